Source: an optimization exercise on an open RTL-to-GDS flow (aim: small area and a short achievable clock period). Production flows keep margins and buffers that such runs may drop. At most, simulation tests tie the RTL to the original design; equivalence was not proved. Order is by start time. A run may have started before the one above it ended, and the first run may already hold edits. Some runs may be left out. An edit can pass the tests and still lose a function that they never use. No functional check of the RTL was part of runs 2 to 4. Power and IR drop assume default switching activity.

**flow/run.sh**
```bash
#!/bin/bash
# synth_recipe.tcl (not shown) runs the flow's synth.tcl, then flattens the netlist and writes it again
# the make line also repeats each setting of config.mk as NAME=value (left out here)
make -C /OpenROAD-flow-scripts/flow DESIGN_CONFIG=/design/flow/config.mk WORK_HOME=/design/flow/orfs CLKGATE_MAP_FILE= SYNTH_SCRIPT=/design/flow/synth_recipe.tcl finish
```
**flow/config.mk**
```make
export PLATFORM = sky130hd
export DESIGN_NAME = cpu_top
export DESIGN_NICKNAME = cpu_top
export VERILOG_FILES = /design/flow/design.v
export SDC_FILE = /design/flow/constraint.sdc
export NUM_CORES = 4
export LEC_CHECK = 0
export CAP_MARGIN = 20
export CORE_MARGIN = 2
export CORE_UTILIZATION = 30
export PLACE_DENSITY = 0.5
export SLEW_MARGIN = 20
```
**flow/constraint.sdc**
```tcl
create_clock -name core_clock -period 6.0 [get_ports {in_clk}]
set_input_delay 1.2000 -clock core_clock [delete_from_list [all_inputs] [get_ports {in_clk}]]
set_output_delay 1.2000 -clock core_clock [all_outputs]
set_load 0.01 [all_outputs]
```
**flow/design.v**
```verilog
`timescale 1ns/1ps
module reg_file (
    input  logic        in_clk,
    input  logic        in_rst,
    input  logic [4:0]  rs_addr,
    input  logic [4:0]  rt_addr,
    output logic [31:0] rs_data,
    output logic [31:0] rt_data,
    input  logic        wr_valid,
    input  logic [4:0]  wr_addr,
    input  logic [31:0] wr_data
);
    localparam int reg_count = 32;
    logic [31:0] regs [1:reg_count-1];
    always_ff @(posedge in_clk or posedge in_rst)
    begin
        if (in_rst)
        begin
            for (int i = 1; i < reg_count; i++)
            begin
                regs[i] <= '0;
            end
        end
        else if (wr_valid && (wr_addr != '0))
        begin
            regs[wr_addr] <= wr_data;
        end
    end
    assign rs_data = (rs_addr == '0) ? '0 : regs[rs_addr];
    assign rt_data = (rt_addr == '0) ? '0 : regs[rt_addr];
endmodule
`timescale 1ns/1ps
module forward_unit (
    input  logic [4:0]  src,
    input  logic [31:0] rf_data,
    input  logic        ex_valid,
    input  logic [4:0]  ex_addr,
    input  logic [31:0] ex_data,
    input  logic        wb_valid,
    input  logic [4:0]  wb_addr,
    input  logic [31:0] wb_data,
    output logic [31:0] data
);
    logic ex_hit;
    logic wb_hit;
    assign ex_hit = ex_valid && (ex_addr == src);
    assign wb_hit = wb_valid && (wb_addr == src);
    always_comb
    begin
        if (ex_hit)
        begin
            data = ex_data;
        end
        else if (wb_hit)
        begin
            data = wb_data;
        end
        else
        begin
            data = rf_data;
        end
    end
endmodule
`timescale 1ns/1ps
module decode_stage (
    input  logic              in_clk,
    input  logic              in_rst,
    input  logic              instr_valid,
    input  logic [31:0]       instr,
    input  logic              ex_valid,
    input  logic [4:0]        ex_addr,
    input  logic [31:0]       ex_data,
    input  logic              wb_valid,
    input  logic [4:0]        wb_addr,
    input  logic [31:0]       wb_data,
    output logic              exe_valid,
    output logic [3:0]        exe_alu_op,
    output logic [31:0]       exe_op_a,
    output logic [31:0]       exe_op_b,
    output logic [4:0]        exe_dest
);
    localparam int lui_shift = 16;
    localparam logic [5:0] op_rtype = 6'h00;
    localparam logic [5:0] op_addiu = 6'h09;
    localparam logic [5:0] op_slti  = 6'h0a;
    localparam logic [5:0] op_andi  = 6'h0c;
    localparam logic [5:0] op_ori   = 6'h0d;
    localparam logic [5:0] op_xori  = 6'h0e;
    localparam logic [5:0] op_lui   = 6'h0f;
    localparam logic [5:0] fn_sll  = 6'h00;
    localparam logic [5:0] fn_srl  = 6'h02;
    localparam logic [5:0] fn_sra  = 6'h03;
    localparam logic [5:0] fn_addu = 6'h21;
    localparam logic [5:0] fn_subu = 6'h23;
    localparam logic [5:0] fn_and  = 6'h24;
    localparam logic [5:0] fn_or   = 6'h25;
    localparam logic [5:0] fn_xor  = 6'h26;
    localparam logic [5:0] fn_nor  = 6'h27;
    localparam logic [5:0] fn_slt  = 6'h2a;
    localparam logic [5:0] fn_sltu = 6'h2b;
    localparam logic [3:0] alu_add  = 4'd0;
    localparam logic [3:0] alu_sub  = 4'd1;
    localparam logic [3:0] alu_and  = 4'd2;
    localparam logic [3:0] alu_or   = 4'd3;
    localparam logic [3:0] alu_xor  = 4'd4;
    localparam logic [3:0] alu_nor  = 4'd5;
    localparam logic [3:0] alu_slt  = 4'd6;
    localparam logic [3:0] alu_sltu = 4'd7;
    localparam logic [3:0] alu_sll  = 4'd8;
    localparam logic [3:0] alu_srl  = 4'd9;
    localparam logic [3:0] alu_sra  = 4'd10;
    logic        fd_valid;
    logic [31:0] fd_instr;
    logic [5:0]  opcode;
    logic [5:0]  funct;
    logic [4:0]  shamt;
    logic [15:0] imm;
    logic [4:0]  rs;
    logic [4:0]  rt;
    logic [4:0]  rd;
    logic [4:0]  dest;
    logic [3:0] alu_op;
    logic    known;
    logic    use_imm;
    logic    use_shamt;
    logic    use_lui;
    logic    sign_ext;
    logic    wr_valid;
    logic [31:0] rs_rf;
    logic [31:0] rt_rf;
    logic [31:0] rs_fwd;
    logic [31:0] rt_fwd;
    logic [31:0] imm_ext;
    logic [31:0] op_a;
    logic [31:0] op_b;
    always_ff @(posedge in_clk or posedge in_rst)
    begin
        if (in_rst)
        begin
            fd_valid <= 1'b0;
        end
        else
        begin
            fd_valid <= instr_valid;
        end
    end
    always_ff @(posedge in_clk)
    begin
        fd_instr <= instr;
    end
    assign opcode = fd_instr[31:26];
    assign funct  = fd_instr[5:0];
    assign shamt  = fd_instr[10:6];
    assign imm    = fd_instr[15:0];
    assign rs     = fd_instr[25:21];
    assign rt     = fd_instr[20:16];
    assign rd     = fd_instr[15:11];
    always_comb
    begin
        alu_op    = alu_add;
        known     = 1'b1;
        use_imm   = 1'b1;
        use_shamt = 1'b0;
        use_lui   = 1'b0;
        sign_ext  = 1'b1;
        dest      = rt;
        case (opcode)
            op_rtype:
            begin
                use_imm = 1'b0;
                dest    = rd;
                case (funct)
                    fn_addu: alu_op = alu_add;
                    fn_subu: alu_op = alu_sub;
                    fn_and:  alu_op = alu_and;
                    fn_or:   alu_op = alu_or;
                    fn_xor:  alu_op = alu_xor;
                    fn_nor:  alu_op = alu_nor;
                    fn_slt:  alu_op = alu_slt;
                    fn_sltu: alu_op = alu_sltu;
                    fn_sll:
                    begin
                        alu_op    = alu_sll;
                        use_shamt = 1'b1;
                    end
                    fn_srl:
                    begin
                        alu_op    = alu_srl;
                        use_shamt = 1'b1;
                    end
                    fn_sra:
                    begin
                        alu_op    = alu_sra;
                        use_shamt = 1'b1;
                    end
                    default: known = 1'b0;
                endcase
            end
            op_addiu: alu_op = alu_add;
            op_slti:  alu_op = alu_slt;
            op_andi:
            begin
                alu_op   = alu_and;
                sign_ext = 1'b0;
            end
            op_ori:
            begin
                alu_op   = alu_or;
                sign_ext = 1'b0;
            end
            op_xori:
            begin
                alu_op   = alu_xor;
                sign_ext = 1'b0;
            end
            op_lui:
            begin
                alu_op  = alu_sll;
                use_lui = 1'b1;
            end
            default: known = 1'b0;
        endcase
    end
    assign wr_valid = fd_valid && known && (dest != '0);
    assign imm_ext = sign_ext ? {{16{imm[15]}}, imm} : {16'b0, imm};
    reg_file u_reg_file (
        .in_clk  (in_clk),
        .in_rst  (in_rst),
        .rs_addr (rs),
        .rt_addr (rt),
        .rs_data (rs_rf),
        .rt_data (rt_rf),
        .wr_valid (wb_valid),
        .wr_addr  (wb_addr),
        .wr_data  (wb_data)
    );
    forward_unit u_fwd_rs (
        .src       (rs),
        .rf_data   (rs_rf),
        .ex_valid  (ex_valid),
        .ex_addr   (ex_addr),
        .ex_data   (ex_data),
        .wb_valid  (wb_valid),
        .wb_addr   (wb_addr),
        .wb_data   (wb_data),
        .data      (rs_fwd)
    );
    forward_unit u_fwd_rt (
        .src       (rt),
        .rf_data   (rt_rf),
        .ex_valid  (ex_valid),
        .ex_addr   (ex_addr),
        .ex_data   (ex_data),
        .wb_valid  (wb_valid),
        .wb_addr   (wb_addr),
        .wb_data   (wb_data),
        .data      (rt_fwd)
    );
    always_comb
    begin
        if (use_lui)
        begin
            op_a = 32'(lui_shift);
        end
        else if (use_shamt)
        begin
            op_a = 32'(shamt);
        end
        else
        begin
            op_a = rs_fwd;
        end
    end
    assign op_b = use_imm ? imm_ext : rt_fwd;
    always_ff @(posedge in_clk or posedge in_rst)
    begin
        if (in_rst)
        begin
            exe_valid <= 1'b0;
        end
        else
        begin
            exe_valid <= wr_valid;
        end
    end
    always_ff @(posedge in_clk)
    begin
        exe_alu_op <= alu_op;
        exe_op_a   <= op_a;
        exe_op_b   <= op_b;
        exe_dest   <= dest;
    end
endmodule
`timescale 1ns/1ps
module execute_stage (
    input  logic        in_clk,
    input  logic        in_rst,
    input  logic        exe_valid,
    input  logic [3:0]  exe_alu_op,
    input  logic [31:0] exe_op_a,
    input  logic [31:0] exe_op_b,
    input  logic [4:0]  exe_dest,
    output logic        ex_valid,
    output logic [4:0]  ex_addr,
    output logic [31:0] ex_data,
    output logic        wb_valid,
    output logic [4:0]  wb_addr,
    output logic [31:0] wb_data
);
    localparam logic [3:0] alu_add  = 4'd0;
    localparam logic [3:0] alu_sub  = 4'd1;
    localparam logic [3:0] alu_and  = 4'd2;
    localparam logic [3:0] alu_or   = 4'd3;
    localparam logic [3:0] alu_xor  = 4'd4;
    localparam logic [3:0] alu_nor  = 4'd5;
    localparam logic [3:0] alu_slt  = 4'd6;
    localparam logic [3:0] alu_sltu = 4'd7;
    localparam logic [3:0] alu_sll  = 4'd8;
    localparam logic [3:0] alu_srl  = 4'd9;
    localparam logic [3:0] alu_sra  = 4'd10;
    logic [31:0] alu_y;
    logic [4:0]  sh;
    logic        wb_valid_q;
    logic [4:0]  wb_addr_q;
    logic [31:0] wb_data_q;
    assign sh = exe_op_a[4:0];
    always_comb
    begin
        case (exe_alu_op)
            alu_add:  alu_y = exe_op_a + exe_op_b;
            alu_sub:  alu_y = exe_op_a - exe_op_b;
            alu_and:  alu_y = exe_op_a & exe_op_b;
            alu_or:   alu_y = exe_op_a | exe_op_b;
            alu_xor:  alu_y = exe_op_a ^ exe_op_b;
            alu_nor:  alu_y = ~(exe_op_a | exe_op_b);
            alu_slt:  alu_y = ($signed(exe_op_a) < $signed(exe_op_b)) ? 32'd1 : 32'd0;
            alu_sltu: alu_y = (exe_op_a < exe_op_b) ? 32'd1 : 32'd0;
            alu_sll:  alu_y = exe_op_b << sh;
            alu_srl:  alu_y = exe_op_b >> sh;
            alu_sra:  alu_y = $signed(exe_op_b) >>> sh;
            default:  alu_y = '0;
        endcase
    end
    assign ex_valid = exe_valid;
    assign ex_addr  = exe_dest;
    assign ex_data  = alu_y;
    always_ff @(posedge in_clk or posedge in_rst)
    begin
        if (in_rst)
        begin
            wb_valid_q <= 1'b0;
        end
        else
        begin
            wb_valid_q <= ex_valid;
        end
    end
    always_ff @(posedge in_clk)
    begin
        wb_addr_q <= ex_addr;
        wb_data_q <= ex_data;
    end
    assign wb_valid = wb_valid_q;
    assign wb_addr  = wb_addr_q;
    assign wb_data  = wb_data_q;
endmodule
`timescale 1ns/1ps
module cpu_top (
    input  logic        in_clk,
    input  logic        in_rst,
    input  logic        instr_valid,
    input  logic [31:0] instr,
    output logic        wb_valid,
    output logic [4:0]  wb_addr,
    output logic [31:0] wb_data
);
    logic        ex_valid;
    logic [4:0]  ex_addr;
    logic [31:0] ex_data;
    logic        wbr_valid;
    logic [4:0]  wbr_addr;
    logic [31:0] wbr_data;
    logic        exe_valid;
    logic [3:0]  exe_alu_op;
    logic [31:0] exe_op_a;
    logic [31:0] exe_op_b;
    logic [4:0]  exe_dest;
    decode_stage u_decode (
        .in_clk      (in_clk),
        .in_rst      (in_rst),
        .instr_valid (instr_valid),
        .instr       (instr),
        .ex_valid    (ex_valid),
        .ex_addr     (ex_addr),
        .ex_data     (ex_data),
        .wb_valid    (wbr_valid),
        .wb_addr     (wbr_addr),
        .wb_data     (wbr_data),
        .exe_valid   (exe_valid),
        .exe_alu_op  (exe_alu_op),
        .exe_op_a    (exe_op_a),
        .exe_op_b    (exe_op_b),
        .exe_dest    (exe_dest)
    );
    execute_stage u_execute (
        .in_clk     (in_clk),
        .in_rst     (in_rst),
        .exe_valid  (exe_valid),
        .exe_alu_op (exe_alu_op),
        .exe_op_a   (exe_op_a),
        .exe_op_b   (exe_op_b),
        .exe_dest   (exe_dest),
        .ex_valid   (ex_valid),
        .ex_addr    (ex_addr),
        .ex_data    (ex_data),
        .wb_valid   (wbr_valid),
        .wb_addr    (wbr_addr),
        .wb_data    (wbr_data)
    );
    assign wb_valid = wbr_valid;
    assign wb_addr  = wbr_addr;
    assign wb_data  = wbr_data;
endmodule
```
==> key figures, run 1 <==
Final layout
  • Fin util: 34.9%
  • Sequential Area: 27800 sq um
  • Share of layout cells above drive strength 1: 28.0%
  • Nets@finish: 6014
  • Area Overhead vs Synth: 15.5%
  • Fillers: 20600
  • Multi-input logic area: 33000 sq um
  • Cell Count, Final, Fillers Out: 8776

Setup path
  • WP buf/inv: 1
  • Crit-path max cell delay: 1.03 ns
  • Critical path class: reg -> reg
  • Req. time, crit path: 6.70 ns
  • CP Cell Sequence: nand2b_1 > nor2_4 > buf_4 > a22oi_1 > nand4_1 > nor3_1 > a211oi_1 > a211oi_1 > a211oi_1
  • Crit-path max FO: 15
  • CP delay by family, top: simple AND/OR/NAND/NOR gates
  • CP dominant cell by count: a211oi_1
  • Critical path capture point type: flip-flop
  • Crit path arrival time: 5.70 ns
  • Crit start category: flip-flop
  • CP max-delay cell: nor2_4

Floorplan
  • Die ar.: 213000 sq um
  • Initial Utilization: 30.2%
  • # rows: 167
  • Die width: 461 um
  • Core area: 207000 sq um
  • Die Y: 461 um
  • Io pins: 73

Logic synthesis
  • Adder-Cell Fraction of Synth Area: 2.12%
  • Asr flop ratio synth: 87.5%
  • FF+latch count, synth: 1137
  • Multiplexer share of the synthesized area: 20.4%
  • Synth area leader: dfrtp_1
  • Seq/Total Area, Yosys: 44.3%
  • Top-count cell post-synth: mux2_2
  • Synth cell types: 101
  • Synth Flop Type: dfrtp_1
  • Largest family of logic cells by synthesized area: multiplexers
  • Post-synthesis cell count: 5974
  • Top post-synthesis cells by count: 1010 x mux2_2, 995 x dfrtp_1, 832 x a22oi_1
  • Compound-Gate Fraction of Synth Area: 20.0%
  • Synth Warn #: 5
  • Synth Cell Area: 62700 sq um
  • Post-synthesis simple-gate area fraction: 8.64%
  • Syn_area_per_cell: 10.5 sq um
  • Synth top area share: 39.7%
  • XOR/XNOR Fraction of Synth Area: 0.405%
  • Synthesized Nets: 6114
  • Largest cells by area after synthesis: dfrtp_1 40%, mux2_2 18%, a22oi_1 10%
  • EDFF count, synth: 0

Detailed routing
  • ANT nets after route: 0
  • 1st-iter DRT viols: 11300
  • Wire per inst: 39.3 um
  • Vias/cell: 6.72
  • Detailed Route WL: 345000 um
  • Vias: 58900
  • DRC viols: 0
  • Router iterations before antenna repair: 11

STA
  • RSZ-0062 raised after global routing: false
  • Clk_skew: 0.0806 ns
  • Slew Limit Fails: 0
  • Slew @ Worst Pin: 1.30 ns
  • Fmax: 200 MHz
  • Crit path time final: 5.00 ns
  • Final Setup Violations: 0
  • Fin. Hold Viols: 0
  • Relative slew margins: 12.5%
  • Final period utilization: 83.3%
  • Worst setup margin: 1.00 ns

Global routing
  • Largest net degree at the start of global routing: 119
  • GR Util All Layers: 31.5%
  • Global-route wire length before repair: 470000 um
  • Vias in the first global route: 55600
  • Antenna violations before repair: 16
  • Gr ovfl total: 0

Placed design
  • Post-DP HPWL: 216000 um
  • Setup slack at placement: 1.24 ns
  • Port bufs: 72
  • GPL Wtd Cong: 1.01
  • Placed Cells: 8527

Clocking
  • Worst-path clk slew: 0.06 ns
  • CTS Sinks: 1137
  • CTS tree: done
  • CTS resizes: 0
  • CTS HTree Levels: 4
  • CTS Buf Count: 133
  • CTS Root Cell: clkbuf_16
  • Post-CTS Hold Fix Bufs: 0
  • Post-CTS Setup Bufs: 0
  • Clock Latency Late Sink: 0.85 ns
  • CTS Buffer Depth: 3

Pwr
  • VDD IR max: 304 uV
  • Pwr Density: 272 nW/um^2
  • Pleak: 0.0321 uW

Job
  • Max Cap Viol: 0

Worst hold path
  • Min-delay worst type: reg -> reg

Outcome
  • Status: complete, no violations
path summary, 6_finish.rpt:
kind | from | to | slack [ns] | cells after the start
setup / recovery | u_decode.fd_instr[25] | u_decode.exe_op_a[17] | 1.00 | 9
hold / removal | u_decode.exe_dest[2] | u_execute.wb_addr_q[2] | 0.40 | 0
setup reg to reg | u_decode.fd_instr[25] | u_decode.exe_op_a[17] | 1.00 | 9
hold reg to reg | u_decode.exe_dest[2] | u_execute.wb_addr_q[2] | 0.40 | 0
max in group asynchronous | in_rst | u_decode.u_reg_file.regs[1][14] | 3.77 | 4
min in group asynchronous | in_rst | u_decode.u_reg_file.regs[11][21] | 0.75 | 2
metrics by stage:
step	area [sq um]	total power (uW)	TNS [ns]	hold WS [ns]
after floorplan	62700	9840	-8863.76	0.373
after global placement	67700	11000	0	0.396
after detailed placement	67800	11000	0	0.389
after CTS	72400	19600	0	0.398
after global routing	72400	20200	0	0.401
final	72400	19700	0	0.401
registers in the layout, summed over array words and instances (netlist names):
signal / flops
u_decode.u_reg_file.regs: 992
u_decode.exe_op_a: 32
u_decode.exe_op_b: 32
u_decode.fd_instr: 32
u_execute.wb_data_q: 32
u_decode.exe_dest: 5
u_execute.wb_addr_q: 5
u_decode.exe_alu_op: 4
u_decode.exe_valid: 1
u_decode.fd_valid: 1
u_execute.wb_valid_q: 1
routing by layer:
layer	GRT usage [%]	up-vias	wire length, um
li1	-	22500	-
met5	0.528	-	284
met4	18.4	18	25000
met1	40.7	29800	133000
met2	44.6	5139	140000
met3	11.8	1420	46800
power breakdown:
| group | leakage (uW) | switching (uW) | internal (uW) |
|---|---|---|---|
| Combinational | 0.0149 | 1650 | 779 |
| Sequential | 0.0150 | 506 | 8050 |
| Clock | 0.00224 | 3770 | 4930 |
cells by family (layout without fill, tap and decap cells):
logic type,after synthesis,after routing
adder cells (fa/ha/maj),105,105
AO/OA/AOI/OAI,1762,1762
other,0,11
XOR/XNOR,29,29
AND/OR/NAND/NOR,1156,1156
flip-flops,1137,1137
multiplexers,1096,1096
buffers and inverters,689,692
area by class of cell:
cell class | count | share of cell area, %
Multi-Input combinational cell | 4148 | 45.5
Sequential cell | 1137 | 38.3
Clock buffer | 184 | 5.22
Tap cell | 2788 | 4.82
Timing Repair Buffer | 329 | 4.27
Clock inverter | 54 | 1.15
Inverter | 125 | 0.653
Antenna cell | 11 | 0.0380
placed cells by master, fill, tap and decap left out, drive strengths merged, types with 15 or more instances in the layout:
cell	count
a221oi	37
a31oi	15
o211ai	31
nor3	117
clkinv	36
nand2	385
xor2	20
buf	257
mux2	1010
nand4	116
nand3	104
ha	103
a222oi	58
a21oi	289
nor4	33
o22ai	18
inv	127
mux2i	44
nor2	275
and3	22
clkdlybuf4s50	72
clkbuf	184
o21ai	188
a211oi	81
a221o	16
a21o	22
dfrtp	995
dfxtp	142
o21a	22
a22oi	832
o221ai	18
mux4	42
nand2b	21
o31ai	15
==> inputs of run 2 (changes only) <==
==> flow/design.v (replaced) <==
`timescale 1ns/1ps
module reg_file (
    input  logic        in_clk,
    input  logic        in_rst,
    input  logic [4:0]  rs_addr,
    input  logic [4:0]  rt_addr,
    output logic [31:0] rs_data,
    output logic [31:0] rt_data,
    input  logic        wr_valid,
    input  logic [4:0]  wr_addr,
    input  logic [31:0] wr_data
);
    localparam int reg_count = 32;
    logic [31:0] regs [1:reg_count-1];
    logic [reg_count-1:1] vld_q;
    logic [reg_count-1:0] vld;
    assign vld = {vld_q, 1'b0};
    always_ff @(posedge in_clk or posedge in_rst)
    begin
        if (in_rst)
        begin
            vld_q <= '0;
        end
        else
        begin
            for (int i = 1; i < reg_count; i++)
            begin
                if (wr_valid && (wr_addr == 5'(i)))
                begin
                    vld_q[i] <= 1'b1;
                end
            end
        end
    end
    always_ff @(posedge in_clk)
    begin
        for (int i = 1; i < reg_count; i++)
        begin
            if (wr_valid && (wr_addr == 5'(i)))
            begin
                regs[i] <= wr_data;
            end
        end
    end
    logic [31:0] rs_raw;
    logic [31:0] rt_raw;
    assign rs_raw = (rs_addr == '0) ? '0 : regs[rs_addr];
    assign rt_raw = (rt_addr == '0) ? '0 : regs[rt_addr];
    assign rs_data = rs_raw & {32{vld[rs_addr]}};
    assign rt_data = rt_raw & {32{vld[rt_addr]}};
endmodule
`timescale 1ns/1ps
module forward_unit (
    input  logic [4:0]  src,
    input  logic        used,
    input  logic [31:0] rf_data,
    input  logic        ex_valid,
    input  logic [4:0]  ex_addr,
    input  logic        wb_valid,
    input  logic [4:0]  wb_addr,
    input  logic [31:0] wb_data,
    output logic        ex_hit,
    output logic [31:0] data
);
    logic wb_hit;
    assign ex_hit = used && ex_valid && (ex_addr == src);
    assign wb_hit = wb_valid && (wb_addr == src);
    always_comb
    begin
        if (!used)
        begin
            data = '0;
        end
        else if (wb_hit)
        begin
            data = wb_data;
        end
        else
        begin
            data = rf_data;
        end
    end
endmodule
`timescale 1ns/1ps
module decode_stage (
    input  logic              in_clk,
    input  logic              in_rst,
    input  logic              instr_valid,
    input  logic [31:0]       instr,
    input  logic              ex_valid,
    input  logic [4:0]        ex_addr,
    input  logic              wb_valid,
    input  logic [4:0]        wb_addr,
    input  logic [31:0]       wb_data,
    output logic              exe_valid,
    output logic [10:0]       exe_op,
    output logic              exe_fwd_a,
    output logic              exe_fwd_b,
    output logic [31:0]       exe_op_a,
    output logic [31:0]       exe_op_b,
    output logic [4:0]        exe_sh,
    output logic [4:0]        exe_dest
);
    localparam logic [5:0] op_rtype = 6'h00;
    localparam logic [5:0] op_addiu = 6'h09;
    localparam logic [5:0] op_slti  = 6'h0a;
    localparam logic [5:0] op_andi  = 6'h0c;
    localparam logic [5:0] op_ori   = 6'h0d;
    localparam logic [5:0] op_xori  = 6'h0e;
    localparam logic [5:0] op_lui   = 6'h0f;
    localparam logic [5:0] fn_sll  = 6'h00;
    localparam logic [5:0] fn_srl  = 6'h02;
    localparam logic [5:0] fn_sra  = 6'h03;
    localparam logic [5:0] fn_addu = 6'h21;
    localparam logic [5:0] fn_subu = 6'h23;
    localparam logic [5:0] fn_and  = 6'h24;
    localparam logic [5:0] fn_or   = 6'h25;
    localparam logic [5:0] fn_xor  = 6'h26;
    localparam logic [5:0] fn_nor  = 6'h27;
    localparam logic [5:0] fn_slt  = 6'h2a;
    localparam logic [5:0] fn_sltu = 6'h2b;
    localparam int b_add  = 0;
    localparam int b_sub  = 1;
    localparam int b_and  = 2;
    localparam int b_or   = 3;
    localparam int b_xor  = 4;
    localparam int b_nor  = 5;
    localparam int b_slt  = 6;
    localparam int b_sltu = 7;
    localparam int b_sll  = 8;
    localparam int b_srl  = 9;
    localparam int b_sra  = 10;
    logic        fd_valid;
    logic [31:0] fd_instr;
    logic [5:0]  opcode;
    logic [5:0]  funct;
    logic [4:0]  shamt;
    logic [15:0] imm;
    logic [4:0]  rs;
    logic [4:0]  rt;
    logic [4:0]  rd;
    logic [4:0]  dest;
    logic [10:0] op;
    logic        known;
    logic        use_rs;
    logic        use_rt;
    logic        use_lui;
    logic        sign_ext;
    logic        wr_valid;
    logic [31:0] rs_rf;
    logic [31:0] rt_rf;
    logic [31:0] rs_fwd;
    logic [31:0] rt_fwd;
    logic        rs_ex_hit;
    logic        rt_ex_hit;
    logic [31:0] imm_ext;
    logic [31:0] op_b;
    always_ff @(posedge in_clk or posedge in_rst)
    begin
        if (in_rst)
        begin
            fd_valid <= 1'b0;
        end
        else
        begin
            fd_valid <= instr_valid;
        end
    end
    always_ff @(posedge in_clk)
    begin
        fd_instr <= instr;
    end
    assign opcode = fd_instr[31:26];
    assign funct  = fd_instr[5:0];
    assign shamt  = fd_instr[10:6];
    assign imm    = fd_instr[15:0];
    assign rs     = fd_instr[25:21];
    assign rt     = fd_instr[20:16];
    assign rd     = fd_instr[15:11];
    always_comb
    begin
        op       = '0;
        known    = 1'b1;
        use_rs   = 1'b1;
        use_rt   = 1'b0;
        use_lui  = 1'b0;
        sign_ext = 1'b1;
        dest     = rt;
        case (opcode)
            op_rtype:
            begin
                use_rt = 1'b1;
                dest   = rd;
                case (funct)
                    fn_addu: op[b_add]  = 1'b1;
                    fn_subu: op[b_sub]  = 1'b1;
                    fn_and:  op[b_and]  = 1'b1;
                    fn_or:   op[b_or]   = 1'b1;
                    fn_xor:  op[b_xor]  = 1'b1;
                    fn_nor:  op[b_nor]  = 1'b1;
                    fn_slt:  op[b_slt]  = 1'b1;
                    fn_sltu: op[b_sltu] = 1'b1;
                    fn_sll:
                    begin
                        op[b_sll] = 1'b1;
                        use_rs    = 1'b0;
                    end
                    fn_srl:
                    begin
                        op[b_srl] = 1'b1;
                        use_rs    = 1'b0;
                    end
                    fn_sra:
                    begin
                        op[b_sra] = 1'b1;
                        use_rs    = 1'b0;
                    end
                    default: known = 1'b0;
                endcase
            end
            op_addiu: op[b_add] = 1'b1;
            op_slti:  op[b_slt] = 1'b1;
            op_andi:
            begin
                op[b_and] = 1'b1;
                sign_ext  = 1'b0;
            end
            op_ori:
            begin
                op[b_or] = 1'b1;
                sign_ext = 1'b0;
            end
            op_xori:
            begin
                op[b_xor] = 1'b1;
                sign_ext  = 1'b0;
            end
            op_lui:
            begin
                op[b_or] = 1'b1;
                use_rs   = 1'b0;
                use_lui  = 1'b1;
            end
            default: known = 1'b0;
        endcase
    end
    assign wr_valid = fd_valid && known && (dest != '0);
    always_comb
    begin
        if (use_lui)
        begin
            imm_ext = {imm, 16'b0};
        end
        else if (sign_ext)
        begin
            imm_ext = {{16{imm[15]}}, imm};
        end
        else
        begin
            imm_ext = {16'b0, imm};
        end
    end
    reg_file u_reg_file (
        .in_clk   (in_clk),
        .in_rst   (in_rst),
        .rs_addr  (rs),
        .rt_addr  (rt),
        .rs_data  (rs_rf),
        .rt_data  (rt_rf),
        .wr_valid (wb_valid),
        .wr_addr  (wb_addr),
        .wr_data  (wb_data)
    );
    forward_unit u_fwd_rs (
        .src      (rs),
        .used     (use_rs),
        .rf_data  (rs_rf),
        .ex_valid (ex_valid),
        .ex_addr  (ex_addr),
        .wb_valid (wb_valid),
        .wb_addr  (wb_addr),
        .wb_data  (wb_data),
        .ex_hit   (rs_ex_hit),
        .data     (rs_fwd)
    );
    forward_unit u_fwd_rt (
        .src      (rt),
        .used     (use_rt),
        .rf_data  (rt_rf),
        .ex_valid (ex_valid),
        .ex_addr  (ex_addr),
        .wb_valid (wb_valid),
        .wb_addr  (wb_addr),
        .wb_data  (wb_data),
        .ex_hit   (rt_ex_hit),
        .data     (rt_fwd)
    );
    assign op_b = use_rt ? rt_fwd : imm_ext;
    always_ff @(posedge in_clk or posedge in_rst)
    begin
        if (in_rst)
        begin
            exe_valid <= 1'b0;
        end
        else
        begin
            exe_valid <= wr_valid;
        end
    end
    always_ff @(posedge in_clk)
    begin
        exe_op    <= op;
        exe_fwd_a <= rs_ex_hit;
        exe_fwd_b <= rt_ex_hit;
        exe_op_a  <= rs_fwd;
        exe_op_b  <= op_b;
        exe_sh    <= shamt;
        exe_dest  <= dest;
    end
endmodule
`timescale 1ns/1ps
module execute_stage (
    input  logic        in_clk,
    input  logic        in_rst,
    input  logic        exe_valid,
    input  logic [10:0] exe_op,
    input  logic        exe_fwd_a,
    input  logic        exe_fwd_b,
    input  logic [31:0] exe_op_a,
    input  logic [31:0] exe_op_b,
    input  logic [4:0]  exe_sh,
    input  logic [4:0]  exe_dest,
    output logic        ex_valid,
    output logic [4:0]  ex_addr,
    output logic        wb_valid,
    output logic [4:0]  wb_addr,
    output logic [31:0] wb_data
);
    localparam int b_add  = 0;
    localparam int b_sub  = 1;
    localparam int b_and  = 2;
    localparam int b_or   = 3;
    localparam int b_xor  = 4;
    localparam int b_nor  = 5;
    localparam int b_slt  = 6;
    localparam int b_sltu = 7;
    localparam int b_sll  = 8;
    localparam int b_srl  = 9;
    localparam int b_sra  = 10;
    logic [31:0] a;
    logic [31:0] b;
    logic        inv;
    logic [32:0] sum;
    logic        lt;
    logic        ltu;
    logic [31:0] shl;
    logic [31:0] shr;
    logic [31:0] alu_y;
    logic        wb_valid_q;
    logic [4:0]  wb_addr_q;
    logic [31:0] wb_data_q;
    assign a = exe_fwd_a ? wb_data_q : exe_op_a;
    assign b = exe_fwd_b ? wb_data_q : exe_op_b;
    assign inv = exe_op[b_sub] | exe_op[b_slt] | exe_op[b_sltu];
    assign sum = {1'b0, a} + {1'b0, b ^ {32{inv}}} + {32'b0, inv};
    assign lt  = (a[31] ^ b[31]) ? a[31] : sum[31];
    assign ltu = ~sum[32];
    assign shl = b << exe_sh;
    assign shr = $signed({exe_op[b_sra] & b[31], b}) >>> exe_sh;
    always_comb
    begin
        alu_y = ({32{exe_op[b_add] | exe_op[b_sub]}} & sum[31:0])
              | ({32{exe_op[b_and]}} & (a & b))
              | ({32{exe_op[b_or]}}  & (a | b))
              | ({32{exe_op[b_xor]}} & (a ^ b))
              | ({32{exe_op[b_nor]}} & ~(a | b))
              | ({32{exe_op[b_sll]}} & shl)
              | ({32{exe_op[b_srl] | exe_op[b_sra]}} & shr);
        alu_y[0] = alu_y[0] | (exe_op[b_slt] & lt) | (exe_op[b_sltu] & ltu);
    end
    assign ex_valid = exe_valid;
    assign ex_addr  = exe_dest;
    always_ff @(posedge in_clk or posedge in_rst)
    begin
        if (in_rst)
        begin
            wb_valid_q <= 1'b0;
        end
        else
        begin
            wb_valid_q <= exe_valid;
        end
    end
    always_ff @(posedge in_clk)
    begin
        wb_addr_q <= exe_dest;
        wb_data_q <= alu_y;
    end
    assign wb_valid = wb_valid_q;
    assign wb_addr  = wb_addr_q;
    assign wb_data  = wb_data_q;
endmodule
`timescale 1ns/1ps
module cpu_top (
    input  logic        in_clk,
    input  logic        in_rst,
    input  logic        instr_valid,
    input  logic [31:0] instr,
    output logic        wb_valid,
    output logic [4:0]  wb_addr,
    output logic [31:0] wb_data
);
    logic        ex_valid;
    logic [4:0]  ex_addr;
    logic        wbr_valid;
    logic [4:0]  wbr_addr;
    logic [31:0] wbr_data;
    logic        exe_valid;
    logic [10:0] exe_op;
    logic        exe_fwd_a;
    logic        exe_fwd_b;
    logic [31:0] exe_op_a;
    logic [31:0] exe_op_b;
    logic [4:0]  exe_sh;
    logic [4:0]  exe_dest;
    decode_stage u_decode (
        .in_clk      (in_clk),
        .in_rst      (in_rst),
        .instr_valid (instr_valid),
        .instr       (instr),
        .ex_valid    (ex_valid),
        .ex_addr     (ex_addr),
        .wb_valid    (wbr_valid),
        .wb_addr     (wbr_addr),
        .wb_data     (wbr_data),
        .exe_valid   (exe_valid),
        .exe_op      (exe_op),
        .exe_fwd_a   (exe_fwd_a),
        .exe_fwd_b   (exe_fwd_b),
        .exe_op_a    (exe_op_a),
        .exe_op_b    (exe_op_b),
        .exe_sh      (exe_sh),
        .exe_dest    (exe_dest)
    );
    execute_stage u_execute (
        .in_clk     (in_clk),
        .in_rst     (in_rst),
        .exe_valid  (exe_valid),
        .exe_op     (exe_op),
        .exe_fwd_a  (exe_fwd_a),
        .exe_fwd_b  (exe_fwd_b),
        .exe_op_a   (exe_op_a),
        .exe_op_b   (exe_op_b),
        .exe_sh     (exe_sh),
        .exe_dest   (exe_dest),
        .ex_valid   (ex_valid),
        .ex_addr    (ex_addr),
        .wb_valid   (wbr_valid),
        .wb_addr    (wbr_addr),
        .wb_data    (wbr_data)
    );
    assign wb_valid = wbr_valid;
    assign wb_addr  = wbr_addr;
    assign wb_data  = wbr_data;
endmodule
==> key figures, run 2 <==
STA
  • Setup TNS: 0 ns (unchanged)
  • Final period utilization: 77.4% (-5.8 points)
  • Fmax: 215 MHz (+7.5%)
  • Fin. Hold Viols: 0 (unchanged)
  • Final Setup Violations: 0 (unchanged)
  • Slew @ Worst Pin: 1.31 ns (+0.00894 ns)
  • RSZ-0062 raised after global routing: false
  • Crit path time final: 4.65 ns (-0.350 ns)
  • Slew Limit Fails: 0 (unchanged)
  • Relative slew margins: 12.5% (about the same)
  • Clk_skew: 0.0476 ns (-0.0330 ns)

Setup path
  • R2R Path End: u_decode.exe_op_b[0]
  • CP Cell Sequence: or3b_2 > nor2_4 > buf_4 > a22oi_1 > nand4_1 > nor2_1 > a211oi_1 > a21oi_1 > o21ai_0
  • Crit-path max FO: 20 (+5)
  • Crit-path max cell delay: 0.96 ns (-0.07 ns)
  • CP delay by family, top: simple AND/OR/NAND/NOR gates
  • Crit start category: flip-flop
  • Crit path arrival time: 5.34 ns (-0.36 ns)
  • Req. time, crit path: 6.69 ns (about the same)
  • Critical path class: reg -> reg
  • WP buf/inv: 1 (unchanged)
  • CP max-delay cell: nor2_4
  • Critical path capture point type: flip-flop
  • R2R setup slack: 1.35 ns (+0.35 ns)
  • R2R cell count: 9 (unchanged)
  • Reg-to-Reg Start: u_decode.fd_instr[20]

Floorplan
  • Die Y: 434 um (-5.8%)
  • Io pins: 73 (unchanged)
  • Die ar.: 189000 sq um (-11%)
  • # rows: 157 (-6.0%)
  • Core area: 183000 sq um (-12%)
  • Die width: 434 um (-5.8%)
  • Initial Utilization: 30.3% (+0.069 points)

Final layout
  • Multi-input logic area: 20900 sq um (-37%)
  • Nets@finish: 4672 (-22%)
  • Cell Count, Final, Fillers Out: 7125 (-19%)
  • Sequential Area: 33800 sq um (+22%)
  • Commonest non-fill, non-tap cell in the layout: edfxtp_1
  • Share of layout cells above drive strength 1: 15.6% (-12 points)
  • Register with the most flip-flops: u_decode.u_reg_file.regs
  • Area Overhead vs Synth: 17.4%
  • Max FFs per register: 992 (unchanged)
  • Fillers: 17900 (-13%)
  • Most frequent cells in the layout: 992 x edfxtp_1, 857 x a22oi_1, 290 x nand2_1

Outcome
  • Status: complete, no violations

Logic synthesis
  • Asr flop ratio synth: 2.88% (-85 points)
  • Top-count cell post-synth: edfxtp_1
  • Synth Warn #: 37 (+32)
  • Largest cells by area after synthesis: edfxtp_1 54%, a22oi_1 12%, dfxtp_1 5.6%
  • Synthesized Nets: 4557 (-25%)
  • Synth cell types: 73 (-28%)
  • Synth Flop Type: edfxtp_1
  • Top post-synthesis cells by count: 992 x edfxtp_1, 857 x a22oi_1, 291 x nand2_1
  • FF+latch count, synth: 1182 (+4.0%)
  • Synth top area share: 53.6% (+14 points)
  • Syn_area_per_cell: 12.6 sq um (+20%)
  • Synth area leader: edfxtp_1
  • Post-synthesis cell count: 4426 (-26%)
  • EDFF count, synth: 992 (+992)
  • Seq/Total Area, Yosys: 60.8% (+17 points)
  • Synth Cell Area: 55600 sq um (-11%)

Placed design
  • Placed Cells: 6868 (-19%)
  • Port bufs: 72 (unchanged)
  • GPL Wtd Cong: 0.976 (-3.0%)
  • Post-DP HPWL: 188000 um (-13%)

Detailed routing
  • ANT nets after route: 0 (unchanged)
  • Vias: 48200 (-18%)
  • Router iterations before antenna repair: 10 (-1)
  • Detailed Route WL: 302000 um (-12%)
  • Vias/cell: 6.77 (+0.79%)
  • DRC viols: 0 (unchanged)
  • 1st-iter DRT viols: 10200 (-10%)
  • Wire per inst: 42.4 um (+8.0%)

Global routing
  • Gr ovfl total: 0 (unchanged)
  • Antenna violations before repair: 21 (+5)
  • Largest net degree at the start of global routing: 51 (-57%)
  • GR Util All Layers: 31.2% (-0.34 points)
  • Vias in the first global route: 45000 (-19%)
  • Global-route wire length before repair: 401000 um (-15%)

Worst hold path
  • Hold Crit Start: u_decode.exe_dest[0]
  • WHS Path Cells: 0 (unchanged)
  • Min-delay worst type: reg -> reg
  • Worst Hold Path EP: u_execute.wb_addr_q[0]

Clocking
  • CTS Buf Count: 133 (unchanged)
  • Post-CTS Setup Bufs: 0 (unchanged)
  • CTS Buffer Depth: 3 (unchanged)
  • Clock Latency Late Sink: 0.82 ns (-0.03 ns)
  • CTS resizes: 0 (unchanged)
  • CTS Sinks: 1182 (+4.0%)
  • CTS Root Cell: clkbuf_16
  • CTS tree: done
  • CTS HTree Levels: 4 (unchanged)
  • Worst-path clk slew: 0.06 ns (about the same)
  • Post-CTS Hold Fix Bufs: 0 (unchanged)

Pwr
  • Pleak: 0.0217 uW (-32%)
  • VDD IR max: 262 uV (-14%)
  • Total power: 19100 uW (-3.2%)
  • Pwr Density: 292 nW/um^2 (+7.5%)

Job
  • Max Cap Viol: 0 (unchanged)
## run 2: cell types whose count changed in the layout (fill, tap and decap cells not counted), sizes merged, moves of 44 or more
cell,previous run,this run
dfrtp,995,34
a21oi,289,119
edfxtp,0,992
o21ai,188,141
mux2i,44,136
mux2,1010,89
nand2,385,291
nor3,117,44
a211oi,81,37
## run 2: routing by layer
metal / global-route usage [%] / vias up / wire (um)
met1: 38.9 / 24000 / 108000
met3: 11.6 / 1271 / 44100
met4: 19.0 / 20 / 23000
li1: - / 18100 / -
met5: 0 / - / 134
met2: 45.6 / 4823 / 127000
## run 2: kinds of logic (layout without fill, tap and decap cells)
kind of cell             Yosys count  after routing  share of synthesized area, %
AO/OA/AOI/OAI                   1430           1430                          18.7
other                              0              9                             0
XOR/XNOR                          72             72                          1.13
multiplexers                     263            263                          5.83
adder cells (fa/ha/maj)           96             96                          2.18
flip-flops                      1182           1182                          60.8
AND/OR/NAND/NOR                  970            970                          8.42
buffers and inverters            413            639                          2.94
## run 2: worst max-delay path by stage
| stage | slack, ns | depth (start not counted) | start | endpoint |
|---|---|---|---|---|
| final | 1.35 | 9 | u_decode.fd_instr[20] | u_decode.exe_op_b[0] |
| after global routing | 1.45 | 9 | u_decode.fd_instr[20] | u_decode.exe_op_b[0] |
| after global placement | 1.25 | 11 | u_decode.exe_fwd_b | u_execute.wb_data_q[30] |
| after floorplan | 2.30 | 11 | u_decode.exe_op[7] | u_execute.wb_data_q[30] |
| after detailed placement | 1.71 | 9 | u_decode.fd_instr[20] | u_decode.exe_op_b[5] |
| after CTS | 1.70 | 9 | u_decode.fd_instr[20] | u_decode.exe_op_b[5] |
## run 2: layout make-up
cell class / count / area share, %
clock inverter: 78 / 1.11
multi-input combinational: 2831 / 32.1
antenna: 9 / 0.0345
sequential: 1182 / 51.8
inverter: 86 / 0.495
timing repair buffer: 307 / 4.19
clock buffer: 168 / 5.53
tap: 2464 / 4.73
## run 2: stage by stage
stage | hold WS [ns] | setup WS (ns) | area [sq um] | util [%]
2_1_floorplan | 0.351 | 2.30 | 55600 | -
3_3_place_gp | 0.387 | 1.25 | 60600 | 33.0
3_5_place_dp | 0.388 | 1.71 | 60800 | 33.1
4_1_cts | 0.395 | 1.70 | 65100 | 35.5
5_1_grt | 0.403 | 1.45 | 65200 | 35.5
6_report | 0.395 | 1.35 | 65200 | 35.5
## run 2: where the power goes
part / leakage, uW / switching (uW) / internal, uW
registers: 0.0107 / 108 / 8920
logic: 0.00893 / 1210 / 546
clock network: 0.00211 / 3660 / 4600
total: 0.0217 / 4980 / 14100
==> inputs of run 3 (changes only) <==
--- a/flow/config.mk
+++ b/flow/config.mk
@@ -9,4 +9,5 @@
 export CORE_MARGIN = 2
 export CORE_UTILIZATION = 30
 export PLACE_DENSITY = 0.5
+export SETUP_SLACK_MARGIN = 3.0
 export SLEW_MARGIN = 20
==> key figures, run 3 <==
Outcome
  • Status: complete, no violations

Placed design
  • Post-DP HPWL: 187000 um (-0.95%)
  • Placed Cells: 6859 (-0.13%)
  • GPL Wtd Cong: 0.965 (-1.2%)
  • Port bufs: 72 (unchanged)
  • Setup slack at placement: 1.80 ns (+0.0851 ns)

Logic synthesis
  • Adder-Cell Fraction of Synth Area: 2.18% (unchanged)
  • Synth Flop Type: edfxtp_1
  • Asr flop ratio synth: 2.88% (unchanged)
  • Seq/Total Area, Yosys: 60.8% (unchanged)
  • Synth Warn #: 37 (unchanged)
  • FF+latch count, synth: 1182 (unchanged)
  • Post-synthesis cell count: 4426 (unchanged)
  • Synth area leader: edfxtp_1
  • XOR/XNOR Fraction of Synth Area: 1.14% (unchanged)
  • Syn_area_per_cell: 12.6 sq um (unchanged)
  • Top post-synthesis cells by count: 992 x edfxtp_1, 857 x a22oi_1, 291 x nand2_1
  • Post-synthesis simple-gate area fraction: 8.42% (unchanged)
  • Synth Cell Area: 55600 sq um (unchanged)
  • EDFF count, synth: 992 (unchanged)
  • Synthesized Nets: 4557 (unchanged)
  • Synth top area share: 53.6% (unchanged)
  • Top-count cell post-synth: edfxtp_1
  • Multiplexer share of the synthesized area: 5.83% (unchanged)
  • Synth cell types: 73 (unchanged)
  • Compound-Gate Fraction of Synth Area: 18.7% (unchanged)
  • Largest cells by area after synthesis: edfxtp_1 54%, a22oi_1 12%, dfxtp_1 5.6%
  • Largest family of logic cells by synthesized area: compound AO/OA/AOI/OAI gates

Floorplan
  • Die width: 434 um (unchanged)
  • Core area: 183000 sq um (unchanged)
  • Die Y: 434 um (unchanged)
  • Initial Utilization: 30.3% (unchanged)
  • # rows: 157 (unchanged)
  • Io pins: 73 (unchanged)
  • Die ar.: 189000 sq um (unchanged)

Detailed routing
  • Vias: 50500 (+4.7%)
  • DRC viols: 0 (unchanged)
  • Router iterations before antenna repair: 10 (unchanged)
  • Detailed Route WL: 317000 um (+5.0%)
  • Vias/cell: 6.78 (+0.18%)
  • ANT nets after route: 0 (unchanged)
  • Wire per inst: 42.6 um (+0.42%)
  • 1st-iter DRT viols: 12000 (+18%)

Final layout
  • Commonest non-fill, non-tap cell in the layout: edfxtp_1
  • Cell Count, Final, Fillers Out: 7449 (+4.5%)
  • Share of layout cells above drive strength 1: 25.8% (+10 points)
  • Max FFs per register: 992 (unchanged)
  • Fillers: 17300 (-3.2%)
  • Register with the most flip-flops: u_decode.u_reg_file.regs
  • Nets@finish: 4998 (+7.0%)
  • Area Overhead vs Synth: 26.9%
  • Most frequent cells in the layout: 992 x edfxtp_1, 855 x a22oi_1, 438 x buf_4

STA
  • Relative slew margins: 20.6% (+8.0 points)
  • RSZ-0062 raised after global routing: true
  • Final period utilization: 56.2% (-21 points)
  • Worst setup margin: 2.63 ns (+1.27 ns)
  • Crit path time final: 3.37 ns (-1.27 ns)
  • Slew @ Worst Pin: 1.19 ns (-0.117 ns)
  • Fin. Hold Viols: 0 (unchanged)
  • Slew Limit Fails: 0 (unchanged)
  • Setup TNS: 0 ns (unchanged)
  • Clk_skew: 0.0664 ns (+0.0188 ns)
  • Final Setup Violations: 0 (unchanged)
  • Fmax: 297 MHz (+38%)

Pwr
  • VDD IR max: 334 uV (+27%)
  • Switching Fraction: 25.8% (-0.34 points)
  • Seq pwr share: 45.3% (-2.1 points)
  • Total power: 19900 uW (+4.6%)
  • Switching Power: 5140 uW (+3.2%)
  • Pwr Density: 283 nW/um^2 (-3.3%)
  • Clk pwr share: 44.2% (+0.8 points)
  • Combinational Power Share: 10.5% (+1.3 points)
  • Pleak: 0.0243 uW (+12%)
  • Internal power: 14800 uW (+5.1%)

Clocking
  • CTS HTree Levels: 4 (unchanged)
  • CTS tree: done
  • Clock Latency Late Sink: 0.82 ns (about the same)
  • Worst-path clk slew: 0.06 ns (about the same)
  • CTS Buffer Depth: 3 (unchanged)
  • CTS Sinks: 1182 (unchanged)
  • CTS Buf Count: 131 (-1.5%)
  • CTS Root Cell: clkbuf_16

Global routing
  • Global-route wire length before repair: 416000 um (+3.8%)
  • GR Util All Layers: 32.5% (+1.4 points)
  • Largest net degree at the start of global routing: 42 (-18%)
  • Antenna violations before repair: 18 (-14%)
  • Vias in the first global route: 46800 (+4.1%)
  • Gr ovfl total: 0 (unchanged)

Setup path
  • Crit start category: flip-flop
  • Critical path capture point type: flip-flop
  • Req. time, crit path: 6.65 ns (-0.04 ns)
  • Crit path launch: u_decode.exe_fwd_b
  • Critical path class: reg -> reg
  • Crit path arrival time: 4.02 ns (-1.32 ns)
  • Crit-path max FO: 6 (-70%)
  • Reg-to-Reg Start: u_decode.exe_fwd_b

Job
  • Max Cap Viol: 0 (unchanged)

Worst hold path
  • Min-delay worst type: reg -> reg
  • Hold Crit Start: u_decode.exe_dest[0]
==> run 3: critical path, cell delays in order, from the launching register on <==
cell and delay (ns):
dfxtp_4 0.46, buf_12 0.16, mux2_4 0.31, xnor2_1 0.13
ha_1 0.37, a21oi_2 0.22, o31ai_4 0.08, a211oi_4 0.37
a211oi_4 0.15, buf_4 0.17, nor2_2 0.12, o21bai_1 0.12
xnor2_2 0.18, o211ai_1 0.38
==> run 3: through the flow <==
stage,instance area (sq um),hold WS [ns],util [%]
6_report,70500,0.386,38.4
5_1_grt,70500,0.392,38.4
4_1_cts,69200,0.379,37.7
3_5_place_dp,60800,0.386,33.1
3_3_place_gp,60800,0.399,33.1
2_1_floorplan,55700,0.351,-
==> run 3: metal layers <==
metal,wire [um],GRT usage [%],vias to the layer above
met5,217,0.179,-
met4,26200,20.6,24
met3,50700,14.1,1467
met2,130000,46.7,5358
met1,111000,39.8,24900
li1,-,-,18700
==> run 3: final timing paths <==
check | endpoint | slack (ns) | cells after the start
min reg2reg | u_execute.wb_addr_q[0] | 0.39 | 0
max in group asynchronous | u_execute.wb_valid_q | 4.82 | 3
max reg2reg | u_execute.wb_data_q[17] | 2.63 | 13
min | u_execute.wb_addr_q[0] | 0.39 | 0
min in group asynchronous | u_decode.fd_valid | 0.81 | 3
max | u_execute.wb_data_q[17] | 2.63 | 13
==> run 3: repair_timing <==
| action | in CTS | in global routing |
|---|---|---|
| setup endpoints to repair | 346 | 138 |
| resized for setup | 381 | 136 |
| pin swaps | 97 | 69 |
| gates cloned | 9 | 1 |
| hold buffers | 0 | 0 |
| hold endpoints to repair | 0 | 0 |
| setup buffers | 248 | 80 |
==> run 3: logic make-up (layout without fill, tap and decap cells) <==
group | Yosys count | count (layout)
AOI/OAI and AO/OA | 1430 | 1430
muxes | 263 | 263
other | 0 | 9
buffers and inverters | 413 | 962
adders and majority gates | 96 | 96
DFF | 1182 | 1182
xor gates and xnor gates | 72 | 72
and+or+nand+nor | 970 | 971
==> run 3: power groups by stage <==
stage | sequential (uW) | combinational, uW | clock [uW]
final | 9030 | 2100 | 8800
after global routing | 9030 | 2140 | 9120
after CTS | 9030 | 1860 | 8810
after detailed placement | 9210 | 1640 | 0
after global placement | 9210 | 1650 | 0
after floorplan | 9160 | 912 | 0
==> run 3: final cells by class <==
type / instances / area, sq um / share of cell area, %
repair buffers: 634 / 6270 / 8.89
flip-flops and latches: 1182 / 33900 / 48.0
well taps: 2464 / 3080 / 4.37
clock buffers: 171 / 3630 / 5.15
clock inverters: 71 / 1020 / 1.44
diodes: 9 / 22.5 / 0.0319
inverters: 86 / 333 / 0.472
multi-input cells: 2832 / 22300 / 31.6
==> inputs of run 4 (changes only) <==
--- a/flow/design.v
+++ b/flow/design.v
@@ -3,7 +3,10 @@
     input  logic        in_clk,
     input  logic        in_rst,
     input  logic [4:0]  rs_addr,
+    input  logic        rs_byp,
     input  logic [4:0]  rt_addr,
+    input  logic        rt_byp,
+    input  logic [31:0] byp_data,
     output logic [31:0] rs_data,
     output logic [31:0] rt_data,
     input  logic        wr_valid,
@@ -11,15 +14,13 @@
     input  logic [31:0] wr_data
 );
     localparam int reg_count = 32;
-    logic [31:0] regs [1:reg_count-1];
-    logic [reg_count-1:1] vld_q;
-    logic [reg_count-1:0] vld;
-    assign vld = {vld_q, 1'b0};
+    logic [31:0]          regs [1:reg_count-1];
+    logic [reg_count-1:1] vld;
     always_ff @(posedge in_clk or posedge in_rst)
     begin
         if (in_rst)
         begin
-            vld_q <= '0;
+            vld <= '0;
         end
         else
         begin
@@ -27,7 +28,7 @@
             begin
                 if (wr_valid && (wr_addr == 5'(i)))
                 begin
-                    vld_q[i] <= 1'b1;
+                    vld[i] <= 1'b1;
                 end
             end
         end
@@ -42,44 +43,40 @@
             end
         end
     end
-    logic [31:0] rs_raw;
-    logic [31:0] rt_raw;
-    assign rs_raw = (rs_addr == '0) ? '0 : regs[rs_addr];
-    assign rt_raw = (rt_addr == '0) ? '0 : regs[rt_addr];
-    assign rs_data = rs_raw & {32{vld[rs_addr]}};
-    assign rt_data = rt_raw & {32{vld[rt_addr]}};
+    logic [reg_count-1:1] rs_sel;
+    logic [reg_count-1:1] rt_sel;
+    always_comb
+    begin
+        for (int i = 1; i < reg_count; i++)
+        begin
+            rs_sel[i] = vld[i] && !rs_byp && (rs_addr == 5'(i));
+            rt_sel[i] = vld[i] && !rt_byp && (rt_addr == 5'(i));
+        end
+    end
+    always_comb
+    begin
+        rs_data = byp_data & {32{rs_byp}};
+        rt_data = byp_data & {32{rt_byp}};
+        for (int i = 1; i < reg_count; i++)
+        begin
+            rs_data = rs_data | (regs[i] & {32{rs_sel[i]}});
+            rt_data = rt_data | (regs[i] & {32{rt_sel[i]}});
+        end
+    end
 endmodule
 `timescale 1ns/1ps
 module forward_unit (
     input  logic [4:0]  src,
     input  logic        used,
-    input  logic [31:0] rf_data,
     input  logic        ex_valid,
     input  logic [4:0]  ex_addr,
     input  logic        wb_valid,
     input  logic [4:0]  wb_addr,
-    input  logic [31:0] wb_data,
     output logic        ex_hit,
-    output logic [31:0] data
+    output logic        wb_hit
 );
-    logic wb_hit;
     assign ex_hit = used && ex_valid && (ex_addr == src);
     assign wb_hit = wb_valid && (wb_addr == src);
-    always_comb
-    begin
-        if (!used)
-        begin
-            data = '0;
-        end
-        else if (wb_hit)
-        begin
-            data = wb_data;
-        end
-        else
-        begin
-            data = rf_data;
-        end
-    end
 endmodule
 `timescale 1ns/1ps
 module decode_stage (
@@ -89,13 +86,13 @@
     input  logic [31:0]       instr,
     input  logic              ex_valid,
     input  logic [4:0]        ex_addr,
+    input  logic [31:0]       ex_data,
     input  logic              wb_valid,
     input  logic [4:0]        wb_addr,
     input  logic [31:0]       wb_data,
     output logic              exe_valid,
     output logic [10:0]       exe_op,
-    output logic              exe_fwd_a,
-    output logic              exe_fwd_b,
+    output logic              exe_cin,
     output logic [31:0]       exe_op_a,
     output logic [31:0]       exe_op_b,
     output logic [4:0]        exe_sh,
@@ -146,14 +143,17 @@
     logic        use_rt;
     logic        use_lui;
     logic        sign_ext;
+    logic        inv;
     logic        wr_valid;
-    logic [31:0] rs_rf;
-    logic [31:0] rt_rf;
-    logic [31:0] rs_fwd;
-    logic [31:0] rt_fwd;
+    logic [31:0] rs_val;
+    logic [31:0] rt_val;
     logic        rs_ex_hit;
     logic        rt_ex_hit;
+    logic        rs_wb_hit;
+    logic        rt_wb_hit;
     logic [31:0] imm_ext;
+    logic [31:0] b_raw;
+    logic [31:0] op_a;
     logic [31:0] op_b;
     always_ff @(posedge in_clk or posedge in_rst)
     begin
@@ -244,6 +244,7 @@
             default: known = 1'b0;
         endcase
     end
+    assign inv = op[b_sub] | op[b_slt] | op[b_sltu];
     assign wr_valid = fd_valid && known && (dest != '0);
     always_comb
     begin
@@ -260,42 +261,46 @@
             imm_ext = {16'b0, imm};
         end
     end
-    reg_file u_reg_file (
-        .in_clk   (in_clk),
-        .in_rst   (in_rst),
-        .rs_addr  (rs),
-        .rt_addr  (rt),
-        .rs_data  (rs_rf),
-        .rt_data  (rt_rf),
-        .wr_valid (wb_valid),
-        .wr_addr  (wb_addr),
-        .wr_data  (wb_data)
-    );
     forward_unit u_fwd_rs (
         .src      (rs),
         .used     (use_rs),
-        .rf_data  (rs_rf),
         .ex_valid (ex_valid),
         .ex_addr  (ex_addr),
         .wb_valid (wb_valid),
         .wb_addr  (wb_addr),
-        .wb_data  (wb_data),
         .ex_hit   (rs_ex_hit),
-        .data     (rs_fwd)
+        .wb_hit   (rs_wb_hit)
     );
     forward_unit u_fwd_rt (
         .src      (rt),
         .used     (use_rt),
-        .rf_data  (rt_rf),
         .ex_valid (ex_valid),
         .ex_addr  (ex_addr),
         .wb_valid (wb_valid),
         .wb_addr  (wb_addr),
-        .wb_data  (wb_data),
         .ex_hit   (rt_ex_hit),
-        .data     (rt_fwd)
+        .wb_hit   (rt_wb_hit)
     );
-    assign op_b = use_rt ? rt_fwd : imm_ext;
+    reg_file u_reg_file (
+        .in_clk   (in_clk),
+        .in_rst   (in_rst),
+        .rs_addr  (rs),
+        .rs_byp   (rs_wb_hit),
+        .rt_addr  (rt),
+        .rt_byp   (rt_wb_hit),
+        .byp_data (wb_data),
+        .rs_data  (rs_val),
+        .rt_data  (rt_val),
+        .wr_valid (wb_valid),
+        .wr_addr  (wb_addr),
+        .wr_data  (wb_data)
+    );
+    assign b_raw = use_rt ? rt_val : imm_ext;
+    assign op_a = ({32{rs_ex_hit}} & ex_data)
+                | ({32{use_rs && !rs_ex_hit}} & rs_val);
+    assign op_b = ({32{rt_ex_hit && !inv}} & ex_data)
+                | ({32{rt_ex_hit && inv}} & ~ex_data)
+                | ({32{!rt_ex_hit}} & (b_raw ^ {32{inv}}));
     always_ff @(posedge in_clk or posedge in_rst)
     begin
         if (in_rst)
@@ -309,13 +314,12 @@
     end
     always_ff @(posedge in_clk)
     begin
-        exe_op    <= op;
-        exe_fwd_a <= rs_ex_hit;
-        exe_fwd_b <= rt_ex_hit;
-        exe_op_a  <= rs_fwd;
-        exe_op_b  <= op_b;
-        exe_sh    <= shamt;
-        exe_dest  <= dest;
+        exe_op   <= op;
+        exe_cin  <= inv;
+        exe_op_a <= op_a;
+        exe_op_b <= op_b;
+        exe_sh   <= shamt;
+        exe_dest <= dest;
     end
 endmodule
 `timescale 1ns/1ps
@@ -324,14 +328,14 @@
     input  logic        in_rst,
     input  logic        exe_valid,
     input  logic [10:0] exe_op,
-    input  logic        exe_fwd_a,
-    input  logic        exe_fwd_b,
+    input  logic        exe_cin,
     input  logic [31:0] exe_op_a,
     input  logic [31:0] exe_op_b,
     input  logic [4:0]  exe_sh,
     input  logic [4:0]  exe_dest,
     output logic        ex_valid,
     output logic [4:0]  ex_addr,
+    output logic [31:0] ex_data,
     output logic        wb_valid,
     output logic [4:0]  wb_addr,
     output logic [31:0] wb_data
@@ -349,7 +353,6 @@
     localparam int b_sra  = 10;
     logic [31:0] a;
     logic [31:0] b;
-    logic        inv;
     logic [32:0] sum;
     logic        lt;
     logic        ltu;
@@ -359,11 +362,12 @@
     logic        wb_valid_q;
     logic [4:0]  wb_addr_q;
     logic [31:0] wb_data_q;
-    assign a = exe_fwd_a ? wb_data_q : exe_op_a;
-    assign b = exe_fwd_b ? wb_data_q : exe_op_b;
-    assign inv = exe_op[b_sub] | exe_op[b_slt] | exe_op[b_sltu];
-    assign sum = {1'b0, a} + {1'b0, b ^ {32{inv}}} + {32'b0, inv};
-    assign lt  = (a[31] ^ b[31]) ? a[31] : sum[31];
+    assign a = exe_op_a;
+    assign b = exe_op_b;
+    logic [33:0] sum_x;
+    assign sum_x = {1'b0, a, 1'b1} + {1'b0, b, exe_cin};
+    assign sum   = sum_x[33:1];
+    assign lt  = (a[31] == b[31]) ? a[31] : sum[31];
     assign ltu = ~sum[32];
     assign shl = b << exe_sh;
     assign shr = $signed({exe_op[b_sra] & b[31], b}) >>> exe_sh;
@@ -380,6 +384,7 @@
     end
     assign ex_valid = exe_valid;
     assign ex_addr  = exe_dest;
+    assign ex_data  = alu_y;
     always_ff @(posedge in_clk or posedge in_rst)
     begin
         if (in_rst)
@@ -412,13 +417,13 @@
 );
     logic        ex_valid;
     logic [4:0]  ex_addr;
+    logic [31:0] ex_data;
     logic        wbr_valid;
     logic [4:0]  wbr_addr;
     logic [31:0] wbr_data;
     logic        exe_valid;
     logic [10:0] exe_op;
-    logic        exe_fwd_a;
-    logic        exe_fwd_b;
+    logic        exe_cin;
     logic [31:0] exe_op_a;
     logic [31:0] exe_op_b;
     logic [4:0]  exe_sh;
@@ -430,13 +435,13 @@
         .instr       (instr),
         .ex_valid    (ex_valid),
         .ex_addr     (ex_addr),
+        .ex_data     (ex_data),
         .wb_valid    (wbr_valid),
         .wb_addr     (wbr_addr),
         .wb_data     (wbr_data),
         .exe_valid   (exe_valid),
         .exe_op      (exe_op),
-        .exe_fwd_a   (exe_fwd_a),
-        .exe_fwd_b   (exe_fwd_b),
+        .exe_cin     (exe_cin),
         .exe_op_a    (exe_op_a),
         .exe_op_b    (exe_op_b),
         .exe_sh      (exe_sh),
@@ -447,14 +452,14 @@
         .in_rst     (in_rst),
         .exe_valid  (exe_valid),
         .exe_op     (exe_op),
-        .exe_fwd_a  (exe_fwd_a),
-        .exe_fwd_b  (exe_fwd_b),
+        .exe_cin    (exe_cin),
         .exe_op_a   (exe_op_a),
         .exe_op_b   (exe_op_b),
         .exe_sh     (exe_sh),
         .exe_dest   (exe_dest),
         .ex_valid   (ex_valid),
         .ex_addr    (ex_addr),
+        .ex_data    (ex_data),
         .wb_valid   (wbr_valid),
         .wb_addr    (wbr_addr),
         .wb_data    (wbr_data)
--- a/flow/config.mk
+++ b/flow/config.mk
@@ -7,7 +7,7 @@
 export LEC_CHECK = 0
 export CAP_MARGIN = 20
 export CORE_MARGIN = 2
-export CORE_UTILIZATION = 30
-export PLACE_DENSITY = 0.5
-export SETUP_SLACK_MARGIN = 3.0
+export CORE_UTILIZATION = 50
+export PLACE_DENSITY = 0.6
+export SETUP_SLACK_MARGIN = 3.2
 export SLEW_MARGIN = 20
==> key figures, run 4 <==
Outcome
  • Status: complete, no violations

Floorplan
  • Initial Utilization: 50.3% (+20 points)
  • Die ar.: 114000 sq um (-40%)
  • Die Y: 337 um (-22%)
  • # rows: 122 (-22%)
  • Io pins: 73 (unchanged)
  • Die width: 337 um (-22%)
  • Core area: 110000 sq um (-40%)

Final layout
  • Most frequent cells in the layout: 992 x edfxtp_1, 421 x buf_4, 361 x a22oi_1
  • Register with the most flip-flops: u_decode.u_reg_file.regs
  • Nets@finish: 5008 (+0.20%)
  • Fillers: 8006 (-54%)
  • Commonest non-fill, non-tap cell in the layout: edfxtp_1
  • Share of layout cells above drive strength 1: 32.8% (+7.0 points)
  • Area Overhead vs Synth: 31.3%
  • Max FFs per register: 992 (unchanged)

STA
  • Crit path time final: 3.69 ns (+0.314 ns)
  • Slew @ Worst Pin: 1.19 ns (-0.00256 ns)
  • Setup TNS: 0 ns (unchanged)
  • Worst setup margin: 2.31 ns (-0.314 ns)
  • RSZ-0062 raised after global routing: true
  • Clk_skew: 0.0410 ns (-0.0254 ns)
  • Slew Limit Fails: 0 (unchanged)
  • Final period utilization: 61.4% (+5.2 points)
  • Relative slew margins: 19.9% (-0.67 points)
  • Fmax: 271 MHz (-8.5%)
  • Fin. Hold Viols: 0 (unchanged)
  • Final Setup Violations: 0 (unchanged)

Global routing
  • Largest net degree at the start of global routing: 57 (+36%)
  • Global-route wire length before repair: 425000 um (+2.2%)
  • Gr ovfl total: 0 (unchanged)
  • Vias in the first global route: 48300 (+3.3%)
  • Antenna violations before repair: 43 (+25)
  • GR Util All Layers: 56.1% (+24 points)

Pwr
  • Pwr Density: 250 nW/um^2 (-11%)
  • Seq pwr share: 49.4% (+4.1 points)
  • Clk pwr share: 43.7% (-0.5 points)
  • Pleak: 0.0277 uW (+14%)
  • Total power: 18300 uW (-8.4%)
  • Internal power: 13800 uW (-7.0%)
  • VDD IR max: 307 uV (-8.0%)
  • Switching Fraction: 24.7% (-1.1 points)
  • Switching Power: 4500 uW (-12%)
  • Combinational Power Share: 6.9% (-3.6 points)

Detailed routing
  • DRC viols: 0 (unchanged)
  • Router iterations before antenna repair: 15 (+5)
  • Vias: 54200 (+7.4%)
  • Wire per inst: 50.4 um (+18%)
  • Vias/cell: 8.31 (+23%)
  • Detailed Route WL: 329000 um (+3.7%)
  • ANT nets after route: 0 (unchanged)
  • 1st-iter DRT viols: 14500 (+20%)

Setup path
  • Crit start category: flip-flop
  • Crit path arrival time: 4.35 ns (+0.33 ns)
  • Crit-path max FO: 28 (+22)
  • Req. time, crit path: 6.66 ns (about the same)
  • Critical path class: reg -> reg
  • Critical path capture point type: flip-flop

Logic synthesis
  • Synthesized Nets: 4405 (-3.3%)
  • Syn_area_per_cell: 12.9 sq um (+2.8%)
  • Post-synthesis cell count: 4305 (-2.7%)
  • Asr flop ratio synth: 2.88% (about the same)
  • Synth Flop Type: edfxtp_1
  • EDFF count, synth: 992 (unchanged)
  • Seq/Total Area, Yosys: 60.7% (about the same)
  • Top post-synthesis cells by count: 992 x edfxtp_1, 382 x a22oi_1, 238 x nand2_1
  • Synth area leader: edfxtp_1
  • Synth Warn #: 4 (-89%)
  • Top-count cell post-synth: edfxtp_1
  • Largest cells by area after synthesis: edfxtp_1 54%, dfxtp_1 5.6%, a22oi_1 5.2%
  • FF+latch count, synth: 1181 (-0.085%)
  • Synth Cell Area: 55600 sq um (about the same)
  • Synth cell types: 99 (+36%)
  • Synth top area share: 53.6% (about the same)

Clocking
  • CTS HTree Levels: 4 (unchanged)
  • Worst-path clk slew: 0.07 ns (about the same)
  • CTS tree: done
  • CTS Buf Count: 130 (-0.76%)
  • Clock Latency Late Sink: 0.80 ns (-0.02 ns)
  • Post-CTS Hold Fix Bufs: 0 (unchanged)
  • CTS Buffer Depth: 3 (unchanged)
  • CTS Sinks: 1181 (-0.085%)
  • CTS Root Cell: clkbuf_16

Placed design
  • Setup slack at placement: 0.613 ns (-1.18 ns)
  • Port bufs: 72 (unchanged)
  • Post-DP HPWL: 190000 um (+1.7%)
  • GPL Wtd Cong: 1.07 (+11%)

Worst hold path
  • Min-delay worst type: reg -> reg

Job
  • Max Cap Viol: 0 (unchanged)
==> run 4: path summary, 6_finish.rpt <==
check                                       from                endpoint  slack [ns]  cells past startpoint
min in group asynchronous                 in_rst      u_decode.exe_valid        0.83                      3
hold / removal              u_decode.exe_dest[1]  u_execute.wb_addr_q[1]        0.39                      0
setup / recovery           u_decode.fd_instr[20]   u_decode.exe_op_b[12]        2.31                     10
max in group asynchronous                 in_rst    u_execute.wb_valid_q        4.78                      3
hold reg to reg             u_decode.exe_dest[1]  u_execute.wb_addr_q[1]        0.39                      0
setup reg to reg           u_decode.fd_instr[20]   u_decode.exe_op_b[12]        2.31                     10
==> run 4: cells by family (layout without fill, tap and decap cells) <==
family / after synthesis / count (layout) / share of synthesized area [%]
compound gates: 1403 / 1403 / 20.0
mux: 157 / 157 / 3.86
other cells: 0 / 26 / 0
flops: 1181 / 1181 / 60.7
buf+inv: 433 / 1135 / 3.49
simple gates: 997 / 1003 / 9.20
xor+xnor: 69 / 69 / 1.19
fa+ha+maj: 65 / 65 / 1.48
==> run 4: timing repair <==
action,CTS,global route
setup endpoints to repair,496,117
hold endpoints to repair,0,0
gates resized for setup,699,387
setup buffers,283,164
gates cloned,31,10
pin swaps,205,255
==> run 4: layer usage <==
layer	routed length [um]	vias to the layer above	part of all wire, %	global-route usage (%)
met2	125000	6868	38	74.4
met1	99800	25900	30	62.0
met4	40200	63	12	47.5
li1	-	19000	-	-
met3	62900	2458	19	34.8
met5	1370	-	0.41	7.23
==> run 4: cell type report <==
class,count,area [sq um],share of cell area (%)
clock inverter,81,617,0.846
clock buffer,156,3510,4.81
antenna,26,65.1,0.0892
sequential,1181,34000,46.6
multi-input combinational,2697,23200,31.8
inverter,98,380,0.522
tap,1488,1860,2.55
timing repair buffer,800,9340,12.8
==> run 4: power groups by stage <==
stage | Combinational, uW | Clock, uW | Sequential, uW
after CTS | 1070 | 7880 | 9010
after floorplan | 508 | 0 | 9130
after detailed placement | 857 | 0 | 9210
after global routing | 1270 | 8210 | 9010
after global placement | 859 | 0 | 9210
final | 1260 | 7980 | 9020
==> run 4: worst max-delay path, cell delays in order, from the launching register on <==
cell       delay (ns)
dfxtp_4          0.40
xnor2_4          0.22
buf_4            0.16
a41oi_4          0.20
buf_8            0.21
and2_4           0.45
a221oi_1         0.46
nand3_1          0.19
a2111oi_4        0.80
o22ai_2          0.24
xnor2_2          0.20
==> run 4: stage by stage <==
| step | cell area, sq um | util (%) | hold slack (ns) | instances |
|---|---|---|---|---|
| 6_report | 72900 | 66.1 | 0.393 | 6527 |
| 5_1_grt | 72900 | 66.0 | 0.403 | 6508 |
| 4_1_cts | 69500 | 63.0 | 0.395 | 6327 |
| 3_5_place_dp | 59200 | 53.6 | 0.392 | 5776 |
| 3_3_place_gp | 59100 | 53.5 | 0.401 | 5772 |
| 2_1_floorplan | 55600 | - | 0.346 | 4305 |
==> inputs of run 5 (changes only) <==
--- a/flow/design.v
+++ b/flow/design.v
@@ -2,9 +2,11 @@
 module reg_file (
     input  logic        in_clk,
     input  logic        in_rst,
-    input  logic [4:0]  rs_addr,
+    input  logic [3:0]  rs_lo,
+    input  logic [7:0]  rs_hi,
     input  logic        rs_byp,
-    input  logic [4:0]  rt_addr,
+    input  logic [3:0]  rt_lo,
+    input  logic [7:0]  rt_hi,
     input  logic        rt_byp,
     input  logic [31:0] byp_data,
     output logic [31:0] rs_data,
@@ -49,8 +51,8 @@
     begin
         for (int i = 1; i < reg_count; i++)
         begin
-            rs_sel[i] = vld[i] && !rs_byp && (rs_addr == 5'(i));
-            rt_sel[i] = vld[i] && !rt_byp && (rt_addr == 5'(i));
+            rs_sel[i] = vld[i] && !rs_byp && rs_lo[i % 4] && rs_hi[i / 4];
+            rt_sel[i] = vld[i] && !rt_byp && rt_lo[i % 4] && rt_hi[i / 4];
         end
     end
     always_comb
@@ -68,15 +70,15 @@
 module forward_unit (
     input  logic [4:0]  src,
     input  logic        used,
-    input  logic        ex_valid,
-    input  logic [4:0]  ex_addr,
-    input  logic        wb_valid,
-    input  logic [4:0]  wb_addr,
+    input  logic        dec_valid,
+    input  logic [4:0]  dec_addr,
+    input  logic        exe_valid,
+    input  logic [4:0]  exe_addr,
     output logic        ex_hit,
     output logic        wb_hit
 );
-    assign ex_hit = used && ex_valid && (ex_addr == src);
-    assign wb_hit = wb_valid && (wb_addr == src);
+    assign ex_hit = used && dec_valid && (dec_addr == src);
+    assign wb_hit = exe_valid && (exe_addr == src);
 endmodule
 `timescale 1ns/1ps
 module decode_stage (
@@ -84,8 +86,6 @@
     input  logic              in_rst,
     input  logic              instr_valid,
     input  logic [31:0]       instr,
-    input  logic              ex_valid,
-    input  logic [4:0]        ex_addr,
     input  logic [31:0]       ex_data,
     input  logic              wb_valid,
     input  logic [4:0]        wb_addr,
@@ -127,12 +127,8 @@
     localparam int b_sll  = 8;
     localparam int b_srl  = 9;
     localparam int b_sra  = 10;
-    logic        fd_valid;
-    logic [31:0] fd_instr;
     logic [5:0]  opcode;
     logic [5:0]  funct;
-    logic [4:0]  shamt;
-    logic [15:0] imm;
     logic [4:0]  rs;
     logic [4:0]  rt;
     logic [4:0]  rd;
@@ -145,38 +141,15 @@
     logic        sign_ext;
     logic        inv;
     logic        wr_valid;
-    logic [31:0] rs_val;
-    logic [31:0] rt_val;
     logic        rs_ex_hit;
     logic        rt_ex_hit;
     logic        rs_wb_hit;
     logic        rt_wb_hit;
-    logic [31:0] imm_ext;
-    logic [31:0] b_raw;
-    logic [31:0] op_a;
-    logic [31:0] op_b;
-    always_ff @(posedge in_clk or posedge in_rst)
-    begin
-        if (in_rst)
-        begin
-            fd_valid <= 1'b0;
-        end
-        else
-        begin
-            fd_valid <= instr_valid;
-        end
-    end
-    always_ff @(posedge in_clk)
-    begin
-        fd_instr <= instr;
-    end
-    assign opcode = fd_instr[31:26];
-    assign funct  = fd_instr[5:0];
-    assign shamt  = fd_instr[10:6];
-    assign imm    = fd_instr[15:0];
-    assign rs     = fd_instr[25:21];
-    assign rt     = fd_instr[20:16];
-    assign rd     = fd_instr[15:11];
+    assign opcode = instr[31:26];
+    assign funct  = instr[5:0];
+    assign rs     = instr[25:21];
+    assign rt     = instr[20:16];
+    assign rd     = instr[15:11];
     always_comb
     begin
         op       = '0;
@@ -245,49 +218,89 @@
         endcase
     end
     assign inv = op[b_sub] | op[b_slt] | op[b_sltu];
-    assign wr_valid = fd_valid && known && (dest != '0);
-    always_comb
+    assign wr_valid = instr_valid && known && (dest != '0);
+    logic        fd_valid;
+    logic [10:0] fd_op;
+    logic        fd_inv;
+    logic        fd_use_rs;
+    logic        fd_use_rt;
+    logic        fd_use_lui;
+    logic        fd_sign_ext;
+    logic [15:0] fd_imm;
+    logic [4:0]  fd_dest;
+    logic [3:0]  fd_rs_lo;
+    logic [7:0]  fd_rs_hi;
+    logic [3:0]  fd_rt_lo;
+    logic [7:0]  fd_rt_hi;
+    logic        fd_rs_ex_hit;
+    logic        fd_rt_ex_hit;
+    logic        fd_rs_wb_hit;
+    logic        fd_rt_wb_hit;
+    forward_unit u_fwd_rs (
+        .src       (rs),
+        .used      (use_rs),
+        .dec_valid (fd_valid),
+        .dec_addr  (fd_dest),
+        .exe_valid (exe_valid),
+        .exe_addr  (exe_dest),
+        .ex_hit    (rs_ex_hit),
+        .wb_hit    (rs_wb_hit)
+    );
+    forward_unit u_fwd_rt (
+        .src       (rt),
+        .used      (use_rt),
+        .dec_valid (fd_valid),
+        .dec_addr  (fd_dest),
+        .exe_valid (exe_valid),
+        .exe_addr  (exe_dest),
+        .ex_hit    (rt_ex_hit),
+        .wb_hit    (rt_wb_hit)
+    );
+    always_ff @(posedge in_clk or posedge in_rst)
     begin
-        if (use_lui)
-        begin
-            imm_ext = {imm, 16'b0};
-        end
-        else if (sign_ext)
+        if (in_rst)
         begin
-            imm_ext = {{16{imm[15]}}, imm};
+            fd_valid <= 1'b0;
         end
         else
         begin
-            imm_ext = {16'b0, imm};
+            fd_valid <= wr_valid;
         end
     end
-    forward_unit u_fwd_rs (
-        .src      (rs),
-        .used     (use_rs),
-        .ex_valid (ex_valid),
-        .ex_addr  (ex_addr),
-        .wb_valid (wb_valid),
-        .wb_addr  (wb_addr),
-        .ex_hit   (rs_ex_hit),
-        .wb_hit   (rs_wb_hit)
-    );
-    forward_unit u_fwd_rt (
-        .src      (rt),
-        .used     (use_rt),
-        .ex_valid (ex_valid),
-        .ex_addr  (ex_addr),
-        .wb_valid (wb_valid),
-        .wb_addr  (wb_addr),
-        .ex_hit   (rt_ex_hit),
-        .wb_hit   (rt_wb_hit)
-    );
+    always_ff @(posedge in_clk)
+    begin
+        fd_op        <= op;
+        fd_inv       <= inv;
+        fd_use_rs    <= use_rs;
+        fd_use_rt    <= use_rt;
+        fd_use_lui   <= use_lui;
+        fd_sign_ext  <= sign_ext;
+        fd_imm       <= instr[15:0];
+        fd_dest      <= dest;
+        fd_rs_lo     <= 4'b1 << rs[1:0];
+        fd_rs_hi     <= 8'b1 << rs[4:2];
+        fd_rt_lo     <= 4'b1 << rt[1:0];
+        fd_rt_hi     <= 8'b1 << rt[4:2];
+        fd_rs_ex_hit <= rs_ex_hit;
+        fd_rt_ex_hit <= rt_ex_hit;
+        fd_rs_wb_hit <= rs_wb_hit;
+        fd_rt_wb_hit <= rt_wb_hit;
+    end
+    logic [31:0] rs_val;
+    logic [31:0] rt_val;
+    logic [31:0] imm_ext;
+    logic [31:0] b_raw;
+    logic [31:0] op_a;
+    logic [31:0] op_b;
     reg_file u_reg_file (
         .in_clk   (in_clk),
         .in_rst   (in_rst),
-        .rs_addr  (rs),
-        .rs_byp   (rs_wb_hit),
-        .rt_addr  (rt),
-        .rt_byp   (rt_wb_hit),
+        .rs_lo    (fd_rs_lo),
+        .rs_hi    (fd_rs_hi),
+        .rs_byp   (fd_rs_wb_hit),
+        .rt_lo    (fd_rt_lo),
+        .rt_hi    (fd_rt_hi),
+        .rt_byp   (fd_rt_wb_hit),
         .byp_data (wb_data),
         .rs_data  (rs_val),
         .rt_data  (rt_val),
@@ -295,12 +308,25 @@
         .wr_addr  (wb_addr),
         .wr_data  (wb_data)
     );
-    assign b_raw = use_rt ? rt_val : imm_ext;
-    assign op_a = ({32{rs_ex_hit}} & ex_data)
-                | ({32{use_rs && !rs_ex_hit}} & rs_val);
-    assign op_b = ({32{rt_ex_hit && !inv}} & ex_data)
-                | ({32{rt_ex_hit && inv}} & ~ex_data)
-                | ({32{!rt_ex_hit}} & (b_raw ^ {32{inv}}));
+    always_comb
+    begin
+        if (fd_use_lui)
+        begin
+            imm_ext = {fd_imm, 16'b0};
+        end
+        else if (fd_sign_ext)
+        begin
+            imm_ext = {{16{fd_imm[15]}}, fd_imm};
+        end
+        else
+        begin
+            imm_ext = {16'b0, fd_imm};
+        end
+    end
+    assign b_raw = fd_use_rt ? rt_val : imm_ext;
+    assign op_a = ({32{fd_rs_ex_hit}} & ex_data)
+                | ({32{fd_use_rs && !fd_rs_ex_hit}} & rs_val);
+    assign op_b = (fd_rt_ex_hit ? ex_data : b_raw) ^ {32{fd_inv}};
     always_ff @(posedge in_clk or posedge in_rst)
     begin
         if (in_rst)
@@ -309,17 +335,17 @@
         end
         else
         begin
-            exe_valid <= wr_valid;
+            exe_valid <= fd_valid;
         end
     end
     always_ff @(posedge in_clk)
     begin
-        exe_op   <= op;
-        exe_cin  <= inv;
+        exe_op   <= fd_op;
+        exe_cin  <= fd_inv;
         exe_op_a <= op_a;
         exe_op_b <= op_b;
-        exe_sh   <= shamt;
-        exe_dest <= dest;
+        exe_sh   <= fd_imm[10:6];
+        exe_dest <= fd_dest;
     end
 endmodule
 `timescale 1ns/1ps
@@ -353,32 +379,69 @@
     localparam int b_sra  = 10;
     logic [31:0] a;
     logic [31:0] b;
-    logic [32:0] sum;
+    logic [31:0] p;
+    logic [31:0] g;
+    logic [31:0] gg [0:5];
+    logic [31:0] pp [0:5];
+    logic [32:0] c;
+    logic [31:0] sum;
     logic        lt;
     logic        ltu;
-    logic [31:0] shl;
+    logic [31:0] sh_in;
     logic [31:0] shr;
+    logic [31:0] shr_rev;
     logic [31:0] alu_y;
     logic        wb_valid_q;
     logic [4:0]  wb_addr_q;
     logic [31:0] wb_data_q;
     assign a = exe_op_a;
     assign b = exe_op_b;
-    logic [33:0] sum_x;
-    assign sum_x = {1'b0, a, 1'b1} + {1'b0, b, exe_cin};
-    assign sum   = sum_x[33:1];
+    assign p = a ^ b;
+    assign g = a & b;
+    assign gg[0] = g;
+    assign pp[0] = p;
+    for (genvar l = 0; l < 5; l++)
+    begin : g_prefix
+        for (genvar i = 0; i < 32; i++)
+        begin : g_bit
+            if (((i >> l) & 1) == 1)
+            begin : g_comb
+                localparam int j = ((i >> l) << l) - 1;
+                assign gg[l + 1][i] = gg[l][i] | (pp[l][i] & gg[l][j]);
+                assign pp[l + 1][i] = pp[l][i] & pp[l][j];
+            end
+            else
+            begin : g_pass
+                assign gg[l + 1][i] = gg[l][i];
+                assign pp[l + 1][i] = pp[l][i];
+            end
+        end
+    end
+    assign c[0] = exe_cin;
+    for (genvar i = 0; i < 32; i++)
+    begin : g_carry
+        assign c[i + 1] = gg[5][i] | (pp[5][i] & exe_cin);
+    end
+    assign sum = p ^ c[31:0];
     assign lt  = (a[31] == b[31]) ? a[31] : sum[31];
-    assign ltu = ~sum[32];
-    assign shl = b << exe_sh;
-    assign shr = $signed({exe_op[b_sra] & b[31], b}) >>> exe_sh;
+    assign ltu = ~c[32];
+    for (genvar i = 0; i < 32; i++)
+    begin : g_rev_in
+        assign sh_in[i] = exe_op[b_sll] ? b[31 - i] : b[i];
+    end
+    assign shr = $signed({exe_op[b_sra] & b[31], sh_in}) >>> exe_sh;
+    for (genvar i = 0; i < 32; i++)
+    begin : g_rev_out
+        assign shr_rev[i] = shr[31 - i];
+    end
     always_comb
     begin
-        alu_y = ({32{exe_op[b_add] | exe_op[b_sub]}} & sum[31:0])
-              | ({32{exe_op[b_and]}} & (a & b))
-              | ({32{exe_op[b_or]}}  & (a | b))
-              | ({32{exe_op[b_xor]}} & (a ^ b))
-              | ({32{exe_op[b_nor]}} & ~(a | b))
-              | ({32{exe_op[b_sll]}} & shl)
+        alu_y = ({32{exe_op[b_add] | exe_op[b_sub]}} & sum)
+              | ({32{exe_op[b_and]}} & g)
+              | ({32{exe_op[b_or]}}  & (p | g))
+              | ({32{exe_op[b_xor]}} & p)
+              | ({32{exe_op[b_nor]}} & ~(p | g))
+              | ({32{exe_op[b_sll]}} & shr_rev)
               | ({32{exe_op[b_srl] | exe_op[b_sra]}} & shr);
         alu_y[0] = alu_y[0] | (exe_op[b_slt] & lt) | (exe_op[b_sltu] & ltu);
     end
@@ -433,8 +496,6 @@
         .in_rst      (in_rst),
         .instr_valid (instr_valid),
         .instr       (instr),
-        .ex_valid    (ex_valid),
-        .ex_addr     (ex_addr),
         .ex_data     (ex_data),
         .wb_valid    (wbr_valid),
         .wb_addr     (wbr_addr),
--- a/flow/config.mk
+++ b/flow/config.mk
@@ -7,7 +7,9 @@
 export LEC_CHECK = 0
 export CAP_MARGIN = 20
 export CORE_MARGIN = 2
-export CORE_UTILIZATION = 50
-export PLACE_DENSITY = 0.6
+export CORE_UTILIZATION = 30
+export CTS_CLUSTER_DIAMETER = 80
+export CTS_CLUSTER_SIZE = 25
+export PLACE_DENSITY = 0.5
 export SETUP_SLACK_MARGIN = 3.2
 export SLEW_MARGIN = 20
==> key figures, run 5 <==
Detailed routing
  • 1st-iter DRT viols: 10700 (-26%)
  • Wire per inst: 44.0 um (-13%)
  • ANT nets after route: 0 (unchanged)
  • Detailed Route WL: 301000 um (-8.5%)
  • Router iterations before antenna repair: 8 (-7)
  • Vias/cell: 7.00 (-16%)
  • Vias: 48000 (-12%)
  • DRC viols: 0 (unchanged)

STA
  • Worst setup margin: 2.81 ns (+0.496 ns)
  • RSZ-0062 raised after global routing: true
  • Fmax: 313 MHz (+16%)
  • Final Setup Violations: 0 (unchanged)
  • Fin. Hold Viols: 0 (unchanged)
  • Crit path time final: 3.19 ns (-0.496 ns)
  • Setup TNS: 0 ns (unchanged)
  • Clk_skew: 0.0699 ns (+0.0289 ns)
  • Slew Limit Fails: 0 (unchanged)
  • Slew @ Worst Pin: 1.13 ns (-0.0575 ns)
  • Final period utilization: 53.2% (-8.3 points)
  • Relative slew margins: 23.8% (+3.9 points)

Logic synthesis
  • Post-synthesis cell count: 4106 (-4.6%)
  • Largest family of logic cells by synthesized area: compound AO/OA/AOI/OAI gates
  • XOR/XNOR Fraction of Synth Area: 1.03% (-0.16 points)
  • Largest cells by area after synthesis: edfxtp_1 54%, dfxtp_1 6.8%, a221oi_1 6.1%
  • Synth Flop Type: edfxtp_1
  • Post-synthesis simple-gate area fraction: 6.69% (-2.5 points)
  • Seq/Total Area, Yosys: 62.3% (+1.6 points)
  • Top-count cell post-synth: edfxtp_1
  • Synth area leader: edfxtp_1
  • Synth Cell Area: 55200 sq um (-0.58%)
  • Synth cell types: 85 (-14%)
  • EDFF count, synth: 992 (unchanged)
  • Adder-Cell Fraction of Synth Area: 1.49% (+0.0087 points)
  • Compound-Gate Fraction of Synth Area: 20.8% (+0.74 points)
  • Syn_area_per_cell: 13.5 sq um (+4.2%)
  • FF+latch count, synth: 1214 (+2.8%)
  • Asr flop ratio synth: 2.80% (-0.078 points)
  • Synth top area share: 53.9% (+0.31 points)
  • Top post-synthesis cells by count: 992 x edfxtp_1, 382 x a221oi_1, 338 x a22oi_1
  • Multiplexer share of the synthesized area: 4.38% (+0.52 points)
  • Synth Warn #: 6 (+2)
  • Synthesized Nets: 4206 (-4.5%)

Clocking
  • Post-CTS Hold Fix Bufs: 0 (unchanged)
  • CTS tree: done
  • Clock Latency Late Sink: 0.76 ns (-0.04 ns)
  • CTS Buffer Depth: 3 (unchanged)
  • CTS Root Cell: clkbuf_16
  • Worst-path clk slew: 0.10 ns (+0.03 ns)
  • CTS HTree Levels: 3 (-1)
  • CTS Buf Count: 69 (-47%)
  • CTS Sinks: 1214 (+2.8%)

Final layout
  • Share of layout cells above drive strength 1: 25.1% (-7.7 points)
  • Area Overhead vs Synth: 21.3%
  • Fillers: 17500 (+120%)
  • Finished Cell Area: 67000 sq um (-8.2%)
  • Nets@finish: 4430 (-12%)
  • Most frequent cells in the layout: 992 x edfxtp_1, 365 x a221oi_1, 334 x a22oi_1
  • Register with the most flip-flops: u_decode.u_reg_file.regs
  • Commonest non-fill, non-tap cell in the layout: edfxtp_1
  • Max FFs per register: 992 (unchanged)

Floorplan
  • Io pins: 73 (unchanged)
  • Die Y: 433 um (+28%)
  • Initial Utilization: 30.2% (-20 points)
  • Die width: 433 um (+28%)
  • Core area: 183000 sq um (+66%)
  • Die ar.: 188000 sq um (+65%)
  • # rows: 157 (+29%)

Setup path
  • Req. time, crit path: 6.57 ns (-0.09 ns)
  • Crit start category: flip-flop
  • Critical path class: reg -> reg
  • CP max-delay cell: dfxtp_4
  • Crit path arrival time: 3.76 ns (-0.59 ns)
  • CP Cell Sequence: buf_8 > and4b_2 > buf_6 > a221o_1 > a221oi_1 > nand4_1 > o32ai_1 > buf_4 > nor2_1 > a21oi_2 > xnor2_1
  • Crit-path max FO: 21 (-25%)
  • Crit-path max cell delay: 0.46 ns (-0.34 ns)
  • Critical path capture point type: flip-flop

Placed design
  • Placed cell area: 59700 sq um (+0.84%)
  • Port bufs: 72 (unchanged)
  • Post-DP HPWL: 175000 um (-8.0%)
  • Setup slack at placement: 1.86 ns (+1.24 ns)
  • GPL Wtd Cong: 0.976 (-8.8%)

Global routing
  • Antenna violations before repair: 18 (-58%)
  • Global-route wire length before repair: 393000 um (-7.5%)
  • Largest net degree at the start of global routing: 65 (+14%)
  • GR Util All Layers: 30.8% (-25 points)
  • Gr ovfl total: 0 (unchanged)
  • Vias in the first global route: 44200 (-8.5%)

Pwr
  • Pleak: 0.0242 uW (-13%)
  • VDD IR max: 228 uV (-26%)
  • Total power: 15800 uW (-13%)
  • Pwr Density: 236 nW/um^2 (-5.8%)

Outcome
  • Status: complete, no violations

Worst hold path
  • Min-delay worst type: reg -> reg

Job
  • Max Cap Viol: 0 (unchanged)
## run 5: what timing repair did
item                                    4_1_cts  5_1_grt
endpoints found under the setup margin      363      145
cloned                                       15        8
pin swaps                                    84       78
gates resized for setup                     580      220
setup buffers                               122       98
## run 5: worst max-delay path, delay by kind of cell, from the launching register on
kind,cells,cell delay [ns]
AOI/OAI and AO/OA,4,1.22
DFF,1,0.46
xor gates and xnor gates,1,0.07
and+or+nand+nor,3,0.51
buffers and inverters,3,0.70
## run 5: per-stage QoR
stage                     utilization (%)  hold WS, ns  std cells
after floorplan                         -        0.310       4106
final                                36.6        0.330       6850
after global routing                 36.6        0.342       6843
after detailed placement             32.6        0.312       6480
after CTS                            35.6        0.329       6734
after global placement               32.6        0.310       6480
## run 5: per-layer routing
layer	GRT usage (%)	part of all wire, %	vias to the layer above
met3	13.3	16	1623
met5	0	0.11	-
met1	37.0	34	23600
met4	20.2	9.2	20
met2	44.6	41	5186
li1	-	-	17500
## run 5: worst paths after layout
kind | start | endpoint | slack [ns] | cells past startpoint
worst min register to register | u_decode.fd_op[2] | u_decode.exe_op[2] | 0.33 | 0
max in group asynchronous | in_rst | u_execute.wb_valid_q | 4.71 | 3
worst max-delay path | u_decode.fd_rt_wb_hit | u_decode.exe_op_b[25] | 2.81 | 11
min in group asynchronous | in_rst | u_decode.u_reg_file.vld[6] | 0.89 | 3
worst min-delay path | u_decode.fd_op[2] | u_decode.exe_op[2] | 0.33 | 0
worst max register to register | u_decode.fd_rt_wb_hit | u_decode.exe_op_b[25] | 2.81 | 11
## run 5: cell families after synthesis
| family | after synthesis |
|---|---|
| buffers and inverters | 470 |
| multiplexers | 162 |
| AO/OA/AOI/OAI | 1457 |
| XOR/XNOR | 65 |
| AND/OR/NAND/NOR | 673 |
| adder cells (fa/ha/maj) | 65 |
| flip-flops | 1214 |
## run 5: layout make-up
cell class | instances | area, sq um | area share (%)
repair buffers | 523 | 5680 | 8.48
inverters | 99 | 388 | 0.579
clock inverters | 33 | 388 | 0.579
multi-input cells | 2422 | 20900 | 31.3
diodes | 10 | 25.0 | 0.0374
clock buffers | 84 | 1870 | 2.79
flip-flops and latches | 1214 | 34600 | 51.6
repair inverters | 1 | 5.00 | 0.00747
well taps | 2464 | 3080 | 4.60
## run 5: power breakdown
group	switching, uW	internal, uW
sequential	112	9080
clock	3150	2360
combinational	649	454
total	3910	11900
==> inputs of run 6 (changes only) <==
--- a/flow/design.v
+++ b/flow/design.v
@@ -4,11 +4,8 @@
     input  logic        in_rst,
     input  logic [3:0]  rs_lo,
     input  logic [7:0]  rs_hi,
-    input  logic        rs_byp,
     input  logic [3:0]  rt_lo,
     input  logic [7:0]  rt_hi,
-    input  logic        rt_byp,
-    input  logic [31:0] byp_data,
     output logic [31:0] rs_data,
     output logic [31:0] rt_data,
     input  logic        wr_valid,
@@ -51,14 +48,14 @@
     begin
         for (int i = 1; i < reg_count; i++)
         begin
-            rs_sel[i] = vld[i] && !rs_byp && rs_lo[i % 4] && rs_hi[i / 4];
-            rt_sel[i] = vld[i] && !rt_byp && rt_lo[i % 4] && rt_hi[i / 4];
+            rs_sel[i] = vld[i] && rs_lo[i % 4] && rs_hi[i / 4];
+            rt_sel[i] = vld[i] && rt_lo[i % 4] && rt_hi[i / 4];
         end
     end
     always_comb
     begin
-        rs_data = byp_data & {32{rs_byp}};
-        rt_data = byp_data & {32{rt_byp}};
+        rs_data = '0;
+        rt_data = '0;
         for (int i = 1; i < reg_count; i++)
         begin
             rs_data = rs_data | (regs[i] & {32{rs_sel[i]}});
@@ -289,7 +286,6 @@
     logic [31:0] rs_val;
     logic [31:0] rt_val;
     logic [31:0] imm_ext;
-    logic [31:0] b_raw;
     logic [31:0] op_a;
     logic [31:0] op_b;
     reg_file u_reg_file (
@@ -297,11 +293,8 @@
         .in_rst   (in_rst),
         .rs_lo    (fd_rs_lo),
         .rs_hi    (fd_rs_hi),
-        .rs_byp   (fd_rs_wb_hit),
         .rt_lo    (fd_rt_lo),
         .rt_hi    (fd_rt_hi),
-        .rt_byp   (fd_rt_wb_hit),
-        .byp_data (wb_data),
         .rs_data  (rs_val),
         .rt_data  (rt_val),
         .wr_valid (wb_valid),
@@ -323,10 +316,27 @@
             imm_ext = {16'b0, fd_imm};
         end
     end
-    assign b_raw = fd_use_rt ? rt_val : imm_ext;
-    assign op_a = ({32{fd_rs_ex_hit}} & ex_data)
-                | ({32{fd_use_rs && !fd_rs_ex_hit}} & rs_val);
-    assign op_b = (fd_rt_ex_hit ? ex_data : b_raw) ^ {32{fd_inv}};
+    logic a_ex;
+    logic a_wb;
+    logic a_rf;
+    logic b_ex;
+    logic b_wb;
+    logic b_rf;
+    logic b_imm;
+    assign a_ex  = fd_rs_ex_hit;
+    assign a_wb  = fd_use_rs && !fd_rs_ex_hit && fd_rs_wb_hit;
+    assign a_rf  = fd_use_rs && !fd_rs_ex_hit && !fd_rs_wb_hit;
+    assign b_ex  = fd_rt_ex_hit;
+    assign b_wb  = fd_use_rt && !fd_rt_ex_hit && fd_rt_wb_hit;
+    assign b_rf  = fd_use_rt && !fd_rt_ex_hit && !fd_rt_wb_hit;
+    assign b_imm = !fd_use_rt;
+    assign op_a = ({32{a_ex}} & ex_data)
+                | ({32{a_wb}} & wb_data)
+                | ({32{a_rf}} & rs_val);
+    assign op_b = (({32{b_ex}}  & ex_data)
+                 | ({32{b_wb}}  & wb_data)
+                 | ({32{b_rf}}  & rt_val)
+                 | ({32{b_imm}} & imm_ext)) ^ {32{fd_inv}};
     always_ff @(posedge in_clk or posedge in_rst)
     begin
         if (in_rst)
@@ -387,9 +397,8 @@
     logic [31:0] sum;
     logic        lt;
     logic        ltu;
-    logic [31:0] sh_in;
+    logic [31:0] shl;
     logic [31:0] shr;
-    logic [31:0] shr_rev;
     logic [31:0] alu_y;
     logic        wb_valid_q;
     logic [4:0]  wb_addr_q;
@@ -425,15 +434,8 @@
     assign sum = p ^ c[31:0];
     assign lt  = (a[31] == b[31]) ? a[31] : sum[31];
     assign ltu = ~c[32];
-    for (genvar i = 0; i < 32; i++)
-    begin : g_rev_in
-        assign sh_in[i] = exe_op[b_sll] ? b[31 - i] : b[i];
-    end
-    assign shr = $signed({exe_op[b_sra] & b[31], sh_in}) >>> exe_sh;
-    for (genvar i = 0; i < 32; i++)
-    begin : g_rev_out
-        assign shr_rev[i] = shr[31 - i];
-    end
+    assign shl = b << exe_sh;
+    assign shr = $signed({exe_op[b_sra] & b[31], b}) >>> exe_sh;
     always_comb
     begin
         alu_y = ({32{exe_op[b_add] | exe_op[b_sub]}} & sum)
@@ -441,7 +443,7 @@
               | ({32{exe_op[b_or]}}  & (p | g))
               | ({32{exe_op[b_xor]}} & p)
               | ({32{exe_op[b_nor]}} & ~(p | g))
-              | ({32{exe_op[b_sll]}} & shr_rev)
+              | ({32{exe_op[b_sll]}} & shl)
               | ({32{exe_op[b_srl] | exe_op[b_sra]}} & shr);
         alu_y[0] = alu_y[0] | (exe_op[b_slt] & lt) | (exe_op[b_sltu] & ltu);
     end
--- a/flow/config.mk
+++ b/flow/config.mk
@@ -13,3 +13,4 @@
 export PLACE_DENSITY = 0.5
 export SETUP_SLACK_MARGIN = 3.2
 export SLEW_MARGIN = 20
+export TNS_END_PERCENT = 5
==> key figures, run 6 <==
Logic synthesis
  • Post-synthesis cell count: 4052 (-1.3%)
  • EDFF count, synth: 992 (unchanged)
  • Top-count cell post-synth: edfxtp_1
  • Synth Cell Area: 54600 sq um (-1.1%)
  • FF+latch count, synth: 1214 (unchanged)
  • Synth area leader: edfxtp_1
  • Synth Warn #: 6 (unchanged)
  • Largest cells by area after synthesis: edfxtp_1 55%, dfxtp_1 6.9%, a221oi_1 5.7%
  • Syn_area_per_cell: 13.5 sq um (+0.22%)
  • Synth Flop Type: edfxtp_1
  • Synth cell types: 77 (-9.4%)
  • Seq/Total Area, Yosys: 63.0% (+0.69 points)
  • Synth top area share: 54.5% (+0.60 points)
  • Asr flop ratio synth: 2.80% (unchanged)
  • Synthesized Nets: 4152 (-1.3%)
  • Top post-synthesis cells by count: 992 x edfxtp_1, 356 x a221oi_1, 327 x a22o_1

Global routing
  • Gr ovfl total: 0 (unchanged)
  • Antenna violations before repair: 25 (+7)
  • Vias in the first global route: 43000 (-2.8%)
  • Top Usage Layer GRT: met2
  • Grt met2 use: 43.7% (-0.86 points)
  • GR Util All Layers: 30.1% (-0.64 points)
  • GR Util met3: 11.6% (-1.7 points)
  • Largest net degree at the start of global routing: 37 (-43%)
  • GR Layer Usage met1: 37.3% (+0.28 points)
  • Global-route wire length before repair: 384000 um (-2.4%)

Setup path
  • Reg-to-Reg Start: u_execute.wb_valid_q
  • R2R cell count: 4 (-7)
  • Crit-path max FO: 20 (-4.8%)
  • Crit path launch: u_execute.wb_valid_q
  • Crit-path max cell delay: 0.89 ns (+0.43 ns)
  • Critical path capture point type: flip-flop
  • R2R Path End: u_decode.u_reg_file.regs[5][0]
  • Critical path class: reg -> reg
  • CP Cell Sequence: nor2b_1 > nand3b_1 > nor2_4 > buf_4
  • Req. time, crit path: 6.36 ns (-0.21 ns)
  • Crit start category: flip-flop
  • Crit path arrival time: 3.50 ns (-0.26 ns)
  • Setup crit end: u_decode.u_reg_file.regs[5][0]
  • CP max-delay cell: nor2_4
  • R2R setup slack: 2.86 ns (+0.05 ns)

Clocking
  • CTS HTree Levels: 3 (unchanged)
  • CTS tree: done
  • CTS Root Cell: clkbuf_16
  • CTS Sinks: 1214 (unchanged)
  • Post-CTS Hold Fix Bufs: 0 (unchanged)
  • CTS Buf Count: 69 (unchanged)
  • Worst-path clk slew: 0.10 ns (about the same)
  • CTS Buffer Depth: 3 (unchanged)
  • Clock Latency Late Sink: 0.77 ns (about the same)

Worst hold path
  • WHS Path Cells: 0 (unchanged)
  • Hold Crit Start: u_decode.fd_op[2]
  • Min-delay worst type: reg -> reg

Job
  • Max Cap Viol: 0 (unchanged)

STA
  • Clk_skew: 0.0639 ns (-0.00601 ns)
  • Slew Limit Fails: 0 (unchanged)
  • Crit path time final: 3.14 ns (-0.0458 ns)
  • Relative slew margins: 16.7% (-7.1 points)
  • Hold slack: 0.338 ns (+0.00767 ns)
  • Fin. Hold Viols: 0 (unchanged)
  • Final period utilization: 52.4% (-0.76 points)
  • RSZ-0062 raised after global routing: true
  • Final Setup Violations: 0 (unchanged)
  • Slew @ Worst Pin: 1.25 ns (+0.116 ns)
  • Fmax: 318 MHz (+1.5%)
  • Setup TNS: 0 ns (unchanged)

Final layout
  • Nets@finish: 4229 (-4.5%)
  • Register with the most flip-flops: u_decode.u_reg_file.regs
  • Commonest non-fill, non-tap cell in the layout: edfxtp_1
  • Fin util: 35.0% (-1.6 points)
  • Area Overhead vs Synth: 15.8%
  • Max FFs per register: 992 (unchanged)
  • Share of layout cells above drive strength 1: 18.6% (-6.5 points)
  • Most frequent cells in the layout: 992 x edfxtp_1, 349 x a221oi_1, 327 x a22o_1
  • Fillers: 17400 (-0.49%)
  • Finished Cell Area: 63300 sq um (-5.6%)

Detailed routing
  • Router iterations before antenna repair: 10 (+2)
  • DRC viols: 0 (unchanged)
  • ANT nets after route: 0 (unchanged)
  • 1st-iter DRT viols: 10500 (-1.6%)
  • Wire per inst: 44.3 um (+0.81%)
  • Detailed Route WL: 290000 um (-3.6%)
  • Vias/cell: 6.99 (about the same)
  • Vias: 45800 (-4.5%)

Outcome
  • Status: complete, no violations

Pwr
  • Combinational Power Share: 5.6% (-1.4 points)
  • Internal power: 11800 uW (-0.93%)
  • Seq pwr share: 58.9% (+0.7 points)
  • Pleak: 0.0232 uW (-4.1%)
  • Switching Fraction: 24.6% (-0.084 points)
  • Switching Power: 3850 uW (-1.4%)
  • Total power: 15600 uW (-1.0%)
  • Clk pwr share: 35.5% (+0.7 points)
  • Pwr Density: 247 nW/um^2 (+4.8%)
  • VDD IR max: 202 uV (-11%)

Placed design
  • GPL Wtd Cong: 0.951 (-2.6%)
  • Port bufs: 72 (unchanged)
  • Placed cell area: 58900 sq um (-1.3%)
  • Post-DP HPWL: 173000 um (-0.72%)

Floorplan
  • Initial Utilization: 30.2% (+0.056 points)
  • # rows: 156 (-0.64%)
  • Core area: 181000 sq um (-1.3%)
  • Die width: 431 um (-0.54%)
  • Die ar.: 186000 sq um (-1.1%)
  • Die Y: 431 um (-0.54%)
  • Io pins: 73 (unchanged)
## run 6: cell types whose count changed after synthesis, moves of 44 or more
cell,delta
nand4_1,-83
nor3_1,+44
a222oi_1,+63
a22oi_1,-63
nand3_1,+105
o21ai_0,-44
## run 6: kinds of logic (layout without fill, tap and decap cells)
| logic type | after synthesis | after routing | synth area share [%] |
|---|---|---|---|
| XOR/XNOR | 74 | 74 | 1.19 |
| flip-flops | 1214 | 1214 | 63.0 |
| buffers and inverters | 440 | 558 | 3.20 |
| multiplexers | 173 | 173 | 4.34 |
| AND/OR/NAND/NOR | 715 | 715 | 6.71 |
| adder cells (fa/ha/maj) | 65 | 65 | 1.50 |
| AO/OA/AOI/OAI | 1371 | 1371 | 20.1 |
| other | 0 | 9 | 0 |
## run 6: what timing repair did
| item | in CTS | in global routing |
|---|---|---|
| cloned | 4 | 1 |
| resized for setup | 352 | 34 |
| endpoints found under the setup margin | 423 | 360 |
| pin swaps | 36 | 8 |
| setup buffers | 56 | 15 |
## run 6: worst min-delay path by stage
stage                              end  slack, ns
floorplan           u_decode.exe_op[0]       0.31
detailed placement  u_decode.exe_op[0]       0.31
global route        u_decode.exe_op[2]       0.34
CTS                 u_decode.exe_op[2]       0.34
finish              u_decode.exe_op[2]       0.34
global placement    u_decode.exe_op[2]       0.31
## run 6: area by class of cell
| type | instances | area, sq um | share of cell area [%] |
|---|---|---|---|
| antenna | 9 | 22.5 | 0.0356 |
| timing repair inverter | 1 | 7.51 | 0.0119 |
| inverter | 81 | 308 | 0.487 |
| tap | 2370 | 2970 | 4.69 |
| clock inverter | 38 | 527 | 0.833 |
| multi-input combinational | 2398 | 19700 | 31.1 |
| sequential | 1214 | 34600 | 54.6 |
| timing repair buffer | 364 | 3410 | 5.40 |
| clock buffer | 74 | 1750 | 2.76 |
## run 6: metrics by stage
stage | instances | setup slack (ns)
after floorplan | 4052 | 2.44
after global placement | 6350 | 2.15
after detailed placement | 6352 | 2.13
after CTS | 6524 | 2.95
after global routing | 6540 | 2.88
final | 6549 | 2.86
## run 6: layer usage
layer	vias to the layer above	share of wire, %
li1	16900	-
met4	18	8.2
met1	22800	35
met5	-	0.037
met2	4806	42
met3	1243	15
## run 6: power by group through the flow
stage | Clock (uW) | Combinational [uW] | Sequential (uW)
after global placement | 0 | 730 | 9420
after detailed placement | 0 | 731 | 9420
after global routing | 5790 | 917 | 9210
after CTS | 5540 | 837 | 9200
final | 5540 | 882 | 9210
after floorplan | 0 | 453 | 9360
## run 6: worst max-delay path: cells and delay by family, from the launching register on
kind                   cells  cell delay (ns)
buffers and inverters      1             0.68
DFF                        1             0.48
and+or+nand+nor            3             1.53
==> inputs of run 7 (changes only) <==
--- a/flow/config.mk
+++ b/flow/config.mk
@@ -10,7 +10,7 @@
 export CORE_UTILIZATION = 30
 export CTS_CLUSTER_DIAMETER = 80
 export CTS_CLUSTER_SIZE = 25
-export PLACE_DENSITY = 0.5
+export PLACE_DENSITY = 0.75
 export SETUP_SLACK_MARGIN = 3.2
 export SLEW_MARGIN = 20
 export TNS_END_PERCENT = 5
==> key figures, run 7 <==
Outcome
  • Status: complete, no violations

Final layout
  • Max FFs per register: 992 (unchanged)
  • Most frequent cells in the layout: 992 x edfxtp_1, 349 x a221oi_1, 327 x a22o_1
  • Register with the most flip-flops: u_decode.u_reg_file.regs
  • Commonest non-fill, non-tap cell in the layout: edfxtp_1
  • Share of layout cells above drive strength 1: 17.3% (-1.3 points)
  • Area Overhead vs Synth: 14.0%
  • Cell Count, Final, Fillers Out: 6459 (-1.4%)
  • Nets@finish: 4155 (-1.7%)

Setup path
  • Crit-path max FO: 22 (+10%)
  • Critical path capture point type: flip-flop
  • Crit path arrival time: 3.66 ns (+0.16 ns)
  • R2R setup slack: 2.94 ns (+0.08 ns)
  • R2R cell count: 8 (+4)
  • Critical path class: reg -> reg
  • Reg-to-Reg Start: u_decode.u_reg_file.vld[10]
  • R2R Path End: u_decode.exe_op_a[11]
  • Crit path launch: u_decode.u_reg_file.vld[10]
  • Req. time, crit path: 6.60 ns (+0.24 ns)
  • Setup crit end: u_decode.exe_op_a[11]
  • Crit start category: flip-flop

Detailed routing
  • DRC viols: 0 (unchanged)
  • ANT nets after route: 0 (unchanged)
  • Detailed Route WL: 253000 um (-13%)
  • 1st-iter DRT viols: 13100 (+25%)
  • Router iterations before antenna repair: 15 (+5)
  • Wire per inst: 39.1 um (-12%)
  • Vias: 47100 (+2.8%)
  • Vias/cell: 7.29 (+4.3%)

Global routing
  • Global-route wire length before repair: 341000 um (-11%)
  • Antenna violations before repair: 20 (-20%)
  • Top Usage Layer GRT: met2
  • Gr ovfl total: 0 (unchanged)
  • GR Util All Layers: 25.8% (-4.3 points)
  • GR Util met3: 15.2% (+3.6 points)
  • Vias in the first global route: 43500 (+1.1%)
  • Grt met2 use: 35.7% (-8.0 points)
  • Largest net degree at the start of global routing: 39 (+5.4%)
  • GR Layer Usage met1: 28.7% (-8.5 points)

Floorplan
  • Core area: 181000 sq um (unchanged)
  • Die Y: 431 um (unchanged)
  • # rows: 156 (unchanged)
  • Die width: 431 um (unchanged)
  • Io pins: 73 (unchanged)
  • Initial Utilization: 30.2% (unchanged)
  • Die ar.: 186000 sq um (unchanged)

Clocking
  • Clock Latency Late Sink: 0.76 ns (about the same)
  • Post-CTS Hold Fix Bufs: 0 (unchanged)
  • CTS Buf Count: 57 (-17%)
  • CTS HTree Levels: 2 (-1)
  • CTS Root Cell: clkbuf_16
  • CTS Sinks: 1214 (unchanged)
  • Worst-path clk slew: 0.11 ns (about the same)
  • CTS Buffer Depth: 3 (unchanged)
  • CTS tree: done

Placed design
  • GPL Wtd Cong: 1.02 (+7.3%)
  • Port bufs: 72 (unchanged)
  • Setup slack at placement: 2.30 ns (+0.163 ns)
  • Placed Cells: 6293 (-0.93%)
  • Post-DP HPWL: 145000 um (-17%)

STA
  • Final Setup Violations: 0 (unchanged)
  • Slew Limit Fails: 0 (unchanged)
  • Relative slew margins: 22.2% (+5.5 points)
  • Fin. Hold Viols: 0 (unchanged)
  • Crit path time final: 3.06 ns (-0.0792 ns)
  • Clk_skew: 0.0732 ns (+0.00928 ns)
  • Fmax: 326 MHz (+2.6%)
  • Final period utilization: 51.1% (-1.3 points)
  • Slew @ Worst Pin: 1.17 ns (-0.0795 ns)
  • Worst setup margin: 2.94 ns (+0.0792 ns)
  • Setup TNS: 0 ns (unchanged)
  • RSZ-0062 raised after global routing: true

Job
  • Max Cap Viol: 0 (unchanged)

Logic synthesis
  • Top-count cell post-synth: edfxtp_1
  • Synth Warn #: 6 (unchanged)
  • Asr flop ratio synth: 2.80% (unchanged)
  • Synth top area share: 54.5% (unchanged)
  • Synth cell types: 77 (unchanged)
  • Synth Flop Type: edfxtp_1
  • Post-synthesis cell count: 4052 (unchanged)
  • Largest cells by area after synthesis: edfxtp_1 55%, dfxtp_1 6.9%, a221oi_1 5.7%
  • Synth Cell Area: 54600 sq um (unchanged)
  • Syn_area_per_cell: 13.5 sq um (unchanged)
  • Seq/Total Area, Yosys: 63.0% (unchanged)
  • EDFF count, synth: 992 (unchanged)
  • FF+latch count, synth: 1214 (unchanged)
  • Synthesized Nets: 4152 (unchanged)
  • Synth area leader: edfxtp_1
  • Top post-synthesis cells by count: 992 x edfxtp_1, 356 x a221oi_1, 327 x a22o_1

Pwr
  • Combinational Power Share: 5.9% (+0.3 points)
  • Pwr Density: 236 nW/um^2 (-4.6%)
  • VDD IR max: 229 uV (+13%)
  • Switching Fraction: 23.0% (-1.7 points)
  • Seq pwr share: 62.7% (+3.8 points)
  • Clk pwr share: 31.4% (-4.1 points)
  • Internal power: 11300 uW (-4.1%)
  • Switching Power: 3370 uW (-13%)
  • Pleak: 0.0226 uW (-2.6%)

Worst hold path
  • Min-delay worst type: reg -> reg
  • Hold Crit Start: u_decode.fd_op[6]
run 7: kinds of logic after synthesis:
group	share of synthesized area, %
muxes	4.34
buffers and inverters	3.20
xor gates and xnor gates	1.19
DFF	63.0
and+or+nand+nor	6.71
AOI/OAI and AO/OA	20.1
adders and majority gates	1.50
run 7: cell type report:
cell class	instances	area (sq um)
Antenna cell	11	27.5
Clock buffer	73	1530
Clock inverter	9	166
Fill cell	17100	118000
Inverter	81	312
Multi-Input combinational cell	2398	19900
Sequential cell	1214	34500
Tap cell	2370	2970
Timing Repair Buffer	303	2810
run 7: critical path: stages (launching register included):
cell	delay, ns
dfrtp_1	0.42
and3_2	0.42
buf_4	0.42
a22o_1	0.27
a221oi_1	0.30
nand3_1	0.14
nor3_1	0.51
nor2_1	0.12
a221o_1	0.29
run 7: layer usage:
| metal | wire, um | part of all wire [%] | up-vias |
|---|---|---|---|
| met5 | 696 | 0.28 | - |
| met4 | 29500 | 12 | 34 |
| met3 | 50300 | 20 | 2224 |
| met2 | 97200 | 38 | 6167 |
| met1 | 75100 | 30 | 22000 |
| li1 | - | - | 16700 |
run 7: through the flow:
step	utilization [%]	hold WS (ns)	cell area (sq um)	total power, uW
after global routing	34.4	0.344	62200	14900
final	34.4	0.336	62200	14700
after detailed placement	32.3	0.312	58400	10100
after CTS	34.0	0.336	61400	14500
after global placement	32.3	0.311	58400	10100
after floorplan	-	0.310	54600	9810
run 7: worst min-delay path by stage:
stage	end	slack, ns	cells past startpoint
global route	u_decode.exe_op[5]	0.34	0
global placement	u_decode.exe_op[1]	0.31	0
detailed placement	u_decode.exe_op[6]	0.31	0
finish	u_decode.exe_op[6]	0.34	0
floorplan	u_decode.exe_op[0]	0.31	0
CTS	u_decode.exe_op[6]	0.34	0
run 7: repair_timing:
| item | 4_1_cts | 5_1_grt |
|---|---|---|
| endpoints found under the setup margin | 134 | 130 |
| pin swaps | 21 | 35 |
| gates resized for setup | 331 | 156 |
| setup buffers | 42 | 29 |
| gates cloned | 2 | 0 |
run 7: power by group through the flow:
stage / Sequential, uW / Combinational (uW) / Clock, uW
4_1_cts: 9200 / 783 / 4540
3_3_place_gp: 9410 / 703 / 0
5_1_grt: 9200 / 900 / 4820
2_1_floorplan: 9360 / 453 / 0
3_5_place_dp: 9410 / 709 / 0
6_report: 9200 / 870 / 4600
==> inputs of run 8 (changes only) <==
--- a/flow/config.mk
+++ b/flow/config.mk
@@ -13,4 +13,3 @@
 export PLACE_DENSITY = 0.75
 export SETUP_SLACK_MARGIN = 3.2
 export SLEW_MARGIN = 20
-export TNS_END_PERCENT = 5
==> key figures, run 8 <==
Outcome
  • Status: complete, no violations

Setup path
  • Crit path arrival time: 3.71 ns (+0.05 ns)
  • Crit start category: flip-flop
  • Setup crit end: u_decode.exe_op_a[29]
  • Crit-path max FO: 19 (-14%)
  • Critical path capture point type: flip-flop
  • Crit path launch: u_decode.fd_rs_lo[0]
  • R2R cell count: 9 (+1)
  • Reg-to-Reg Start: u_decode.fd_rs_lo[0]
  • R2R Path End: u_decode.exe_op_a[29]
  • Req. time, crit path: 6.65 ns (+0.05 ns)
  • R2R setup slack: 2.94 ns (about the same)
  • Critical path class: reg -> reg

STA
  • Clk_skew: 0.102 ns (+0.0285 ns)
  • RSZ-0062 raised after global routing: true
  • Slew @ Worst Pin: 1.20 ns (+0.0275 ns)
  • Final Setup Violations: 0 (unchanged)
  • Crit path time final: 3.06 ns (-0.00555 ns)
  • Slew Limit Fails: 0 (unchanged)
  • Fin. Hold Viols: 0 (unchanged)
  • Final period utilization: 51.0% (-0.092 points)
  • Fmax: 327 MHz (+0.18%)
  • Setup TNS: 0 ns (unchanged)
  • Relative slew margins: 20.3% (-1.8 points)

Detailed routing
  • Vias/cell: 7.36 (+0.92%)
  • Router iterations before antenna repair: 17 (+2)
  • Vias: 48600 (+3.2%)
  • DRC viols: 0 (unchanged)
  • 1st-iter DRT viols: 14200 (+8.6%)
  • Detailed Route WL: 263000 um (+4.2%)
  • ANT nets after route: 0 (unchanged)
  • Wire per inst: 39.9 um (+1.9%)

Logic synthesis
  • Seq/Total Area, Yosys: 63.0% (unchanged)
  • FF+latch count, synth: 1214 (unchanged)
  • Multiplexer share of the synthesized area: 4.34% (unchanged)
  • Largest family of logic cells by synthesized area: compound AO/OA/AOI/OAI gates
  • Synth Warn #: 6 (unchanged)
  • EDFF count, synth: 992 (unchanged)
  • XOR/XNOR Fraction of Synth Area: 1.19% (unchanged)
  • Synth area leader: edfxtp_1
  • Top post-synthesis cells by count: 992 x edfxtp_1, 356 x a221oi_1, 327 x a22o_1
  • Synth Flop Type: edfxtp_1
  • Compound-Gate Fraction of Synth Area: 20.1% (unchanged)
  • Largest cells by area after synthesis: edfxtp_1 55%, dfxtp_1 6.9%, a221oi_1 5.7%
  • Syn_area_per_cell: 13.5 sq um (unchanged)
  • Adder-Cell Fraction of Synth Area: 1.50% (unchanged)
  • Post-synthesis cell count: 4052 (unchanged)
  • Synthesized Nets: 4152 (unchanged)
  • Asr flop ratio synth: 2.80% (unchanged)
  • Post-synthesis simple-gate area fraction: 6.71% (unchanged)
  • Top-count cell post-synth: edfxtp_1
  • Synth top area share: 54.5% (unchanged)
  • Synth cell types: 77 (unchanged)
  • Synth Cell Area: 54600 sq um (unchanged)

Clocking
  • Worst-path clk slew: 0.10 ns (about the same)
  • CTS tree: done
  • CTS HTree Levels: 2 (unchanged)
  • CTS Buffer Depth: 3 (unchanged)
  • CTS Sinks: 1214 (unchanged)
  • Clock Latency Late Sink: 0.79 ns (+0.03 ns)
  • CTS Buf Count: 59 (+3.5%)
  • CTS Root Cell: clkbuf_16

Worst hold path
  • Hold Crit Start: u_decode.fd_op[6]
  • Min-delay worst type: reg -> reg

Floorplan
  • Core area: 181000 sq um (unchanged)
  • Die Y: 431 um (unchanged)
  • Die width: 431 um (unchanged)
  • Io pins: 73 (unchanged)
  • Die ar.: 186000 sq um (unchanged)
  • Initial Utilization: 30.2% (unchanged)
  • # rows: 156 (unchanged)

Final layout
  • Max FFs per register: 992 (unchanged)
  • Nets@finish: 4283 (+3.1%)
  • Most frequent cells in the layout: 992 x edfxtp_1, 340 x a221oi_1, 327 x a22o_1
  • Area Overhead vs Synth: 18.3%
  • Fin util: 35.7% (+1.3 points)
  • Share of layout cells above drive strength 1: 21.9% (+4.6 points)
  • Register with the most flip-flops: u_decode.u_reg_file.regs
  • Commonest non-fill, non-tap cell in the layout: edfxtp_1
  • Fillers: 16800 (-1.7%)

Pwr
  • VDD IR max: 291 uV (+27%)
  • Switching Fraction: 23.8% (+0.79 points)
  • Combinational Power Share: 6.6% (+0.7 points)
  • Seq pwr share: 61.1% (-1.6 points)
  • Internal power: 11500 uW (+1.6%)
  • Pwr Density: 233 nW/um^2 (-1.1%)
  • Switching Power: 3580 uW (+6.2%)
  • Clk pwr share: 32.3% (+0.9 points)
  • Pleak: 0.0237 uW (+5.0%)
  • Total power: 15100 uW (+2.7%)

Global routing
  • GR Util All Layers: 26.8% (+1.0 points)
  • Vias in the first global route: 44000 (+1.3%)
  • Gr ovfl total: 0 (unchanged)
  • Antenna violations before repair: 18 (-10%)
  • Largest net degree at the start of global routing: 35 (-10%)
  • Global-route wire length before repair: 352000 um (+3.1%)

Job
  • Max Cap Viol: 0 (unchanged)

Placed design
  • Post-DP HPWL: 144000 um (-0.33%)
  • GPL Wtd Cong: 0.996 (-2.4%)
  • Port bufs: 72 (unchanged)
-- run 8: cell counts after synthesis --
Identical to the previous run, type by type.
-- run 8: cells by family after synthesis --
logic type	after synthesis
fa+ha+maj	65
flops	1214
xor+xnor	74
simple gates	715
buf+inv	440
compound gates	1371
mux	173
-- run 8: final cells by class --
| type | count | area, sq um | area share (%) |
|---|---|---|---|
| sequential | 1214 | 34600 | 53.5 |
| multi-input combinational | 2399 | 20300 | 31.5 |
| timing repair buffer | 427 | 4490 | 6.95 |
| tap | 2370 | 2970 | 4.59 |
| clock buffer | 83 | 1630 | 2.52 |
| inverter | 81 | 310 | 0.480 |
| clock inverter | 15 | 243 | 0.376 |
| antenna | 14 | 35.0 | 0.0542 |
| timing repair inverter | 1 | 7.51 | 0.0116 |
-- run 8: repair_timing --
item | 4_1_cts | 5_1_grt
hold buffers | 0 | 0
setup buffers | 71 | 108
pin swaps | 41 | 101
setup endpoints to repair | 202 | 120
resized for setup | 530 | 235
gates cloned | 13 | 3
-- run 8: power by group through the flow --
| stage | Combinational, uW | Clock, uW | Sequential [uW] |
|---|---|---|---|
| 2_1_floorplan | 454 | 0 | 9360 |
| 3_3_place_gp | 727 | 0 | 9400 |
| 3_5_place_dp | 728 | 0 | 9400 |
| 4_1_cts | 871 | 4770 | 9190 |
| 5_1_grt | 1020 | 5050 | 9200 |
| 6_report | 1000 | 4860 | 9200 |
-- run 8: worst min path at each step --
stage                              end  slack (ns)  cells past startpoint
floorplan           u_decode.exe_op[0]        0.31                      0
global placement    u_decode.exe_op[1]        0.31                      0
detailed placement  u_decode.exe_op[5]        0.31                      0
CTS                 u_decode.exe_op[5]        0.33                      0
global route        u_decode.exe_op[6]        0.34                      0
finish              u_decode.exe_op[6]        0.33                      0
-- run 8: layer usage --
layer / vias up / routed length (um) / track usage (%)
met5: - / 838 / 1.95
met4: 29 / 30800 / 20.4
met3: 2358 / 53900 / 16.1
met2: 6418 / 100000 / 36.8
met1: 22800 / 78000 / 29.9
li1: 17000 / - / -
-- run 8: through the flow --
stage / hold slack, ns / setup WS (ns) / area (sq um) / cells
5_1_grt: 0.342 / 2.99 / 64600 / 6592
2_1_floorplan: 0.310 / 2.44 / 54600 / 4052
6_report: 0.330 / 2.94 / 64600 / 6604
4_1_cts: 0.325 / 3.12 / 62700 / 6479
3_3_place_gp: 0.311 / 2.00 / 58400 / 6295
3_5_place_dp: 0.312 / 2.05 / 58400 / 6297
-- run 8: critical path, stage by stage (launching register included) --
cell and delay (ns):
dfxtp_1 0.45, and3_2 0.25, buf_6 0.21, buf_12 0.21, a22o_1 0.24, a221oi_2 0.23, nand4_1 0.20, nor3_4 0.66
nor2_1 0.12, a221o_1 0.29
==> inputs of run 9 (changes only) <==
--- a/flow/design.v
+++ b/flow/design.v
@@ -2,10 +2,8 @@
 module reg_file (
     input  logic        in_clk,
     input  logic        in_rst,
-    input  logic [3:0]  rs_lo,
-    input  logic [7:0]  rs_hi,
-    input  logic [3:0]  rt_lo,
-    input  logic [7:0]  rt_hi,
+    input  logic [4:0]  rs_next,
+    input  logic [4:0]  rt_next,
     output logic [31:0] rs_data,
     output logic [31:0] rt_data,
     input  logic        wr_valid,
@@ -44,12 +42,14 @@
     end
     logic [reg_count-1:1] rs_sel;
     logic [reg_count-1:1] rt_sel;
-    always_comb
+    always_ff @(posedge in_clk)
     begin
         for (int i = 1; i < reg_count; i++)
         begin
-            rs_sel[i] = vld[i] && rs_lo[i % 4] && rs_hi[i / 4];
-            rt_sel[i] = vld[i] && rt_lo[i % 4] && rt_hi[i / 4];
+            rs_sel[i] <= (rs_next == 5'(i))
+                         && (vld[i] || (wr_valid && (wr_addr == 5'(i))));
+            rt_sel[i] <= (rt_next == 5'(i))
+                         && (vld[i] || (wr_valid && (wr_addr == 5'(i))));
         end
     end
     always_comb
@@ -225,10 +225,6 @@
     logic        fd_sign_ext;
     logic [15:0] fd_imm;
     logic [4:0]  fd_dest;
-    logic [3:0]  fd_rs_lo;
-    logic [7:0]  fd_rs_hi;
-    logic [3:0]  fd_rt_lo;
-    logic [7:0]  fd_rt_hi;
     logic        fd_rs_ex_hit;
     logic        fd_rt_ex_hit;
     logic        fd_rs_wb_hit;
@@ -274,10 +270,6 @@
         fd_sign_ext  <= sign_ext;
         fd_imm       <= instr[15:0];
         fd_dest      <= dest;
-        fd_rs_lo     <= 4'b1 << rs[1:0];
-        fd_rs_hi     <= 8'b1 << rs[4:2];
-        fd_rt_lo     <= 4'b1 << rt[1:0];
-        fd_rt_hi     <= 8'b1 << rt[4:2];
         fd_rs_ex_hit <= rs_ex_hit;
         fd_rt_ex_hit <= rt_ex_hit;
         fd_rs_wb_hit <= rs_wb_hit;
@@ -291,10 +283,8 @@
     reg_file u_reg_file (
         .in_clk   (in_clk),
         .in_rst   (in_rst),
-        .rs_lo    (fd_rs_lo),
-        .rs_hi    (fd_rs_hi),
-        .rt_lo    (fd_rt_lo),
-        .rt_hi    (fd_rt_hi),
+        .rs_next  (rs),
+        .rt_next  (rt),
         .rs_data  (rs_val),
         .rt_data  (rt_val),
         .wr_valid (wb_valid),
--- a/flow/config.mk
+++ b/flow/config.mk
@@ -13,3 +13,4 @@
 export PLACE_DENSITY = 0.75
 export SETUP_SLACK_MARGIN = 3.2
 export SLEW_MARGIN = 20
+export TNS_END_PERCENT = 5
==> key figures, run 9 <==
Placed design
  • GPL Wtd Cong: 1.00 (+0.67%)
  • Setup slack at placement: 2.34 ns (+0.290 ns)
  • Port bufs: 72 (unchanged)
  • Post-DP HPWL: 146000 um (+1.4%)

Logic synthesis
  • Synth Flop Type: edfxtp_1
  • Synth cell types: 82 (+6.5%)
  • Synth Cell Area: 55400 sq um (+1.4%)
  • Post-synthesis cell count: 4082 (+0.74%)
  • Synth Warn #: 6 (unchanged)
  • Seq/Total Area, Yosys: 63.5% (+0.47 points)
  • Syn_area_per_cell: 13.6 sq um (+0.70%)
  • Asr flop ratio synth: 2.72% (-0.085 points)
  • Synth area leader: edfxtp_1
  • Largest cells by area after synthesis: edfxtp_1 54%, dfxtp_1 8.2%, a22o_1 5.3%
  • EDFF count, synth: 992 (unchanged)
  • Synthesized Nets: 4182 (+0.72%)
  • FF+latch count, synth: 1252 (+3.1%)
  • Top post-synthesis cells by count: 992 x edfxtp_1, 335 x a22o_1, 328 x a221oi_1
  • Top-count cell post-synth: edfxtp_1
  • Synth top area share: 53.8% (-0.78 points)

Final layout
  • Share of layout cells above drive strength 1: 15.7% (-6.2 points)
  • Sequential Area: 35500 sq um (+2.5%)
  • Nets@finish: 4235 (-1.1%)
  • Area Overhead vs Synth: 13.6%
  • Max FFs per register: 992 (unchanged)
  • Fillers: 17300 (+2.9%)
  • Register with the most flip-flops: u_decode.u_reg_file.regs
  • Most frequent cells in the layout: 992 x edfxtp_1, 335 x a22o_1, 324 x a221oi_1
  • Fin util: 34.4% (-1.4 points)
  • Multi-input logic area: 19400 sq um (-4.8%)
  • Commonest non-fill, non-tap cell in the layout: edfxtp_1

STA
  • Slew Limit Fails: 0 (unchanged)
  • Setup TNS: 0 ns (unchanged)
  • Relative slew margins: 17.6% (-2.8 points)
  • Crit path time final: 3.39 ns (+0.329 ns)
  • Final period utilization: 56.5% (+5.5 points)
  • Worst setup margin: 2.61 ns (-0.329 ns)
  • Fin. Hold Viols: 0 (unchanged)
  • Slew @ Worst Pin: 1.24 ns (+0.0413 ns)
  • Hold slack: 0.334 ns (+0.00461 ns)
  • Clk_skew: 0.0966 ns (-0.00508 ns)
  • Final Setup Violations: 0 (unchanged)
  • Fmax: 295 MHz (-9.7%)
  • RSZ-0062 raised after global routing: true

Floorplan
  • Die width: 434 um (+0.72%)
  • Die Y: 434 um (+0.72%)
  • Io pins: 73 (unchanged)
  • Initial Utilization: 30.2% (about the same)
  • Core area: 183000 sq um (+1.4%)
  • Die ar.: 188000 sq um (+1.4%)
  • # rows: 157 (+0.64%)

Setup path
  • Critical path capture point type: flip-flop
  • Reg-to-Reg Start: u_decode.u_reg_file.rt_sel[7]
  • CP delay by family, top: compound AO/OA/AOI/OAI gates
  • CP Cell Sequence: buf_4 > a22o_1 > a221oi_1 > nand4_1 > nor3_2 > o21ai_0 > a21oi_1 > xnor2_1
  • Critical path class: reg -> reg
  • Crit path launch: u_decode.u_reg_file.rt_sel[7]
  • CP max-delay cell: nor3_2
  • WP buf/inv: 1 (-1)
  • Req. time, crit path: 6.58 ns (-0.07 ns)
  • Crit path arrival time: 3.97 ns (+0.26 ns)
  • Crit start category: flip-flop
  • Crit-path max FO: 18 (-1)
  • Crit-path max cell delay: 0.71 ns (+0.05 ns)

Clocking
  • CTS Root Cell: clkbuf_16
  • Post-CTS Hold Fix Bufs: 0 (unchanged)
  • Clock Latency Late Sink: 0.80 ns (about the same)
  • Worst-path clk slew: 0.10 ns (about the same)
  • CTS HTree Levels: 2 (unchanged)
  • CTS Buf Count: 60 (+1.7%)
  • CTS Sinks: 1252 (+3.1%)
  • CTS Buffer Depth: 3 (unchanged)
  • CTS tree: done

Global routing
  • Largest net degree at the start of global routing: 46 (+31%)
  • GR Util All Layers: 26.1% (-0.71 points)
  • Global-route wire length before repair: 347000 um (-1.4%)
  • Gr ovfl total: 0 (unchanged)
  • Vias in the first global route: 44100 (+0.25%)
  • Antenna violations before repair: 20 (+2)

Worst hold path
  • Min-delay worst type: reg -> reg
  • Hold Crit Start: u_decode.fd_op[1]

Pwr
  • Pleak: 0.0223 uW (-6.0%)
  • Pwr Density: 241 nW/um^2 (+3.2%)
  • VDD IR max: 291 uV (-0.15%)
  • Total power: 15200 uW (+0.62%)

Detailed routing
  • 1st-iter DRT viols: 13000 (-8.7%)
  • Detailed Route WL: 257000 um (-2.5%)
  • ANT nets after route: 0 (unchanged)
  • Router iterations before antenna repair: 20 (+3)
  • Vias/cell: 7.19 (-2.3%)
  • DRC viols: 0 (unchanged)
  • Vias: 47800 (-1.6%)
  • Wire per inst: 38.6 um (-3.2%)

Outcome
  • Status: complete, no violations

Job
  • Max Cap Viol: 0 (unchanged)
-- run 9: cell types whose count changed after synthesis, moves of 38 or more --
cell,change
a22oi_1,+49
and3_1,-59
clkbuf_1,-65
dfxtp_1,+38
inv_1,+62
nor4_1,+41
-- run 9: metal layers --
metal  track usage (%)  wire length (um)  vias up
met5              1.30               916        -
met4              18.7             27700       48
met3              15.7             51200     2149
met2              35.7             99300     6033
met1              29.7             77800    22600
li1                  -                 -    17000
-- run 9: cell families (layout without fill, tap and decap cells) --
| family | count (synthesis) | after routing | synth area share [%] |
|---|---|---|---|
| and+or+nand+nor | 696 | 696 | 6.41 |
| other | 0 | 14 | 0 |
| buffers and inverters | 445 | 534 | 3.16 |
| AOI/OAI and AO/OA | 1380 | 1380 | 19.8 |
| adders and majority gates | 65 | 65 | 1.48 |
| xor gates and xnor gates | 64 | 64 | 1.01 |
| muxes | 180 | 180 | 4.68 |
| DFF | 1252 | 1252 | 63.5 |
-- run 9: path summary, 6_finish.rpt --
path | to | slack [ns] | cells after the start
min | u_decode.exe_op[1] | 0.33 | 0
min reg2reg | u_decode.exe_op[1] | 0.33 | 0
max reg2reg | u_decode.exe_op_b[4] | 2.61 | 8
max in group asynchronous | u_decode.fd_valid | 4.69 | 3
min in group asynchronous | u_execute.wb_valid_q | 0.85 | 3
max | u_decode.exe_op_b[4] | 2.61 | 8
-- run 9: per-stage QoR --
step	area (sq um)	cells
3_5_place_dp	59700	6476
3_3_place_gp	59700	6473
5_1_grt	62900	6636
2_1_floorplan	55600	4082
4_1_cts	62400	6616
6_report	63000	6649
-- run 9: worst reg2reg max path, stage by stage, from the launching register on --
cell,delay [ns]
dfxtp_2,0.61
buf_4,0.45
a22o_1,0.29
a221oi_1,0.29
nand4_1,0.19
nor3_2,0.71
o21ai_0,0.34
a21oi_1,0.23
xnor2_1,0.08
-- run 9: area by class of cell --
cell class	instances	share of cell area, %
clock inverter	12	0.336
antenna	14	0.0556
multi-input combinational	2385	30.8
tap	2464	4.90
sequential	1252	56.3
inverter	145	0.868
timing repair buffer	291	4.23
clock buffer	86	2.54
-- run 9: where the power goes --
group / internal (uW) / switching [uW] / total [uW]
combinational: 353 / 547 / 900
clock: 1920 / 2900 / 4820
sequential: 9320 / 114 / 9430
total: 11600 / 3560 / 15200
-- run 9: what timing repair did --
action | in CTS | in global routing
pin swaps | 14 | 23
setup endpoints to repair | 219 | 294
setup buffers | 42 | 19
gates resized for setup | 179 | 89
==> inputs of run 10 (changes only) <==
==> flow/flow/run.sh (new file) <==
#!/bin/bash
# Own flow: the standard layout (standard.sh, unchanged synthesis), with
# one change: the port buffers that global placement inserts are
# sky130_fd_sc_hd__buf_4 cells instead of the default pick, a slow delay
# buffer. Every input and output port still gets its buffer.
# make's output goes to standard.log; ORFS writes each step's log under
# orfs/logs.
set -euo pipefail
bash standard.sh "BUFFER_PORTS_ARGS=-buffer_cell sky130_fd_sc_hd__buf_4" finish > standard.log 2>&1
==> flow/standard.sh (new file) <==
#!/bin/bash
# synth_recipe.tcl (not shown) runs the flow's synth.tcl, then flattens the netlist and writes it again
# the make line also repeats each setting of config.mk as NAME=value (left out here)
make -C /OpenROAD-flow-scripts/flow DESIGN_CONFIG=/design/flow/config.mk WORK_HOME=/design/flow/orfs CLKGATE_MAP_FILE= SYNTH_SCRIPT=/design/flow/synth_recipe.tcl "${@:-finish}"
removed: flow/run.sh
==> key figures, run 10 <==
Outcome
  • Status: complete, no violations

Detailed routing
  • Vias: 47700 (-0.13%)
  • ANT nets after route: 0 (unchanged)
  • 1st-iter DRT viols: 13700 (+5.6%)
  • Router iterations before antenna repair: 14 (-30%)
  • Vias/cell: 7.15 (-0.56%)
  • Detailed Route WL: 257000 um (about the same)
  • DRC viols: 0 (unchanged)
  • Wire per inst: 38.5 um (-0.43%)

STA
  • Fin. Hold Viols: 0 (unchanged)
  • Hold slack: 0.319 ns (-0.0154 ns)
  • Crit path time final: 3.39 ns (+0.00244 ns)
  • Worst setup margin: 2.61 ns (-0.00244 ns)
  • Relative slew margins: 14.3% (-3.2 points)
  • Slew Limit Fails: 0 (unchanged)
  • Setup TNS: 0 ns (unchanged)
  • Slew @ Worst Pin: 1.28 ns (+0.0387 ns)
  • Final period utilization: 56.5% (about the same)
  • Fmax: 295 MHz (about the same)
  • Clk_skew: 0.112 ns (+0.0151 ns)
  • RSZ-0062 raised after global routing: true
  • Final Setup Violations: 0 (unchanged)

Floorplan
  • Initial Utilization: 30.2% (unchanged)
  • Die width: 434 um (unchanged)
  • Die ar.: 188000 sq um (unchanged)
  • Die Y: 434 um (unchanged)
  • Io pins: 73 (unchanged)
  • Core area: 183000 sq um (unchanged)
  • # rows: 157 (unchanged)

Setup path
  • R2R setup slack: 2.61 ns (about the same)
  • Crit path arrival time: 4.01 ns (+0.04 ns)
  • Critical path class: reg -> reg
  • CP delay by family, top: compound AO/OA/AOI/OAI gates
  • R2R Path End: u_decode.exe_op_b[2]
  • WP buf/inv: 1 (unchanged)
  • Reg-to-Reg Start: u_decode.u_reg_file.rt_sel[1]
  • Crit-path max cell delay: 0.87 ns (+0.16 ns)
  • Crit-path max FO: 19 (+1)
  • CP Cell Sequence: buf_4 > a22o_1 > a221oi_1 > nand4_1 > nor3_1 > o21ai_0 > a21oi_1 > xnor2_1
  • Critical path capture point type: flip-flop
  • CP max-delay cell: nor3_1
  • Crit start category: flip-flop
  • R2R cell count: 8 (unchanged)
  • Req. time, crit path: 6.62 ns (+0.04 ns)

Final layout
  • Fin util: 34.3% (about the same)
  • Most frequent cells in the layout: 992 x edfxtp_1, 335 x a22o_1, 323 x a22oi_1
  • Sequential Area: 35400 sq um (-0.19%)
  • Multi-input logic area: 19400 sq um (+0.29%)
  • Area Overhead vs Synth: 13.6% (about the same)
  • Share of layout cells above drive strength 1: 17.7% (+2.0 points)
  • Nets@finish: 4254 (+0.45%)
  • Commonest non-fill, non-tap cell in the layout: edfxtp_1
  • Max FFs per register: 992 (unchanged)
  • Fillers: 17300 (+0.34%)
  • Register with the most flip-flops: u_decode.u_reg_file.regs
  • Cell Count, Final, Fillers Out: 6678 (+0.44%)

Global routing
  • Largest net degree at the start of global routing: 46 (unchanged)
  • Antenna violations before repair: 16 (-20%)
  • Vias in the first global route: 44000 (-0.36%)
  • GR Util All Layers: 26.1% (about the same)
  • Global-route wire length before repair: 347000 um (+0.13%)
  • Gr ovfl total: 0 (unchanged)

Clocking
  • CTS Sinks: 1252 (unchanged)
  • CTS Root Cell: clkbuf_16
  • CTS tree: done
  • Clock Latency Late Sink: 0.80 ns (about the same)
  • CTS HTree Levels: 2 (unchanged)
  • CTS Buf Count: 61 (+1.7%)
  • CTS Buffer Depth: 3 (unchanged)
  • Worst-path clk slew: 0.10 ns (about the same)

Worst hold path
  • Min-delay worst type: reg -> reg
  • Hold Crit Start: u_decode.fd_op[7]
  • WHS Path Cells: 0 (unchanged)
  • Worst Hold Path EP: u_decode.exe_op[7]

Logic synthesis
  • Seq/Total Area, Yosys: 63.5% (unchanged)
  • Synth area leader: edfxtp_1
  • Synth Warn #: 6 (unchanged)
  • EDFF count, synth: 992 (unchanged)
  • Synth Flop Type: edfxtp_1
  • Synthesized Nets: 4182 (unchanged)
  • Top post-synthesis cells by count: 992 x edfxtp_1, 335 x a22o_1, 328 x a221oi_1
  • Synth cell types: 82 (unchanged)
  • Syn_area_per_cell: 13.6 sq um (unchanged)
  • Top-count cell post-synth: edfxtp_1
  • Synth top area share: 53.8% (unchanged)
  • FF+latch count, synth: 1252 (unchanged)
  • Asr flop ratio synth: 2.72% (unchanged)
  • Synth Cell Area: 55400 sq um (unchanged)
  • Post-synthesis cell count: 4082 (unchanged)
  • Largest cells by area after synthesis: edfxtp_1 54%, dfxtp_1 8.2%, a22o_1 5.3%

Placed design
  • Setup slack at placement: 2.12 ns (-0.220 ns)
  • Port bufs: 72 (unchanged)
  • GPL Wtd Cong: 1.00 (-0.15%)
  • Placed Cells: 6479 (+0.046%)
  • Post-DP HPWL: 147000 um (+0.49%)

Pwr
  • Pleak: 0.0224 uW (+0.43%)
  • VDD IR max: 271 uV (-6.7%)
  • Pwr Density: 243 nW/um^2 (+0.94%)

Job
  • Max Cap Viol: 0 (unchanged)
==> run 10: cell counts after synthesis <==
Identical to the previous run, type by type.
==> run 10: worst reg2reg max path, delay by kind of cell (launching register included) <==
family,cells,cell delay [ns]
DFF,1,0.57
buffers and inverters,1,0.43
xor gates and xnor gates,1,0.09
and+or+nand+nor,2,1.00
AOI/OAI and AO/OA,4,1.12
==> run 10: area by class of cell <==
cell class	instances	area share (%)
repair buffers	308	3.99
clock buffers	89	2.63
diodes	20	0.0795
inverters	145	0.893
multi-input cells	2385	30.9
flip-flops and latches	1252	56.2
repair inverters	1	0.0139
clock inverters	14	0.388
well taps	2464	4.90
==> run 10: stage by stage <==
step                      total power [uW]  instance area (sq um)
final                                15300                  62900
after global routing                 15600                  62900
after CTS                            15200                  62400
after detailed placement             10400                  59500
after global placement               10400                  59500
after floorplan                      10100                  55600
==> run 10: metal layers <==
metal,global-route usage (%),up-vias,wire length [um]
met3,15.5,1932,51600
met4,17.0,21,25300
met1,29.9,22700,78600
li1,-,17100,-
met5,0.807,-,397
met2,36.4,6043,101000
==> run 10: worst max path at each step <==
stage | startpoint | to | slack (ns) | cells after the start
floorplan | u_decode.exe_op_b[18] | u_decode.exe_op_b[29] | 3.20 | 11
global placement | u_decode.exe_sh[1] | u_decode.exe_op_b[7] | 2.23 | 8
detailed placement | u_decode.exe_sh[1] | u_decode.exe_op_b[7] | 2.12 | 8
CTS | u_decode.u_reg_file.rt_sel[14] | u_decode.exe_op_b[4] | 2.90 | 7
global route | u_decode.u_reg_file.rs_sel[11] | u_decode.exe_op_a[29] | 2.80 | 7
finish | u_decode.u_reg_file.rt_sel[1] | u_decode.exe_op_b[2] | 2.61 | 8
==> run 10: power by group <==
part,leakage [uW],total [uW],switching [uW],internal [uW]
Combinational,0.00806,924,563,361
Clock,0.000899,4940,2940,2000
Sequential,0.0134,9430,102,9330
==> run 10: logic make-up after synthesis <==
| kind of cell | after synthesis | synth area share, % |
|---|---|---|
| AOI/OAI and AO/OA | 1380 | 19.8 |
| DFF | 1252 | 63.5 |
| and+or+nand+nor | 696 | 6.41 |
| buffers and inverters | 445 | 3.16 |
| muxes | 180 | 4.68 |
| adders and majority gates | 65 | 1.48 |
| xor gates and xnor gates | 64 | 1.01 |
==> run 10: repair_timing <==
item | in CTS | in global routing
hold buffers | 0 | 0
cloned | 2 | 0
endpoints found under the setup margin | 225 | 200
gates resized for setup | 133 | 69
pin swaps | 25 | 25
setup buffers | 53 | 20
==> inputs of run 11 (changes only) <==
--- a/flow/design.v
+++ b/flow/design.v
@@ -6,6 +6,8 @@
     input  logic [4:0]  rt_next,
     output logic [31:0] rs_data,
     output logic [31:0] rt_data,
+    input  logic        wr_next_valid,
+    input  logic [4:0]  wr_next_addr,
     input  logic        wr_valid,
     input  logic [4:0]  wr_addr,
     input  logic [31:0] wr_data
@@ -13,6 +15,31 @@
     localparam int reg_count = 32;
     logic [31:0]          regs [1:reg_count-1];
     logic [reg_count-1:1] vld;
+    logic [3:0]           we_lo;
+    logic [7:0]           we_hi;
+    logic [reg_count-1:1] we;
+    always_ff @(posedge in_clk or posedge in_rst)
+    begin
+        if (in_rst)
+        begin
+            we_lo <= '0;
+        end
+        else
+        begin
+            we_lo <= wr_next_valid ? (4'b1 << wr_next_addr[1:0]) : 4'b0;
+        end
+    end
+    always_ff @(posedge in_clk)
+    begin
+        we_hi <= 8'b1 << wr_next_addr[4:2];
+    end
+    always_comb
+    begin
+        for (int i = 1; i < reg_count; i++)
+        begin
+            we[i] = we_lo[i % 4] && we_hi[i / 4];
+        end
+    end
     always_ff @(posedge in_clk or posedge in_rst)
     begin
         if (in_rst)
@@ -23,7 +50,7 @@
         begin
             for (int i = 1; i < reg_count; i++)
             begin
-                if (wr_valid && (wr_addr == 5'(i)))
+                if (we[i])
                 begin
                     vld[i] <= 1'b1;
                 end
@@ -34,7 +61,7 @@
     begin
         for (int i = 1; i < reg_count; i++)
         begin
-            if (wr_valid && (wr_addr == 5'(i)))
+            if (we[i])
             begin
                 regs[i] <= wr_data;
             end
@@ -287,6 +314,8 @@
         .rt_next  (rt),
         .rs_data  (rs_val),
         .rt_data  (rt_val),
+        .wr_next_valid (exe_valid),
+        .wr_next_addr  (exe_dest),
         .wr_valid (wb_valid),
         .wr_addr  (wb_addr),
         .wr_data  (wb_data)
==> key figures, run 11 <==
Outcome
  • Status: complete, no violations

Setup path
  • CP delay by family, top: compound AO/OA/AOI/OAI gates
  • Crit start category: flip-flop
  • Req. time, crit path: 6.64 ns (+0.02 ns)
  • CP dominant cell by count: a22o_1
  • Crit path arrival time: 3.88 ns (-0.13 ns)
  • Crit-path max cell delay: 0.65 ns (-0.22 ns)
  • Critical path capture point type: flip-flop
  • Crit-path max FO: 18 (-1)
  • Critical path class: reg -> reg
  • WP buf/inv: 1 (unchanged)
  • CP Cell Sequence: buf_4 > a22o_1 > a221oi_1 > nand4_1 > nor4_2 > a21oi_1 > a22o_1
  • CP max-delay cell: nor4_2

Logic synthesis
  • Post-synthesis simple-gate area fraction: 7.00% (+0.59 points)
  • Adder-Cell Fraction of Synth Area: 1.46% (-0.016 points)
  • Seq/Total Area, Yosys: 63.2% (-0.24 points)
  • Top post-synthesis cells by count: 992 x edfxtp_1, 340 x a22o_1, 332 x a221oi_1
  • Synth Cell Area: 56000 sq um (+1.1%)
  • Synth area leader: edfxtp_1
  • Post-synthesis cell count: 4141 (+1.4%)
  • EDFF count, synth: 992 (unchanged)
  • Largest family of logic cells by synthesized area: compound AO/OA/AOI/OAI gates
  • Synthesized Nets: 4241 (+1.4%)
  • Multiplexer share of the synthesized area: 4.37% (-0.31 points)
  • XOR/XNOR Fraction of Synth Area: 1.02% (+0.0045 points)
  • Synth top area share: 53.2% (-0.59 points)
  • Largest cells by area after synthesis: edfxtp_1 53%, dfxtp_1 8.4%, a22o_1 5.3%
  • Synth Flop Type: edfxtp_1
  • FF+latch count, synth: 1264 (+0.96%)
  • Synth cell types: 79 (-3.7%)
  • Asr flop ratio synth: 3.01% (+0.29 points)
  • Top-count cell post-synth: edfxtp_1
  • Syn_area_per_cell: 13.5 sq um (-0.33%)
  • Synth Warn #: 6 (unchanged)
  • Compound-Gate Fraction of Synth Area: 19.9% (+0.12 points)

STA
  • Fin. Hold Viols: 0 (unchanged)
  • Final Setup Violations: 0 (unchanged)
  • RSZ-0062 raised after global routing: true
  • Slew Limit Fails: 0 (unchanged)
  • Final period utilization: 53.9% (-2.6 points)
  • Fmax: 309 MHz (+4.8%)
  • Setup TNS: 0 ns (unchanged)
  • Crit path time final: 3.23 ns (-0.156 ns)
  • Slew @ Worst Pin: 1.27 ns (-0.00604 ns)
  • Relative slew margins: 15.4% (+1.1 points)
  • Clk_skew: 0.0560 ns (-0.0557 ns)

Detailed routing
  • Router iterations before antenna repair: 15 (+1)
  • ANT nets after route: 0 (unchanged)
  • Detailed Route WL: 267000 um (+4.0%)
  • Wire per inst: 39.7 um (+3.3%)
  • Vias/cell: 7.20 (+0.76%)
  • Vias: 48500 (+1.5%)
  • 1st-iter DRT viols: 13700 (-0.022%)
  • DRC viols: 0 (unchanged)

Global routing
  • Gr ovfl total: 0 (unchanged)
  • GR Util All Layers: 26.6% (+0.50 points)
  • Largest net degree at the start of global routing: 50 (+8.7%)
  • Antenna violations before repair: 15 (-1)
  • Vias in the first global route: 45000 (+2.4%)
  • Global-route wire length before repair: 360000 um (+3.6%)

Floorplan
  • Die ar.: 190000 sq um (+1.1%)
  • Die width: 436 um (+0.55%)
  • Io pins: 73 (unchanged)
  • Initial Utilization: 30.2% (about the same)
  • Die Y: 436 um (+0.55%)
  • # rows: 158 (+0.64%)
  • Core area: 185000 sq um (+1.2%)

Final layout
  • Max FFs per register: 992 (unchanged)
  • Most frequent cells in the layout: 992 x edfxtp_1, 340 x a22o_1, 328 x a221oi_1
  • Share of layout cells above drive strength 1: 18.1% (+0.42 points)
  • Register with the most flip-flops: u_decode.u_reg_file.regs
  • Cell Count, Final, Fillers Out: 6726 (+0.72%)
  • Nets@finish: 4305 (+1.2%)
  • Commonest non-fill, non-tap cell in the layout: edfxtp_1
  • Finished Cell Area: 63200 sq um (+0.51%)
  • Area Overhead vs Synth: 12.9%

Clocking
  • CTS Sinks: 1264 (+0.96%)
  • Worst-path clk slew: 0.10 ns (about the same)
  • CTS Buffer Depth: 3 (unchanged)
  • CTS tree: done
  • CTS HTree Levels: 2 (unchanged)
  • CTS Root Cell: clkbuf_16
  • CTS Buf Count: 59 (-3.3%)
  • Post-CTS Hold Fix Bufs: 0 (unchanged)
  • Clock Latency Late Sink: 0.78 ns (-0.02 ns)

Placed design
  • Placed cell area: 59900 sq um (+0.62%)
  • Placed Cells: 6561 (+1.3%)
  • Post-DP HPWL: 153000 um (+4.1%)
  • GPL Wtd Cong: 1.01 (+0.59%)
  • Port bufs: 72 (unchanged)

Pwr
  • VDD IR max: 253 uV (-6.6%)
  • Pwr Density: 241 nW/um^2 (-0.86%)
  • Pleak: 0.0225 uW (+0.66%)

Worst hold path
  • Min-delay worst type: reg -> reg

Job
  • Max Cap Viol: 0 (unchanged)
[run 11: cell types whose count changed in the layout (fill, tap and decap cells not counted), sizes merged, moves of 9 or more]
cell	delta
inv	-34
and2	+33
a21oi	+28
nor2	-27
or2	+25
nor3	+16
mux2i	-14
mux2	-11
o21ai	+9
[run 11: cell type report]
class / count / area (sq um)
Clock buffer: 78 / 1560
Antenna cell: 12 / 30.0
Multi-Input combinational cell: 2454 / 19700
Sequential cell: 1264 / 35700
Inverter: 117 / 448
Fill cell: 17900 / 122000
Timing Repair inverter: 1 / 7.51
Clock inverter: 12 / 191
Tap cell: 2480 / 3100
Timing Repair Buffer: 308 / 2560
[run 11: stage by stage]
step,setup slack [ns],util (%),hold WS [ns],total power [uW]
after floorplan,3.24,-,0.310,10200
after global placement,2.30,32.3,0.311,10500
after detailed placement,2.27,32.3,0.312,10500
after CTS,2.99,33.6,0.334,15100
after global routing,2.98,34.1,0.343,15500
final,2.77,34.1,0.334,15200
[run 11: repair_timing]
action / in CTS / in global routing
cloned: 2 / 2
endpoints found under the setup margin: 125 / 105
gates resized for setup: 126 / 114
pin swaps: 12 / 22
setup buffers: 26 / 31
[run 11: cell families after synthesis]
| group | count (synthesis) |
|---|---|
| XOR/XNOR | 65 |
| AND/OR/NAND/NOR | 743 |
| buffers and inverters | 423 |
| multiplexers | 160 |
| flip-flops | 1264 |
| adder cells (fa/ha/maj) | 65 |
| AO/OA/AOI/OAI | 1421 |
[run 11: layer usage]
| metal | wire (um) | track usage [%] | vias up |
|---|---|---|---|
| li1 | - | - | 17300 |
| met1 | 80200 | 30.3 | 22900 |
| met2 | 103000 | 36.4 | 6266 |
| met3 | 54100 | 15.4 | 2047 |
| met4 | 29100 | 20.1 | 24 |
| met5 | 506 | 1.21 | - |
[run 11: path summary, 6_finish.rpt]
| path | slack (ns) | start | endpoint | cells past startpoint |
|---|---|---|---|---|
| setup / recovery | 2.77 | u_decode.u_reg_file.rs_sel[27] | u_decode.exe_op_a[4] | 7 |
| hold / removal | 0.33 | u_decode.fd_op[2] | u_decode.exe_op[2] | 0 |
| setup reg to reg | 2.77 | u_decode.u_reg_file.rs_sel[27] | u_decode.exe_op_a[4] | 7 |
| hold reg to reg | 0.33 | u_decode.fd_op[2] | u_decode.exe_op[2] | 0 |
| max in group asynchronous | 5.02 | in_rst | u_decode.fd_valid | 3 |
| min in group asynchronous | 0.59 | in_rst | u_decode.u_reg_file.vld[8] | 3 |
[run 11: power by group]
part	internal (uW)	switching [uW]
clock network	1910	2880
logic	360	552
registers	9410	123

separate check: timing with driven ports:
The results above use ideal ports. As a check the final layouts listed here were re-extracted and re-timed, cells and wires unchanged.
Step 1 sets driving cells, clkbuf_16 on the clock port and buf_2 on the other inputs (assumed; they add their load-dependent delay and slew).
Step 2 moves the port delays by t, midway between the first and last clock arrival at a register: inputs arrive t later, outputs are due t later. That takes back most of the time a late clock gives input paths.
Three values: no drivers, after step 1, after step 2; two values: the first two.
run	t, ns	slack for setup (ns)	worst setup path after step 2
run 1	0.910	1.003 / 1.003 / 1.003	register to register
run 2	0.880	1.353 / 1.353 / 1.353	register to register
run 3	0.881	2.628 / 2.628 / 2.628	register to register
run 4	0.861	2.314 / 2.314 / 2.314	register to register
run 5	0.822	2.810 / 2.810 / 2.559	input to register
run 6	0.832	2.856 / 2.839 / 2.568	input to register
run 7	0.819	2.935 / 2.935 / 2.512	input to register
run 8	0.835	2.941 / 2.941 / 2.426	input to register
run 9	0.825	2.612 / 2.612 / 2.456	input to register
run 10	0.812	2.610 / 2.610 / 2.301	input to register
run 11	0.821	2.765 / 2.765 / 2.764	input to register
After both steps every run listed still meets setup and hold. For run 8, which loses most, drivers alone change the setup slack by 0.000 ns; drivers and shift together by -0.515 ns.
